This is an optimization exercise on Yosys and OpenROAD, whose aim is small area, not a production implementation.
Where RTL was checked, it was by simulation tests only, not by an equivalence proof against the original.
The runs stand in the order in which they began. Some may have run side by side, so a run need not build on the results above it, and the first need not be the original design.
The series may have gaps, and a smaller design here may also do less where the tests do not look.
For runs 5, 6, 11 and 26, only the layout was checked, not whether the RTL still works.

**flow/design.v**
```verilog
module cpu16_core #(
  parameter logic [11:0] RESET_PC = 12'h000
) (
  input  logic        CLOCK_50,
  input  logic        reset,
  input  logic [15:0] inst,
  output logic [11:0] pc,
  output logic        retire,
  output logic        halted,
  input  logic [3:0]  dbg_sel,
  output logic [15:0] dbg_data
);
  typedef enum logic [2:0] {FETCH, DECODE, EXECUTE, WRITEBACK, HALTED} state_t;
  state_t state, next_state;
  logic [15:0] regs [16];
  logic [15:0] ir, res, hi, hi_c, alu, ra_v, rb_v, rc_v;
  logic [31:0] prod;
  logic zero, wen;
  wire [3:0] op = ir[15:12];
  wire [3:0] rc = ir[11:8];
  assign ra_v = regs[ir[7:4]];
  assign rb_v = regs[ir[3:0]];
  assign rc_v = regs[rc];
  assign prod = {16'd0, ra_v} * {16'd0, rb_v};
  assign wen = op <= 4'hA || op == 4'hD;
  assign retire = state == WRITEBACK;
  assign dbg_data = regs[dbg_sel];
  always_comb begin
    next_state = HALTED;
    case (state)
      FETCH:     next_state = DECODE;
      DECODE:    next_state = EXECUTE;
      EXECUTE:   next_state = WRITEBACK;
      WRITEBACK: next_state = op == 4'hF ? HALTED : FETCH;
      default:   next_state = HALTED;
    endcase
  end
  always_comb begin
    alu = '0;
    case (op)
      4'h0: alu = ra_v + rb_v;
      4'h1: alu = ra_v - rb_v;
      4'h2: alu = ra_v & rb_v;
      4'h3: alu = ra_v | rb_v;
      4'h4: alu = ra_v ^ rb_v;
      4'h5: alu = {15'd0, $signed(ra_v) < $signed(rb_v)};
      4'h6: alu = ra_v << ir[3:0];
      4'h7: alu = ra_v >> ir[3:0];
      4'h8: alu = ra_v + {12'd0, ir[3:0]};
      4'h9: alu = prod[15:0];
      4'hA: alu = hi;
      4'hB: alu = rc_v;
      4'hD: alu = {{8{ir[7]}}, ir[7:0]};
      default: alu = '0;
    endcase
  end
  always_ff @(posedge CLOCK_50) begin
    if (reset) begin
      state <= FETCH;
      pc <= RESET_PC;
      ir <= '0;
      hi <= '0;
      hi_c <= '0;
      res <= '0;
      zero <= 1'b0;
      halted <= 1'b0;
      for (int i = 0; i < 16; i++) regs[i] <= '0;
    end else begin
      state <= next_state;
      if (state == DECODE) ir <= inst;
      if (state == EXECUTE) begin
        res <= alu;
        zero <= alu == '0;
        hi_c <= prod[31:16];
      end
      if (state == WRITEBACK) begin
        if (wen && rc != 4'd0) regs[rc] <= res;
        if (op == 4'h9) hi <= hi_c;
        if (op == 4'hF) halted <= 1'b1;
        pc <= op == 4'hB ? (zero ? {4'h0, ir[7:0]} : pc + 12'd1) :
              op == 4'hC ? ir[11:0] :
              op == 4'hF ? pc : pc + 12'd1;
      end
    end
  end
endmodule
```
**flow/run.sh**
```bash
#!/bin/bash
# synth_recipe.tcl (not shown) runs the flow's synth.tcl, then flattens the netlist and writes it again
# the make line also repeats each setting of config.mk as NAME=value (left out here)
make -C /OpenROAD-flow-scripts/flow DESIGN_CONFIG=/design/flow/config.mk WORK_HOME=/design/flow/orfs CLKGATE_MAP_FILE= SYNTH_SCRIPT=/design/flow/synth_recipe.tcl finish
```
**flow/config.mk**
```make
export PLATFORM = sky130hd
export DESIGN_NAME = cpu16_core
export DESIGN_NICKNAME = cpu16_core
export VERILOG_FILES = /design/flow/design.v
export SDC_FILE = /design/flow/constraint.sdc
export NUM_CORES = 4
export LEC_CHECK = 0
export CAP_MARGIN = 20
export CORE_MARGIN = 2
export CORE_UTILIZATION = 40
export SLEW_MARGIN = 20
```
**flow/constraint.sdc**
```tcl
create_clock -name core_clock -period 10.0 [get_ports {CLOCK_50}]
set_input_delay 2.0000 -clock core_clock [delete_from_list [all_inputs] [get_ports {CLOCK_50}]]
set_output_delay 2.0000 -clock core_clock [all_outputs]
set_load 0.01 [all_outputs]
```
==> impl_results.md, run 1 <==
- Cell row count: roughly 110
- CTS root buf: clkbuf_16
- Number of global-route vias before repair: 27.79k
- Clock transition at the registers of the reported paths: ~0.070 ns
- Top FF cell, synth: edfxtp_1
- RSZ-0062 raised after global routing: false
- Die H: a little under 300 um
- Initial DRC count: ~3.5k
- Area Overhead vs Synth: 9.899%
- Inst Count DP: about 4.4k
- CP max-delay cell: or4b_2
- Clk sink count: around 350
- Port bufs: 51
- First-pass GRT wire length: 196,900 um
- Synth async-reset ratio: 0%
- Total Wirelength: about 140,000 um
- Met3 Use GR: 6.640%
- Hpwl dp: 97,250 um
- Worst Setup Path Type: reg2reg
- Met2 Usage GRT: between 40% and 50%
- Fin cells: roughly 4.4k
- Avg Cell Area, Syn: between 10 and 15 um2
- Synth Instances: 3,271
- Placer Congestion: 1.038
- Share of cells above drive strength 1: between 15 and 20%
- Vias/cell: around 6.3
- DRC errors left: 0
- Final ANT Viol Nets: 0
- Fmax: 0.1071 GHz
- Post-layout min period: 9.333 ns
- Post-route clock period utilization: between 90% and 100%
- Most frequent cell on the critical path: fa_1
- Worst min-delay path class: reg2reg
- Final setup viols: 0
- Largest net degree at the start of global routing: 67
- Number of max-cap violations: 0
- Crit path largest cell delay: 0.70 ns
- Setup crit start kind: register
- Worst EP required: 10.53 ns
- Cts hold-fix bufs: 0
- Starting density of the core: roughly two fifths
- DR WL/cell: 30.79 um
- Post-synth cell types: 95
- IO Count: between 50 and 60
- Slew at the pin closest to its max-slew limit: 1.108 ns
- Post-synth top area share: roughly 23%
- Met1 Usage GRT: between 30% and 40%
- CTS tree: done
- Number of buffers created by CTS: 43
- Arr. time, crit path: approximately 9.9 ns
- Status: finished clean
- CP max FO: 16
- EDFF count, synth: roughly 260
- Die area: around 88,000 um2
- Initial antenna violation count: 9
- GRT Resource Usage Total: slightly above 30%
- Die Width: 296.2 um
- DRT Pass-1 Iters: 6
- Max-slew violations: 0
- Synth Cell Area: 34,150 um2
- Worst clock skew: 0.01932 ns
- Core area: approximately 85,000 um2
- H-tree levels: 2
- CTS Buffer Depth: 3
- Vias post-DR: between 20k and 30k
- Area contributors post-synth: edfxtp_1 (23%), mux4_2 (18%), fa_1 (11%), ha_1 (6.2%), dfxtp_1 (5.5%)
- Count of state elements after synthesis: between 300 and 400
- Nature of the critical path endpoint: register
- Post-synth top area cell: edfxtp_1
- Sequential area share after synthesis: between 20% and 30%
- Synth warn: 1
- Post CTS Setup Buffer Count: 0
- Nets: approximately 3.6k
- Grt total ovfl: 0
- Gr busiest metal: met2
- Slew headroom: 26.14%
- Final hold vios: 0
- Setup TNS: 0 ns
- Post-CTS sizing: 0
- Worst-Skew Late Latency: 0.61 ns
[flip-flops by register name, indices dropped and copies added (netlist names), named ones only]
signal and cells:
halted 1, hi 16, hi_c 16, ir 16, pc 12, regs 256, res 16, state 3
zero 1
[path summary, 6_finish.rpt]
kind	startpoint	to	slack, ns	cells after the start
worst max register to register	register	zero	0.67	27
worst max-delay path	register	zero	0.67	27
worst min-delay path	hi_c[1]	hi[1]	0.44	2
worst min register to register	hi_c[1]	hi[1]	0.44	2
[cells in the final DEF (no fill, tap or decap), drive strengths merged, types with 15 or more instances in the layout]
cell type      instances
nand2                311
nor2                 288
inv                  277
mux4                 272
edfxtp               256
and2                 255
fa                   196
ha                   168
a21oi                134
buf                  118
dfxtp                 93
mux2i                 90
o21ai                 85
nor3                  60
clkbuf                51
clkdlybuf4s50         47
nand3                 37
a211oi                37
a22oi                 27
xnor2                 26
mux2                  26
or2                   24
clkinv                24
o22ai                 22
a31oi                 20
nor3b                 18
nand3b                16
nand4                 16
conb                  16
nand2b                15
and3                  15
[critical path, delay by kind of cell (launching register included)]
kind / cells / cell delay [ns]
DFF: 1 / 0.55
AOI/OAI and AO/OA: 4 / 1.17
buffers and inverters: 5 / 0.98
and+or+nand+nor: 8 / 2.07
muxes: 3 / 1.10
adders and majority gates: 7 / 3.36
[metal layers]
metal,share of wire (%),vias to the layer above
met3,9.6,448
met5,0.034,-
met2,45,1751
met4,7.0,8
li1,-,11770
met1,38,14140
[cell type report]
class / instances / area (um2)
Inverter: 279 / 1047
Multi-Input combinational cell: 2420 / 22670
Fill cell: 8085 / 47350
Tap cell: 1144 / 1431
Timing Repair Buffer: 165 / 1389
Clock buffer: 51 / 1149
Sequential cell: 349 / 9569
Antenna cell: 1 / 2.502
Clock inverter: 29 / 274.0
[stage by stage]
step	hold WS [ns]	util, %	setup slack [ns]	area [um2]
after floorplan	0.4270	-	1.243	34210
after global placement	0.4394	42.53	0.7887	36100
after detailed placement	0.4450	42.53	0.7013	36100
after CTS	0.4449	44.21	0.7235	37520
after global routing	0.4665	44.22	0.2720	37530
final	0.4356	44.22	0.6671	37530
[cell families after synthesis]
family | share of synthesized area, %
muxes | 21.52
buffers and inverters | 6.045
AOI/OAI and AO/OA | 9.500
other | 0.01098
xor gates and xnor gates | 1.000
DFF | 27.96
and+or+nand+nor | 16.32
adders and majority gates | 17.64
[synthesized netlist by cell type (36+ instances only)]
cell	count
dfxtp_1	93
inv_1	260
a211oi_1	36
and2_1	253
edfxtp_1	256
nor3_1	60
nand3_1	37
nor2_1	288
ha_1	168
a21oi_1	132
clkbuf_1	170
mux4_2	272
o21ai_0	76
fa_1	196
nand2_1	311
mux2i_1	88
Power of run 1 is not shown: the default activity estimate is doubtful for this run.
==> inputs of run 2 (changes only) <==
==> flow/design.v (replaced) <==
module cpu16_core #(
  parameter logic [11:0] RESET_PC = 12'h000
) (
  input  logic        CLOCK_50,
  input  logic        reset,
  input  logic [15:0] inst,
  output logic [11:0] pc,
  output logic        retire,
  output logic        halted,
  input  logic [3:0]  dbg_sel,
  output logic [15:0] dbg_data
);
  localparam logic [2:0] CLR = 3'd0, FETCH = 3'd1, EX = 3'd2, SLTW = 3'd3, HALT = 3'd4;
  logic [2:0]  st;
  logic [3:0]  ph;
  logic [15:0] rf [1:15];
  logic [15:0] hi, t;
  logic        c, bd;
  wire [3:0] op = inst[15:12];
  wire [3:0] rc = inst[11:8];
  wire [3:0] ra = inst[7:4];
  wire [3:0] rb = inst[3:0];
  wire s_clr   = st == CLR;
  wire s_fetch = st == FETCH;
  wire s_ex    = st == EX;
  wire s_sltw  = st == SLTW;
  wire last    = ph == 4'd15;
  wire op_sub = op == 4'h1;
  wire op_slt = op == 4'h5;
  wire op_shl = op == 4'h6;
  wire op_shr = op == 4'h7;
  wire op_mul = op == 4'h9;
  wire op_beq = op == 4'hB;
  assign halted = st == HALT;
  wire [3:0] psel = halted ? dbg_sel : ra;
  logic [15:0] pm;
  always_comb begin
    pm = '0;
    for (int i = 1; i < 16; i++) if (psel == 4'(i)) pm = rf[i];
  end
  always_comb begin
    for (int i = 0; i < 16; i++) dbg_data[i] = pm[4'(i) - ph];
  end
  wire [3:0] bsel = op_beq ? rc : rb;
  logic bnext;
  always_comb begin
    bnext = 1'b0;
    for (int i = 1; i < 16; i++) if (bsel == 4'(i)) bnext = rf[i][1];
  end
  wire       shl   = op_shl;
  wire [3:0] kk    = (op_shl | op_shr) ? inst[3:0] : 4'd0;
  wire [4:0] idx5  = {1'b0, ph} + {1'b0, shl ? ~kk : kk} + {4'd0, shl};
  wire       amask = shl ? idx5[4] : ~idx5[4];
  wire       x_t   = t[idx5[3:0]] & amask;
  wire op_addi = op == 4'h8;
  wire op_li   = op == 4'hD;
  logic imm;
  always_comb begin
    if (op_li) imm = ph[3] ? inst[7] : inst[ph[2:0]];
    else       imm = ph[3:2] == 2'b00 ? inst[ph[1:0]] : 1'b0;
  end
  wire x    = op_li ? 1'b0 : x_t;
  wire y    = (op_addi | op_li) ? imm : bd;
  wire flip = op_slt & last;             
  wire xx   = x ^ flip;
  wire yy   = y ^ (op_sub | op_slt) ^ flip;
  wire cin  = (ph == 4'd0) ? (op_sub | op_slt) : c;
  wire sum  = xx ^ yy ^ cin;
  wire cout = (xx & yy) | (xx & cin) | (yy & cin);
  wire zacc = ((ph == 4'd0) ? 1'b0 : c) | bd;
  wire        mstep = s_ex & op_mul;
  wire [15:0] acc   = {hi[15:1], hi[0] & ~(mstep & ph == 4'd0)};
  wire [15:0] pp    = (mstep & bd) ? t : 16'd0;
  wire [16:0] s17   = {1'b0, acc} + {1'b0, pp};
  wire        hclr  = s_clr | (s_fetch & op_mul & ph != 4'd0);
  wire        htop  = mstep ? s17[16] : (hclr ? 1'b0 : hi[0]);
  logic wbit, wen;
  always_comb begin
    wbit = 1'b0;
    case (op)
      4'h0, 4'h1, 4'h8, 4'hD: wbit = sum;
      4'h2: wbit = x & y;
      4'h3: wbit = x | y;
      4'h4: wbit = x ^ y;
      4'h5: wbit = (ph == 4'd0) & ~c;
      4'h6, 4'h7: wbit = x;
      4'h9: wbit = s17[0];
      4'hA: wbit = hi[0];
      default: wbit = 1'b0;
    endcase
    if (s_clr) wbit = 1'b0;
    wen = s_ex & (op <= 4'hA) & ~op_slt | s_ex & op_li | s_sltw;
  end
  wire fin = last & (s_ex & ~op_slt | s_sltw);
  assign retire = fin;
  always_ff @(posedge CLOCK_50) begin
    ph <= reset ? 4'd0 : ph + 4'd1;
    c  <= op_beq ? zacc : cout;
    bd <= bnext;
    hi <= {htop, s17[15:1]};
    if (s_fetch) t <= dbg_data;
    for (int i = 1; i < 16; i++)
      rf[i] <= {(s_clr | wen & rc == 4'(i)) ? wbit : rf[i][0], rf[i][15:1]};
    if (reset) begin
      st <= CLR;
      pc <= RESET_PC;
    end else if (last) begin
      case (st)
        CLR:   st <= FETCH;
        FETCH: st <= EX;
        EX:    st <= op_slt ? SLTW : (op == 4'hF ? HALT : FETCH);
        SLTW:  st <= FETCH;
        default: st <= HALT;
      endcase
      if (fin) begin
        if (op_beq) pc <= ~zacc ? {4'h0, inst[7:0]} : pc + 12'd1;
        else if (op == 4'hC) pc <= inst[11:0];
        else if (op != 4'hF) pc <= pc + 12'd1;
      end
    end
  end
endmodule
==> run 2 against run 1 <==
Still clean; area after synthesis is 63% lower; first-iteration DRC count is 78% lower; design area is 61% lower.
==> impl_results.md, run 2 <==
- DR WL/cell: about 22 um
- Commonest non-fill, non-tap cells in the layout: dfxtp_1 (277), nor2_1 (87), nand2_1 (82)
- RSZ-0062 raised after global routing: false
- Final ANT Viol Nets: 0
- Worst clock skew: 0.007153 ns
- Nature of the critical path endpoint: output pin
- Clk sink count: ~290
- Share of cells above drive strength 1: 11.55%
- Top FF cell, synth: dfxtp_1
- Final setup viols: 0
- Post-layout min period: between 8 and 9 ns
- Port bufs: between 50 and 60
- Cell with the most instances after synthesis: dfxtp_1
- Initial antenna violation count: 0
- DRC errors left: 0
- Avg Cell Area, Syn: 10.19 um2
- Cts hold-fix bufs: 0
- Met3 Use GR: roughly 3.1%
- Met2 Usage GRT: 36.05%
- Synth Instances: approximately 1.2k
- CTS Buffer Depth: 3
- Setup crit start kind: primary input
- Grt total ovfl: 0
- Most common cell after layout, fill and taps aside: dfxtp_1
- Placer Congestion: roughly 0.84
- Number of max-cap violations: 0
- Worst-Skew Late Latency: approximately 0.56 ns
- Synth cell count leaders: dfxtp_1 (277), nor2_1 (87), nand2_1 (82)
- CP max FO: 21
- Final hold vios: 0
- Total Wirelength: about 37,000 um
- Worst EP required: around 8.0 ns
- Fmax: ~0.11 GHz
- Post CTS Setup Buffer Count: 0
- Post-route clock period utilization: around 88%
- Area Overhead vs Synth: 14.94%
- Most flops, register: rf
- Clock transition at the registers of the reported paths: 0.06 ns
- Arr. time, crit path: just under 7 ns
- DRT Pass-1 Iters: 5
- EDFF count, synth: 16
- Largest net degree at the start of global routing: 27
- Slew at the pin closest to its max-slew limit: around 1 ns
- Post-CTS sizing: 0
- Hpwl dp: between 20,000 and 30,000 um
- Met1 Usage GRT: 30.28%
- Number of buffers created by CTS: 31
- Die H: approximately 180 um
- Worst min-delay path class: reg2reg
- Count of state elements after synthesis: between 200 and 300
- Initial DRC count: just under 800
- CTS tree: done
- First-pass GRT wire length: 56,970 um
- Sequential area share after synthesis: between 40% and 50%
- Worst Setup Path Type: in2out
- Area contributors post-synth: dfxtp_1 (44%), mux4_2 (4.6%), edfxtp_1 (3.8%), ha_1 (3.1%), a21oi_1 (2.7%)
- Number of flip-flops under the largest register name: 240
- GRT Resource Usage Total: between 20% and 30%
- H-tree levels: 1
- IO Count: 52
- Gr busiest metal: met2
- Ant diodes: 0
- Vias/cell: roughly 6
- Starting density of the core: between 40% and 50%
- Number of global-route vias before repair: ~9.6k
- Post-synth top area share: around 44%
- Die area: between 30,000 and 40,000 um2
- Post-synth cell types: 84
- Core area: around 31,000 um2
- Max-slew violations: 0
- Setup TNS: 0 ns
- Slew headroom: approximately 33%
- Top flop regs: rf (240), hi (16), t (16)
- Post-synth top area cell: dfxtp_1
- Synth async-reset ratio: 0%
- Cell row count: 65
- Synth warn: 2
- Synth Cell Area: 12,640 um2
- Nets: ~1.3k
- Status: finished clean
- Vias post-DR: about 9.9k
- Die Width: 181.8 um
- CTS root buf: clkbuf_16
-- run 2: cell count changes in the layout (fill, tap and decap cells not counted), sizes merged, moves of 137 or more --
cell / before / now
ha: 168 / 31
nor2: 288 / 88
nand2: 311 / 82
mux4: 272 / 26
inv: 277 / 25
edfxtp: 256 / 16
fa: 196 / 3
and2: 255 / 32
dfxtp: 93 / 277
-- run 2: layout make-up --
| type | instances | area (um2) |
|---|---|---|
| flip-flops and latches | 293 | 6026 |
| multi-input cells | 851 | 6213 |
| inverters | 26 | 97.59 |
| fillers | 2926 | 16780 |
| well taps | 402 | 503.0 |
| repair buffers | 66 | 623.1 |
| clock inverters | 14 | 186.4 |
| clock buffers | 40 | 882.1 |
-- run 2: per-layer routing --
metal  wire length, um  up-vias  part of all wire [%]
met2             17200      314                    47
met5                 0        -                     0
met4              1055        0                   2.9
met3              2061       69                   5.6
li1                  -     4695                     -
met1             16570     4794                    45
-- run 2: stage by stage --
| stage | hold WS [ns] | worst slack, ns | area [um2] | utilization, % | cells |
|---|---|---|---|---|---|
| 2_1_floorplan | 0.3226 | 3.382 | 12640 | - | 1241 |
| 6_report | 0.3477 | 1.159 | 14530 | 46.41 | 1692 |
| 4_1_cts | 0.3462 | 1.283 | 14530 | 46.41 | 1692 |
| 3_3_place_gp | 0.3311 | 1.280 | 13460 | 43.00 | 1638 |
| 5_1_grt | 0.3489 | 0.9138 | 14530 | 46.41 | 1692 |
| 3_5_place_dp | 0.3342 | 1.308 | 13460 | 43.00 | 1638 |
-- run 2: worst max-delay path: stages --
cell and delay [ns]:
clkdlybuf4s50_1 1.01, nor4bb_1 0.78, a21o_1 0.31, a2bb2oi_1 0.10, o21ai_0 0.31, a221oi_1 0.15
o31ai_1 0.66, mux2i_1 0.15, o21ai_0 0.42, mux4_2 0.36, clkdlybuf4s50_1 0.56
-- run 2: kinds of logic after synthesis --
logic type      Yosys count  synth area share [%]
simple gates            365                 15.04
compound gates          329                 17.91
flops                   293                 47.66
buf+inv                  97                 3.246
mux                      91                 10.37
fa+ha+maj                34                 3.543
xor+xnor                 32                 2.217
-- run 2: path summary, 6_finish.rpt --
path | start | to | slack, ns | cells after the start
max | dbg_sel[1] | dbg_data[10] | 1.16 | 11
min | rf[11][14] | rf[11][13] | 0.35 | 0
max reg2reg | ph[0] | rf[6][15] | 4.63 | 15
min reg2reg | rf[11][14] | rf[11][13] | 0.35 | 0
Power of run 2 is not shown: the default activity estimate is doubtful for this run.
==> inputs of run 3 (changes only) <==
--- a/flow/config.mk
+++ b/flow/config.mk
@@ -9,3 +9,4 @@
 export CORE_MARGIN = 2
-export CORE_UTILIZATION = 40
+export CORE_UTILIZATION = 60
+export CTS_BUF_LIST = sky130_fd_sc_hd__clkbuf_2 sky130_fd_sc_hd__clkbuf_4
 export SLEW_MARGIN = 20
==> run 3 against run 2 <==
Via count increased by 4.8%; synthesized cell count unchanged; utilization increased by 22 points; worst hold slack got worse by 0.0062 ns; critical path depth unchanged; design area decreased by 1.9%; wire length decreased by 0.95%; setup slack improved by 0.33 ns; critical endpoint is now dbg_data[14]; largest cell class unchanged; highest routed layer unchanged.
==> impl_results.md, run 3 <==
- H-tree levels: 3
- Most common cell after layout, fill and taps aside: dfxtp_1
- Number of max-cap violations: 0
- Setup TNS: 0 ns
- DRT Pass-1 Iters: 10
- Max-slew violations: 0
- Clock transition at the registers of the reported paths: approximately 0.07 ns
- First-pass GRT wire length: between 50,000 and 60,000 um
- DR WL/cell: 22.23 um
- Post-CTS sizing: 0
- Cts hold-fix bufs: 0
- Arr. time, crit path: about 6.5 ns
- Post-synth top area share: 43.86%
- Area Overhead vs Synth: 12.73%
- IO Count: between 50 and 60
- Top flop regs: rf (240), hi (16), t (16)
- Post-route clock period utilization: a little under nine tenths
- Simple-gate area share of the yosys netlist: 15.04%
- DRC errors left: 0
- Grt total ovfl: 0
- Worst EP required: ~8.0 ns
- Slew at the pin closest to its max-slew limit: around 0.95 ns
- Fmax: ~0.12 GHz
- Placer Congestion: between 0.8 and 0.9
- Post CTS Setup Buffer Count: 0
- Slew headroom: a little over a third
- Worst-Skew Late Latency: 0.71 ns
- Vias/cell: approximately 6.3
- Avg Cell Area, Syn: around 10 um2
- Layout Utilization: 68.44%
- Cell with the most instances after synthesis: dfxtp_1
- Die Width: 149.2 um
- Port bufs: 51
- CTS tree: done
- Hpwl dp: around 26,000 um
- Post-layout min period: ~8.5 ns
- Core area: 20,820 um2
- Initial antenna violation count: 1
- Final ANT Viol Nets: 0
- Area contributors post-synth: dfxtp_1 (44%), mux4_2 (4.6%), edfxtp_1 (3.8%), ha_1 (3.1%), a21oi_1 (2.7%)
- XOR/XNOR share of the synthesized area: under 10%
- Worst clock skew: between 0.03 and 0.04 ns
- Cell row count: 53
- Number of flip-flops under the largest register name: between 200 and 250
- Worst Setup Path Type: in2out
- Nature of the critical path endpoint: output pin
- Die H: about 150 um
- Die area: about 22,000 um2
- Share of cells above drive strength 1: 15.35%
- Clk sink count: 293
- Most flops, register: rf
- CTS Buffer Depth: 3
- Post-synth top area cell: dfxtp_1
- Synth Cell Area: 12,640 um2
- Synth cell count leaders: dfxtp_1 (277), nor2_1 (87), nand2_1 (82)
- Number of global-route vias before repair: between 10k and 15k
- Synth warn: 2
- Worst min-delay path class: reg2reg
- Post-synth cell types: between 80 and 90
- Largest net degree at the start of global routing: 26
- EDFF count, synth: 16
- Setup crit start kind: primary input
- Final hold vios: 0
- Synth async-reset ratio: 0%
- Dpl ws: roughly 1.6 ns
- Nets: around 1.4k
- Number of buffers created by CTS: 75
- Commonest non-fill, non-tap cells in the layout: dfxtp_1 (277), clkbuf_4 (100), nor2_1 (87)
- Final setup viols: 0
- Starting density of the core: about three fifths
- Post-synthesis adder-cell area fraction: approximately 3.5%
- Multiplexer area fraction after synthesis: between 10% and 20%
- GRT Resource Usage Total: approximately 33%
- Fill cells: 1,685
- Setup WS post-layout: ~1.5 ns
- Top FF cell, synth: dfxtp_1
- Vias post-DR: between 10k and 15k
- Largest family of logic cells by synthesized area: compound AO/OA/AOI/OAI gates
- CP max FO: 17
- CTS root buf: clkbuf_4
- Sequential area share after synthesis: 47.66%
- Initial DRC count: 956
- Post-synthesis compound-gate area fraction: 17.91%
- Count of state elements after synthesis: between 200 and 300
- RSZ-0062 raised after global routing: false
- Status: finished clean
- Synth Instances: roughly 1.2k
- Total Wirelength: ~37,000 um
run 3: cell count changes in the layout (fill, tap and decap cells not counted), sizes merged:
| cell | previous run | this run |
|---|---|---|
| clkbuf | 40 | 100 |
| clkinv | 9 | 27 |
| inv | 25 | 29 |
| bufinv | 4 | 1 |
| clkinvlp | 2 | 1 |
| diode | 0 | 1 |
run 3: critical path, cell delays in order:
cell and delay, ns:
clkdlybuf4s50_1 0.88, buf_4 0.28, nand4b_1 0.12, mux2i_1 0.73
a22oi_1 0.18, a31oi_1 0.23, a211oi_1 0.09, nor4_1 0.72
mux4_2 0.45, mux4_2 0.29, clkdlybuf4s50_1 0.54
run 3: per-layer routing:
metal	vias to the layer above	track usage (%)	routed length [um]
met1	4936	40.84	14850
met5	-	0	0
met3	100	7.615	2714
met2	503	55.30	17440
met4	0	15.19	1540
li1	4808	-	-
run 3: logic make-up (layout without fill, tap and decap cells):
logic type,Yosys count,after routing
AO/OA/AOI/OAI,329,329
XOR/XNOR,32,32
adder cells (fa/ha/maj),34,34
buffers and inverters,97,224
flip-flops,293,293
multiplexers,91,91
other,0,1
AND/OR/NAND/NOR,365,365
run 3: area by class of cell:
cell class / count / area, um2 / area share, %
Multi-Input combinational cell: 851 / 6217 / 43.63
Sequential cell: 293 / 6026 / 42.28
Clock buffer: 100 / 750.7 / 5.268
Timing Repair Buffer: 66 / 623.1 / 4.372
Tap cell: 275 / 344.1 / 2.414
Clock inverter: 32 / 190.2 / 1.334
Inverter: 26 / 97.59 / 0.6848
Antenna cell: 1 / 2.502 / 0.01756
run 3: metrics by stage:
| stage | area (um2) | hold WS [ns] | instances |
|---|---|---|---|
| 2_1_floorplan | 12640 | 0.3226 | 1241 |
| 3_3_place_gp | 13300 | 0.3347 | 1511 |
| 3_5_place_dp | 13300 | 0.3354 | 1511 |
| 4_1_cts | 14240 | 0.3334 | 1643 |
| 5_1_grt | 14250 | 0.3292 | 1644 |
| 6_report | 14250 | 0.3415 | 1644 |
run 3: final timing paths:
path,startpoint,endpoint,slack (ns),depth (start not counted)
worst max-delay path,inst[5],dbg_data[14],1.49,11
worst max register to register,ph[0],rf[4][15],4.45,14
worst min-delay path,rf[4][11],rf[4][10],0.34,0
worst min register to register,rf[4][11],rf[4][10],0.34,0
Power of run 3 is not shown: the default activity estimate is doubtful for this run.
==> inputs of run 4 (changes only) <==
--- a/flow/config.mk
+++ b/flow/config.mk
@@ -7,2 +7,3 @@
 export LEC_CHECK = 0
+export ABC_AREA = 1
 export CAP_MARGIN = 20
@@ -10,3 +11,3 @@
 export CORE_UTILIZATION = 60
-export CTS_BUF_LIST = sky130_fd_sc_hd__clkbuf_2 sky130_fd_sc_hd__clkbuf_4
+export CTS_BUF_LIST = sky130_fd_sc_hd__clkbuf_4 sky130_fd_sc_hd__clkbuf_8
 export SLEW_MARGIN = 20
==> run 4 against run 3 <==
Critical path type unchanged; setup slack improved by 0.79 ns; still clean; critical path depth rose by 8; non-clock buffer count down 10; register-to-register slack improved by 0.69 ns; clock skew fell by 0.019 ns.
==> impl_results.md, run 4 <==
- Post-synth cell types: 52
- Post-synth top area share: 45.76%
- RR Endpoint: rf[15][15]
- Synth warn: 2
- Commonest non-fill, non-tap cells in the layout: nand2_1 (330), dfxtp_1 (277), nand3_1 (215)
- Fill cells: 1,627
- CTS root buf: clkbuf_8
- Hpwl dp: approximately 22,000 um
- Worst min-delay path class: reg2reg
- Clock transition at the registers of the reported paths: 0.06 ns
- EDFF count, synth: 16
- Post-layout min period: 7.716 ns
- Worst EP required: 8.00 ns
- Most flops, register: rf
- Post CTS Setup Buffer Count: 0
- IO Count: 52
- Starting density of the core: 61.66%
- Number of max-cap violations: 0
- Synth cell count leaders: nand2_1 (330), dfxtp_1 (277), nand3_1 (215)
- Crit path launch: inst[7]
- Port bufs: 51
- Max-slew violations: 0
- DR WL/cell: approximately 16 um
- Most common cell after layout, fill and taps aside: nand2_1
- Share of cells above drive strength 1: under 10%
- Post-CTS sizing: 0
- Synth Instances: around 1.5k
- Setup crit start kind: primary input
- Number of global-route vias before repair: between 9k and 10k
- DRC errors left: 0
- Initial antenna violation count: 0
- Avg Cell Area, Syn: around 7.9 um2
- Nature of the critical path endpoint: output pin
- Total Wirelength: approximately 30,000 um
- Final ANT Viol Nets: 0
- Sequential area share after synthesis: 49.73%
- Number of flip-flops under the largest register name: 240
- Cell with the most instances after synthesis: nand2_1
- Nets: around 1.6k
- Die Width: around 150 um
- DRT Pass-1 Iters: 5
- Arr. time, crit path: 5.72 ns
- CTS tree: done
- Top flop regs: rf (240), hi (16), t (16)
- Vias post-DR: just over 10k
- GRT Resource Usage Total: about 28%
- Status: finished clean
- Core area: around 20,000 um2
- Post-synth top area cell: dfxtp_1
- Die H: roughly 150 um
- Grt total ovfl: 0
- Slew at the pin closest to its max-slew limit: roughly 1.0 ns
- Worst-Skew Late Latency: between 0.5 and 0.6 ns
- Largest net degree at the start of global routing: 36
- Area contributors post-synth: dfxtp_1 (46%), nand2_1 (10%), nand3_1 (8.9%), inv_1 (4.9%), nor2_1 (4.7%)
- Final hold vios: 0
- Reg2Reg Depth: 15
- Number of buffers created by CTS: 46
- Hold depth: 0
- Worst R2R Setup Slack: 5.14 ns
- Count of state elements after synthesis: 293
- H-tree levels: 2
- Initial DRC count: 772
- RSZ-0062 raised after global routing: false
- R2R Path Start: ph[0]
- Vias/cell: 5.423
- Setup crit end: dbg_data[12]
- Worst clock skew: a little over 0.02 ns
- CP max FO: 35
- Synth Cell Area: approximately 12,000 um2
- Final setup viols: 0
- Slew headroom: 33.51%
- First-pass GRT wire length: just under 50,000 um
- Die area: approximately 21,000 um2
- Post-route clock period utilization: 77.16%
- CTS Buffer Depth: 3
- Cell row count: 51
- Ant diodes: 0
- Top FF cell, synth: dfxtp_1
- Synth async-reset ratio: 0%
- Worst Setup Path Type: in2out
- Area Overhead vs Synth: 14.05%
- Placer Congestion: between 0.9 and 1
- Setup TNS: 0 ns
- Cts hold-fix bufs: 0
- Fmax: approximately 0.13 GHz
- Clk sink count: 293
-- run 4: cell types whose count changed in the layout (fill, tap and decap cells not counted), moves of 42 or more --
cell      previous run  this run
nand2_1             82       330
nand3_1             32       215
inv_1               23       157
clkbuf_4           100         7
nor2_1              87       151
clkbuf_8             0        62
a22oi_1             43         1
-- run 4: cell families after synthesis --
| group | share of synthesized area [%] |
|---|---|
| adder cells (fa/ha/maj) | 3.696 |
| AO/OA/AOI/OAI | 7.393 |
| XOR/XNOR | 1.735 |
| flip-flops | 49.73 |
| AND/OR/NAND/NOR | 30.10 |
| buffers and inverters | 7.352 |
-- run 4: layout make-up --
| type | instances | area (um2) | share of cell area, % |
|---|---|---|---|
| inverter | 176 | 663.1 | 4.798 |
| tap | 265 | 331.6 | 2.399 |
| clock inverter | 16 | 136.4 | 0.9868 |
| clock buffer | 69 | 905.9 | 6.554 |
| timing repair buffer | 56 | 548.0 | 3.965 |
| sequential | 293 | 6026 | 43.60 |
| multi-input combinational | 1017 | 5210 | 37.70 |
-- run 4: critical path, cell delays in order --
cell and delay, ns:
clkdlybuf4s50_1 0.53, nand2_1 0.17, nand2_4 0.10, nor2_4 0.59, nand2_2 0.36, nor2_1 0.18, nor2_1 0.07, nand3_1 0.07
nand2_1 0.07, nand4_1 0.08, nand2_1 0.06, nand3_1 0.06, nand2_1 0.08, nand4_1 0.16, nand3_1 0.18, nand3_1 0.15
nand3_1 0.08, nand2_1 0.15, clkdlybuf4s50_1 0.56
-- run 4: layer usage --
| layer | global-route usage (%) | share of wire (%) |
|---|---|---|
| met1 | 42.16 | 48 |
| met4 | 8.058 | 1.9 |
| met2 | 43.61 | 44 |
| met5 | 0 | 0 |
| met3 | 4.156 | 6.2 |
-- run 4: worst min path at each step --
stage / from / to / slack (ns)
2_1_floorplan: rf[10][3] / rf[10][2] / 0.32
3_3_place_gp: rf[10][4] / rf[10][3] / 0.32
3_5_place_dp: rf[6][15] / rf[6][14] / 0.33
4_1_cts: rf[6][8] / rf[6][7] / 0.35
5_1_grt: rf[15][11] / rf[15][10] / 0.35
6_report: rf[9][1] / rf[9][0] / 0.34
-- run 4: per-stage QoR --
step,instances,hold slack (ns),worst slack (ns),utilization (%),cell area (um2)
floorplan,1529,0.3235,4.365,-,12120
global placement,1807,0.3238,2.380,65.02,12780
detailed placement,1807,0.3289,2.326,65.02,12780
CTS,1892,0.3455,2.292,70.32,13820
global route,1892,0.3478,1.925,70.32,13820
finish,1892,0.3431,2.284,70.32,13820
Power of run 4 is not shown: the default activity estimate is doubtful for this run.
==> inputs of run 5 (changes only) <==
--- a/flow/design.v
+++ b/flow/design.v
@@ -34,17 +34,29 @@
   assign halted = st == HALT;
-  wire [3:0] psel = halted ? dbg_sel : ra;
-  logic [15:0] pm;
-  always_comb begin
-    pm = '0;
-    for (int i = 1; i < 16; i++) if (psel == 4'(i)) pm = rf[i];
+  wire       tload = s_fetch & (ph == 4'd14);
+  wire [3:0] bsel  = op_beq ? rc : rb;
+  wire [3:0] psel  = halted ? dbg_sel : (tload ? ra : bsel);
+  wire [15:1] oh;
+  for (genvar i = 1; i < 16; i++) begin : g_oh
+    assign oh[i] = psel == 4'(i);
   end
-  always_comb begin
-    for (int i = 0; i < 16; i++) dbg_data[i] = pm[4'(i) - ph];
+  wire [15:0] pm;
+  for (genvar b = 0; b < 16; b++) begin : g_pm
+    wire [4:0] g;
+    for (genvar k = 0; k < 5; k++) begin : g_k
+      cpu16_aoi222 u_aoi (
+        .a0(oh[3*k+1]), .b0(rf[3*k+1][b]),
+        .a1(oh[3*k+2]), .b1(rf[3*k+2][b]),
+        .a2(oh[3*k+3]), .b2(rf[3*k+3][b]),
+        .y(g[k]));
+    end
+    cpu16_nand5 u_nand (.a(g), .y(pm[b]));
   end
-  wire [3:0] bsel = op_beq ? rc : rb;
-  logic bnext;
-  always_comb begin
-    bnext = 1'b0;
-    for (int i = 1; i < 16; i++) if (bsel == 4'(i)) bnext = rf[i][1];
+  wire [15:0] r0, r1, r2;
+  for (genvar i = 0; i < 16; i++) begin : g_rot
+    cpu16_mux2i u0 (.a(pm[i]), .b(pm[(i + 15) % 16]), .s(ph[0]), .y(r0[i]));
+    cpu16_mux2i u1 (.a(r0[i]), .b(r0[(i + 14) % 16]), .s(ph[1]), .y(r1[i]));
+    cpu16_mux2i u2 (.a(r1[i]), .b(r1[(i + 12) % 16]), .s(ph[2]), .y(r2[i]));
+    cpu16_mux2i u3 (.a(r2[i]), .b(r2[(i + 8) % 16]), .s(ph[3]), .y(dbg_data[i]));
   end
+  wire bnext = pm[1];
   wire       shl   = op_shl;
@@ -100,3 +112,3 @@
     hi <= {htop, s17[15:1]};
-    if (s_fetch) t <= dbg_data;
+    if (tload) t <= {pm[1:0], pm[15:2]};
     for (int i = 1; i < 16; i++)
@@ -122 +134,19 @@
 endmodule
+module cpu16_aoi222 (
+  input  logic a0, b0, a1, b1, a2, b2,
+  output logic y
+);
+  assign y = ~(a0 & b0 | a1 & b1 | a2 & b2);
+endmodule
+module cpu16_nand5 (
+  input  logic [4:0] a,
+  output logic       y
+);
+  assign y = ~&a;
+endmodule
+module cpu16_mux2i (
+  input  logic a, b, s,
+  output logic y
+);
+  assign y = ~(s ? b : a);
+endmodule
--- a/flow/config.mk
+++ b/flow/config.mk
@@ -7,3 +7,2 @@
 export LEC_CHECK = 0
-export ABC_AREA = 1
 export CAP_MARGIN = 20
@@ -11,3 +10,7 @@
 export CORE_UTILIZATION = 60
-export CTS_BUF_LIST = sky130_fd_sc_hd__clkbuf_4 sky130_fd_sc_hd__clkbuf_8
+export CTS_BUF_LIST = sky130_fd_sc_hd__clkbuf_16
+export CTS_CLUSTER_DIAMETER = 40
+export CTS_CLUSTER_SIZE = 30
 export SLEW_MARGIN = 20
+export SYNTH_HIERARCHICAL = 1
+export SYNTH_MINIMUM_KEEP_SIZE = 0
==> run 5 against run 4 <==
Setup slack lost 1.3 ns; wire length fell by 15%; cell count shrank 35%; largest cell class unchanged; synthesized cell count is 40% lower; via count down 23%; area after synthesis down 12%; clock skew rose by 0.012 ns; worst hold slack better by 0.0033 ns; first-iteration DRC count decreased by 9.3%; non-clock buffer count grew 13; register-to-register slack gained 0.22 ns.
==> impl_results.md, run 5 <==
- Setup crit start kind: primary input
- CTS Buffer Depth: 3
- Final setup viols: 0
- Worst-Skew Late Latency: 0.56 ns
- GRT Resource Usage Total: 26.93%
- Ant diodes: 0
- RSZ-0062 raised after global routing: false
- Layout Utilization: about 73%
- Synth warn: 9
- Sequential area share after synthesis: a little under three fifths
- Slew at the pin closest to its max-slew limit: about 1.1 ns
- Worst Hold End: rf[13][12]
- Core area: ~17,000 um2
- CTS root buf: clkbuf_16
- Initial antenna violation count: 0
- Arr. time, crit path: a little over 7 ns
- Number of global-route vias before repair: about 7.7k
- Number of flip-flops under the largest register name: 240
- Die Width: 137.3 um
- Most frequent cell on the critical path: mux2i_1
- Top flop regs: rf (240), hi (16), t (16)
- Vias/cell: ~6.4
- Avg Cell Area, Syn: between 10 and 15 um2
- Clock transition at the registers of the reported paths: ~0.08 ns
- Die H: 137.3 um
- Nature of the critical path endpoint: output pin
- Area of the multi-input gates: roughly 4600 um2
- Slew headroom: roughly a quarter
- R2R Path Start: ph[2]
- Register area: approximately 6000 um2
- Area contributors post-synth: dfxtp_1 (52%), a222oi_1 (7.5%), mux2i_1 (6.7%), edfxtp_1 (4.5%), ha_1 (2.9%)
- Nets: about 1.0k
- Dpl ws: between 0.8 and 0.9 ns
- Number of buffers created by CTS: 28
- Cell with the most instances after synthesis: dfxtp_1
- Status: finished clean
- Cell row count: 48
- Number of max-cap violations: 0
- Initial DRC count: 700
- Synth Instances: between 900 and 1k
- Top FF cell, synth: dfxtp_1
- Placer Congestion: 0.8745
- Grt total ovfl: 0
- EDFF count, synth: 16
- Starting density of the core: around three fifths
- Worst EP required: around 8 ns
- Post-synth top area cell: dfxtp_1
- Fill cells: around 1.3k
- Worst R2R Setup Slack: approximately 5.4 ns
- Hold wc startpoint: rf[13][13]
- Synth cell count leaders: dfxtp_1 (277), a222oi_1 (80), mux2i_1 (71)
- Commonest non-fill, non-tap cells in the layout: dfxtp_1 (277), a222oi_1 (80), mux2i_1 (68)
- Count of state elements after synthesis: 293
- Crit path largest cell delay: 1.03 ns
- Synth async-reset ratio: 0%
- Most flops, register: rf
- Hpwl dp: approximately 18,000 um
- DRT Pass-1 Iters: 7
- First-pass GRT wire length: about 40,000 um
- H-tree levels: 1
- Worst Setup Path Type: in2out
- Post-route clock period utilization: 90.48%
- Hold depth: 0
- Post-CTS sizing: 0
- Port bufs: 51
- Worst min-delay path class: reg2reg
- Reg2Reg Depth: 14
- DRC errors left: 0
- Area Overhead vs Synth: 18.10%
- Cts hold-fix bufs: 0
- Share of cells above drive strength 1: 10.75%
- CP max-delay cell: nor4_4
- Largest net degree at the start of global routing: 26
- Post CTS Setup Buffer Count: 0
- Fmax: roughly 0.11 GHz
- Post-synth cell types: just under 70
- CTS tree: done
- Final hold vios: 0
- CP max FO: 18
- Setup TNS: 0 ns
- Die area: around 19,000 um2
- Worst-path cell chain: clkdlybuf4s50_1, nand4b_1, mux2i_1, o21ai_0, mux2i_2, nor4_4, a222oi_1, nand3_1, mux2i_1, mux2i_1, mux2i_1, mux2i_1, clkdlybuf4s50_1
- Vias post-DR: ~7.9k
- Total Wirelength: ~25,000 um
- Max-slew violations: 0
- Most common cell after layout, fill and taps aside: dfxtp_1
- Synth Cell Area: between 10,000 and 15,000 um2
- Post-synth top area share: 51.98%
- RR Endpoint: rf[9][15]
- Post-layout min period: between 9 and 10 ns
- DR WL/cell: 20.55 um
- Worst clock skew: 0.03208 ns
- IO Count: 52
- Clk sink count: around 300
- Final ANT Viol Nets: 0
- Setup WS post-layout: approximately 0.95 ns
-- run 5: cell types whose count changed after synthesis, moves of 71 or more --
cell      change
nand2_1     -293
nand3_1     -189
inv_1       -139
nor2_1       -94
a222oi_1     +80
mux2i_1      +71
-- run 5: final cells by class --
| cell class | count | share of cell area [%] |
|---|---|---|
| clock buffers | 28 | 5.561 |
| clock inverters | 24 | 2.006 |
| inverters | 18 | 0.5362 |
| multi-input cells | 582 | 36.71 |
| flip-flops and latches | 293 | 47.83 |
| well taps | 225 | 2.234 |
| repair buffers | 69 | 5.124 |
-- run 5: logic make-up after synthesis --
logic type	synth area share, %
fa+ha+maj	3.495
compound gates	15.97
flops	56.48
mux	8.526
buf+inv	1.689
xor+xnor	1.958
simple gates	11.88
-- run 5: worst max-delay path: cells and delay by family --
family                 cells  cell delay [ns]
AOI/OAI and AO/OA          2             0.61
buffers and inverters      2             1.40
muxes                      6             1.23
and+or+nand+nor            3             1.78
-- run 5: worst max path at each step --
stage | startpoint | end | slack, ns
after global placement | inst[15] | dbg_data[12] | 1.03
after CTS | inst[15] | dbg_data[9] | 0.80
after floorplan | inst[12] | dbg_data[0] | 2.18
after detailed placement | inst[15] | dbg_data[9] | 0.83
after global routing | inst[15] | dbg_data[3] | 0.61
final | inst[15] | dbg_data[3] | 0.95
-- run 5: per-module statistics from Yosys, one instance, submodules excluded --
| module | cells | flops+latches | copies in the design | cell area [um2] |
|---|---|---|---|---|
| cpu16_core | 741 | 293 | 1 | 9047 |
| cpu16_nand5 | 2 | 0 | 16 | 11.26 |
| cpu16_aoi222 | 1 | 0 | 80 | 10.01 |
| cpu16_mux2i | 1 | 0 | 64 | 10.01 |
-- run 5: through the flow --
stage	instances	hold slack [ns]	instance area (um2)
floorplan	917	0.3298	10670
global placement	1187	0.3315	11630
detailed placement	1187	0.3346	11630
CTS	1239	0.3472	12590
global route	1239	0.3452	12600
finish	1239	0.3463	12600
-- run 5: layer usage --
layer  share of wire (%)  track usage, %  vias to the layer above
met2                  49           46.38                      246
met5                   0               0                        -
met3                 5.1           3.790                       46
met4                 3.2           10.14                        0
met1                  42           34.47                     3887
li1                    -               -                     3716
Power of run 5 is not shown: the default activity estimate is doubtful for this run.
==> inputs of run 6 (changes only) <==
--- a/flow/config.mk
+++ b/flow/config.mk
@@ -10,5 +10,5 @@
 export CORE_UTILIZATION = 60
-export CTS_BUF_LIST = sky130_fd_sc_hd__clkbuf_16
+export CTS_BUF_LIST = sky130_fd_sc_hd__clkbuf_8
 export CTS_CLUSTER_DIAMETER = 40
-export CTS_CLUSTER_SIZE = 30
+export CTS_CLUSTER_SIZE = 16
 export SLEW_MARGIN = 20
==> run 6 against run 5 <==
Cell count is 0.24% lower; die area stayed put; worst hold slack got worse by 0.0017 ns; sequential cell count unchanged; area after synthesis unchanged; largest cell class unchanged; highest routed layer unchanged.
==> impl_results.md, run 6 <==
- XOR/XNOR share of the synthesized area: just under 2%
- Post-synth top area cell: dfxtp_1
- DRC errors left: 0
- Count of state elements after synthesis: ~300
- Synth cell count leaders: dfxtp_1 (277), a222oi_1 (80), mux2i_1 (71)
- Clk sink count: around 290
- Hpwl dp: between 15,000 and 20,000 um
- CTS root buf: clkbuf_8
- Worst-Skew Late Latency: around 0.6 ns
- Status: finished clean
- CTS Buffer Depth: 3
- Slew headroom: 25.85%
- Crit path largest cell delay: approximately 0.84 ns
- Simple-gate area share of the yosys netlist: between 10% and 20%
- Clock transition at the registers of the reported paths: ~0.1 ns
- First-pass GRT wire length: 39,280 um
- Met1 Usage GRT: about a third
- Largest family of logic cells by synthesized area: compound AO/OA/AOI/OAI gates
- Post-layout min period: ~9.0 ns
- Final setup viols: 0
- Sequential area share after synthesis: 56.48%
- Synth warn: 9
- Multiplexer area fraction after synthesis: approximately 8.5%
- H-tree levels: 1
- Area Overhead vs Synth: 15.39%
- Worst R2R Setup Slack: about 5.4 ns
- Synth Cell Area: between 10,000 and 15,000 um2
- Avg Cell Area, Syn: 11.63 um2
- Post-synthesis compound-gate area fraction: between 10% and 20%
- Met3 Use GR: 3.753%
- Grt total ovfl: 0
- Worst EP required: roughly 8 ns
- Gr busiest metal: met2
- Most frequent cell on the critical path: mux2i_1
- Starting density of the core: around 61%
- Register area: 6026 um2
- Slew at the pin closest to its max-slew limit: ~1.1 ns
- Top FF cell, synth: dfxtp_1
- Worst-path cell chain: clkdlybuf4s50_1, nand4b_1, a21oi_1, o21ai_0, mux2i_2, nor4_2, buf_4, a222oi_1, and3_1, nand3_1, mux2i_1, mux2i_1, mux2i_1, mux2i_1, clkdlybuf4s50_1
- DR WL/cell: roughly 20 um
- Post CTS Setup Buffer Count: 0
- Final hold vios: 0
- Number of global-route vias before repair: 7,648
- Area contributors post-synth: dfxtp_1 (52%), a222oi_1 (7.5%), mux2i_1 (6.7%), edfxtp_1 (4.5%), ha_1 (2.9%)
- Vias post-DR: slightly below 8k
- Core area: 17,360 um2
- Final ANT Viol Nets: 0
- Initial antenna violation count: 0
- Synth async-reset ratio: 0%
- GRT Resource Usage Total: about a quarter
- Top flop regs: rf (240), hi (16), t (16)
- Commonest non-fill, non-tap cells in the layout: dfxtp_1 (277), a222oi_1 (80), mux2i_1 (68)
- CP max FO: 18
- Die H: between 100 and 150 um
- Cell row count: 48
- Cell with the most instances after synthesis: dfxtp_1
- Setup crit start kind: primary input
- Worst clock skew: around 0.043 ns
- Crit path launch: inst[15]
- Setup TNS: 0 ns
- Fmax: approximately 0.11 GHz
- Nature of the critical path endpoint: output pin
- Initial DRC count: 756
- Ant diodes: 0
- Number of flip-flops under the largest register name: 240
- Nets: 1,044
- Hold wc startpoint: rf[13][13]
- Placer Congestion: 0.8745
- Met2 Usage GRT: between 40% and 50%
- Largest net degree at the start of global routing: 26
- Area of the multi-input gates: 4626 um2
- Post-CTS sizing: 0
- Placed Area: roughly 12,000 um2
- Total Wirelength: about 25,000 um
- Die area: approximately 19,000 um2
- CP max-delay cell: clkdlybuf4s50_1
- Cts hold-fix bufs: 0
- Number of buffers created by CTS: 30
- DRT Pass-1 Iters: 6
- Post-synth cell types: 69
- Final Cell Area: 12,310 um2
- Share of cells above drive strength 1: between 10% and 20%
- EDFF count, synth: 16
- Max-slew violations: 0
- R2R Path Start: ph[0]
- Number of max-cap violations: 0
- Post-synthesis adder-cell area fraction: 3.495%
- RSZ-0062 raised after global routing: false
- Post-synth top area share: about 52%
- Fill cells: approximately 1.3k
- Vias/cell: about 6.4
- Arr. time, crit path: 7.04 ns
- CTS tree: done
- Worst min-delay path class: reg2reg
- Worst Setup Path Type: in2out
- Most flops, register: rf
- Die Width: 137.3 um
- IO Count: between 50 and 60
- Synth Instances: about 920
- Port bufs: between 50 and 60
- Most common cell after layout, fill and taps aside: dfxtp_1
- Post-route clock period utilization: about nine tenths
run 6: per-module statistics from Yosys, one instance, submodules excluded:
| module | flops+latches | copies in the design |
|---|---|---|
| cpu16_core | 293 | 1 |
| cpu16_nand5 | 0 | 16 |
| cpu16_aoi222 | 0 | 80 |
| cpu16_mux2i | 0 | 64 |
run 6: critical path: cells and delay by family:
family	cells	cell delay, ns
AOI/OAI and AO/OA	3	1.00
and+or+nand+nor	4	1.00
muxes	5	1.45
buffers and inverters	3	1.56
run 6: cell type report:
cell class / count / area share [%]
Timing Repair Buffer: 69 / 5.244
Inverter: 18 / 0.5488
Multi-Input combinational cell: 582 / 37.57
Clock buffer: 34 / 3.801
Sequential cell: 293 / 48.95
Clock inverter: 15 / 1.596
Tap cell: 225 / 2.287
run 6: cells by family after synthesis:
| logic type | count (synthesis) |
|---|---|
| flip-flops | 293 |
| AND/OR/NAND/NOR | 238 |
| AO/OA/AOI/OAI | 211 |
| multiplexers | 82 |
| buffers and inverters | 42 |
| adder cells (fa/ha/maj) | 28 |
| XOR/XNOR | 23 |
run 6: metrics by stage:
stage	util [%]	instances	setup slack, ns	hold slack, ns
after floorplan	-	917	2.184	0.3298
after global placement	67.01	1187	1.031	0.3315
after detailed placement	67.03	1187	0.8335	0.3346
after CTS	70.86	1236	0.7818	0.3467
after global routing	70.93	1236	0.5725	0.3505
final	70.93	1236	0.9562	0.3446
run 6: path summary, 6_finish.rpt:
kind,to,cells past startpoint
max,dbg_data[3],15
min,rf[13][12],0
max reg2reg,rf[9][15],14
min reg2reg,rf[13][12],0
run 6: metal layers:
metal	share of wire, %	routed length (um)
met4	2.8	702
met5	0	0
met2	49	12470
met3	5.4	1372
met1	42	10750
Power of run 6 is not shown: the default activity estimate is doubtful for this run.
==> inputs of run 7 (changes only) <==
--- a/flow/design.v
+++ b/flow/design.v
@@ -107,2 +107,5 @@
   assign retire = fin;
+  wire        jump  = op == 4'hC | op_beq & ~zacc;
+  wire [11:0] pc_nx = reset ? RESET_PC : jump ? {op_beq ? 4'h0 : inst[11:8], inst[7:0]} : pc + 12'd1;
+  wire        pc_en = reset | fin & (op != 4'hF);
   always_ff @(posedge CLOCK_50) begin
@@ -115,5 +118,5 @@
       rf[i] <= {(s_clr | wen & rc == 4'(i)) ? wbit : rf[i][0], rf[i][15:1]};
+    if (pc_en) pc <= pc_nx;
     if (reset) begin
       st <= CLR;
-      pc <= RESET_PC;
     end else if (last) begin
@@ -126,7 +129,2 @@
       endcase
-      if (fin) begin
-        if (op_beq) pc <= ~zacc ? {4'h0, inst[7:0]} : pc + 12'd1;
-        else if (op == 4'hC) pc <= inst[11:0];
-        else if (op != 4'hF) pc <= pc + 12'd1;
-      end
     end
==> run 7 against run 6 <==
Setup slack better by 0.073 ns; sequential cell count unchanged; clock skew down 0.019 ns; global-route usage up 0.30 points; worst hold slack worse by 0.0014 ns; first-iteration DRC count up 6.1%; critical path type unchanged; highest routed layer unchanged.
==> impl_results.md, run 7 <==
- Nature of the critical path endpoint: output pin
- CTS Buffer Depth: 3
- Arr. time, crit path: 6.97 ns
- Worst min-delay path class: reg2reg
- Synth Instances: 897
- Vias/cell: 6.348
- DRC errors left: 0
- Final setup viols: 0
- Grt total ovfl: 0
- Worst Setup Path Type: in2out
- Area contributors post-synth: dfxtp_1 (50%), edfxtp_1 (7.9%), a222oi_1 (7.5%), mux2i_1 (6.9%), ha_1 (2.9%)
- Layout Utilization: just over 70%
- EDFF count, synth: 28
- Top flop regs: rf (240), hi (16), t (16)
- GRT Resource Usage Total: a little over a quarter
- CTS root buf: clkbuf_8
- Final hold vios: 0
- Initial DRC count: roughly 800
- Die area: 18,840 um2
- Die Width: between 100 and 150 um
- CTS tree: done
- Commonest non-fill, non-tap cells in the layout: dfxtp_1 (265), a222oi_1 (80), mux2i_1 (72)
- IO Count: between 50 and 60
- Post-synth top area share: about 50%
- Number of global-route vias before repair: approximately 7.5k
- Setup WS post-layout: about 1.0 ns
- Placer Congestion: approximately 0.89
- Worst EP required: roughly 8.0 ns
- Largest net degree at the start of global routing: 26
- Port bufs: between 50 and 60
- Top delay family on crit path: multiplexers
- Post-layout min period: 8.971 ns
- Hpwl dp: 18,010 um
- Setup crit start kind: primary input
- Clock transition at the registers of the reported paths: 0.10 ns
- Cell with the most instances after synthesis: dfxtp_1
- Synth async-reset ratio: 0%
- Setup TNS: 0 ns
- Number of max-cap violations: 0
- Crit path largest cell delay: 0.83 ns
- Core area: 17,360 um2
- Post-synth top area cell: dfxtp_1
- Sequential area share after synthesis: a little under 60%
- Final ANT Viol Nets: 0
- Placed Area: ~12,000 um2
- Synth Cell Area: between 10,000 and 15,000 um2
- Post-synth cell types: between 60 and 70
- Initial antenna violation count: 0
- Status: finished clean
- RSZ-0062 raised after global routing: false
- H-tree levels: 1
- Starting density of the core: 61.38%
- CP max FO: 16
- Final Cell Area: 12,250 um2
- Area Overhead vs Synth: 14.95%
- Worst-path cell chain: clkdlybuf4s50_1, nand4b_1, mux2i_1, o21ai_0, mux2i_1, nor4_2, buf_4, a222oi_1, and3_1, nand3_1, mux2i_1, mux2i_1, mux2i_1, mux2i_1, clkdlybuf4s50_1
- Number of flip-flops under the largest register name: between 200 and 250
- Worst-Skew Late Latency: just under 0.6 ns
- Most flops, register: rf
- Total Wirelength: roughly 25,000 um
- Fmax: 0.1115 GHz
- Number of buffers created by CTS: 29
- Most frequent cell on the critical path: mux2i_1
- Ant diodes: 0
- Most common cell after layout, fill and taps aside: dfxtp_1
- Die H: roughly 140 um
- Synth cell count leaders: dfxtp_1 (265), a222oi_1 (80), mux2i_1 (73)
- Post CTS Setup Buffer Count: 0
- Max-slew violations: 0
- Worst clock skew: 0.02436 ns
- Cell row count: 48
- DRT Pass-1 Iters: 8
- Vias post-DR: 7,726
- Post-route clock period utilization: around nine tenths
- Post-CTS sizing: 0
- CP max-delay cell: mux2i_1
- Synth warn: 9
- Cts hold-fix bufs: 0
- First-pass GRT wire length: 39,540 um
- Avg Cell Area, Syn: roughly 12 um2
- Slew headroom: 25.99%
- Dpl ws: slightly above 1 ns
- Top FF cell, synth: dfxtp_1
- Nets: between 1k and 1.5k
- Count of state elements after synthesis: 293
- DR WL/cell: about 21 um
- Slew at the pin closest to its max-slew limit: 1.079 ns
- Worst path buffer plus inverter count: 3
- Clk sink count: about 300
- Share of cells above drive strength 1: approximately a tenth
-- run 7: changes by cell type after synthesis, moves of 6 or more --
| cell | previous run | this run |
|---|---|---|
| and2_1 | 18 | 1 |
| dfxtp_1 | 277 | 265 |
| edfxtp_1 | 16 | 28 |
| nor2_1 | 57 | 45 |
| and3_1 | 25 | 35 |
| nand2_1 | 37 | 28 |
| o21ai_0 | 23 | 31 |
| a21oi_1 | 27 | 34 |
| o31ai_1 | 8 | 1 |
| nor3_1 | 14 | 20 |
-- run 7: cell type report --
| type | count | area (um2) |
|---|---|---|
| Sequential cell | 293 | 6146 |
| Clock inverter | 16 | 197.7 |
| Clock buffer | 30 | 412.9 |
| Timing Repair Buffer | 74 | 683.2 |
| Fill cell | 1230 | 5110 |
| Tap cell | 225 | 281.5 |
| Multi-Input combinational cell | 559 | 4451 |
| Inverter | 20 | 75.07 |
-- run 7: metrics by stage --
stage | instances | hold slack [ns]
after floorplan | 897 | 0.3298
after global placement | 1171 | 0.3314
after detailed placement | 1171 | 0.3363
after CTS | 1217 | 0.3415
after global routing | 1217 | 0.3490
final | 1217 | 0.3432
-- run 7: path summary, 6_finish.rpt --
kind | startpoint | end | slack, ns | depth (start not counted)
min reg2reg | rf[14][14] | rf[14][13] | 0.34 | 0
min | rf[14][14] | rf[14][13] | 0.34 | 0
max reg2reg | ph[0] | rf[1][15] | 4.98 | 15
max | inst[15] | dbg_data[14] | 1.03 | 15
-- run 7: metal layers --
layer | routed length (um) | vias to the layer above | track usage, %
met1 | 10760 | 3753 | 35.22
met3 | 1332 | 53 | 4.084
met2 | 12390 | 254 | 45.52
li1 | - | 3666 | -
met4 | 758 | 0 | 9.049
met5 | 0 | - | 0
-- run 7: logic make-up after synthesis --
group,Yosys count,share of synthesized area (%)
mux,84,8.796
xor+xnor,30,2.537
flops,293,57.69
simple gates,215,10.83
fa+ha+maj,28,3.500
compound gates,202,14.89
buf+inv,45,1.762
-- run 7: modules after synthesis (local to each module, per instance) --
module	times used	flops+latches
cpu16_core	1	293
cpu16_nand5	16	0
cpu16_aoi222	80	0
cpu16_mux2i	64	0
Power of run 7 is not shown: the default activity estimate is doubtful for this run.
==> inputs of run 8 (changes only) <==
==> flow/flow/run.sh (new file) <==
#!/bin/bash
set -euo pipefail
cd "$(dirname "$0")/.."
mkdir -p tmp
export TMPDIR="$PWD/tmp"
export CTS_ARGS="-sink_clustering_enable -repair_clock_nets -dont_use_dummy_load -sink_clustering_size 30 -sink_clustering_max_diameter 80 -buf_list sky130_fd_sc_hd__clkbuf_16 -root_buf sky130_fd_sc_hd__clkbuf_4 -tree_buf sky130_fd_sc_hd__clkbuf_4"
export BUFFER_PORTS_ARGS="-buffer_cell sky130_fd_sc_hd__buf_1"
bash standard.sh > standard.log 2>&1
rm -rf tmp
==> flow/standard.sh (new file) <==
#!/bin/bash
# synth_recipe.tcl (not shown) runs the flow's synth.tcl, then flattens the netlist and writes it again
# the make line also repeats each setting of config.mk as NAME=value (left out here)
make -C /OpenROAD-flow-scripts/flow DESIGN_CONFIG=/design/flow/config.mk WORK_HOME=/design/flow/orfs CLKGATE_MAP_FILE= SYNTH_SCRIPT=/design/flow/synth_recipe.tcl "${@:-finish}"
--- a/flow/config.mk
+++ b/flow/config.mk
@@ -10,5 +10,2 @@
 export CORE_UTILIZATION = 60
-export CTS_BUF_LIST = sky130_fd_sc_hd__clkbuf_8
-export CTS_CLUSTER_DIAMETER = 40
-export CTS_CLUSTER_SIZE = 16
 export SLEW_MARGIN = 20
removed: flow/run.sh
==> run 8 against run 7 <==
Highest routed layer unchanged; non-clock buffer count down 3; die area unchanged; worst hold slack worse by 0.020 ns; synthesized cell count unchanged; cell count down 2.8%; largest cell class unchanged; still clean on timing, DRC and antenna; wire length down 2.1%.
==> impl_results.md, run 8 <==
- Status: finished clean
- Count of state elements after synthesis: 293
- Fmax: around 0.12 GHz
- Starting density of the core: approximately three fifths
- Clk sink count: about 290
- Number of global-route vias before repair: 7,347
- Worst-Skew Late Latency: approximately 0.65 ns
- Synth warn: 9
- Avg Cell Area, Syn: approximately 12 um2
- Hpwl dp: ~18,000 um
- Initial DRC count: about 940
- Most common cell after layout, fill and taps aside: dfxtp_1
- Worst-path cell chain: buf_1, nand4b_1, nor2_1, a21oi_1, o21ai_0, mux2i_1, buf_4, nor4_4, a222oi_1, nand3_1, mux2i_1, mux2i_1, mux2i_1, mux2i_1, buf_1
- Worst R2R Setup Slack: 5.09 ns
- Commonest non-fill, non-tap cells in the layout: dfxtp_1 (265), a222oi_1 (80), mux2i_1 (72)
- Top FF cell, synth: dfxtp_1
- RR Endpoint: rf[1][15]
- Synth Cell Area: roughly 11,000 um2
- Largest net degree at the start of global routing: 31
- Setup TNS: 0 ns
- Final hold vios: 0
- Number of buffers created by CTS: 14
- RSZ-0062 raised after global routing: false
- Area Overhead vs Synth: 9.078%
- Core area: approximately 17,000 um2
- Max-slew violations: 0
- Number of max-cap violations: 0
- Die area: 18,840 um2
- CTS Buffer Depth: 3
- Grt total ovfl: 0
- Nature of the critical path endpoint: output pin
- Post-synth top area cell: dfxtp_1
- Post-CTS sizing: 0
- Number of flip-flops under the largest register name: 240
- Final setup viols: 0
- Top delay family on crit path: simple AND/OR/NAND/NOR gates
- Share of cells above drive strength 1: 7.315%
- GRT Resource Usage Total: 25.80%
- Crit path launch: inst[13]
- Worst Setup Path Type: in2out
- Initial antenna violation count: 1
- R2R Path Start: ph[0]
- Nets: around 1k
- Cell with the most instances after synthesis: dfxtp_1
- Slew at the pin closest to its max-slew limit: between 1 and 1.5 ns
- Cts hold-fix bufs: 0
- CTS tree: done
- Synth Instances: ~900
- Sequential area share after synthesis: 57.69%
- Most frequent cell on the critical path: mux2i_1
- Arr. time, crit path: approximately 6.3 ns
- EDFF count, synth: 28
- Hold wc startpoint: rf[14][6]
- CTS root buf: clkbuf_4
- Synth cell count leaders: dfxtp_1 (265), a222oi_1 (80), mux2i_1 (73)
- Worst path buffer plus inverter count: 3
- Worst Hold Slack: around 0.32 ns
- CP max FO: 16
- DR WL/cell: ~21 um
- Post-layout min period: 8.277 ns
- IO Count: 52
- Post-route clock period utilization: ~83%
- H-tree levels: 1
- Vias post-DR: approximately 7.6k
- Die Width: 137.3 um
- Area contributors post-synth: dfxtp_1 (50%), edfxtp_1 (7.9%), a222oi_1 (7.5%), mux2i_1 (6.9%), ha_1 (2.9%)
- Slew headroom: around 30%
- Top flop regs: rf (240), hi (16), t (16)
- CP max-delay cell: nor4_4
- Total Wirelength: 24,700 um
- DRC errors left: 0
- Worst Hold End: rf[14][5]
- First-pass GRT wire length: between 30,000 and 40,000 um
- Post CTS Setup Buffer Count: 0
- Cell row count: 48
- Hold depth: 0
- Die H: ~140 um
- Worst EP required: roughly 8.0 ns
- Crit path largest cell delay: 0.89 ns
- DRT Pass-1 Iters: 6
- Most flops, register: rf
- Vias/cell: 6.450
- Placer Congestion: between 0.8 and 0.9
- Final ANT Viol Nets: 0
- Synth async-reset ratio: 0%
- Clock transition at the registers of the reported paths: 0.10 ns
- Post-synth top area share: 49.79%
- Post-synth cell types: between 60 and 70
- Worst clock skew: about 0.076 ns
- Setup crit start kind: primary input
- Reg2Reg Depth: 15
- Port bufs: slightly above 50
- Worst min-delay path class: reg2reg
-- run 8: how the worst max path moves through the flow --
stage | to | depth (start not counted)
after global placement | dbg_data[7] | 15
after floorplan | dbg_data[0] | 14
after global routing | dbg_data[7] | 15
after detailed placement | dbg_data[5] | 15
final | dbg_data[3] | 15
after CTS | dbg_data[5] | 15
-- run 8: per-stage QoR --
stage,std cells,utilization [%],area (um2),setup slack [ns]
CTS,1182,66.92,11610,1.644
detailed placement,1168,65.20,11320,1.661
global placement,1168,65.20,11320,1.771
finish,1183,66.96,11620,1.723
floorplan,897,-,10650,2.186
global route,1183,66.96,11620,1.419
-- run 8: area by class of cell --
class	instances	area, um2
Antenna cell	1	2.502
Clock buffer	14	297.8
Fill cell	1314	5736
Inverter	20	75.07
Multi-Input combinational cell	559	4477
Sequential cell	293	6146
Tap cell	225	281.5
Timing Repair Buffer	71	341.6
-- run 8: cells by family after synthesis --
kind of cell	Yosys count	synth area share (%)
buf+inv	45	1.762
mux	84	8.796
xor+xnor	30	2.537
compound gates	202	14.89
simple gates	215	10.83
flops	293	57.69
fa+ha+maj	28	3.500
-- run 8: per-module statistics from Yosys, one instance, submodules excluded --
module	flops+latches	cell area, um2	cells	times used
cpu16_core	293	9032	721	1
cpu16_nand5	0	11.26	2	16
cpu16_aoi222	0	10.01	1	80
cpu16_mux2i	0	10.01	1	64
-- run 8: routing by layer --
metal | vias up | global-route usage (%) | wire (um)
li1 | 3618 | - | -
met1 | 3777 | 33.82 | 10680
met2 | 194 | 44.91 | 12390
met3 | 41 | 2.870 | 1007
met4 | 0 | 8.076 | 625
met5 | - | 0 | 0
Power of run 8 is not shown: the default activity estimate is doubtful for this run.
==> inputs of run 9 (changes only) <==
--- a/flow/design.v
+++ b/flow/design.v
@@ -37,5 +37,11 @@
   wire [3:0] psel  = halted ? dbg_sel : (tload ? ra : bsel);
+  wire [3:0] psel_n, lo_n, hi_n;
   wire [15:1] oh;
+  for (genvar k = 0; k < 4; k++) begin : g_pre
+    cpu16_inv   u_i (.a(psel[k]), .y(psel_n[k]));
+    cpu16_nand2 u_l (.a(k[0] ? psel[0] : psel_n[0]), .b(k[1] ? psel[1] : psel_n[1]), .y(lo_n[k]));
+    cpu16_nand2 u_h (.a(k[0] ? psel[2] : psel_n[2]), .b(k[1] ? psel[3] : psel_n[3]), .y(hi_n[k]));
+  end
   for (genvar i = 1; i < 16; i++) begin : g_oh
-    assign oh[i] = psel == 4'(i);
+    cpu16_nor2 u_o (.a(lo_n[i % 4]), .b(hi_n[i / 4]), .y(oh[i]));
   end
@@ -85,3 +91,9 @@
   wire [15:0] pp    = (mstep & bd) ? t : 16'd0;
-  wire [16:0] s17   = {1'b0, acc} + {1'b0, pp};
+  wire [16:0] s17;
+  wire [16:0] cy;
+  assign cy[0] = 1'b0;
+  for (genvar i = 0; i < 16; i++) begin : g_add
+    cpu16_fa u_fa (.a(acc[i]), .b(pp[i]), .ci(cy[i]), .s(s17[i]), .co(cy[i+1]));
+  end
+  assign s17[16] = cy[16];
   wire        hclr  = s_clr | (s_fetch & op_mul & ph != 4'd0);
@@ -150 +162,25 @@
 endmodule
+module cpu16_inv (
+  input  logic a,
+  output logic y
+);
+  assign y = ~a;
+endmodule
+module cpu16_nand2 (
+  input  logic a, b,
+  output logic y
+);
+  assign y = ~(a & b);
+endmodule
+module cpu16_nor2 (
+  input  logic a, b,
+  output logic y
+);
+  assign y = ~(a | b);
+endmodule
+module cpu16_fa (
+  input  logic a, b, ci,
+  output logic s, co
+);
+  assign {co, s} = a + b + ci;
+endmodule
==> run 9 against run 8 <==
Utilization shrank 1.3 points; critical path depth grew 8; sequential share of layout area grew 2.0 points; synthesized cell count shrank 6.5%; sequential cell count is the same; critical path type is now in2reg.
==> impl_results.md, run 9 <==
- Setup crit start kind: primary input
- Port bufs: 51
- CP max-delay cell: fa_1
- Worst-path cell chain: buf_1, and2b_1, nand2_1, nor3b_1, a31oi_1, fa_1, fa_1, fa_1, fa_1, fa_1, fa_1, fa_1, fa_1, fa_1, fa_1, fa_1, fa_1, fa_1, fa_1, fa_1, fa_1, nand2_1, nand2_1
- Worst R2R Setup Slack: 2.01 ns
- IO Count: 52
- Slew headroom: between 20% and 30%
- Synth warn: 9
- DRC errors left: 0
- Core area: approximately 17,000 um2
- Number of buffers created by CTS: 15
- Cts hold-fix bufs: 0
- Max-slew violations: 0
- Starting density of the core: between 60 and 70%
- Post CTS Setup Buffer Count: 0
- Placer Congestion: 0.8615
- Total Wirelength: about 23,000 um
- Final hold vios: 0
- Post-synth top area share: 51.23%
- Number of global-route vias before repair: 6,924
- DRT Pass-1 Iters: 8
- Clk sink count: between 200 and 300
- Avg Cell Area, Syn: around 12 um2
- Post-synth cell types: 58
- Most common cell after layout, fill and taps aside: dfxtp_1
- Area contributors post-synth: dfxtp_1 (51%), edfxtp_1 (8.1%), a222oi_1 (7.7%), mux2i_1 (7.2%), fa_1 (3.5%)
- CTS Buffer Depth: 3
- Post-route clock period utilization: between 80 and 90%
- Grt total ovfl: 0
- Die area: about 18,000 um2
- Worst min-delay path class: reg2reg
- Top FF cell, synth: dfxtp_1
- Nets: 947
- Fmax: roughly 0.11 GHz
- Final ANT Viol Nets: 0
- Placed Area: 10,850 um2
- Vias/cell: approximately 6.3
- H-tree levels: 1
- Count of state elements after synthesis: about 290
- Synth cell count leaders: dfxtp_1 (265), a222oi_1 (80), mux2i_1 (75)
- Cell with the most instances after synthesis: dfxtp_1
- Cell row count: 48
- Hpwl dp: 16,730 um
- Synth Cell Area: roughly 10,000 um2
- Die Width: around 140 um
- First-pass GRT wire length: about 36,000 um
- Status: finished clean
- Share of cells above drive strength 1: about 6.9%
- Arr. time, crit path: 9.36 ns
- CTS tree: done
- Area Overhead vs Synth: 8.071%
- Synth async-reset ratio: 0%
- Number of max-cap violations: 0
- Worst Setup Path Type: in2reg
- Worst EP required: approximately 10 ns
- Worst-Skew Late Latency: between 0.6 and 0.7 ns
- Number of flip-flops under the largest register name: between 200 and 250
- Top delay family on crit path: adder cells
- Worst clock skew: around 0.13 ns
- Top flop regs: rf (240), hi (16), t (16)
- Post-CTS sizing: 0
- Vias post-DR: 7,070
- Post-synth top area cell: dfxtp_1
- Crit path largest cell delay: approximately 0.45 ns
- Final Cell Area: approximately 11,000 um2
- Initial antenna violation count: 1
- Die H: ~140 um
- DR WL/cell: around 21 um
- CP max FO: 4
- Post-layout min period: 8.904 ns
- Worst path buffer plus inverter count: 1
- Sequential area share after synthesis: about three fifths
- RSZ-0062 raised after global routing: false
- Nature of the critical path endpoint: register
- CTS root buf: clkbuf_4
- Synth Instances: approximately 840
- Most flops, register: rf
- Most frequent cell on the critical path: fa_1
- Slew at the pin closest to its max-slew limit: approximately 1.2 ns
- EDFF count, synth: 28
- GRT Resource Usage Total: approximately a quarter
- Final setup viols: 0
- Setup TNS: 0 ns
- Initial DRC count: 616
- Largest net degree at the start of global routing: 31
- Clock transition at the registers of the reported paths: 0.10 ns
- Commonest non-fill, non-tap cells in the layout: dfxtp_1 (265), a222oi_1 (80), mux2i_1 (75)
run 9: cell count changes after synthesis, moves of 14 or more:
cell / change
ha_1: -16
o21ai_0: -20
nor4_1: -22
fa_1: +15
nor2_1: +14
nor3_1: -14
run 9: path summary, 6_finish.rpt:
kind	startpoint	endpoint	cells past startpoint
worst max-delay path	inst[13]	hi[15]	23
worst min-delay path	rf[12][15]	rf[12][14]	0
worst min register to register	rf[12][15]	rf[12][14]	0
worst max register to register	st[1]	hi[15]	21
run 9: final cells by class:
class	count	area (um2)
Sequential cell	293	6146
Timing Repair Buffer	67	311.5
Clock buffer	15	322.8
Tap cell	225	281.5
Multi-Input combinational cell	509	4081
Antenna cell	1	2.502
Fill cell	1336	5866
Inverter	12	45.04
run 9: layer usage:
metal / vias to the layer above / share of wire (%) / global-route usage (%)
met1: 3450 / 42 / 32.59
met4: 0 / 3.0 / 8.623
met5: - / 0 / 0
met2: 230 / 50 / 44.64
li1: 3342 / - / -
met3: 48 / 5.1 / 3.404
run 9: stage by stage:
stage               utilization [%]  hold WS (ns)  std cells  worst slack, ns
floorplan                         -        0.3298        839           0.3838
CTS                           65.52        0.2749       1121            1.110
global placement              63.59        0.3301       1106           0.6575
global route                  65.61        0.2815       1122           0.7222
detailed placement            63.63        0.3354       1106           0.5076
finish                        65.61        0.2650       1122            1.096
run 9: cells by family after synthesis:
family | Yosys count | synth area share, %
flops | 293 | 59.35
other cells | 1 | 0.03621
mux | 80 | 8.301
simple gates | 208 | 10.37
buf+inv | 37 | 1.547
compound gates | 172 | 14.05
fa+ha+maj | 27 | 4.567
xor+xnor | 21 | 1.776
run 9: per-module statistics from Yosys, one instance, submodules excluded:
module | cells | flops+latches | area [um2] | copies in the design
cpu16_nand2 | 1 | 0 | 3.754 | 8
cpu16_mux2i | 1 | 0 | 10.01 | 64
cpu16_nand5 | 2 | 0 | 11.26 | 16
cpu16_fa | 1 | 0 | 20.02 | 16
cpu16_aoi222 | 1 | 0 | 10.01 | 80
cpu16_core | 620 | 293 | 8312 | 1
cpu16_inv | 1 | 0 | 3.754 | 4
cpu16_nor2 | 1 | 0 | 3.754 | 15
Power of run 9 is not shown: the default activity estimate is doubtful for this run.
==> inputs of run 10 (changes only) <==
--- a/flow/config.mk
+++ b/flow/config.mk
@@ -7,6 +7,6 @@
 export LEC_CHECK = 0
-export CAP_MARGIN = 20
+export CAP_MARGIN = 10
 export CORE_MARGIN = 2
-export CORE_UTILIZATION = 60
-export SLEW_MARGIN = 20
+export CORE_UTILIZATION = 70
+export SLEW_MARGIN = 10
 export SYNTH_HIERARCHICAL = 1
==> run 10 against run 9 <==
Critical endpoint unchanged; via count rose by 2.1%; critical path type unchanged; worst hold slack improved by 0.026 ns; largest cell class unchanged; utilization rose by 11 points; cell count fell by 3.7%.
==> impl_results.md, run 10 <==
- RR Endpoint: hi[15]
- Worst clock skew: approximately 0.091 ns
- Status: finished clean
- Setup crit start kind: primary input
- Die H: roughly 130 um
- Placer Congestion: ~0.9
- Vias/cell: around 6.7
- CP max-delay cell: fa_1
- Most common cell after layout, fill and taps aside: dfxtp_1
- Area contributors post-synth: dfxtp_1 (51%), edfxtp_1 (8.1%), a222oi_1 (7.7%), mux2i_1 (7.2%), fa_1 (3.5%)
- Worst Hold Slack: ~0.29 ns
- Reg2Reg Depth: 21
- Cell row count: between 40 and 50
- Post-synth top area share: 51.23%
- Crit path largest cell delay: approximately 0.47 ns
- Max-slew violations: 0
- Clock transition at the registers of the reported paths: about 0.10 ns
- DRT Pass-1 Iters: 9
- DR WL/cell: approximately 22 um
- Core area: 14,480 um2
- Largest net degree at the start of global routing: 31
- Vias post-DR: approximately 7k
- IO Count: 52
- Hpwl dp: 16,630 um
- Number of max-cap violations: 0
- First-pass GRT wire length: roughly 38,000 um
- CTS root buf: clkbuf_4
- Synth async-reset ratio: 0%
- Post CTS Setup Buffer Count: 0
- Initial DRC count: between 900 and 1k
- Slew headroom: between 10% and 20%
- Clk sink count: around 290
- Most frequent cell on the critical path: fa_1
- Number of buffers created by CTS: 15
- Worst EP required: about 11 ns
- Commonest non-fill, non-tap cells in the layout: dfxtp_1 (265), a222oi_1 (80), mux2i_1 (75)
- Cts hold-fix bufs: 0
- Fmax: roughly 0.11 GHz
- Total Wirelength: 23,830 um
- Count of state elements after synthesis: 293
- Synth Instances: roughly 840
- Nets: roughly 950
- Area Overhead vs Synth: 7.455%
- Setup TNS: 0 ns
- Post-synth top area cell: dfxtp_1
- Post-synth cell types: 58
- EDFF count, synth: 28
- CTS Buffer Depth: 3
- Hold depth: 0
- Avg Cell Area, Syn: approximately 12 um2
- Nature of the critical path endpoint: register
- Fill cells: ~920
- Worst min-delay path class: reg2reg
- Final hold vios: 0
- Grt total ovfl: 0
- Sequential area share after synthesis: 59.35%
- Die area: approximately 16,000 um2
- Post-route clock period utilization: about 90%
- Ant diodes: 0
- Hold wc startpoint: rf[5][8]
- Cell with the most instances after synthesis: dfxtp_1
- Synth warn: 9
- Worst R2R Setup Slack: 1.97 ns
- Final setup viols: 0
- R2R Path Start: st[1]
- Final ANT Viol Nets: 0
- Top flop regs: rf (240), hi (16), t (16)
- Worst-Skew Late Latency: around 0.69 ns
- CTS tree: done
- Top delay family on crit path: adder cells
- Worst Hold End: rf[5][7]
- Die Width: 125.6 um
- CP max FO: 4
- Slew at the pin closest to its max-slew limit: 1.259 ns
- Arr. time, crit path: around 9.5 ns
- GRT Resource Usage Total: roughly 30%
- Worst Setup Path Type: in2reg
- Top FF cell, synth: dfxtp_1
- Number of global-route vias before repair: approximately 7k
- Synth Cell Area: 10,350 um2
- Share of cells above drive strength 1: about 6.2%
- Register area: between 6000 and 7000 um2
- Port bufs: 51
- Most flops, register: rf
- DRC errors left: 0
- Post-layout min period: around 9 ns
- Starting density of the core: a little under three quarters
- Worst-path cell chain: buf_1, and2b_1, nand2_1, nor3b_1, a31oi_1, fa_1, fa_1, fa_1, fa_1, fa_1, fa_1, fa_1, fa_1, fa_1, fa_1, fa_1, fa_1, fa_1, fa_1, fa_1, fa_1, nand2_1, nand2_1
- H-tree levels: 1
- Worst path buffer plus inverter count: 1
- Initial antenna violation count: 0
- Number of flip-flops under the largest register name: 240
- RSZ-0062 raised after global routing: false
- Synth cell count leaders: dfxtp_1 (265), a222oi_1 (80), mux2i_1 (75)
- Area of the multi-input gates: slightly above 4000 um2
- Layout Utilization: between 70% and 80%
- Post-CTS sizing: 0
run 10: cell counts after synthesis:
Identical to the previous run, type by type.
run 10: kinds of logic (layout without fill, tap and decap cells):
| kind of cell | after synthesis | in the layout | share of synthesized area (%) |
|---|---|---|---|
| multiplexers | 80 | 80 | 8.301 |
| AND/OR/NAND/NOR | 208 | 208 | 10.37 |
| other | 1 | 1 | 0.03621 |
| AO/OA/AOI/OAI | 172 | 172 | 14.05 |
| buffers and inverters | 37 | 95 | 1.547 |
| adder cells (fa/ha/maj) | 27 | 27 | 4.567 |
| flip-flops | 293 | 293 | 59.35 |
| XOR/XNOR | 21 | 21 | 1.776 |
run 10: worst max-delay path by stage:
stage	depth (start not counted)	startpoint	end
6_report	23	inst[13]	hi[15]
3_5_place_dp	23	inst[13]	hi[15]
4_1_cts	23	inst[13]	hi[15]
2_1_floorplan	24	inst[14]	hi[15]
3_3_place_gp	23	inst[13]	hi[15]
5_1_grt	23	inst[14]	hi[15]
run 10: per-layer routing:
layer	part of all wire (%)	routed length, um	vias to the layer above	GRT usage [%]
met5	0	0	-	0
met4	3.8	899	0	10.52
met3	6.0	1426	61	3.441
met2	50	11830	307	51.86
met1	41	9674	3507	39.41
li1	-	-	3340	-
run 10: cell type report:
type	instances	share of cell area (%)
clock buffers	15	2.901
flip-flops and latches	293	55.23
repair buffers	68	2.867
multi-input cells	509	36.52
inverters	12	0.4048
well taps	184	2.069
run 10: modules after synthesis (local to each module, per instance):
module        times used  flip-flops and latches
cpu16_fa              16                       0
cpu16_nand2            8                       0
cpu16_core             1                     293
cpu16_nand5           16                       0
cpu16_aoi222          80                       0
cpu16_nor2            15                       0
cpu16_inv              4                       0
cpu16_mux2i           64                       0
run 10: metrics by stage:
step	worst slack (ns)	cell area, um2	cells
2_1_floorplan	0.3838	10350	839
3_3_place_gp	0.6832	10790	1064
3_5_place_dp	0.4415	10790	1064
4_1_cts	1.070	11110	1079
5_1_grt	0.7438	11130	1081
6_report	1.037	11130	1081
Power of run 10 is not shown: the default activity estimate is doubtful for this run.
==> inputs of run 11 (changes only) <==
--- a/flow/design.v
+++ b/flow/design.v
@@ -12,4 +12,4 @@
 );
-  localparam logic [2:0] CLR = 3'd0, FETCH = 3'd1, EX = 3'd2, SLTW = 3'd3, HALT = 3'd4;
-  logic [2:0]  st;
+  localparam logic [1:0] CLR = 2'd0, FETCH = 2'd1, EX = 2'd2, HALT = 2'd3;
+  logic [1:0]  st;
   logic [3:0]  ph;
@@ -25,3 +25,2 @@
   wire s_ex    = st == EX;
-  wire s_sltw  = st == SLTW;
   wire last    = ph == 4'd15;
@@ -92,5 +91,5 @@
   wire [16:0] s17;
-  wire [16:0] cy;
-  assign cy[0] = 1'b0;
-  for (genvar i = 0; i < 16; i++) begin : g_add
+  wire [16:1] cy;
+  cpu16_ha u_ha (.a(acc[0]), .b(pp[0]), .s(s17[0]), .co(cy[1]));
+  for (genvar i = 1; i < 16; i++) begin : g_add
     cpu16_fa u_fa (.a(acc[i]), .b(pp[i]), .ci(cy[i]), .s(s17[i]), .co(cy[i+1]));
@@ -108,3 +107,3 @@
       4'h4: wbit = x ^ y;
-      4'h5: wbit = (ph == 4'd0) & ~c;
+      4'h5: wbit = s_fetch & ~c;
       4'h6, 4'h7: wbit = x;
@@ -115,5 +114,6 @@
     if (s_clr) wbit = 1'b0;
-    wen = s_ex & (op <= 4'hA) & ~op_slt | s_ex & op_li | s_sltw;
+    wen = s_ex & (op <= 4'hA) & ~(op_slt & ph == 4'd0) | s_ex & op_li
+        | s_fetch & op_slt & ph == 4'd0;
   end
-  wire fin = last & (s_ex & ~op_slt | s_sltw);
+  wire fin = last & s_ex;
   assign retire = fin;
@@ -124,3 +124,3 @@
     ph <= reset ? 4'd0 : ph + 4'd1;
-    c  <= op_beq ? zacc : cout;
+    c  <= s_clr | (op_beq ? zacc : cout);
     bd <= bnext;
@@ -137,4 +137,3 @@
         FETCH: st <= EX;
-        EX:    st <= op_slt ? SLTW : (op == 4'hF ? HALT : FETCH);
-        SLTW:  st <= FETCH;
+        EX:    st <= op == 4'hF ? HALT : FETCH;
         default: st <= HALT;
@@ -186 +185,7 @@
 endmodule
+module cpu16_ha (
+  input  logic a, b,
+  output logic s, co
+);
+  assign {co, s} = a + b;
+endmodule
--- a/flow/config.mk
+++ b/flow/config.mk
@@ -7,6 +7,6 @@
 export LEC_CHECK = 0
-export CAP_MARGIN = 10
+export CAP_MARGIN = 20
 export CORE_MARGIN = 2
-export CORE_UTILIZATION = 70
-export SLEW_MARGIN = 10
+export CORE_UTILIZATION = 60
+export SLEW_MARGIN = 20
 export SYNTH_HIERARCHICAL = 1
==> run 11 against run 10 <==
Still clean on timing, DRC and antenna; die area grew 14%; area after synthesis fell by 1.7%; wire length fell by 1.7%; utilization down 10 points; sequential cell count decreased by 1; non-clock buffer count shrank 2; count of clock-buffer cells in the layout fell by 1.
==> impl_results.md, run 11 <==
- Most frequent cell on the critical path: fa_1
- Fmax: around 0.11 GHz
- Area contributors post-synth: dfxtp_1 (52%), mux2i_1 (8.7%), edfxtp_1 (8.3%), a222oi_1 (7.9%), fa_1 (3.3%)
- DR WL/cell: approximately 21 um
- Die H: roughly 130 um
- DRC errors left: 0
- Vias/cell: around 6.3
- Count of state elements after synthesis: 292
- EDFF count, synth: 28
- Crit path largest cell delay: 0.42 ns
- IO Count: 52
- Setup TNS: 0 ns
- Synth warn: 9
- Worst R2R Setup Slack: about 1.8 ns
- Status: finished clean
- Worst Setup Path Type: in2reg
- Area Overhead vs Synth: 8.073%
- Slew at the pin closest to its max-slew limit: 1.147 ns
- Port bufs: between 50 and 60
- Post CTS Setup Buffer Count: 0
- Number of global-route vias before repair: about 6.7k
- Worst clock skew: between 0.06 and 0.07 ns
- Placer Congestion: roughly 0.9
- Number of buffers created by CTS: 14
- Initial DRC count: 770
- Commonest non-fill, non-tap cells in the layout: dfxtp_1 (263), mux2i_1 (88), a222oi_1 (80)
- DRT Pass-1 Iters: 6
- Most common cell after layout, fill and taps aside: dfxtp_1
- Most flops, register: rf
- Synth Instances: ~800
- Final hold vios: 0
- Sequential area share after synthesis: around three fifths
- Die area: 18,030 um2
- Worst-path cell chain: buf_1, nor2b_1, nand2_1, nor2_1, a21boi_0, ha_1, fa_1, fa_1, fa_1, fa_1, fa_1, fa_1, fa_1, fa_1, fa_1, fa_1, fa_1, fa_1, fa_1, fa_1, fa_1, mux2i_1, a21oi_1
- Synth Cell Area: about 10,000 um2
- Worst Hold Slack: about 0.3 ns
- CTS root buf: clkbuf_4
- Clock transition at the registers of the reported paths: about 0.11 ns
- Vias post-DR: about 6.8k
- CTS tree: done
- Final Cell Area: around 11,000 um2
- Post-synth cell types: between 50 and 60
- Post-synth top area cell: dfxtp_1
- Nets: 920
- CP max-delay cell: fa_1
- Starting density of the core: 61.40%
- Post-route clock period utilization: approximately nine tenths
- Final setup viols: 0
- Die Width: 134.3 um
- GRT Resource Usage Total: between 20% and 30%
- Initial antenna violation count: 1
- Post-layout min period: roughly 9.0 ns
- Avg Cell Area, Syn: 12.60 um2
- Cts hold-fix bufs: 0
- CP max FO: 15
- Grt total ovfl: 0
- Setup crit start kind: primary input
- Slew headroom: 23.26%
- Placed Area: roughly 11,000 um2
- Number of flip-flops under the largest register name: between 200 and 250
- Hpwl dp: about 17,000 um
- Max-slew violations: 0
- Core area: ~17,000 um2
- RSZ-0062 raised after global routing: false
- Cell row count: 47
- Nature of the critical path endpoint: register
- First-pass GRT wire length: ~36,000 um
- Fill cells: 1,291
- Clk sink count: 292
- Worst min-delay path class: reg2reg
- Share of cells above drive strength 1: roughly 5.6%
- Top FF cell, synth: dfxtp_1
- Post-CTS sizing: 0
- Number of max-cap violations: 0
- CTS Buffer Depth: 3
- Synth cell count leaders: dfxtp_1 (264), mux2i_1 (88), a222oi_1 (80)
- Final ANT Viol Nets: 0
- Synth async-reset ratio: 0%
- Largest net degree at the start of global routing: 31
- Worst-Skew Late Latency: 0.67 ns
- Post-synth top area share: 51.90%
- Arr. time, crit path: roughly 9.5 ns
- Worst EP required: between 10 and 15 ns
- Total Wirelength: around 23,000 um
- H-tree levels: 1
- Top flop regs: rf (240), hi (16), t (16)
- Cell with the most instances after synthesis: dfxtp_1
==> run 11: cell types whose count changed in the layout (fill, tap and decap cells not counted), moves of 5 or more <==
| cell | before | now |
|---|---|---|
| nand3_1 | 33 | 26 |
| a21oi_1 | 23 | 12 |
| o32a_2 | 9 | 0 |
| o31ai_1 | 0 | 6 |
| nand2b_1 | 5 | 10 |
| a31oi_1 | 11 | 1 |
| o311ai_0 | 0 | 5 |
| a31o_2 | 5 | 0 |
| nor2_2 | 1 | 8 |
| o41ai_1 | 0 | 7 |
| nor2_1 | 58 | 39 |
| inv_1 | 12 | 21 |
| mux2i_1 | 75 | 88 |
==> run 11: metal layers <==
metal	up-vias	wire length, um	share of wire (%)	global-route usage, %
li1	3223	-	-	-
met1	3320	9413	40	31.59
met5	-	0	0	0
met3	48	1394	6.0	3.666
met4	0	683	2.9	8.947
met2	252	11930	51	46.20
==> run 11: logic make-up (layout without fill, tap and decap cells) <==
| family | after synthesis | after routing | share of synthesized area [%] |
|---|---|---|---|
| DFF | 292 | 292 | 60.16 |
| and+or+nand+nor | 184 | 184 | 9.228 |
| AOI/OAI and AO/OA | 151 | 151 | 12.98 |
| muxes | 93 | 93 | 9.671 |
| buffers and inverters | 40 | 101 | 1.585 |
| adders and majority gates | 27 | 27 | 4.571 |
| xor gates and xnor gates | 21 | 21 | 1.806 |
| other | 0 | 1 | 0 |
==> run 11: Yosys stat by module (local to each module, per instance), a selection <==
module | flops+latches | area, um2
cpu16_aoi222 | 0 | 10.01
cpu16_core | 292 | 8147
cpu16_ha | 0 | 12.51
cpu16_inv | 0 | 3.754
cpu16_mux2i | 0 | 10.01
cpu16_nand2 | 0 | 3.754
cpu16_nand5 | 0 | 11.26
cpu16_nor2 | 0 | 3.754
==> run 11: layout make-up <==
| class | instances | area [um2] | share of cell area, % |
|---|---|---|---|
| Sequential cell | 292 | 6127 | 55.68 |
| Multi-Input combinational cell | 476 | 3919 | 35.61 |
| Timing Repair Buffer | 66 | 304.0 | 2.763 |
| Clock buffer | 14 | 297.8 | 2.706 |
| Tap cell | 220 | 275.3 | 2.501 |
| Inverter | 21 | 78.83 | 0.7163 |
| Antenna cell | 1 | 2.502 | 0.02274 |
==> run 11: worst paths after layout <==
kind	cells after the start	startpoint	to
hold / removal	0	rf[2][11]	rf[2][10]
hold reg to reg	0	rf[2][11]	rf[2][10]
setup reg to reg	23	ph[0]	hi[15]
setup / recovery	23	inst[15]	hi[15]
==> run 11: critical path, delay by kind of cell <==
| family | cells | cell delay, ns |
|---|---|---|
| compound gates | 2 | 0.17 |
| fa+ha+maj | 16 | 6.22 |
| mux | 1 | 0.14 |
| simple gates | 3 | 0.55 |
| buf+inv | 1 | 0.39 |
==> run 11: per-stage QoR <==
stage	utilization, %	instances	setup slack (ns)
2_1_floorplan	-	808	0.9083
3_3_place_gp	64.40	1075	0.7176
3_5_place_dp	64.40	1075	0.4603
4_1_cts	66.19	1089	1.085
5_1_grt	66.36	1090	0.8042
6_report	66.36	1090	1.036
Power of run 11 is not shown: the default activity estimate is doubtful for this run.
==> inputs of run 12 (changes only) <==
--- a/flow/design.v
+++ b/flow/design.v
@@ -34,4 +34,7 @@
   wire       tload = s_fetch & (ph == 4'd14);
-  wire [3:0] bsel  = op_beq ? rc : rb;
-  wire [3:0] psel  = halted ? dbg_sel : (tload ? ra : bsel);
+  wire [1:0] ps_s = {halted | op_beq, halted | tload};
+  wire [3:0] psel;
+  for (genvar k = 0; k < 4; k++) begin : g_psel
+    cpu16_mux4 u_m (.d({dbg_sel[k], rc[k], ra[k], rb[k]}), .s(ps_s), .y(psel[k]));
+  end
   wire [3:0] psel_n, lo_n, hi_n;
@@ -66,7 +69,20 @@
   wire bnext = pm[1];
-  wire       shl   = op_shl;
-  wire [3:0] kk    = (op_shl | op_shr) ? inst[3:0] : 4'd0;
-  wire [4:0] idx5  = {1'b0, ph} + {1'b0, shl ? ~kk : kk} + {4'd0, shl};
-  wire       amask = shl ? idx5[4] : ~idx5[4];
-  wire       x_t   = t[idx5[3:0]] & amask;
+  wire       shl = op_shl;
+  wire       sh  = op_shl | op_shr;
+  wire [3:0] km, kx, idx;
+  wire [4:0] ic;
+  assign ic[0] = shl;
+  for (genvar k = 0; k < 4; k++) begin : g_idx
+    cpu16_xor2 u_x (.a(inst[k]), .b(shl), .y(kx[k]));
+    cpu16_and2 u_a (.a(kx[k]), .b(sh), .y(km[k]));
+    cpu16_fa   u_f (.a(ph[k]), .b(km[k]), .ci(ic[k]), .s(idx[k]), .co(ic[k+1]));
+  end
+  wire amask, tsel;
+  cpu16_xnor2 u_mask (.a(ic[4]), .b(shl), .y(amask));
+  wire [3:0] tq;
+  for (genvar k = 0; k < 4; k++) begin : g_tq
+    cpu16_mux4 u_m (.d(t[4*k +: 4]), .s(idx[1:0]), .y(tq[k]));
+  end
+  cpu16_mux4 u_tsel (.d(tq), .s(idx[3:2]), .y(tsel));
+  wire x_t = tsel & amask;
   wire op_addi = op == 4'h8;
@@ -120,3 +136,22 @@
   wire        jump  = op == 4'hC | op_beq & ~zacc;
-  wire [11:0] pc_nx = reset ? RESET_PC : jump ? {op_beq ? 4'h0 : inst[11:8], inst[7:0]} : pc + 12'd1;
+  wire [11:0] pc_inc, pc_tgt, pc_nx_n, pc_nx;
+  wire [11:1] pc_cy;
+  cpu16_inv u_inc0 (.a(pc[0]), .y(pc_inc[0]));
+  assign pc_cy[1] = pc[0];
+  for (genvar i = 1; i < 11; i++) begin : g_inc
+    cpu16_ha u_h (.a(pc[i]), .b(pc_cy[i]), .s(pc_inc[i]), .co(pc_cy[i+1]));
+  end
+  cpu16_xor2 u_inc11 (.a(pc[11]), .b(pc_cy[11]), .y(pc_inc[11]));
+  assign pc_tgt[7:0] = inst[7:0];
+  for (genvar i = 8; i < 12; i++) begin : g_tgt
+    cpu16_and2 u_a (.a(inst[i]), .b(~op_beq), .y(pc_tgt[i]));
+  end
+  for (genvar i = 0; i < 12; i++) begin : g_pcnx
+    cpu16_mux2i u_m (.a(pc_inc[i]), .b(pc_tgt[i]), .s(jump), .y(pc_nx_n[i]));
+    if (RESET_PC[i]) begin : g_one
+      cpu16_nand2 u_r (.a(pc_nx_n[i]), .b(~reset), .y(pc_nx[i]));
+    end else begin : g_zero
+      cpu16_nor2  u_r (.a(pc_nx_n[i]), .b(reset), .y(pc_nx[i]));
+    end
+  end
   wire        pc_en = reset | fin & (op != 4'hF);
@@ -191 +226,26 @@
 endmodule
+module cpu16_mux4 (
+  input  logic [3:0] d,
+  input  logic [1:0] s,
+  output logic       y
+);
+  assign y = d[s];
+endmodule
+module cpu16_xor2 (
+  input  logic a, b,
+  output logic y
+);
+  assign y = a ^ b;
+endmodule
+module cpu16_xnor2 (
+  input  logic a, b,
+  output logic y
+);
+  assign y = ~(a ^ b);
+endmodule
+module cpu16_and2 (
+  input  logic a, b,
+  output logic y
+);
+  assign y = a & b;
+endmodule
==> run 12 against run 11 <==
Global-route usage is 0.75 points lower; clock skew increased by 0.018 ns; cell count decreased by 2.6%; design area is essentially flat; fmax rose by 1.2%; area after synthesis is essentially flat; setup slack gained 0.10 ns; critical endpoint unchanged; critical path depth unchanged; critical path type unchanged; count of clock-buffer cells in the layout stayed put.
==> impl_results.md, run 12 <==
- Clock transition at the registers of the reported paths: approximately 0.1 ns
- CTS root buf: clkbuf_4
- Clk sink count: 292
- Post-synth top area cell: dfxtp_1
- Most common cell after layout, fill and taps aside: dfxtp_1
- Number of flip-flops under the largest register name: 240
- Setup TNS: 0 ns
- DRC errors left: 0
- Post-layout min period: 8.860 ns
- IO Count: 52
- Total Wirelength: 22,320 um
- Synth Cell Area: ~10,000 um2
- Worst clock skew: between 0.08 and 0.09 ns
- Placer Congestion: 0.8886
- Post-route clock period utilization: around nine tenths
- Hpwl dp: 16,120 um
- Status: finished clean
- Die Width: 134.3 um
- Die H: around 130 um
- Top flop regs: rf (240), hi (16), t (16)
- Synth Instances: 776
- Cts hold-fix bufs: 0
- Setup crit start kind: primary input
- Worst-Skew Late Latency: 0.66 ns
- Share of cells above drive strength 1: roughly 6.3%
- Synth cell count leaders: dfxtp_1 (264), a222oi_1 (80), mux2i_1 (78)
- Area contributors post-synth: dfxtp_1 (52%), edfxtp_1 (8.3%), a222oi_1 (7.9%), mux2i_1 (7.7%), fa_1 (3.9%)
- Arr. time, crit path: about 9.4 ns
- Starting density of the core: 61.42%
- Sequential area share after synthesis: 60.14%
- Grt total ovfl: 0
- Worst EP required: approximately 11 ns
- Number of max-cap violations: 0
- CP max FO: 13
- Synth warn: 9
- Cell with the most instances after synthesis: dfxtp_1
- Count of state elements after synthesis: between 200 and 300
- CP max-delay cell: nor3b_1
- Worst-path cell chain: buf_1, buf_4, nand2b_1, nor3b_1, a31oi_1, ha_1, fa_1, fa_1, fa_1, fa_1, fa_1, fa_1, fa_1, fa_1, fa_1, fa_1, fa_1, fa_1, fa_1, fa_1, fa_1, mux2i_1, nor2_1
- Vias post-DR: 6,608
- Cell row count: 47
- Die area: 18,040 um2
- Max-slew violations: 0
- CTS tree: done
- Slew at the pin closest to its max-slew limit: between 1 and 1.5 ns
- Most flops, register: rf
- Post CTS Setup Buffer Count: 0
- Port bufs: 51
- Post-CTS sizing: 0
- H-tree levels: 1
- EDFF count, synth: 28
- Post-synth cell types: 51
- Nature of the critical path endpoint: register
- Vias/cell: ~6.2
- Final hold vios: 0
- Post-synth top area share: 51.89%
- Most frequent cell on the critical path: fa_1
- RSZ-0062 raised after global routing: false
- Initial DRC count: 734
- Largest net degree at the start of global routing: 31
- Initial antenna violation count: 1
- Commonest non-fill, non-tap cells in the layout: dfxtp_1 (264), a222oi_1 (80), mux2i_1 (78)
- Final setup viols: 0
- Synth async-reset ratio: 0%
- Nets: 901
- DR WL/cell: 21.02 um
- CTS Buffer Depth: 3
- Worst min-delay path class: reg2reg
- Worst Setup Path Type: in2reg
- First-pass GRT wire length: between 30,000 and 40,000 um
- Core area: between 15,000 and 20,000 um2
- Area Overhead vs Synth: 7.960%
- GRT Resource Usage Total: approximately a quarter
- Final ANT Viol Nets: 0
- Number of buffers created by CTS: 14
- Top FF cell, synth: dfxtp_1
- Avg Cell Area, Syn: ~13 um2
- Crit path largest cell delay: around 0.42 ns
- DRT Pass-1 Iters: 5
- Slew headroom: roughly a quarter
- Fmax: about 0.11 GHz
- Number of global-route vias before repair: 6,723
## run 12: cell count changes after synthesis, moves of 7 or more
cell      before  now
mux2i_1       88   78
and3_1        34   20
o21ai_0       12    3
o41ai_1        7    0
clkbuf_1      12    5
mux2_1         0   14
and2_1         2   27
nor3_1         3   15
## run 12: per-layer routing
metal	track usage [%]	part of all wire, %	vias up
met5	0	0	-
met4	7.778	2.9	0
met3	3.893	5.1	49
met2	42.91	50	194
met1	32.54	42	3273
li1	-	-	3092
## run 12: Yosys stat by module, one instance, submodules excluded, a selection
module / area, um2 / cells inside / copies in the design
cpu16_xnor2: 8.758 / 1 / 1
cpu16_fa: 20.02 / 1 / 19
cpu16_core: 7471 / 495 / 1
cpu16_inv: 3.754 / 1 / 5
cpu16_xor2: 8.758 / 1 / 5
cpu16_aoi222: 10.01 / 1 / 80
cpu16_and2: 6.256 / 1 / 8
## run 12: cell type report
| type | count | area (um2) |
|---|---|---|
| clock buffer | 14 | 297.8 |
| antenna | 1 | 2.502 |
| multi-input combinational | 455 | 3943 |
| fill | 1269 | 5587 |
| sequential | 292 | 6126 |
| timing repair buffer | 65 | 296.5 |
| inverter | 15 | 56.30 |
| tap | 220 | 275.3 |
## run 12: critical path, delay by kind of cell
family | cells | cell delay, ns
adders and majority gates | 16 | 6.22
muxes | 1 | 0.13
buffers and inverters | 2 | 0.24
AOI/OAI and AO/OA | 1 | 0.15
and+or+nand+nor | 3 | 0.67
## run 12: cell families (layout without fill, tap and decap cells)
family | Yosys count | after routing | synth area share, %
AOI/OAI and AO/OA | 119 | 119 | 10.70
xor gates and xnor gates | 11 | 11 | 0.9458
adders and majority gates | 36 | 36 | 5.896
buffers and inverters | 29 | 94 | 1.351
DFF | 292 | 292 | 60.14
muxes | 103 | 103 | 11.57
other | 0 | 1 | 0
and+or+nand+nor | 186 | 186 | 9.397
## run 12: path summary, 6_finish.rpt
| path | start | endpoint | slack [ns] | cells after the start |
|---|---|---|---|---|
| setup / recovery | inst[13] | hi[15] | 1.14 | 23 |
| hold / removal | rf[2][12] | rf[2][11] | 0.31 | 0 |
| setup reg to reg | st[1] | hi[15] | 2.24 | 20 |
| hold reg to reg | rf[2][12] | rf[2][11] | 0.31 | 0 |
## run 12: stage by stage
stage,cell area [um2],std cells,worst slack (ns),hold slack (ns),utilization [%]
4_1_cts,10970,1061,1.173,0.3151,66.18
2_1_floorplan,10190,776,1.152,0.3298,-
3_5_place_dp,10680,1047,0.5197,0.3363,64.38
3_3_place_gp,10660,1045,0.6872,0.3306,64.29
6_report,11000,1062,1.140,0.3145,66.31
5_1_grt,11000,1062,0.8392,0.3209,66.31
Power of run 12 is not shown: the default activity estimate is doubtful for this run.
==> inputs of run 13 (changes only) <==
==> flow/flow/run.sh (replaced) <==
#!/bin/bash
set -euo pipefail
cd "$(dirname "$0")/.."
mkdir -p tmp
export TMPDIR="$PWD/tmp"
export CTS_ARGS="-sink_clustering_enable -repair_clock_nets -dont_use_dummy_load -sink_clustering_size 20 -sink_clustering_max_diameter 60 -buf_list sky130_fd_sc_hd__clkbuf_8 -root_buf sky130_fd_sc_hd__clkbuf_4 -tree_buf sky130_fd_sc_hd__clkbuf_4"
export BUFFER_PORTS_ARGS="-buffer_cell sky130_fd_sc_hd__buf_1"
bash standard.sh > standard.log 2>&1
rm -rf tmp
==> run 13 against run 12 <==
Area after synthesis unchanged; sequential cell count did not move; register-to-register slack lost 0.02 ns; largest cell class unchanged; first-iteration DRC count down 3.7%; via count shrank 0.74%; setup slack lost 0.038 ns; count of clock-buffer cells in the layout is 6 higher; design area fell by 0.33%; utilization decreased by 0.22 points; wire length fell by 0.42%; non-clock buffer count is 1 higher; worst hold slack lost 0.080 ns; still clean on timing, DRC and antenna.
==> impl_results.md, run 13 <==
- Post-synth top area share: roughly 52%
- Top FF cell, synth: dfxtp_1
- DRT Pass-1 Iters: 6
- Final ANT Viol Nets: 0
- Count of state elements after synthesis: between 200 and 300
- Status: finished clean
- Die Width: about 130 um
- Vias/cell: around 6.1
- Avg Cell Area, Syn: 13.13 um2
- CTS root buf: clkbuf_4
- Final setup viols: 0
- Slew headroom: 25.21%
- Cts hold-fix bufs: 0
- Synth Instances: approximately 780
- CTS Buffer Depth: 3
- Top delay family on crit path: adder cells
- Total Wirelength: ~22,000 um
- Vias post-DR: around 6.6k
- Number of buffers created by CTS: 20
- CP max FO: 13
- Worst R2R Setup Slack: ~2.2 ns
- Nets: ~910
- Placer Congestion: between 0.8 and 0.9
- Die area: about 18,000 um2
- First-pass GRT wire length: approximately 35,000 um
- Max-slew violations: 0
- Number of max-cap violations: 0
- Worst clock skew: 0.1427 ns
- Hpwl dp: around 16,000 um
- Clk sink count: 292
- Most frequent cell on the critical path: fa_1
- GRT Resource Usage Total: 24.80%
- Worst Hold End: rf[3][14]
- Worst Setup Path Type: in2reg
- Final hold vios: 0
- Reg2Reg Depth: 20
- EDFF count, synth: 28
- Synth warn: 9
- H-tree levels: 1
- Post-synth cell types: between 50 and 60
- Setup crit start kind: primary input
- Register area: ~6000 um2
- Share of cells above drive strength 1: about 7.0%
- Synth async-reset ratio: 0%
- Core area: between 15,000 and 20,000 um2
- Post-layout min period: just under 9 ns
- Area of the multi-input gates: 3940 um2
- Post-CTS sizing: 0
- Most common cell after layout, fill and taps aside: dfxtp_1
- Worst path buffer plus inverter count: 2
- Synth cell count leaders: dfxtp_1 (264), a222oi_1 (80), mux2i_1 (78)
- Fmax: 0.1124 GHz
- DR WL/cell: about 21 um
- Largest net degree at the start of global routing: 24
- Number of global-route vias before repair: between 6k and 7k
- Slew at the pin closest to its max-slew limit: between 1 and 1.5 ns
- Nature of the critical path endpoint: register
- CTS tree: done
- R2R Path Start: st[1]
- Cell with the most instances after synthesis: dfxtp_1
- Area Overhead vs Synth: 7.603%
- Fill cells: about 1.3k
- Most flops, register: rf
- Grt total ovfl: 0
- RSZ-0062 raised after global routing: false
- Crit path largest cell delay: about 0.42 ns
- Initial DRC count: between 700 and 800
- RR Endpoint: hi[15]
- DRC errors left: 0
- Post-route clock period utilization: about 89%
- Worst-Skew Late Latency: 0.70 ns
- Hold wc startpoint: rf[3][15]
- Worst EP required: between 10 and 15 ns
- Post CTS Setup Buffer Count: 0
- Number of flip-flops under the largest register name: 240
- Area contributors post-synth: dfxtp_1 (52%), edfxtp_1 (8.3%), a222oi_1 (7.9%), mux2i_1 (7.7%), fa_1 (3.9%)
- Post-synth top area cell: dfxtp_1
- CP max-delay cell: nor3b_1
- Hold depth: 0
- Synth Cell Area: between 10,000 and 15,000 um2
- Die H: between 100 and 150 um
- Worst-path cell chain: buf_1, buf_4, nand2b_1, nor3b_1, a31oi_1, ha_1, fa_1, fa_1, fa_1, fa_1, fa_1, fa_1, fa_1, fa_1, fa_1, fa_1, fa_1, fa_1, fa_1, fa_1, fa_1, mux2i_1, nor2_1
- Worst min-delay path class: reg2reg
- Sequential area share after synthesis: 60.14%
- Starting density of the core: between 60% and 70%
- Port bufs: 51
- IO Count: 52
- Commonest non-fill, non-tap cells in the layout: dfxtp_1 (264), a222oi_1 (80), mux2i_1 (78)
- Top flop regs: rf (240), hi (16), t (16)
- Clock transition at the registers of the reported paths: approximately 0.11 ns
- Initial antenna violation count: 1
- Setup TNS: 0 ns
- Cell row count: 47
- Arr. time, crit path: around 9.4 ns
-- run 13: cell type report --
cell class              count  share of cell area, %
diodes                      1                0.02283
multi-input cells         455                  35.95
repair buffers             66                  2.774
clock buffers              20                  2.340
flip-flops and latches    292                  55.89
well taps                 220                  2.511
inverters                  15                 0.5137
-- run 13: cells by family (layout without fill, tap and decap cells) --
group | Yosys count | after routing | synth area share, %
flip-flops | 292 | 292 | 60.14
other | 0 | 1 | 0
adder cells (fa/ha/maj) | 36 | 36 | 5.896
multiplexers | 103 | 103 | 11.57
XOR/XNOR | 11 | 11 | 0.9458
AO/OA/AOI/OAI | 119 | 119 | 10.70
buffers and inverters | 29 | 101 | 1.351
AND/OR/NAND/NOR | 186 | 186 | 9.397
-- run 13: worst max path at each step --
stage                   from  endpoint  slack, ns  cells after the start
detailed placement  inst[13]    hi[15]       0.52                     23
CTS                 inst[13]    hi[15]       1.12                     23
floorplan           inst[13]    hi[15]       1.15                     22
finish              inst[13]    hi[15]       1.10                     23
global route        inst[13]    hi[15]       0.78                     23
global placement    inst[13]    hi[15]       0.69                     23
-- run 13: Yosys stat by module (local to each module, per instance), excerpt --
module	times used	flops+latches	cells inside
cpu16_and2	8	0	1
cpu16_core	1	292	495
cpu16_ha	11	0	1
cpu16_mux2i	76	0	1
cpu16_nand2	8	0	1
cpu16_xor2	5	0	1
-- run 13: layer usage --
metal / share of wire, % / track usage (%)
met1: 42 / 32.18
met4: 2.9 / 7.602
met5: 0 / 0
met2: 50 / 42.94
met3: 5.0 / 3.930
-- run 13: metrics by stage --
stage / utilization, % / area (um2) / hold WS [ns] / setup WS, ns / cells
2_1_floorplan: - / 10190 / 0.3298 / 1.152 / 776
3_3_place_gp: 64.29 / 10660 / 0.3306 / 0.6872 / 1045
3_5_place_dp: 64.38 / 10680 / 0.3363 / 0.5197 / 1047
4_1_cts: 65.93 / 10930 / 0.2167 / 1.118 / 1067
5_1_grt: 66.09 / 10960 / 0.2275 / 0.7832 / 1069
6_report: 66.09 / 10960 / 0.2344 / 1.103 / 1069
Power of run 13 is not shown: the default activity estimate is doubtful for this run.
==> inputs of run 14 (changes only) <==
--- a/flow/design.v
+++ b/flow/design.v
@@ -16,3 +16,3 @@
   logic [15:0] rf [1:15];
-  logic [15:0] hi, t;
+  logic [15:0] hin, t;    
   logic        c, bd;
@@ -104,13 +104,18 @@
   wire        mstep = s_ex & op_mul;
-  wire [15:0] acc   = {hi[15:1], hi[0] & ~(mstep & ph == 4'd0)};
-  wire [15:0] pp    = (mstep & bd) ? t : 16'd0;
-  wire [16:0] s17;
-  wire [16:1] cy;
-  cpu16_ha u_ha (.a(acc[0]), .b(pp[0]), .s(s17[0]), .co(cy[1]));
+  wire        pg    = mstep & bd;
+  wire [15:0] accn  = {hin[15:1], hin[0] | (mstep & ph == 4'd0)};
+  wire [15:0] ppn;
+  for (genvar i = 0; i < 16; i++) begin : g_pp
+    cpu16_nand2 u_p (.a(t[i]), .b(pg), .y(ppn[i]));
+  end
+  wire [16:0] s17n;    
+  wire [16:1] cyn;     
+  cpu16_xnor2 u_s0 (.a(accn[0]), .b(ppn[0]), .y(s17n[0]));
+  cpu16_or2   u_c0 (.a(accn[0]), .b(ppn[0]), .y(cyn[1]));
   for (genvar i = 1; i < 16; i++) begin : g_add
-    cpu16_fa u_fa (.a(acc[i]), .b(pp[i]), .ci(cy[i]), .s(s17[i]), .co(cy[i+1]));
-  end
-  assign s17[16] = cy[16];
+    cpu16_fa u_fa (.a(accn[i]), .b(ppn[i]), .ci(cyn[i]), .s(s17n[i]), .co(cyn[i+1]));
+  end
+  assign s17n[16] = cyn[16];
   wire        hclr  = s_clr | (s_fetch & op_mul & ph != 4'd0);
-  wire        htop  = mstep ? s17[16] : (hclr ? 1'b0 : hi[0]);
+  wire        htopn = mstep ? s17n[16] : (hclr | hin[0]);
   logic wbit, wen;
@@ -125,4 +130,4 @@
       4'h6, 4'h7: wbit = x;
-      4'h9: wbit = s17[0];
-      4'hA: wbit = hi[0];
+      4'h9: wbit = ~s17n[0];
+      4'hA: wbit = ~hin[0];
       default: wbit = 1'b0;
@@ -161,3 +166,3 @@
     bd <= bnext;
-    hi <= {htop, s17[15:1]};
+    hin <= {htopn, s17n[15:1]};
     if (tload) t <= {pm[1:0], pm[15:2]};
@@ -251 +256,7 @@
 endmodule
+module cpu16_or2 (
+  input  logic a, b,
+  output logic y
+);
+  assign y = a | b;
+endmodule
==> run 14 against run 13 <==
Utilization is 0.14 points lower; fmax is 0.89% lower; first-iteration DRC count is 12% higher; area after synthesis is 1.2% lower; register-to-register slack better by 0.21 ns; setup slack worse by 0.079 ns; sequential share of layout area is 0.52 points higher; wire length is 2.1% lower; design area is 0.91% lower; critical endpoint is now hin[15]; largest cell class unchanged; highest routed layer unchanged.
==> impl_results.md, run 14 <==
- Status: finished clean
- Area Overhead vs Synth: 7.933%
- GRT Resource Usage Total: 24.80%
- Port bufs: 51
- Reg2Reg Depth: 22
- Slew at the pin closest to its max-slew limit: 0.9456 ns
- Synth cell count leaders: dfxtp_1 (264), mux2i_1 (81), a222oi_1 (80)
- Commonest non-fill, non-tap cells in the layout: dfxtp_1 (264), mux2i_1 (81), a222oi_1 (80)
- Final ANT Viol Nets: 0
- Worst Setup Path Type: in2reg
- Synth Instances: around 760
- Met3 Wirelength: roughly 1000 um
- Top delay family on crit path: adder cells
- Cts hold-fix bufs: 0
- Worst Hold End: rf[9][14]
- IO Count: between 50 and 60
- CTS Buffer Depth: 3
- Worst Hold Slack: ~0.34 ns
- Worst-path cell chain: buf_1, nor2b_1, nand2_1, nor2_1, and2_1, nand2_1, or2_1, fa_1, fa_1, fa_1, fa_1, fa_1, fa_1, fa_1, fa_1, fa_1, fa_1, fa_1, fa_1, fa_1, fa_1, fa_1, mux2i_1, o21ai_0
- Synth warn: 9
- CTS tree: done
- Number of global-route vias before repair: about 6.5k
- Final hold vios: 0
- Cell row count: 47
- Total Wirelength: 21,780 um
- Routed length on met2: approximately 11,000 um
- Vias post-DR: around 6.5k
- Post-route clock period utilization: about nine tenths
- Die Width: about 130 um
- DRC errors left: 0
- Slew headroom: between 30% and 40%
- R2R Path Start: st[0]
- CP max FO: 12
- Core area: roughly 16,000 um2
- Crit path largest cell delay: about 0.41 ns
- Number of buffers created by CTS: 20
- Count of state elements after synthesis: roughly 300
- Post-CTS sizing: 0
- Hold depth: 0
- Post-synth cell types: 53
- RSZ-0062 raised after global routing: false
- Die H: about 130 um
- Sequential area share after synthesis: 60.88%
- H-tree levels: 1
- M1 WL: about 9500 um
- Setup TNS: 0 ns
- Max-slew violations: 0
- Grt total ovfl: 0
- Worst path buffer plus inverter count: 1
- Share of cells above drive strength 1: 8.183%
- Initial antenna violation count: 1
- Die area: 17,820 um2
- Placer Congestion: 0.9553
- Avg Cell Area, Syn: approximately 13 um2
- Worst clock skew: between 0.05 and 0.06 ns
- EDFF count, synth: 28
- XOR/XNOR share of the synthesized area: less than 1%
- Number of flip-flops under the largest register name: 240
- Synth Cell Area: 10,060 um2
- Most frequent cell on the critical path: fa_1
- Arr. time, crit path: approximately 9.5 ns
- DRT Pass-1 Iters: 6
- Final setup viols: 0
- Post-synth top area share: 52.52%
- Clk sink count: 292
- Top sig layer: met4
- Worst-Skew Late Latency: between 0.6 and 0.7 ns
- Post-synthesis adder-cell area fraction: 5.844%
- Post-layout min period: around 9 ns
- Largest family of logic cells by synthesized area: compound AO/OA/AOI/OAI gates
- Hold wc startpoint: rf[9][15]
- Top FF cell, synth: dfxtp_1
- Multiplexer area fraction after synthesis: 10.41%
- CTS root buf: clkbuf_4
- Cell with the most instances after synthesis: dfxtp_1
- Starting density of the core: about 60%
- Most flops, register: rf
- First-pass GRT wire length: roughly 35,000 um
- Fmax: approximately 0.11 GHz
- Post-synth top area cell: dfxtp_1
- Hpwl dp: around 16,000 um
- Worst EP required: around 11 ns
- Worst R2R Setup Slack: 2.43 ns
- Top flop regs: rf (240), hin (16), t (16)
- RR Endpoint: hin[15]
- Area contributors post-synth: dfxtp_1 (53%), edfxtp_1 (8.4%), mux2i_1 (8.1%), a222oi_1 (8.0%), fa_1 (4.0%)
- Post-synthesis compound-gate area fraction: between 10 and 15%
- Worst min-delay path class: reg2reg
- Clock transition at the registers of the reported paths: ~0.11 ns
- Initial DRC count: 792
- Post CTS Setup Buffer Count: 0
- Setup crit start kind: primary input
- DR WL/cell: around 21 um
- Number of max-cap violations: 0
- Largest net degree at the start of global routing: 25
- Nature of the critical path endpoint: register
- Synth async-reset ratio: 0%
- Most common cell after layout, fill and taps aside: dfxtp_1
- Simple-gate area share of the yosys netlist: under 10%
- Vias/cell: about 6.1
- CP max-delay cell: fa_1
- Fill cells: about 1.3k
- Nets: 890
## run 14: modules after synthesis, one instance, submodules excluded, excerpt
| module | cell area, um2 | flops+latches | times used |
|---|---|---|---|
| cpu16_fa | 20.02 | 0 | 19 |
| cpu16_or2 | 6.256 | 0 | 1 |
| cpu16_nor2 | 3.754 | 0 | 27 |
| cpu16_and2 | 6.256 | 0 | 8 |
| cpu16_mux4 | 22.52 | 0 | 9 |
| cpu16_inv | 3.754 | 0 | 5 |
## run 14: how the worst max path moves through the flow
stage	startpoint	end	slack, ns	depth (start not counted)
after floorplan	inst[12]	hin[15]	0.66	24
after global routing	inst[13]	hin[15]	0.69	24
after global placement	inst[13]	hin[15]	0.61	24
after detailed placement	inst[13]	hin[15]	0.40	24
final	inst[13]	hin[15]	1.02	24
after CTS	inst[13]	hin[15]	1.05	24
## run 14: kinds of logic after synthesis
kind of cell,count (synthesis)
AOI/OAI and AO/OA,132
xor gates and xnor gates,11
adders and majority gates,35
buffers and inverters,28
DFF,292
muxes,92
and+or+nand+nor,168
## run 14: worst reg2reg max path, delay by kind of cell (launching register included)
family | cells | cell delay (ns)
adder cells (fa/ha/maj) | 15 | 5.92
flip-flops | 1 | 0.39
AO/OA/AOI/OAI | 1 | 0.09
AND/OR/NAND/NOR | 5 | 0.92
multiplexers | 1 | 0.12
## run 14: per-layer routing
metal	vias up	global-route usage, %
met3	33	3.158
met2	184	43.10
met1	3195	33.30
met4	0	6.028
met5	-	0
li1	3048	-
## run 14: layout make-up
cell class	instances	area, um2	share of cell area, %
repair buffers	66	315.3	2.903
multi-input cells	438	3829	35.25
clock buffers	20	256.5	2.362
inverters	15	56.30	0.5184
well taps	220	275.3	2.535
flip-flops and latches	292	6126	56.41
diodes	1	2.502	0.02304
## run 14: through the flow
step,instances,instance area [um2],worst slack [ns],utilization [%]
2_1_floorplan,758,10060,0.6594,-
3_3_place_gp,1028,10540,0.6079,64.03
3_5_place_dp,1031,10590,0.3966,64.29
4_1_cts,1051,10840,1.053,65.85
5_1_grt,1052,10860,0.6921,65.96
6_report,1052,10860,1.023,65.96
Power of run 14 is not shown: the default activity estimate is doubtful for this run.
==> inputs of run 15 (changes only) <==
--- a/flow/config.mk
+++ b/flow/config.mk
@@ -9,3 +9,3 @@
 export CORE_MARGIN = 2
-export CORE_UTILIZATION = 60
+export CORE_UTILIZATION = 72
 export SLEW_MARGIN = 20
==> run 15 against run 14 <==
Still clean on timing, DRC and antenna; utilization rose by 12 points; setup slack got worse by 0.17 ns; register-to-register slack got worse by 0.08 ns; clock skew fell by 0.0029 ns; critical path depth did not move; global-route usage rose by 6.7 points; fmax fell by 1.9%; design area fell by 0.73%; worst hold slack got worse by 0.048 ns; synthesized cell count did not move; highest routed layer unchanged.
==> impl_results.md, run 15 <==
- Number of flip-flops under the largest register name: 240
- Setup WS post-layout: roughly 0.85 ns
- Placer Congestion: approximately 0.96
- Hpwl dp: about 16,000 um
- Fmax: around 0.11 GHz
- Total Wirelength: ~23,000 um
- Dpl ws: 0.3442 ns
- Grt total ovfl: 0
- Avg Cell Area, Syn: 13.27 um2
- Core area: 13,770 um2
- Clock transition at the registers of the reported paths: around 0.11 ns
- Initial antenna violation count: 1
- GRT Resource Usage Total: between 30% and 40%
- Slew at the pin closest to its max-slew limit: approximately 1.0 ns
- Number of max-cap violations: 0
- Synth Instances: ~760
- CTS Buffer Depth: 3
- Worst min-delay path class: reg2reg
- Die area: 14,940 um2
- Post-synth top area cell: dfxtp_1
- Die Width: about 120 um
- CP max FO: 15
- Worst EP required: around 11 ns
- Post-route clock period utilization: between 90 and 100%
- Post-synth cell types: 53
- Share of cells above drive strength 1: under 10%
- Setup crit start kind: primary input
- Final Cell Area: 10,780 um2
- Slew headroom: between 30% and 40%
- Synth Cell Area: 10,060 um2
- CTS root buf: clkbuf_4
- Port bufs: ~50
- DR WL/cell: ~23 um
- Arr. time, crit path: a little under 10 ns
- First-pass GRT wire length: 36,040 um
- Setup TNS: 0 ns
- Most flops, register: rf
- Post-CTS sizing: 0
- Largest net degree at the start of global routing: 25
- DRT Pass-1 Iters: 6
- Max-slew violations: 0
- Worst Setup Path Type: in2reg
- Final ANT Viol Nets: 0
- Cell with the most instances after synthesis: dfxtp_1
- H-tree levels: 1
- Initial DRC count: between 900 and 1k
- Post-synth top area share: 52.52%
- Area Overhead vs Synth: 7.150%
- Top flop regs: rf (240), hin (16), t (16)
- Count of state elements after synthesis: a little under 300
- Nature of the critical path endpoint: register
- CTS tree: done
- Nets: around 900
- Final hold vios: 0
- Sequential area share after synthesis: 60.88%
- Vias/cell: between 6 and 7
- Post-layout min period: 9.147 ns
- Worst-Skew Late Latency: roughly 0.65 ns
- Clk sink count: 292
- Top FF cell, synth: dfxtp_1
- EDFF count, synth: 28
- Number of buffers created by CTS: 20
- Post CTS Setup Buffer Count: 0
- DRC errors left: 0
- Vias post-DR: just under 7k
- Commonest non-fill, non-tap cells in the layout: dfxtp_1 (264), mux2i_1 (81), a222oi_1 (80)
- Starting density of the core: 73.06%
- Cts hold-fix bufs: 0
- Most common cell after layout, fill and taps aside: dfxtp_1
- Status: finished clean
- Synth warn: 9
- RSZ-0062 raised after global routing: false
- Worst clock skew: roughly 0.053 ns
- Area contributors post-synth: dfxtp_1 (53%), edfxtp_1 (8.4%), mux2i_1 (8.1%), a222oi_1 (8.0%), fa_1 (4.0%)
- Placed Area: ~10,000 um2
- Cell row count: 43
- Synth async-reset ratio: 0%
- Final setup viols: 0
- Synth cell count leaders: dfxtp_1 (264), mux2i_1 (81), a222oi_1 (80)
- Number of global-route vias before repair: 6,856
- Die H: around 120 um
- IO Count: between 50 and 60
-- run 15: stage by stage --
step                      std cells  hold slack (ns)  util, %
after global routing           1008           0.2883    78.28
after CTS                      1007           0.2920    78.08
after global placement          984           0.3307    75.96
after detailed placement        987           0.3358    76.22
after floorplan                 758           0.3298        -
final                          1008           0.2892    78.28
-- run 15: final timing paths --
kind / from / to / slack (ns) / cells past startpoint
setup / recovery: inst[15] / hin[15] / 0.85 / 24
hold / removal: rf[4][7] / rf[4][6] / 0.29 / 0
setup reg to reg: st[1] / hin[15] / 2.35 / 22
hold reg to reg: rf[4][7] / rf[4][6] / 0.29 / 0
-- run 15: per-module statistics from Yosys, one instance, submodules excluded, excerpt --
| module | cells inside | flip-flops and latches | times used | cell area [um2] |
|---|---|---|---|---|
| cpu16_ha | 1 | 0 | 10 | 12.51 |
| cpu16_nand5 | 2 | 0 | 16 | 11.26 |
| cpu16_mux2i | 1 | 0 | 76 | 10.01 |
| cpu16_nand2 | 1 | 0 | 24 | 3.754 |
| cpu16_nor2 | 1 | 0 | 27 | 3.754 |
| cpu16_or2 | 1 | 0 | 1 | 6.256 |
| cpu16_and2 | 1 | 0 | 8 | 6.256 |
| cpu16_mux4 | 1 | 0 | 9 | 22.52 |
| cpu16_xnor2 | 1 | 0 | 2 | 8.758 |
| cpu16_core | 460 | 292 | 1 | 7284 |
| cpu16_xor2 | 1 | 0 | 5 | 8.758 |
| cpu16_inv | 1 | 0 | 5 | 3.754 |
-- run 15: area by class of cell --
class                   count  area, um2
diodes                      1      2.502
well taps                 180      225.2
clock buffers              20      256.5
inverters                  15      56.30
flip-flops and latches    292       6126
multi-input cells         438       3834
fillers                   850       2992
repair buffers             62      281.5
-- run 15: layer usage --
metal | vias to the layer above | wire [um] | share of wire [%] | GRT usage [%]
met5 | - | 0 | 0 | 0
met4 | 0 | 1043 | 4.5 | 14.30
met3 | 76 | 1465 | 6.4 | 3.950
met2 | 330 | 11240 | 49 | 53.33
met1 | 3319 | 9309 | 40 | 40.61
li1 | 3045 | - | - | -
-- run 15: critical path, stage by stage --
cell	delay [ns]
buf_1	0.37
nor2b_1	0.24
nand2_1	0.13
nor2_1	0.17
and2_1	0.17
buf_4	0.20
nand2_1	0.10
fa_1	0.43
fa_1	0.39
fa_1	0.42
fa_1	0.40
fa_1	0.39
fa_1	0.40
fa_1	0.40
fa_1	0.42
fa_1	0.43
fa_1	0.43
fa_1	0.40
fa_1	0.39
fa_1	0.39
fa_1	0.39
fa_1	0.37
mux2i_1	0.12
o21ai_0	0.08
-- run 15: kinds of logic after synthesis --
family	after synthesis	share of synthesized area (%)
AOI/OAI and AO/OA	132	12.40
xor gates and xnor gates	11	0.9575
adders and majority gates	35	5.844
buffers and inverters	28	1.318
DFF	292	60.88
muxes	92	10.41
and+or+nand+nor	168	8.195
Power of run 15 is not shown: the default activity estimate is doubtful for this run.
==> inputs of run 16 (changes only) <==
--- a/flow/flow/run.sh
+++ b/flow/flow/run.sh
@@ -3,4 +3,7 @@
 cd "$(dirname "$0")/.."
-mkdir -p tmp
+mkdir -p tmp scripts
 export TMPDIR="$PWD/tmp"
+cp -r "$FLOW_HOME/scripts/." scripts/
+cp flow/abc_speed.script scripts/abc_speed.script
+export SCRIPTS_DIR="$PWD/scripts"
 export CTS_ARGS="-sink_clustering_enable -repair_clock_nets -dont_use_dummy_load -sink_clustering_size 20 -sink_clustering_max_diameter 60 -buf_list sky130_fd_sc_hd__clkbuf_8 -root_buf sky130_fd_sc_hd__clkbuf_4 -tree_buf sky130_fd_sc_hd__clkbuf_4"
==> flow/flow/abc_speed.script (new file) <==
&get -n
&st
&dch
&nf -R 1000 -p
&st
&syn2
&if -g -K 6
&synch2
&nf -R 1000 -p
&st
&syn2
&if -g -K 6
&synch2
&nf -R 1000 -p
&st
&syn2
&if -g -K 6
&synch2
&nf -R 1000 -p
&st
&syn2
&if -g -K 6
&synch2
&nf -R 1000 -p
&st
&syn2
&if -g -K 6
&synch2
&nf -R 1000 -p
&put
topo
stime -c
dnsize -c
--- a/flow/config.mk
+++ b/flow/config.mk
@@ -9,3 +9,3 @@
 export CORE_MARGIN = 2
-export CORE_UTILIZATION = 72
+export CORE_UTILIZATION = 60
 export SLEW_MARGIN = 20
==> run 16 against run 15 <==
Critical path type unchanged; fmax fell by 1.7%; die area rose by 17%; largest cell class unchanged; clock skew rose by 0.090 ns; worst hold slack got worse by 0.017 ns; design area fell by 0.88%; setup slack got worse by 0.16 ns; via count fell by 2.6%; still clean; sequential cell count did not move.
==> impl_results.md, run 16 <==
- Initial DRC count: ~690
- Area contributors post-synth: dfxtp_1 (54%), edfxtp_1 (8.5%), a222oi_1 (8.1%), mux2i_1 (7.8%), fa_1 (4.1%)
- Arr. time, crit path: a little under 10 ns
- Cts hold-fix bufs: 0
- Vias/cell: approximately 6.3
- Clock transition at the registers of the reported paths: around 0.11 ns
- RSZ-0062 raised after global routing: false
- Die Width: 132.2 um
- Post-synthesis compound-gate area fraction: between 10% and 20%
- DRC errors left: 0
- Number of max-cap violations: 0
- Max-slew violations: 0
- Total Wirelength: between 20,000 and 25,000 um
- Number of flip-flops under the largest register name: 240
- Hpwl dp: between 15,000 and 20,000 um
- Vias post-DR: roughly 6.6k
- Worst Hold Slack: about 0.27 ns
- Commonest non-fill, non-tap cells in the layout: dfxtp_1 (264), a222oi_1 (80), mux2i_1 (77)
- EDFF count, synth: 28
- Number of buffers created by CTS: 20
- Post-layout min period: slightly above 9 ns
- Fill cells: ~1.2k
- Setup crit start kind: primary input
- Register area: 6126 um2
- Post-synth cell types: 41
- Routed length on met2: about 11,000 um
- Cell row count: 46
- XOR/XNOR share of the synthesized area: less than 1%
- Starting density of the core: 61.61%
- CTS Buffer Depth: 3
- Core area: 16,000 um2
- DRT Pass-1 Iters: 7
- Fin cells: approximately 1.0k
- Slew headroom: ~25%
- CTS tree: done
- Worst min-delay path class: reg2reg
- Clk sink count: 292
- Slew at the pin closest to its max-slew limit: between 1 and 1.5 ns
- Most common cell after layout, fill and taps aside: dfxtp_1
- Post-synth top area cell: dfxtp_1
- Met3 Wirelength: ~1200 um
- Area Overhead vs Synth: 8.402%
- Fmax: approximately 0.11 GHz
- Post-route clock period utilization: a little over 90%
- Worst-Skew Late Latency: 0.67 ns
- Nets: 884
- Worst Setup Path Type: in2reg
- Synth Cell Area: just under 10,000 um2
- IO Count: 52
- Final ANT Viol Nets: 0
- Share of cells above drive strength 1: 6.424%
- Multiplexer area fraction after synthesis: 10.10%
- Area of the multi-input gates: roughly 3700 um2
- Synth async-reset ratio: 0%
- Status: finished clean
- CP max FO: 10
- CTS root buf: clkbuf_4
- Cell with the most instances after synthesis: dfxtp_1
- Final hold vios: 0
- Initial antenna violation count: 0
- Ant diodes: 0
- Synth Instances: about 740
- Placer Congestion: roughly 0.92
- Port bufs: 51
- Avg Cell Area, Syn: approximately 13 um2
- Largest net degree at the start of global routing: 24
- Die H: between 100 and 150 um
- Top sig layer: met4
- Post CTS Setup Buffer Count: 0
- Placed Area: 10,410 um2
- Post-synthesis adder-cell area fraction: 5.965%
- M1 WL: between 9000 and 10,000 um
- Sequential area share after synthesis: approximately 62%
- Top flop regs: rf (240), hin (16), t (16)
- First-pass GRT wire length: roughly 35,000 um
- Simple-gate area share of the yosys netlist: around 8.6%
- Nature of the critical path endpoint: register
- Worst clock skew: around 0.14 ns
- Count of state elements after synthesis: about 290
- GRT Resource Usage Total: 25.32%
- Number of global-route vias before repair: 6,536
- Die area: about 17,000 um2
- Grt total ovfl: 0
- DR WL/cell: approximately 21 um
- Most flops, register: rf
- Inst Count DP: a little over 1k
- Final setup viols: 0
- Setup TNS: 0 ns
- Worst EP required: roughly 10 ns
- Final Cell Area: between 10,000 and 15,000 um2
- Largest family of logic cells by synthesized area: compound AO/OA/AOI/OAI gates
- Synth cell count leaders: dfxtp_1 (264), a222oi_1 (80), mux2i_1 (77)
- H-tree levels: 1
- Top FF cell, synth: dfxtp_1
- Post-CTS sizing: 0
- Synth warn: 9
- Post-synth top area share: 53.61%
-- run 16: changes by cell type in the layout (fill, tap and decap cells not counted), sizes merged, moves of 3 or more --
| cell | change |
|---|---|
| mux2i | -4 |
| nor3 | +3 |
| a21oi | +5 |
| o21ai | +3 |
| clkinv | +11 |
| a32oi | -3 |
| and3 | +3 |
| inv | -15 |
-- run 16: metrics by stage --
step	worst slack, ns	utilization (%)
floorplan	0.7620	-
global placement	0.4065	64.97
detailed placement	0.1843	65.05
CTS	0.7552	66.65
global route	0.3550	66.79
finish	0.6963	66.79
-- run 16: area by class of cell --
cell class | instances | area share [%]
multi-input cells | 439 | 34.73
flip-flops and latches | 292 | 57.32
clock buffers | 20 | 2.400
repair buffers | 63 | 2.634
well taps | 216 | 2.529
inverters | 11 | 0.3864
-- run 16: worst max-delay path, cell delays in order --
cell      delay, ns
buf_1          0.19
nand2b_1       0.26
nor3b_1        0.46
and3_1         0.27
nand2_1        0.09
or2_0          0.25
fa_1           0.40
fa_1           0.40
fa_1           0.40
fa_1           0.40
fa_1           0.39
fa_1           0.41
fa_1           0.40
fa_1           0.39
fa_1           0.39
fa_1           0.41
fa_1           0.41
fa_1           0.40
fa_1           0.40
fa_1           0.39
fa_1           0.37
mux2i_1        0.13
o21ai_0        0.09
-- run 16: path summary, 6_finish.rpt --
| path | start | to | slack (ns) | depth (start not counted) |
|---|---|---|---|---|
| worst min-delay path | rf[12][15] | rf[12][14] | 0.27 | 0 |
| worst min register to register | rf[12][15] | rf[12][14] | 0.27 | 0 |
| worst max register to register | ph[0] | hin[15] | 2.09 | 22 |
| worst max-delay path | inst[13] | hin[15] | 0.70 | 23 |
-- run 16: per-layer routing --
metal  up-vias  global-route usage (%)
li1       3036                       -
met5         -                       0
met1      3273                   33.85
met4         0                   5.436
met2       251                   44.56
met3        32                   3.153
-- run 16: per-module statistics from Yosys (local to each module, per instance), a selection --
module | flops+latches | cells
cpu16_xnor2 | 0 | 1
cpu16_or2 | 0 | 1
cpu16_mux2i | 0 | 1
cpu16_nor2 | 0 | 1
cpu16_ha | 0 | 1
cpu16_core | 292 | 445
cpu16_nand2 | 0 | 1
cpu16_fa | 0 | 1
cpu16_nand5 | 0 | 2
cpu16_xor2 | 0 | 1
cpu16_aoi222 | 0 | 1
-- run 16: kinds of logic after synthesis --
group	Yosys count
AOI/OAI and AO/OA	133
xor gates and xnor gates	10
adders and majority gates	35
buffers and inverters	12
DFF	292
muxes	87
and+or+nand+nor	174
Power of run 16 is not shown: the default activity estimate is doubtful for this run.
==> inputs of run 17 (changes only) <==
--- a/flow/config.mk
+++ b/flow/config.mk
@@ -9,3 +9,3 @@
 export CORE_MARGIN = 2
-export CORE_UTILIZATION = 60
+export CORE_UTILIZATION = 70
 export SLEW_MARGIN = 20
==> run 17 against run 16 <==
Utilization rose by 10 points; wire length rose by 0.84%; via count rose by 0.52%; sequential share of layout area rose by 0.34 points; global-route usage rose by 4.1 points; worst hold slack improved by 0.053 ns; die area fell by 14%; setup slack improved by 0.20 ns; count of clock-buffer cells in the layout fell by 1; register-to-register slack improved by 0.09 ns; clock skew fell by 0.070 ns; critical path type unchanged; critical endpoint unchanged.
==> impl_results.md, run 17 <==
- Clock transition at the registers of the reported paths: ~0.11 ns
- Number of max-cap violations: 0
- Worst min-delay path class: reg2reg
- Crit path largest cell delay: about 0.43 ns
- DRT Pass-1 Iters: 10
- Met3 Use GR: under 10%
- DRC errors left: 0
- Fill cells: ~860
- Max-slew violations: 0
- Worst EP required: 10.45 ns
- GRT Resource Usage Total: between 20 and 30%
- Setup crit start kind: primary input
- Gr busiest metal: met2
- Post-route clock period utilization: 91.08%
- Placer Congestion: roughly 0.9
- Vias/cell: between 6 and 7
- Vias post-DR: 6,626
- Met2 Usage GRT: about half
- Met1 Usage GRT: about two fifths
- Number of buffers created by CTS: 19
- Post-synth top area share: 53.61%
- CP max-delay cell: nor3b_1
- Number of global-route vias before repair: between 6k and 7k
- Largest net degree at the start of global routing: 24
- Worst path buffer plus inverter count: 1
- Starting density of the core: 71.30%
- Most flops, register: rf
- Post-synthesis compound-gate area fraction: between 10% and 20%
- Post CTS Setup Buffer Count: 0
- Synth cell count leaders: dfxtp_1 (264), a222oi_1 (80), mux2i_1 (77)
- Synth Cell Area: slightly below 10,000 um2
- Post-synthesis adder-cell area fraction: approximately 6%
- CTS root buf: clkbuf_4
- Top FF cell, synth: dfxtp_1
- RSZ-0062 raised after global routing: false
- Commonest non-fill, non-tap cells in the layout: dfxtp_1 (264), a222oi_1 (80), mux2i_1 (77)
- Hpwl dp: about 16,000 um
- Post-CTS sizing: 0
- Port bufs: 51
- Synth async-reset ratio: 0%
- Number of flip-flops under the largest register name: 240
- Initial antenna violation count: 0
- Simple-gate area share of the yosys netlist: between 8 and 9%
- Arr. time, crit path: ~9.6 ns
- Final setup viols: 0
- Fmax: ~0.11 GHz
- Final hold vios: 0
- Worst-Skew Late Latency: between 0.6 and 0.7 ns
- Clk sink count: between 200 and 300
- CTS tree: done
- Count of state elements after synthesis: 292
- Die H: 122.7 um
- IO Count: 52
- EDFF count, synth: 28
- Most frequent cell on the critical path: fa_1
- Cell row count: 43
- Die area: ~15,000 um2
- Post-layout min period: just over 9 ns
- Worst-path cell chain: buf_1, nand2b_1, nor3b_1, and3_1, nand2_1, or2_0, fa_1, fa_1, fa_1, fa_1, fa_1, fa_1, fa_1, fa_1, fa_1, fa_1, fa_1, fa_1, fa_1, fa_1, fa_1, mux2i_1, o21ai_0
- Final ANT Viol Nets: 0
- CP max FO: 10
- Grt total ovfl: 0
- Cts hold-fix bufs: 0
- Post-synth cell types: between 40 and 50
- XOR/XNOR share of the synthesized area: less than 1%
- Initial DRC count: approximately 860
- Total Wirelength: 22,260 um
- Die Width: approximately 120 um
- Nature of the critical path endpoint: register
- Slew at the pin closest to its max-slew limit: approximately 1.1 ns
- Synth warn: 9
- Status: finished clean
- Top delay family on crit path: adder cells
- Nets: between 800 and 900
- Largest family of logic cells by synthesized area: compound AO/OA/AOI/OAI gates
- Avg Cell Area, Syn: 13.27 um2
- First-pass GRT wire length: between 30,000 and 40,000 um
- Area contributors post-synth: dfxtp_1 (54%), edfxtp_1 (8.5%), a222oi_1 (8.1%), mux2i_1 (7.8%), fa_1 (4.1%)
- Sequential area share after synthesis: 62.14%
- Worst Setup Path Type: in2reg
- Ant diodes: 0
- Cell with the most instances after synthesis: dfxtp_1
- Post-synth top area cell: dfxtp_1
- Synth Instances: approximately 740
- CTS Buffer Depth: 3
- Setup TNS: 0 ns
- Multiplexer area fraction after synthesis: roughly a tenth
- Worst clock skew: 0.07277 ns
- Slew headroom: 24.26%
- Most common cell after layout, fill and taps aside: dfxtp_1
- Area Overhead vs Synth: 7.767%
- Share of cells above drive strength 1: approximately 6.4%
- Top flop regs: rf (240), hin (16), t (16)
- H-tree levels: 1
- Core area: between 10,000 and 15,000 um2
- DR WL/cell: 22.21 um
run 17: changes by cell type in the layout (fill, tap and decap cells not counted):
cell	change
buf_4	-3
clkbuf_8	-1
nor2_2	+3
buf_6	+1
nor2_1	-3
run 17: metal layers:
| metal | wire [um] | part of all wire, % |
|---|---|---|
| met2 | 11170 | 50 |
| met3 | 1335 | 6.0 |
| met1 | 9188 | 41 |
| met4 | 561 | 2.5 |
| met5 | 0 | 0 |
run 17: worst paths after layout:
path | from | endpoint | slack, ns | cells after the start
max | inst[13] | hin[15] | 0.89 | 23
min | rf[14][1] | rf[14][0] | 0.33 | 0
max reg2reg | ph[0] | hin[15] | 2.18 | 22
min reg2reg | rf[14][1] | rf[14][0] | 0.33 | 0
run 17: worst register-to-register path, stage by stage, from the launching register on:
cell	delay (ns)
dfxtp_1	0.32
buf_4	0.33
clkinv_1	0.20
ha_1	0.26
a41o_1	0.21
or2_0	0.22
fa_1	0.39
fa_1	0.39
fa_1	0.40
fa_1	0.40
fa_1	0.39
fa_1	0.39
fa_1	0.39
fa_1	0.39
fa_1	0.41
fa_1	0.41
fa_1	0.39
fa_1	0.39
fa_1	0.39
fa_1	0.39
fa_1	0.37
mux2i_1	0.13
o21ai_0	0.10
run 17: area by class of cell:
type,count,area [um2],share of cell area [%]
Timing Repair Buffer,61,270.3,2.544
Sequential cell,292,6126,57.66
Multi-Input combinational cell,439,3719,35.00
Tap cell,180,225.2,2.120
Inverter,11,41.29,0.3886
Clock buffer,19,242.7,2.285
run 17: per-module statistics from Yosys (local to each module, per instance), a selection:
module | flip-flops and latches | times used
cpu16_and2 | 0 | 8
cpu16_xnor2 | 0 | 2
cpu16_nand2 | 0 | 24
cpu16_mux2i | 0 | 76
cpu16_mux4 | 0 | 9
cpu16_or2 | 0 | 1
cpu16_aoi222 | 0 | 80
cpu16_core | 292 | 1
run 17: logic make-up (layout without fill, tap and decap cells):
| logic type | count (synthesis) | after routing |
|---|---|---|
| compound gates | 133 | 133 |
| xor+xnor | 10 | 10 |
| fa+ha+maj | 35 | 35 |
| buf+inv | 12 | 91 |
| flops | 292 | 292 |
| mux | 87 | 87 |
| simple gates | 174 | 174 |
run 17: stage by stage:
step | instance area, um2 | hold WS, ns | setup slack [ns] | util (%) | cells
final | 10620 | 0.3252 | 0.8925 | 76.83 | 1002
after global routing | 10620 | 0.3125 | 0.5893 | 76.83 | 1002
after CTS | 10600 | 0.3040 | 0.9166 | 76.64 | 1002
after detailed placement | 10350 | 0.3354 | 0.2983 | 74.88 | 983
after global placement | 10330 | 0.3307 | 0.4402 | 74.74 | 982
after floorplan | 9858 | 0.3298 | 0.7620 | - | 743
Power of run 17 is not shown: the default activity estimate is doubtful for this run.
==> inputs of run 18 (changes only) <==
--- a/flow/design.v
+++ b/flow/design.v
@@ -94,4 +94,4 @@
   end
-  wire x    = op_li ? 1'b0 : x_t;
-  wire y    = (op_addi | op_li) ? imm : bd;
+  wire x    = x_t;
+  wire y    = op_addi ? imm : bd;
   wire flip = op_slt & last;             
@@ -100,4 +100,4 @@
   wire cin  = (ph == 4'd0) ? (op_sub | op_slt) : c;
-  wire sum  = xx ^ yy ^ cin;
-  wire cout = (xx & yy) | (xx & cin) | (yy & cin);
+  wire sum, cout;
+  cpu16_fa u_alu (.a(xx), .b(yy), .ci(cin), .s(sum), .co(cout));
   wire zacc = ((ph == 4'd0) ? 1'b0 : c) | bd;
@@ -124,3 +124,4 @@
     case (op)
-      4'h0, 4'h1, 4'h8, 4'hD: wbit = sum;
+      4'h0, 4'h1, 4'h8: wbit = sum;
+      4'hD: wbit = imm;
       4'h2: wbit = x & y;
--- a/flow/config.mk
+++ b/flow/config.mk
@@ -9,3 +9,4 @@
 export CORE_MARGIN = 2
-export CORE_UTILIZATION = 70
+export CORE_UTILIZATION = 60
+export GPL_TIMING_DRIVEN = 0
 export SLEW_MARGIN = 20
==> run 18 against run 17 <==
Still clean on timing, DRC and antenna; setup slack worse by 0.36 ns; global-route usage down 5.6 points; cell count up 2.3%; wire length down 5.7%; sequential share of layout area up 0.19 points; area after synthesis down 0.41%; highest routed layer is now met5.
==> impl_results.md, run 18 <==
- Status: finished clean
- Area contributors post-synth: dfxtp_1 (54%), edfxtp_1 (8.6%), a222oi_1 (8.2%), mux2i_1 (8.1%), fa_1 (4.1%)
- Worst-path cell chain: buf_1, nand2_1, nor2_1, and3_1, nand2_1, or2_0, fa_1, fa_1, fa_1, fa_1, fa_1, fa_1, fa_1, fa_1, fa_1, fa_1, fa_1, fa_1, fa_1, fa_1, fa_1, mux2i_1, o21ai_0
- Total Wirelength: 21,000 um
- Worst path buffer plus inverter count: 1
- DR WL/cell: around 20 um
- Fmax: 0.1056 GHz
- Vias post-DR: 6,376
- Port bufs: slightly above 50
- Slew headroom: 22.34%
- XOR/XNOR share of the synthesized area: less than 1%
- Final Cell Area: around 11,000 um2
- CTS root buf: clkbuf_4
- Post-synthesis adder-cell area fraction: 5.990%
- Synth cell count leaders: dfxtp_1 (264), a222oi_1 (80), mux2i_1 (79)
- Crit path largest cell delay: about 0.51 ns
- Largest net degree at the start of global routing: 26
- Top FF cell, synth: dfxtp_1
- Synth warn: 9
- Post-layout min period: ~9.5 ns
- Post CTS Setup Buffer Count: 0
- First-pass GRT wire length: 33,050 um
- Clk sink count: ~290
- Most flops, register: rf
- DRT Pass-1 Iters: 7
- Post-synth cell types: 40
- Most common cell after layout, fill and taps aside: dfxtp_1
- Simple-gate area share of the yosys netlist: approximately 7.7%
- Sequential area share after synthesis: between 60% and 70%
- Placer Congestion: around 0.87
- Number of global-route vias before repair: around 6.3k
- Layout Utilization: approximately 66%
- Placed Area: between 10,000 and 15,000 um2
- EDFF count, synth: 28
- CP max-delay cell: and3_1
- Inst Count DP: 1,003
- Cell row count: 46
- Synth Instances: approximately 740
- Fill cells: between 1k and 1.5k
- Starting density of the core: 61.58%
- Core area: 15,940 um2
- Share of cells above drive strength 1: between 6 and 7%
- GRT Resource Usage Total: between 20% and 30%
- Setup crit start kind: primary input
- Worst Setup Path Type: in2reg
- Number of flip-flops under the largest register name: 240
- Ant diodes: 0
- CP max FO: 16
- Worst Hold Slack: between 0.2 and 0.25 ns
- Worst min-delay path class: reg2reg
- H-tree levels: 1
- Vias/cell: roughly 6.2
- Nature of the critical path endpoint: register
- Initial antenna violation count: 1
- Fin cells: around 1.0k
- Die area: 17,400 um2
- Top delay family on crit path: adder cells
- Post-synth top area cell: dfxtp_1
- Post-CTS sizing: 0
- Cts hold-fix bufs: 0
- Synth Cell Area: approximately 9800 um2
- Grt total ovfl: 0
- Slew at the pin closest to its max-slew limit: ~1.2 ns
- Post-route clock period utilization: a little over nine tenths
- Post-synthesis compound-gate area fraction: approximately 12%
- Initial DRC count: ~780
- Multiplexer area fraction after synthesis: between 10% and 20%
- Cell with the most instances after synthesis: dfxtp_1
- Avg Cell Area, Syn: about 13 um2
- Number of buffers created by CTS: 20
- Max-slew violations: 0
- Count of state elements after synthesis: slightly below 300
- Final hold vios: 0
- Arr. time, crit path: between 9 and 10 ns
- Commonest non-fill, non-tap cells in the layout: dfxtp_1 (260), a222oi_1 (80), mux2i_1 (79)
- Die Width: 131.9 um
- DRC errors left: 0
- Final ANT Viol Nets: 0
- Area Overhead vs Synth: 7.940%
- Die H: 131.9 um
- Worst clock skew: 0.1314 ns
- Most frequent cell on the critical path: fa_1
- Worst-Skew Late Latency: 0.67 ns
- CTS Buffer Depth: 3
- Worst EP required: 10.43 ns
- CTS tree: done
- IO Count: 52
- Nets: slightly below 900
- Largest family of logic cells by synthesized area: compound AO/OA/AOI/OAI gates
- Final setup viols: 0
- Hpwl dp: 15,180 um
- Synth async-reset ratio: 0%
- Number of max-cap violations: 0
- RSZ-0062 raised after global routing: false
- Top flop regs: rf (240), hin (16), t (16)
- Clock transition at the registers of the reported paths: roughly 0.11 ns
- Post-synth top area share: 53.83%
## run 18: cell count changes in the layout (fill, tap and decap cells not counted), sizes merged, moves of 3 or more
cell	delta
a21oi	-5
buf	-7
nand2b	-6
nand2	+3
## run 18: cells by family (layout without fill, tap and decap cells)
| logic type | count (synthesis) | count (layout) |
|---|---|---|
| AND/OR/NAND/NOR | 162 | 162 |
| XOR/XNOR | 11 | 11 |
| adder cells (fa/ha/maj) | 35 | 35 |
| AO/OA/AOI/OAI | 133 | 133 |
| flip-flops | 292 | 292 |
| multiplexers | 89 | 89 |
| buffers and inverters | 14 | 87 |
## run 18: final cells by class
| cell class | instances | area (um2) | share of cell area, % |
|---|---|---|---|
| Inverter | 13 | 48.80 | 0.4604 |
| Clock buffer | 20 | 256.5 | 2.420 |
| Sequential cell | 292 | 6131 | 57.85 |
| Tap cell | 216 | 270.3 | 2.550 |
| Multi-Input combinational cell | 430 | 3677 | 34.70 |
| Buffer | 1 | 7.507 | 0.07084 |
| Timing Repair Buffer | 53 | 206.4 | 1.948 |
## run 18: per-layer routing
layer  up-vias  part of all wire [%]  global-route usage (%)  routed length [um]
met5         -                 0.062                       0                  13
met4         2                   2.8                   6.582                 587
met3        47                   5.0                   3.729                1044
met2       199                    50                   42.51               10520
met1      3138                    42                   30.32                8833
li1       2990                     -                       -                   -
## run 18: final timing paths
kind                            startpoint         to  slack, ns  cells past startpoint
worst max-delay path              inst[12]    hin[15]       0.53                     23
worst min-delay path             rf[4][15]  rf[4][14]       0.24                      0
worst max register to register       ph[0]    hin[15]       1.95                     21
worst min register to register   rf[4][15]  rf[4][14]       0.24                      0
## run 18: modules after synthesis (local to each module, per instance)
module,cells,flops+latches,copies in the design
cpu16_nand5,2,0,16
cpu16_nand2,1,0,24
cpu16_xor2,1,0,5
cpu16_aoi222,1,0,80
cpu16_core,437,292,1
cpu16_ha,1,0,10
cpu16_mux4,1,0,9
cpu16_mux2i,1,0,76
cpu16_and2,1,0,8
cpu16_inv,1,0,5
cpu16_or2,1,0,1
cpu16_nor2,1,0,27
cpu16_xnor2,1,0,2
cpu16_fa,1,0,20
## run 18: metrics by stage
step,setup slack (ns),TNS (ns)
CTS,0.5491,0
finish,0.5328,0
detailed placement,-0.01581,-0.01581
global route,0.1302,0
global placement,0.06769,0
floorplan,0.9329,0
Power of run 18 is not shown: the default activity estimate is doubtful for this run.
==> inputs of run 19 (changes only) <==
--- a/flow/config.mk
+++ b/flow/config.mk
@@ -9,3 +9,3 @@
 export CORE_MARGIN = 2
-export CORE_UTILIZATION = 60
+export CORE_UTILIZATION = 70
 export GPL_TIMING_DRIVEN = 0
==> run 19 against run 18 <==
Critical path depth unchanged; utilization up 10 points; die area shrank 14%; global-route usage grew 5.6 points; first-iteration DRC count increased by 2.6%; critical endpoint unchanged.
==> impl_results.md, run 19 <==
- Cell with the most instances after synthesis: dfxtp_1
- Final ANT Viol Nets: 0
- Synth Cell Area: between 9000 and 10,000 um2
- CTS Buffer Depth: 3
- Post-route clock period utilization: a little over nine tenths
- Area contributors post-synth: dfxtp_1 (54%), edfxtp_1 (8.6%), a222oi_1 (8.2%), mux2i_1 (8.1%), fa_1 (4.1%)
- IO Count: 52
- DRT Pass-1 Iters: 6
- Clock transition at the registers of the reported paths: 0.11 ns
- Total Wirelength: roughly 22,000 um
- Starting density of the core: between 70% and 80%
- Max-slew violations: 0
- Worst R2R Setup Slack: 1.82 ns
- Synth warn: 9
- Status: finished clean
- Clk sink count: 292
- RSZ-0062 raised after global routing: false
- Final setup viols: 0
- Cts hold-fix bufs: 0
- Number of flip-flops under the largest register name: 240
- Post-CTS sizing: 0
- Post-synth top area cell: dfxtp_1
- H-tree levels: 1
- CTS tree: done
- Synth cell count leaders: dfxtp_1 (264), a222oi_1 (80), mux2i_1 (79)
- Arr. time, crit path: between 10 and 15 ns
- Setup crit end: hin[15]
- CP max-delay cell: and3_1
- Port bufs: a little over 50
- Synth Instances: ~740
- CP max FO: 16
- Avg Cell Area, Syn: 13.34 um2
- CTS root buf: clkbuf_4
- Slew at the pin closest to its max-slew limit: between 1 and 1.5 ns
- Synth async-reset ratio: 0%
- Hpwl dp: 15,500 um
- Fin cells: roughly 990
- Ant diodes: 0
- Sequential area share after synthesis: between 60% and 70%
- Worst-Skew Late Latency: approximately 0.67 ns
- Nets: slightly below 900
- Largest net degree at the start of global routing: 26
- Most flops, register: rf
- Count of state elements after synthesis: 292
- Post-synth top area share: around 54%
- Worst min-delay path class: reg2reg
- Most frequent cell on the critical path: fa_1
- Initial DRC count: 795
- Worst path buffer plus inverter count: 1
- Crit path launch: inst[12]
- Worst EP required: ~10 ns
- Fmax: around 0.10 GHz
- Post CTS Setup Buffer Count: 0
- GRT Resource Usage Total: 29.52%
- Grt total ovfl: 0
- Inst Count DP: just under 1k
- Vias/cell: around 6.6
- Commonest non-fill, non-tap cells in the layout: dfxtp_1 (260), a222oi_1 (80), mux2i_1 (79)
- RR Endpoint: hin[15]
- First-pass GRT wire length: about 34,000 um
- Die Width: ~120 um
- R2R Path Start: ph[0]
- Top flop regs: rf (240), hin (16), t (16)
- Die H: around 120 um
- Worst clock skew: about 0.11 ns
- Top delay family on crit path: adder cells
- DRC errors left: 0
- Core area: 13,770 um2
- Post-synth cell types: 40
- Final hold vios: 0
- Nature of the critical path endpoint: register
- Cell row count: between 40 and 50
- Slew headroom: between 20% and 30%
- Initial antenna violation count: 0
- Area Overhead vs Synth: 7.545%
- Share of cells above drive strength 1: 6.428%
- Die area: between 10,000 and 15,000 um2
- Placer Congestion: between 0.8 and 0.9
- Vias post-DR: 6,493
- Setup crit start kind: primary input
- Number of max-cap violations: 0
- Crit path largest cell delay: roughly 0.53 ns
- Worst-path cell chain: buf_1, nand2_1, nor2_1, and3_1, nand2_1, or2_0, fa_1, fa_1, fa_1, fa_1, fa_1, fa_1, fa_1, fa_1, fa_1, fa_1, fa_1, fa_1, fa_1, fa_1, fa_1, mux2i_1, o21ai_0
- Number of cells on the critical path: 23
- Top FF cell, synth: dfxtp_1
- Worst Setup Path Type: in2reg
- EDFF count, synth: 28
- Reg2Reg Depth: 21
- Number of buffers created by CTS: 21
- Number of global-route vias before repair: around 6.5k
- Post-layout min period: slightly below 10 ns
- Most common cell after layout, fill and taps aside: dfxtp_1
- DR WL/cell: 21.81 um
[run 19: cell counts after synthesis]
Identical to the previous run, type by type.
[run 19: layer usage]
metal / GRT usage (%) / wire, um / vias up
li1: - / - / 3005
met1: 37.05 / 8591 / 3180
met2: 51.77 / 10920 / 252
met3: 4.368 / 1238 / 56
met4: 11.14 / 829 / 0
met5: 0 / 0 / -
[run 19: per-stage QoR]
step	worst slack (ns)	area, um2	hold WS [ns]	utilization (%)	TNS (ns)
after floorplan	0.9329	9818	0.3298	-	0
after global placement	0.07751	10230	0.3302	74.31	0
after detailed placement	-0.1842	10250	0.3349	74.44	-0.2269
after CTS	0.4205	10520	0.3019	76.40	0
after global routing	0.04519	10560	0.3121	76.66	0
final	0.3618	10560	0.3099	76.66	0
[run 19: worst min-delay path by stage]
| stage | end | cells after the start | slack (ns) | startpoint |
|---|---|---|---|---|
| after floorplan | rf[10][0] | 0 | 0.33 | rf[10][1] |
| after global placement | rf[7][8] | 0 | 0.33 | rf[7][9] |
| after detailed placement | rf[8][1] | 0 | 0.33 | rf[8][2] |
| after CTS | rf[5][14] | 0 | 0.30 | rf[5][15] |
| after global routing | rf[5][14] | 0 | 0.31 | rf[5][15] |
| final | rf[5][14] | 0 | 0.31 | rf[5][15] |
[run 19: cell families after synthesis]
family,synth area share (%)
flip-flops,62.39
AND/OR/NAND/NOR,7.672
AO/OA/AOI/OAI,12.04
adder cells (fa/ha/maj),5.990
XOR/XNOR,0.9812
buffers and inverters,0.5735
multiplexers,10.35
[run 19: final cells by class]
class,count,area [um2]
buffer,1,7.507
clock buffer,21,270.3
fill,909,3214
inverter,13,48.80
multi-input combinational,430,3677
sequential,292,6131
tap,180,225.2
timing repair buffer,52,198.9
[run 19: per-module statistics from Yosys, one instance, submodules excluded]
module / cells inside / flip-flops and latches
cpu16_core: 437 / 292
cpu16_mux4: 1 / 0
cpu16_fa: 1 / 0
cpu16_ha: 1 / 0
cpu16_nand5: 2 / 0
cpu16_aoi222: 1 / 0
cpu16_mux2i: 1 / 0
cpu16_xnor2: 1 / 0
cpu16_xor2: 1 / 0
cpu16_and2: 1 / 0
cpu16_or2: 1 / 0
cpu16_inv: 1 / 0
cpu16_nand2: 1 / 0
cpu16_nor2: 1 / 0
Power of run 19 is not shown: the default activity estimate is doubtful for this run.
==> inputs of run 20 (changes only) <==
--- a/flow/config.mk
+++ b/flow/config.mk
@@ -9,3 +9,4 @@
 export CORE_MARGIN = 2
-export CORE_UTILIZATION = 70
+export CORE_UTILIZATION = 60
+export GPL_ROUTABILITY_DRIVEN = 0
 export GPL_TIMING_DRIVEN = 0
==> run 20 against run 19 <==
Via count fell by 0.62%; first-iteration DRC count shrank 3.5%; critical path depth unchanged; fmax rose by 2.0%; design area up 0.37%; utilization down 10 points; synthesized cell count is the same; die area is 16% higher; non-clock buffer count is the same.
==> impl_results.md, run 20 <==
- Status: finished clean
- Worst-path cell chain: buf_1, nand2_1, nor2_1, and3_1, nand2_1, or2_0, fa_1, fa_1, fa_1, fa_1, fa_1, fa_1, fa_1, fa_1, fa_1, fa_1, fa_1, fa_1, fa_1, fa_1, fa_1, mux2i_1, o21ai_0
- Area Overhead vs Synth: 7.940%
- Synth warn: 9
- Avg Cell Area, Syn: about 13 um2
- DRT Pass-1 Iters: 8
- Hpwl dp: 15,400 um
- Sequential area share after synthesis: 62.39%
- CP max-delay cell: and3_1
- CTS tree: done
- Clock transition at the registers of the reported paths: roughly 0.11 ns
- CTS root buf: clkbuf_4
- Vias/cell: 6.296
- Fill cells: 1,249
- Cell row count: 46
- Worst Hold Slack: 0.2854 ns
- H-tree levels: 1
- Max-slew violations: 0
- Slew headroom: between 30% and 40%
- Arr. time, crit path: a little under 10 ns
- Post-CTS sizing: 0
- Worst min-delay path class: reg2reg
- Top flop regs: rf (240), hin (16), t (16)
- Die area: between 15,000 and 20,000 um2
- Top delay family on crit path: adder cells
- Final setup viols: 0
- Initial DRC count: about 770
- DR WL/cell: between 20 and 25 um
- Layout Utilization: approximately 66%
- Worst Setup Path Type: in2reg
- First-pass GRT wire length: approximately 34,000 um
- Clk sink count: about 300
- Most frequent cell on the critical path: fa_1
- RSZ-0062 raised after global routing: false
- Most common cell after layout, fill and taps aside: dfxtp_1
- Number of flip-flops under the largest register name: 240
- Synth cell count leaders: dfxtp_1 (264), a222oi_1 (80), mux2i_1 (79)
- Post-route clock period utilization: 94.50%
- Share of cells above drive strength 1: 6.559%
- Synth Cell Area: between 9000 and 10,000 um2
- Dpl ws: ~0.00070 ns
- Post CTS Setup Buffer Count: 0
- Number of max-cap violations: 0
- Number of buffers created by CTS: 20
- Initial antenna violation count: 1
- Setup crit start kind: primary input
- Post-synth cell types: 40
- Cell with the most instances after synthesis: dfxtp_1
- Synth Instances: 736
- Grt total ovfl: 0
- Nature of the critical path endpoint: register
- Worst-Skew Late Latency: just under 0.7 ns
- Vias post-DR: ~6.5k
- Synth async-reset ratio: 0%
- Worst clock skew: between 0.1 and 0.15 ns
- DRC errors left: 0
- Slew at the pin closest to its max-slew limit: 0.9169 ns
- Final hold vios: 0
- Core area: between 15,000 and 20,000 um2
- Fmax: approximately 0.11 GHz
- Top FF cell, synth: dfxtp_1
- EDFF count, synth: 28
- CP max FO: 16
- Post-synth top area share: 53.83%
- Worst EP required: roughly 10 ns
- Number of global-route vias before repair: roughly 6.5k
- Most flops, register: rf
- Worst path buffer plus inverter count: 1
- Count of state elements after synthesis: slightly below 300
- Die H: ~130 um
- Nets: slightly below 900
- CTS Buffer Depth: 3
- Crit path largest cell delay: 0.49 ns
- Port bufs: between 50 and 60
- Post-layout min period: 9.450 ns
- Post-synth top area cell: dfxtp_1
- Setup WS post-layout: 0.5498 ns
- Starting density of the core: 61.58%
- IO Count: 52
- Commonest non-fill, non-tap cells in the layout: dfxtp_1 (260), a222oi_1 (80), mux2i_1 (79)
- Area contributors post-synth: dfxtp_1 (54%), edfxtp_1 (8.6%), a222oi_1 (8.2%), mux2i_1 (8.1%), fa_1 (4.1%)
- GRT Resource Usage Total: 24.69%
- Setup TNS: 0 ns
- Die Width: between 100 and 150 um
- Largest net degree at the start of global routing: 26
- Cts hold-fix bufs: 0
- Total Wirelength: between 20,000 and 25,000 um
- Final ANT Viol Nets: 0
[run 20: routing by layer]
layer / wire [um] / vias to the layer above / GRT usage (%)
met5: 0 / - / 0
met4: 568 / 0 / 7.790
met3: 1115 / 38 / 3.691
met2: 11090 / 217 / 43.92
met1: 8861 / 3208 / 31.08
li1: - / 2990 / -
[run 20: final timing paths]
kind / start / slack, ns / depth (start not counted) / to
hold / removal: rf[7][15] / 0.29 / 0 / rf[7][14]
setup / recovery: inst[12] / 0.55 / 23 / hin[15]
setup reg to reg: ph[0] / 1.91 / 21 / hin[15]
hold reg to reg: rf[7][15] / 0.29 / 0 / rf[7][14]
[run 20: worst reg2reg max path, delay by kind of cell, from the launching register on]
kind | cells | cell delay [ns]
compound gates | 2 | 0.31
simple gates | 1 | 0.23
flops | 1 | 0.79
fa+ha+maj | 16 | 6.24
mux | 1 | 0.12
buf+inv | 1 | 0.28
[run 20: cells by family after synthesis]
family | after synthesis | synth area share, %
buffers and inverters | 14 | 0.5735
multiplexers | 89 | 10.35
XOR/XNOR | 11 | 0.9812
AND/OR/NAND/NOR | 162 | 7.672
flip-flops | 292 | 62.39
AO/OA/AOI/OAI | 133 | 12.04
adder cells (fa/ha/maj) | 35 | 5.990
[run 20: area by class of cell]
cell class	instances	area, um2	area share, %
flip-flops and latches	292	6131	57.85
multi-input cells	430	3682	34.75
well taps	216	270.3	2.550
clock buffers	20	256.5	2.420
repair buffers	52	198.9	1.877
inverters	13	48.80	0.4604
plain buffers	1	7.507	0.07084
diodes	1	2.502	0.02361
[run 20: modules after synthesis (local to each module, per instance)]
| module | flops+latches | area, um2 | cells inside | copies in the design |
|---|---|---|---|---|
| cpu16_nor2 | 0 | 3.754 | 1 | 27 |
| cpu16_ha | 0 | 12.51 | 1 | 10 |
| cpu16_xnor2 | 0 | 8.758 | 1 | 2 |
| cpu16_core | 292 | 7020 | 437 | 1 |
| cpu16_nand5 | 0 | 11.26 | 2 | 16 |
| cpu16_mux2i | 0 | 10.01 | 1 | 76 |
| cpu16_aoi222 | 0 | 10.01 | 1 | 80 |
| cpu16_or2 | 0 | 6.256 | 1 | 1 |
| cpu16_nand2 | 0 | 3.754 | 1 | 24 |
| cpu16_inv | 0 | 3.754 | 1 | 5 |
| cpu16_xor2 | 0 | 8.758 | 1 | 5 |
| cpu16_mux4 | 0 | 22.52 | 1 | 9 |
| cpu16_and2 | 0 | 6.256 | 1 | 8 |
| cpu16_fa | 0 | 20.02 | 1 | 20 |
[run 20: metrics by stage]
step / instance area (um2) / cells
final: 10600 / 1025
after global placement: 10280 / 1003
after global routing: 10600 / 1025
after CTS: 10570 / 1023
after floorplan: 9818 / 736
after detailed placement: 10310 / 1003
Power of run 20 is not shown: the default activity estimate is doubtful for this run.
==> inputs of run 21 (changes only) <==
--- a/flow/config.mk
+++ b/flow/config.mk
@@ -10,4 +10,4 @@
 export CORE_UTILIZATION = 60
-export GPL_ROUTABILITY_DRIVEN = 0
 export GPL_TIMING_DRIVEN = 0
+export PLACE_DENSITY = 0.75
 export SLEW_MARGIN = 20
==> run 21 against run 20 <==
Register-to-register slack worse by 0.02 ns; cell count hardly changed; worst hold slack gained 0.029 ns; fmax fell by 0.28%; via count decreased by 1.4%; critical path depth is the same; setup slack got worse by 0.027 ns; count of clock-buffer cells in the layout shrank 1; critical path type unchanged; largest cell class unchanged; highest routed layer unchanged.
==> impl_results.md, run 21 <==
- Hold wc startpoint: rf[6][14]
- CTS Buffer Depth: 3
- Dpl ws: -0.07271 ns
- Crit path largest cell delay: between 0.5 and 0.6 ns
- Final setup viols: 0
- Initial DRC count: between 700 and 800
- Post-synth top area share: 53.83%
- Cell with the most instances after synthesis: dfxtp_1
- EDFF count, synth: 28
- Die Width: about 130 um
- Nets: 866
- Hold depth: 0
- Post-route clock period utilization: a little over nine tenths
- Synth cell count leaders: dfxtp_1 (264), a222oi_1 (80), mux2i_1 (79)
- Worst Hold End: rf[6][13]
- Setup TNS: 0 ns
- H-tree levels: 1
- Area contributors post-synth: dfxtp_1 (54%), edfxtp_1 (8.6%), a222oi_1 (8.2%), mux2i_1 (8.1%), fa_1 (4.1%)
- CTS tree: done
- Hpwl dp: ~15,000 um
- Max-slew violations: 0
- CP max FO: 16
- Vias/cell: 6.216
- Final hold vios: 0
- Die H: around 130 um
- Post-layout min period: ~9.5 ns
- DRT Pass-1 Iters: 5
- CTS root buf: clkbuf_4
- Crit path launch: inst[12]
- Post-synth top area cell: dfxtp_1
- Port bufs: between 50 and 60
- Slew headroom: around a quarter
- Nature of the critical path endpoint: register
- Initial antenna violation count: 1
- Avg Cell Area, Syn: 13.34 um2
- Most frequent cell on the critical path: fa_1
- Most flops, register: rf
- Number of flip-flops under the largest register name: 240
- RSZ-0062 raised after global routing: false
- Area Overhead vs Synth: 7.774%
- Post CTS Setup Buffer Count: 0
- CP max-delay cell: and3_1
- Worst R2R Setup Slack: about 1.9 ns
- DRC errors left: 0
- Die area: around 17,000 um2
- Total Wirelength: approximately 22,000 um
- Clk sink count: a little under 300
- Cts hold-fix bufs: 0
- Synth Cell Area: roughly 10000 um2
- Placer Congestion: roughly 0.91
- Synth async-reset ratio: 0%
- Worst Setup Path Type: in2reg
- Core area: ~16,000 um2
- Status: finished clean
- Synth Instances: ~740
- Commonest non-fill, non-tap cells in the layout: dfxtp_1 (260), a222oi_1 (80), mux2i_1 (79)
- Top FF cell, synth: dfxtp_1
- Top flop regs: rf (240), hin (16), t (16)
- Layout Utilization: 66.37%
- Setup WS post-layout: 0.5229 ns
- Worst-Skew Late Latency: roughly 0.65 ns
- First-pass GRT wire length: approximately 35,000 um
- Cell row count: 46
- Final ANT Viol Nets: 0
- GRT Resource Usage Total: 24.91%
- Setup crit start kind: primary input
- Reg2Reg Depth: 21
- Fmax: about 0.11 GHz
- Starting density of the core: 61.58%
- Vias post-DR: roughly 6.4k
- Slew at the pin closest to its max-slew limit: 1.125 ns
- Worst-path cell chain: buf_1, nand2_1, nor2_1, and3_1, nand2_1, or2_0, fa_1, fa_1, fa_1, fa_1, fa_1, fa_1, fa_1, fa_1, fa_1, fa_1, fa_1, fa_1, fa_1, fa_1, fa_1, mux2i_1, o21ai_0
- Share of cells above drive strength 1: under 10%
- IO Count: 52
- Sequential area share after synthesis: between 60 and 70%
- Number of max-cap violations: 0
- Worst EP required: 10.48 ns
- Count of state elements after synthesis: around 290
- Number of buffers created by CTS: 19
- Number of global-route vias before repair: 6,562
- Clock transition at the registers of the reported paths: around 0.10 ns
- Worst min-delay path class: reg2reg
- R2R Path Start: ph[0]
- Post-CTS sizing: 0
- RR Endpoint: hin[15]
- Arr. time, crit path: 9.95 ns
- Post-synth cell types: 40
- Synth warn: 9
- Most common cell after layout, fill and taps aside: dfxtp_1
- Worst clock skew: between 0.06 and 0.07 ns
- DR WL/cell: around 21 um
- Largest net degree at the start of global routing: 26
- Grt total ovfl: 0
==> run 21: cells by family (layout without fill, tap and decap cells) <==
family,after synthesis,after routing,share of synthesized area (%)
mux,89,89,10.35
xor+xnor,11,11,0.9812
flops,292,292,62.39
buf+inv,14,85,0.5735
compound gates,133,133,12.04
other cells,0,1,0
simple gates,162,162,7.672
fa+ha+maj,35,35,5.990
==> run 21: critical path: cells and delay by family <==
family	cells	cell delay (ns)
adders and majority gates	15	5.91
AOI/OAI and AO/OA	1	0.11
buffers and inverters	1	0.35
muxes	1	0.13
and+or+nand+nor	5	1.44
==> run 21: routing by layer <==
| layer | global-route usage, % | part of all wire [%] | vias to the layer above |
|---|---|---|---|
| li1 | - | - | 2975 |
| met1 | 31.39 | 41 | 3158 |
| met2 | 44.62 | 52 | 192 |
| met3 | 4.383 | 5.8 | 40 |
| met4 | 6.039 | 1.9 | 0 |
| met5 | 0 | 0 | - |
==> run 21: worst max path at each step <==
stage	to	slack, ns	cells past startpoint
floorplan	hin[15]	0.93	23
global placement	hin[15]	0.03	23
detailed placement	hin[15]	-0.07	23
CTS	hin[15]	0.54	23
global route	hin[15]	0.20	23
finish	hin[15]	0.52	23
==> run 21: Yosys stat by module (local to each module, per instance), excerpt <==
module	area [um2]	cells inside	copies in the design	flip-flops and latches
cpu16_nor2	3.754	1	27	0
cpu16_inv	3.754	1	5	0
cpu16_nand5	11.26	2	16	0
cpu16_xor2	8.758	1	5	0
cpu16_or2	6.256	1	1	0
cpu16_core	7020	437	1	292
cpu16_mux4	22.52	1	9	0
cpu16_mux2i	10.01	1	76	0
cpu16_aoi222	10.01	1	80	0
cpu16_nand2	3.754	1	24	0
cpu16_fa	20.02	1	20	0
==> run 21: stage by stage <==
step | std cells | area, um2 | hold WS, ns
2_1_floorplan | 736 | 9818 | 0.3298
3_3_place_gp | 1003 | 10280 | 0.3299
3_5_place_dp | 1003 | 10310 | 0.3363
4_1_cts | 1022 | 10550 | 0.2921
5_1_grt | 1024 | 10580 | 0.3104
6_report | 1024 | 10580 | 0.3142
==> run 21: cell type report <==
cell class | instances | area [um2]
diodes | 1 | 2.502
plain buffers | 1 | 7.507
clock buffers | 19 | 242.7
fillers | 1204 | 5361
inverters | 13 | 48.80
multi-input cells | 430 | 3680
flip-flops and latches | 292 | 6131
well taps | 216 | 270.3
repair buffers | 52 | 198.9
Power of run 21 is not shown: the default activity estimate is doubtful for this run.
==> inputs of run 22 (changes only) <==
--- a/flow/config.mk
+++ b/flow/config.mk
@@ -7,3 +7,3 @@
 export LEC_CHECK = 0
-export CAP_MARGIN = 20
+export CAP_MARGIN = 10
 export CORE_MARGIN = 2
@@ -11,4 +11,3 @@
 export GPL_TIMING_DRIVEN = 0
-export PLACE_DENSITY = 0.75
-export SLEW_MARGIN = 20
+export SLEW_MARGIN = 10
 export SYNTH_HIERARCHICAL = 1
==> run 22 against run 21 <==
Worst hold slack got worse by 0.054 ns; register-to-register slack lost 0.22 ns; sequential cell count unchanged; first-iteration DRC count fell by 12%; setup slack improved by 0.016 ns; still clean; highest routed layer unchanged; wire length is 3.8% lower; non-clock buffer count unchanged; via count shrank 0.28%.
==> impl_results.md, run 22 <==
- Die Width: roughly 130 um
- Worst clock skew: 0.1272 ns
- Commonest non-fill, non-tap cells in the layout: dfxtp_1 (262), a222oi_1 (80), mux2i_1 (79)
- Cell row count: 46
- Core area: ~16,000 um2
- Status: finished clean
- Routed length on met2: 10,590 um
- Die H: 131.9 um
- Worst min-delay path class: reg2reg
- Most frequent cell on the critical path: fa_1
- Number of buffers created by CTS: 20
- Number of cells on the critical path: 23
- Register area: slightly above 6000 um2
- Total Wirelength: 20,770 um
- Post-layout min period: roughly 9.5 ns
- Slew at the pin closest to its max-slew limit: around 1.2 ns
- Post-synth top area share: between 50% and 60%
- RR Endpoint: hin[15]
- Clk sink count: roughly 300
- Synth Cell Area: approximately 9800 um2
- Number of max-cap violations: 0
- Largest net degree at the start of global routing: 26
- Hpwl dp: 15,100 um
- DRT Pass-1 Iters: 8
- Post-synth top area cell: dfxtp_1
- Synth async-reset ratio: 0%
- Worst path buffer plus inverter count: 1
- Initial DRC count: 621
- CP max-delay cell: and3_1
- Reg2Reg Depth: 21
- Top delay family on crit path: adder cells
- Worst EP required: 10.43 ns
- Crit path launch: inst[12]
- DRC errors left: 0
- Initial antenna violation count: 0
- Final ANT Viol Nets: 0
- Nets: just under 900
- Synth Instances: 736
- RSZ-0062 raised after global routing: false
- Setup TNS: 0 ns
- Final setup viols: 0
- Most flops, register: rf
- Top FF cell, synth: dfxtp_1
- CTS root buf: clkbuf_4
- Worst-path cell chain: buf_1, nand2_1, nor2_1, and3_1, nand2_1, or2_0, fa_1, fa_1, fa_1, fa_1, fa_1, fa_1, fa_1, fa_1, fa_1, fa_1, fa_1, fa_1, fa_1, fa_1, fa_1, mux2i_1, o21ai_0
- Met3 Wirelength: roughly 1000 um
- Cell with the most instances after synthesis: dfxtp_1
- Area of the multi-input gates: 3655 um2
- Starting density of the core: 61.58%
- Number of global-route vias before repair: approximately 6.3k
- Area contributors post-synth: dfxtp_1 (54%), edfxtp_1 (8.6%), a222oi_1 (8.2%), mux2i_1 (8.1%), fa_1 (4.1%)
- Grt total ovfl: 0
- Sequential area share after synthesis: between 60% and 70%
- Synth warn: 9
- Port bufs: 51
- Post-CTS sizing: 0
- Worst Setup Path Type: in2reg
- Share of cells above drive strength 1: under 10%
- Count of state elements after synthesis: roughly 290
- Top sig layer: met4
- Most common cell after layout, fill and taps aside: dfxtp_1
- Worst R2R Setup Slack: about 1.7 ns
- Vias post-DR: around 6.3k
- Cts hold-fix bufs: 0
- Clock transition at the registers of the reported paths: around 0.11 ns
- Placer Congestion: 0.8690
- IO Count: 52
- First-pass GRT wire length: around 33,000 um
- Fill cells: ~1.2k
- Crit path largest cell delay: a little over 0.5 ns
- Setup WS post-layout: 0.5388 ns
- Vias/cell: 6.198
- Die area: 17,400 um2
- DR WL/cell: about 20 um
- Nature of the critical path endpoint: register
- Area Overhead vs Synth: 7.608%
- Slew headroom: 17.45%
- Ant diodes: 0
- Post-route clock period utilization: a little over nine tenths
- Post-synth cell types: 40
- GRT Resource Usage Total: between 20% and 30%
- Hold wc startpoint: rf[6][15]
- Avg Cell Area, Syn: around 13 um2
- Setup crit end: hin[15]
- R2R Path Start: ph[1]
- Setup crit start kind: primary input
- H-tree levels: 1
- Synth cell count leaders: dfxtp_1 (264), a222oi_1 (80), mux2i_1 (79)
- CTS Buffer Depth: 3
- CP max FO: 16
- Top flop regs: rf (240), hin (16), t (16)
- Fmax: about 0.11 GHz
- Worst-Skew Late Latency: between 0.6 and 0.7 ns
- M1 WL: 8675 um
- Post CTS Setup Buffer Count: 0
- Max-slew violations: 0
- EDFF count, synth: 28
- CTS tree: done
- Arr. time, crit path: 9.89 ns
- Dpl ws: between 0.0015 and 0.002 ns
- Number of flip-flops under the largest register name: 240
- Final hold vios: 0
[run 22: cell counts after synthesis]
Identical to the previous run, type by type.
[run 22: logic make-up (layout without fill, tap and decap cells)]
group           Yosys count  count (layout)  share of synthesized area [%]
mux                      89              89                          10.35
fa+ha+maj                35              35                          5.990
flops                   292             292                          62.39
simple gates            162             162                          7.672
compound gates          133             133                          12.04
buf+inv                  14              86                         0.5735
xor+xnor                 11              11                         0.9812
[run 22: routing by layer]
layer  GRT usage (%)  up-vias
met5               0        -
met4           5.556        0
met3           3.652       40
met2           42.77      208
met1           30.39     3107
li1                -     2992
[run 22: worst min path at each step]
| stage | to | slack, ns | cells past startpoint |
|---|---|---|---|
| finish | rf[6][14] | 0.26 | 0 |
| floorplan | rf[10][0] | 0.33 | 0 |
| global placement | rf[7][8] | 0.33 | 0 |
| CTS | rf[6][14] | 0.24 | 0 |
| detailed placement | rf[2][5] | 0.33 | 0 |
| global route | rf[6][14] | 0.24 | 0 |
[run 22: modules after synthesis, one instance, submodules excluded, excerpt]
module	flops+latches	times used	cells
cpu16_aoi222	0	80	1
cpu16_ha	0	10	1
cpu16_inv	0	5	1
cpu16_mux4	0	9	1
cpu16_nand2	0	24	1
cpu16_nand5	0	16	2
cpu16_nor2	0	27	1
cpu16_or2	0	1	1
cpu16_xnor2	0	2	1
[run 22: area by class of cell]
| class | count | share of cell area (%) |
|---|---|---|
| buffer | 1 | 0.07106 |
| timing repair buffer | 52 | 1.883 |
| tap | 216 | 2.558 |
| clock buffer | 20 | 2.428 |
| inverter | 13 | 0.4619 |
| multi-input combinational | 430 | 34.59 |
| sequential | 292 | 58.01 |
[run 22: per-stage QoR]
step,std cells,instance area (um2),hold WS (ns),util (%)
final,1024,10570,0.2598,66.27
after floorplan,736,9818,0.3298,-
after global placement,1003,10280,0.3311,64.48
after CTS,1023,10540,0.2444,66.09
after global routing,1024,10570,0.2442,66.27
after detailed placement,1003,10280,0.3348,64.48
Power of run 22 is not shown: the default activity estimate is doubtful for this run.
==> inputs of run 23 (changes only) <==
--- a/flow/design.v
+++ b/flow/design.v
@@ -142,3 +142,3 @@
   wire        jump  = op == 4'hC | op_beq & ~zacc;
-  wire [11:0] pc_inc, pc_tgt, pc_nx_n, pc_nx;
+  wire [11:0] pc_inc, pc_nx;
   wire [11:1] pc_cy;
@@ -150,12 +150,13 @@
   cpu16_xor2 u_inc11 (.a(pc[11]), .b(pc_cy[11]), .y(pc_inc[11]));
-  assign pc_tgt[7:0] = inst[7:0];
-  for (genvar i = 8; i < 12; i++) begin : g_tgt
-    cpu16_and2 u_a (.a(inst[i]), .b(~op_beq), .y(pc_tgt[i]));
-  end
+  wire sel_tgt_lo = jump & ~reset;
+  wire sel_tgt_hi = jump & ~reset & ~op_beq;
+  wire sel_inc    = ~jump & ~reset;
   for (genvar i = 0; i < 12; i++) begin : g_pcnx
-    cpu16_mux2i u_m (.a(pc_inc[i]), .b(pc_tgt[i]), .s(jump), .y(pc_nx_n[i]));
+    wire pc_or;
+    cpu16_a22o u_m (.a1(i < 8 ? sel_tgt_lo : sel_tgt_hi), .a2(inst[i]), .b1(sel_inc), .b2(pc_inc[i]),
+                    .y(pc_or));
     if (RESET_PC[i]) begin : g_one
-      cpu16_nand2 u_r (.a(pc_nx_n[i]), .b(~reset), .y(pc_nx[i]));
+      assign pc_nx[i] = pc_or | reset;
     end else begin : g_zero
-      cpu16_nor2  u_r (.a(pc_nx_n[i]), .b(reset), .y(pc_nx[i]));
+      assign pc_nx[i] = pc_or;
     end
@@ -263 +264,7 @@
 endmodule
+module cpu16_a22o (
+  input  logic a1, a2, b1, b2,
+  output logic y
+);
+  assign y = a1 & a2 | b1 & b2;
+endmodule
==> run 23 against run 22 <==
Area after synthesis shrank 0.99%; count of clock-buffer cells in the layout shrank 1; cell count shrank 2.0%; critical path type unchanged; setup slack lost 0.092 ns.
==> impl_results.md, run 23 <==
- Post-CTS sizing: 0
- Number of buffers created by CTS: 19
- RR Endpoint: hin[15]
- Post-route clock period utilization: a little over nine tenths
- R2R Path Start: ph[1]
- Top flop regs: rf (240), hin (16), t (16)
- Cell row count: 46
- XOR/XNOR share of the synthesized area: less than 1%
- Post-synthesis compound-gate area fraction: between 10% and 20%
- Sequential area share after synthesis: between 60% and 70%
- Largest net degree at the start of global routing: 26
- Post-synth top area share: a little over half
- Post-synthesis adder-cell area fraction: 6.050%
- Setup TNS: 0 ns
- Setup crit start kind: primary input
- Die H: between 100 and 150 um
- Final ANT Viol Nets: 0
- Grt total ovfl: 0
- CTS Buffer Depth: 3
- Multiplexer area fraction after synthesis: 9.113%
- Hpwl dp: 15,320 um
- Nets: 846
- Clk sink count: ~290
- Synth async-reset ratio: 0%
- Status: finished clean
- IO Count: between 50 and 60
- DR WL/cell: roughly 21 um
- Final hold vios: 0
- CTS root buf: clkbuf_4
- Post-layout min period: 9.553 ns
- Commonest non-fill, non-tap cells in the layout: dfxtp_1 (261), a222oi_1 (80), mux2i_1 (66)
- Arr. time, crit path: 10.04 ns
- RSZ-0062 raised after global routing: false
- Initial antenna violation count: 1
- Crit path largest cell delay: 0.52 ns
- CP max-delay cell: and3_1
- Worst min-delay path class: reg2reg
- Share of cells above drive strength 1: 5.210%
- Max-slew violations: 0
- DRT Pass-1 Iters: 6
- Hold wc startpoint: rf[7][14]
- Top FF cell, synth: dfxtp_1
- Cts hold-fix bufs: 0
- Core area: about 16,000 um2
- Hold depth: 0
- CP max FO: 16
- Fill cells: between 1k and 1.5k
- Worst Hold End: rf[7][13]
- Vias post-DR: about 6.3k
- Most frequent cell on the critical path: fa_1
- Post-synth cell types: 40
- Post-synth top area cell: dfxtp_1
- Vias/cell: between 6 and 7
- Cell with the most instances after synthesis: dfxtp_1
- Final setup viols: 0
- DRC errors left: 0
- EDFF count, synth: 28
- Count of state elements after synthesis: 292
- Slew headroom: between 10% and 20%
- First-pass GRT wire length: 34,250 um
- Port bufs: 51
- Synth Cell Area: 9721 um2
- Synth warn: 9
- Die Width: about 130 um
- Total Wirelength: 21,550 um
- Synth Instances: 715
- Synth cell count leaders: dfxtp_1 (264), a222oi_1 (80), mux2i_1 (66)
- Slew at the pin closest to its max-slew limit: 1.287 ns
- Starting density of the core: between 60% and 70%
- Most common cell after layout, fill and taps aside: dfxtp_1
- Worst EP required: 10.48 ns
- Avg Cell Area, Syn: 13.60 um2
- Worst Setup Path Type: in2reg
- Post CTS Setup Buffer Count: 0
- Initial DRC count: between 700 and 800
- Worst-path cell chain: buf_1, nand2b_1, nor2_1, and3_1, nand2_1, or2_0, fa_1, fa_1, fa_1, fa_1, fa_1, fa_1, fa_1, fa_1, fa_1, fa_1, fa_1, fa_1, fa_1, fa_1, fa_1, mux2i_1, o21ai_0
- Placer Congestion: 0.8984
- Worst-Skew Late Latency: around 0.66 ns
- Die area: roughly 17,000 um2
- Final Cell Area: 10,460 um2
- Number of max-cap violations: 0
- Area Overhead vs Synth: 7.620%
- Simple-gate area share of the yosys netlist: just over 7%
- Fmax: between 0.1 and 0.15 GHz
- Number of global-route vias before repair: 6,354
- Nature of the critical path endpoint: register
- CTS tree: done
- Reg2Reg Depth: 21
- Worst R2R Setup Slack: ~1.6 ns
- Area contributors post-synth: dfxtp_1 (54%), edfxtp_1 (8.6%), a222oi_1 (8.2%), mux2i_1 (6.8%), fa_1 (4.1%)
- Largest family of logic cells by synthesized area: compound AO/OA/AOI/OAI gates
- Number of flip-flops under the largest register name: 240
- GRT Resource Usage Total: 24.83%
- Placed Area: a little over 10,000 um2
- Top delay family on crit path: adder cells
- Worst clock skew: slightly below 0.09 ns
- Clock transition at the registers of the reported paths: roughly 0.11 ns
- Most flops, register: rf
- H-tree levels: 1
- Worst path buffer plus inverter count: 1
run 23: cell count changes after synthesis, moves of 8 or more:
cell and change:
a21oi_1 +16, a22o_1 +12, a311oi_1 +15, mux2i_1 -13
nand3_1 -9, nor2_1 -12, o211ai_1 -8, o31ai_1 -10
run 23: layer usage:
| layer | part of all wire, % | GRT usage, % | wire length (um) |
|---|---|---|---|
| met5 | 0 | 0 | 0 |
| met4 | 2.8 | 7.186 | 602 |
| met3 | 5.3 | 3.241 | 1140 |
| met2 | 50 | 43.30 | 10750 |
| met1 | 42 | 32.67 | 9054 |
run 23: Yosys stat by module, one instance, submodules excluded:
module        area, um2  flops+latches  cells inside  times used
cpu16_aoi222      10.01              0             1          80
cpu16_inv         3.754              0             1           5
cpu16_and2        6.256              0             1           4
cpu16_nor2        3.754              0             1          15
cpu16_mux4        22.52              0             1           9
cpu16_nand2       3.754              0             1          24
cpu16_xnor2       8.758              0             1           2
cpu16_fa          20.02              0             1          20
cpu16_mux2i       10.01              0             1          64
cpu16_a22o        8.758              0             1          12
cpu16_xor2        8.758              0             1           5
cpu16_core         7008            292           432           1
cpu16_or2         6.256              0             1           1
cpu16_nand5       11.26              0             2          16
cpu16_ha          12.51              0             1          10
run 23: worst reg2reg max path, cell delays in order (launching register included):
cell and delay, ns:
dfxtp_1 1.14, clkinv_1 0.20, ha_1 0.28, a41o_1 0.22
or2_0 0.24, fa_1 0.41, fa_1 0.40, fa_1 0.42
fa_1 0.41, fa_1 0.39, fa_1 0.39, fa_1 0.41
fa_1 0.39, fa_1 0.40, fa_1 0.41, fa_1 0.41
fa_1 0.39, fa_1 0.40, fa_1 0.39, fa_1 0.38
mux2i_1 0.12, o21ai_0 0.08
run 23: worst max path at each step:
stage                  start  slack, ns  cells after the start  endpoint
floorplan           inst[13]       0.88                     22   hin[15]
global placement    inst[12]      -0.06                     23   hin[15]
detailed placement  inst[12]      -0.16                     23   hin[15]
CTS                 inst[12]       0.49                     23   hin[15]
global route        inst[12]       0.11                     23   hin[15]
finish              inst[12]       0.45                     23   hin[15]
run 23: layout make-up:
class | count | area, um2 | area share [%]
repair buffers | 53 | 206.4 | 1.973
clock buffers | 19 | 242.7 | 2.320
flip-flops and latches | 292 | 6130 | 58.59
multi-input cells | 412 | 3565 | 34.07
well taps | 216 | 270.3 | 2.583
inverters | 10 | 37.54 | 0.3588
plain buffers | 1 | 7.507 | 0.07176
diodes | 1 | 2.502 | 0.02392
run 23: cells by family (layout without fill, tap and decap cells):
group,count (synthesis),in the layout
adder cells (fa/ha/maj),35,35
AND/OR/NAND/NOR,141,141
XOR/XNOR,11,11
other,0,1
multiplexers,76,76
flip-flops,292,292
buffers and inverters,11,83
AO/OA/AOI/OAI,149,149
run 23: metrics by stage:
stage / std cells / util, % / hold slack (ns) / worst slack (ns)
floorplan: 715 / - / 0.3298 / 0.8843
detailed placement: 982 / 64.10 / 0.3354 / -0.1619
CTS: 1001 / 65.63 / 0.3089 / 0.4894
global placement: 982 / 64.10 / 0.3323 / -0.06340
global route: 1004 / 65.86 / 0.3140 / 0.1148
finish: 1004 / 65.86 / 0.2994 / 0.4465
Power of run 23 is not shown: the default activity estimate is doubtful for this run.
==> inputs of run 24 (changes only) <==
--- a/flow/config.mk
+++ b/flow/config.mk
@@ -9,3 +9,3 @@
 export CORE_MARGIN = 2
-export CORE_UTILIZATION = 60
+export CORE_UTILIZATION = 66
 export GPL_TIMING_DRIVEN = 0
==> run 24 against run 23 <==
Clock skew rose by 0.056 ns; worst hold slack got worse by 0.013 ns; global-route usage rose by 1.3 points; register-to-register slack got worse by 0.17 ns; critical path depth did not move; die area fell by 8.8%; highest routed layer unchanged.
==> impl_results.md, run 24 <==
- Final setup viols: 0
- Ant diodes: 0
- Post CTS Setup Buffer Count: 0
- Synth cell count leaders: dfxtp_1 (264), a222oi_1 (80), mux2i_1 (66)
- DRT Pass-1 Iters: 6
- Clock transition at the registers of the reported paths: roughly 0.11 ns
- Fill cells: between 1k and 1.5k
- Worst path buffer plus inverter count: 1
- Die Width: roughly 130 um
- Area Overhead vs Synth: 7.131%
- Post-synth top area cell: dfxtp_1
- Commonest non-fill, non-tap cells in the layout: dfxtp_1 (262), a222oi_1 (80), mux2i_1 (66)
- CP max FO: 16
- Setup crit start kind: primary input
- Placer Congestion: approximately 0.89
- Fin cells: 971
- Final ANT Viol Nets: 0
- Max-slew violations: 0
- Die area: 15,720 um2
- Number of buffers created by CTS: 20
- Most common cell after layout, fill and taps aside: dfxtp_1
- Worst EP required: roughly 10 ns
- Post-synth cell types: 40
- Arr. time, crit path: 10.15 ns
- Worst R2R Setup Slack: 1.47 ns
- Share of cells above drive strength 1: around 4.6%
- Nature of the critical path endpoint: register
- IO Count: between 50 and 60
- Status: finished clean
- Vias/cell: about 6.6
- Clk sink count: roughly 290
- Top FF cell, synth: dfxtp_1
- Grt total ovfl: 0
- Hold wc startpoint: rf[4][2]
- Area contributors post-synth: dfxtp_1 (54%), edfxtp_1 (8.6%), a222oi_1 (8.2%), mux2i_1 (6.8%), fa_1 (4.1%)
- Synth warn: 9
- Most flops, register: rf
- CP max-delay cell: and3_1
- Total Wirelength: 20,780 um
- Core area: around 14,000 um2
- Number of flip-flops under the largest register name: 240
- Synth Cell Area: a little under 10,000 um2
- RSZ-0062 raised after global routing: false
- Post-CTS sizing: 0
- EDFF count, synth: 28
- DRC errors left: 0
- CTS tree: done
- Top flop regs: rf (240), hin (16), t (16)
- DR WL/cell: about 21 um
- Fmax: 0.1030 GHz
- R2R Path Start: ph[1]
- Initial antenna violation count: 0
- Count of state elements after synthesis: approximately 300
- Most frequent cell on the critical path: fa_1
- Vias post-DR: approximately 6.4k
- Hold depth: 0
- Initial DRC count: 770
- Area of the multi-input gates: approximately 3600 um2
- Hpwl dp: ~15,000 um
- GRT Resource Usage Total: between 20% and 30%
- Slew at the pin closest to its max-slew limit: roughly 1.2 ns
- Post-route clock period utilization: a little over nine tenths
- Inst Count DP: 950
- Number of max-cap violations: 0
- Crit path largest cell delay: around 0.5 ns
- Worst clock skew: ~0.15 ns
- H-tree levels: 1
- Post-synth top area share: ~54%
- Largest net degree at the start of global routing: 26
- Cell row count: 44
- Avg Cell Area, Syn: roughly 14 um2
- RR Endpoint: hin[15]
- Port bufs: 51
- Final hold vios: 0
- Register area: ~6100 um2
- Number of global-route vias before repair: roughly 6.3k
- Cts hold-fix bufs: 0
- Synth async-reset ratio: 0%
- Worst Setup Path Type: in2reg
- Slew headroom: roughly 17%
- Starting density of the core: between 60% and 70%
- Top delay family on crit path: adder cells
- CTS Buffer Depth: 3
- Nets: ~850
- Worst min-delay path class: reg2reg
- Reg2Reg Depth: 21
- First-pass GRT wire length: ~33,000 um
- Sequential area share after synthesis: around 63%
- Post-layout min period: 9.710 ns
- Worst-path cell chain: buf_1, nand2b_1, nor2_1, and3_1, nand2_1, or2_0, fa_1, fa_1, fa_1, fa_1, fa_1, fa_1, fa_1, fa_1, fa_1, fa_1, fa_1, fa_1, fa_1, fa_1, fa_1, mux2i_1, o21ai_0
- Die H: 125.4 um
- CTS root buf: clkbuf_4
- Worst Hold End: rf[4][1]
- Synth Instances: 715
- Worst-Skew Late Latency: between 0.6 and 0.7 ns
- Cell with the most instances after synthesis: dfxtp_1
## run 24: cells by family (layout without fill, tap and decap cells)
family / after synthesis / in the layout / share of synthesized area (%)
mux: 76 / 76 / 9.113
compound gates: 149 / 149 / 13.31
fa+ha+maj: 35 / 35 / 6.050
simple gates: 141 / 141 / 7.054
flops: 292 / 292 / 63.02
buf+inv: 11 / 83 / 0.4635
xor+xnor: 11 / 11 / 0.9911
## run 24: cell type report
class | instances | area share, %
Tap cell | 184 | 2.211
Multi-Input combinational cell | 412 | 34.13
Timing Repair Buffer | 52 | 1.910
Clock buffer | 20 | 2.463
Buffer | 1 | 0.07209
Sequential cell | 292 | 58.85
Inverter | 10 | 0.3604
## run 24: Yosys stat by module, one instance, submodules excluded, a selection
| module | flops+latches | area (um2) |
|---|---|---|
| cpu16_a22o | 0 | 8.758 |
| cpu16_mux2i | 0 | 10.01 |
| cpu16_mux4 | 0 | 22.52 |
| cpu16_nand2 | 0 | 3.754 |
| cpu16_nand5 | 0 | 11.26 |
| cpu16_or2 | 0 | 6.256 |
| cpu16_xnor2 | 0 | 8.758 |
| cpu16_xor2 | 0 | 8.758 |
## run 24: worst max path at each step
stage | slack, ns | startpoint | end | depth (start not counted)
4_1_cts | 0.42 | inst[12] | hin[15] | 23
5_1_grt | 0.05 | inst[12] | hin[15] | 23
3_5_place_dp | -0.18 | inst[12] | hin[15] | 23
6_report | 0.29 | inst[12] | hin[15] | 23
3_3_place_gp | 0.07 | inst[12] | hin[15] | 23
2_1_floorplan | 0.88 | inst[13] | hin[15] | 22
## run 24: layer usage
layer	vias to the layer above	share of wire [%]	global-route usage (%)
met1	3197	42	35.22
met5	-	0	0
met4	0	2.4	6.601
met2	227	50	44.82
met3	39	5.6	3.937
li1	2945	-	-
## run 24: through the flow
step | instance area, um2 | hold WS (ns) | setup TNS [ns] | setup WS [ns] | util (%)
floorplan | 9721 | 0.3298 | 0 | 0.8843 | -
global placement | 10140 | 0.3314 | 0 | 0.06803 | 70.05
detailed placement | 10140 | 0.3354 | -0.1821 | -0.1811 | 70.05
CTS | 10400 | 0.2822 | 0 | 0.4198 | 71.82
global route | 10410 | 0.2807 | 0 | 0.05419 | 71.92
finish | 10410 | 0.2863 | 0 | 0.2901 | 71.92
Power of run 24 is not shown: the default activity estimate is doubtful for this run.
==> inputs of run 25 (changes only) <==
--- a/flow/config.mk
+++ b/flow/config.mk
@@ -7,7 +7,7 @@
 export LEC_CHECK = 0
-export CAP_MARGIN = 10
+export CAP_MARGIN = 5
 export CORE_MARGIN = 2
-export CORE_UTILIZATION = 66
+export CORE_UTILIZATION = 60
 export GPL_TIMING_DRIVEN = 0
-export SLEW_MARGIN = 10
+export SLEW_MARGIN = 5
 export SYNTH_HIERARCHICAL = 1
==> run 25 against run 24 <==
Still clean; clock skew is 0.059 ns lower; first-iteration DRC count is 13% higher; utilization is 6.3 points lower; critical endpoint unchanged.
==> impl_results.md, run 25 <==
- Status: finished clean
- Largest net degree at the start of global routing: 26
- Worst Setup Path Type: in2reg
- DRC errors left: 0
- RSZ-0062 raised after global routing: false
- Post-synth cell types: 40
- Top FF cell, synth: dfxtp_1
- Vias post-DR: 6,306
- Grt total ovfl: 0
- Final hold vios: 0
- Area of the multi-input gates: about 3600 um2
- Worst-path cell chain: buf_1, nand2b_1, nor2_1, and3_1, nand2_1, or2_0, fa_1, fa_1, fa_1, fa_1, fa_1, fa_1, fa_1, fa_1, fa_1, fa_1, fa_1, fa_1, fa_1, fa_1, fa_1, mux2i_1, o21ai_0
- Synth async-reset ratio: 0%
- Fill cells: 1,245
- Reg2Reg Depth: 21
- CTS tree: done
- Initial DRC count: about 870
- CP max-delay cell: and3_1
- EDFF count, synth: 28
- Cell with the most instances after synthesis: dfxtp_1
- Synth Cell Area: 9721 um2
- Die Width: 131.3 um
- Worst EP required: around 10 ns
- Worst Hold Slack: ~0.3 ns
- Area contributors post-synth: dfxtp_1 (54%), edfxtp_1 (8.6%), a222oi_1 (8.2%), mux2i_1 (6.8%), fa_1 (4.1%)
- Crit path launch: inst[12]
- Worst min-delay path class: reg2reg
- R2R Path Start: ph[0]
- Crit path largest cell delay: ~0.52 ns
- Nets: around 840
- CTS Buffer Depth: 3
- Register area: 6126 um2
- Sequential area share after synthesis: approximately 63%
- CP max FO: 16
- Die area: about 17,000 um2
- GRT Resource Usage Total: between 20% and 30%
- H-tree levels: 1
- Avg Cell Area, Syn: 13.60 um2
- Post-CTS sizing: 0
- Share of cells above drive strength 1: 3.949%
- Clock transition at the registers of the reported paths: approximately 0.11 ns
- Slew at the pin closest to its max-slew limit: approximately 1.3 ns
- Initial antenna violation count: 1
- Most common cell after layout, fill and taps aside: dfxtp_1
- Post-route clock period utilization: 95.86%
- Core area: approximately 16,000 um2
- Port bufs: 51
- Vias/cell: roughly 6.3
- Slew headroom: between 10% and 20%
- Post-synth top area share: 54.37%
- Hold wc startpoint: rf[9][15]
- Fmax: approximately 0.10 GHz
- Setup TNS: 0 ns
- Number of global-route vias before repair: around 6.4k
- Synth cell count leaders: dfxtp_1 (264), a222oi_1 (80), mux2i_1 (66)
- CTS root buf: clkbuf_4
- DR WL/cell: 21.59 um
- Worst-Skew Late Latency: around 0.65 ns
- Final ANT Viol Nets: 0
- Setup crit end: hin[15]
- Number of max-cap violations: 0
- Area Overhead vs Synth: 7.298%
- Number of flip-flops under the largest register name: 240
- Layout Utilization: between 60% and 70%
- Post-synth top area cell: dfxtp_1
- Max-slew violations: 0
- Most frequent cell on the critical path: fa_1
- Placed Area: between 10,000 and 15,000 um2
- Clk sink count: approximately 300
- Die H: around 130 um
- Post-layout min period: around 9.6 ns
- Cts hold-fix bufs: 0
- Synth Instances: approximately 720
- Most flops, register: rf
- Setup crit start kind: primary input
- Arr. time, crit path: around 10 ns
- Worst R2R Setup Slack: roughly 1.4 ns
- Post CTS Setup Buffer Count: 0
- Count of state elements after synthesis: 292
- Worst clock skew: about 0.087 ns
- Placer Congestion: roughly 0.90
- IO Count: 52
- Nature of the critical path endpoint: register
- Total Wirelength: 21,630 um
- Starting density of the core: about three fifths
- Number of buffers created by CTS: 19
- Hpwl dp: 15,320 um
- Final Cell Area: between 10,000 and 15,000 um2
- Top flop regs: rf (240), hin (16), t (16)
- RR Endpoint: hin[15]
- Final setup viols: 0
- DRT Pass-1 Iters: 6
- Commonest non-fill, non-tap cells in the layout: dfxtp_1 (264), a222oi_1 (80), mux2i_1 (66)
- Synth warn: 9
- First-pass GRT wire length: 34,250 um
- Cell row count: 46
-- run 25: cell count changes in the layout (fill, tap and decap cells not counted), sizes merged --
cell and delta:
clkbuf -1, buf -1, diode +1
-- run 25: modules after synthesis, one instance, submodules excluded, excerpt --
module | area [um2] | flip-flops and latches | copies in the design
cpu16_core | 7008 | 292 | 1
cpu16_mux4 | 22.52 | 0 | 9
cpu16_fa | 20.02 | 0 | 20
cpu16_nand5 | 11.26 | 0 | 16
cpu16_aoi222 | 10.01 | 0 | 80
cpu16_mux2i | 10.01 | 0 | 64
cpu16_a22o | 8.758 | 0 | 12
cpu16_or2 | 6.256 | 0 | 1
cpu16_and2 | 6.256 | 0 | 4
cpu16_nand2 | 3.754 | 0 | 24
cpu16_nor2 | 3.754 | 0 | 15
cpu16_inv | 3.754 | 0 | 5
-- run 25: cell families after synthesis --
kind of cell / share of synthesized area, %
XOR/XNOR: 0.9911
flip-flops: 63.02
AO/OA/AOI/OAI: 13.31
buffers and inverters: 0.4635
adder cells (fa/ha/maj): 6.050
AND/OR/NAND/NOR: 7.054
multiplexers: 9.113
-- run 25: stage by stage --
stage / setup WS, ns / std cells
final: 0.4141 / 1002
after global routing: 0.1146 / 1002
after CTS: 0.4894 / 1001
after detailed placement: -0.1619 / 982
after global placement: -0.06340 / 982
after floorplan: 0.8843 / 715
-- run 25: how the worst min path moves through the flow --
| stage | to | depth (start not counted) |
|---|---|---|
| 2_1_floorplan | rf[10][0] | 0 |
| 3_3_place_gp | rf[10][7] | 0 |
| 3_5_place_dp | rf[13][6] | 0 |
| 4_1_cts | rf[9][14] | 0 |
| 5_1_grt | rf[7][13] | 0 |
| 6_report | rf[9][14] | 0 |
-- run 25: per-layer routing --
| layer | GRT usage [%] | wire [um] | part of all wire, % | vias to the layer above |
|---|---|---|---|---|
| met2 | 43.30 | 10820 | 50 | 217 |
| met5 | 0 | 0 | 0 | - |
| li1 | - | - | - | 2945 |
| met1 | 32.67 | 9165 | 42 | 3108 |
| met4 | 7.186 | 576 | 2.7 | 0 |
| met3 | 3.241 | 1069 | 4.9 | 36 |
-- run 25: worst max-delay path, delay by kind of cell --
kind                       cells  cell delay, ns
adders and majority gates     15            5.99
and+or+nand+nor                5            1.54
AOI/OAI and AO/OA              1            0.08
muxes                          1            0.12
buffers and inverters          1            0.33
-- run 25: cell type report --
type	count	share of cell area, %
inverter	10	0.3599
buffer	1	0.07198
sequential	292	58.73
antenna	1	0.02399
multi-input combinational	412	34.06
tap	216	2.591
clock buffer	19	2.327
timing repair buffer	51	1.835
Power of run 25 is not shown: the default activity estimate is doubtful for this run.
==> inputs of run 26 (changes only) <==
--- a/flow/design.v
+++ b/flow/design.v
@@ -99,3 +99,6 @@
   wire yy   = y ^ (op_sub | op_slt) ^ flip;
-  wire cin  = (ph == 4'd0) ? (op_sub | op_slt) : c;
+  wire op_and = op == 4'h2;
+  wire op_or  = op == 4'h3;
+  wire op_xor = op == 4'h4;
+  wire cin  = (op_and | op_or | op_xor) ? op_or : (ph == 4'd0) ? (op_sub | op_slt) : c;
   wire sum, cout;
@@ -126,5 +129,4 @@
       4'hD: wbit = imm;
-      4'h2: wbit = x & y;
-      4'h3: wbit = x | y;
-      4'h4: wbit = x ^ y;
+      4'h2, 4'h3: wbit = cout;
+      4'h4: wbit = sum;
       4'h5: wbit = s_fetch & ~c;
==> run 26 against run 25 <==
Design area increased by 0.18%; utilization rose by 0.36 points; sequential cell count did not move; still clean on timing, DRC and antenna; worst hold slack improved by 0.023 ns; setup slack lost 0.0072 ns.
==> impl_results.md, run 26 <==
- Top sig layer: met4
- Arr. time, crit path: approximately 10 ns
- Fmax: about 0.10 GHz
- Post-route clock period utilization: 95.93%
- Initial antenna violation count: 1
- Grt total ovfl: 0
- Routed length on met2: about 11,000 um
- Number of global-route vias before repair: about 6.2k
- Core area: between 15,000 and 20,000 um2
- IO Count: 52
- CTS Buffer Depth: 3
- Final hold vios: 0
- Most flops, register: rf
- Crit path largest cell delay: 0.48 ns
- Synth Cell Area: just under 10,000 um2
- DRC errors left: 0
- Placed Area: about 10,000 um2
- RSZ-0062 raised after global routing: false
- Largest net degree at the start of global routing: 26
- Final ANT Viol Nets: 0
- Most common cell after layout, fill and taps aside: dfxtp_1
- H-tree levels: 1
- Synth cell count leaders: dfxtp_1 (264), a222oi_1 (80), mux2i_1 (68)
- Number of flip-flops under the largest register name: 240
- R2R Path Start: ph[0]
- Post-synth top area cell: dfxtp_1
- Die H: between 100 and 150 um
- Worst-Skew Late Latency: roughly 0.65 ns
- Synth Instances: around 730
- Top FF cell, synth: dfxtp_1
- Inst Count DP: roughly 1,000
- Synth async-reset ratio: 0%
- CP max FO: 16
- Status: finished clean
- Worst path buffer plus inverter count: 1
- Final Cell Area: between 10,000 and 15,000 um2
- DR WL/cell: 20.45 um
- Worst Setup Path Type: in2reg
- Vias post-DR: approximately 6.3k
- Worst EP required: approximately 10 ns
- Number of buffers created by CTS: 20
- Cts hold-fix bufs: 0
- Sequential area share after synthesis: 63.13%
- Die Width: around 130 um
- Vias/cell: slightly above 6
- Share of cells above drive strength 1: under 10%
- M1 WL: 8761 um
- Placer Congestion: around 0.84
- Max-slew violations: 0
- Setup crit start kind: primary input
- Die area: around 17,000 um2
- Worst-path cell chain: buf_1, nand2b_1, nor3_1, and2_1, nand2_1, or2_0, fa_1, fa_1, fa_1, fa_1, fa_1, fa_1, fa_1, fa_1, fa_1, fa_1, fa_1, fa_1, fa_1, fa_1, fa_1, mux2i_1, o21ai_0
- First-pass GRT wire length: approximately 33,000 um
- Synth warn: 9
- Number of max-cap violations: 0
- CP max-delay cell: and2_1
- Post-layout min period: ~9.6 ns
- Avg Cell Area, Syn: around 13 um2
- Slew at the pin closest to its max-slew limit: 1.325 ns
- Worst min-delay path class: reg2reg
- Port bufs: between 50 and 60
- Worst Hold Slack: around 0.32 ns
- CTS tree: done
- Top flop regs: rf (240), hin (16), t (16)
- Post-synth top area share: a little over half
- Most frequent cell on the critical path: fa_1
- Slew headroom: a little under an eighth
- Clk sink count: 292
- CTS root buf: clkbuf_4
- Nets: roughly 860
- Top delay family on crit path: adder cells
- Total Wirelength: between 20,000 and 25,000 um
- Fin cells: approximately 1k
- Fill cells: ~1.2k
- Cell with the most instances after synthesis: dfxtp_1
- GRT Resource Usage Total: a little under a quarter
- Hold wc startpoint: rf[2][1]
- Worst clock skew: 0.05507 ns
- Count of state elements after synthesis: between 200 and 300
- Hpwl dp: around 15,000 um
- Final setup viols: 0
- Cell row count: 46
- Initial DRC count: about 680
- Post-synth cell types: 39
- Area Overhead vs Synth: 7.672%
- Crit path launch: inst[12]
- DRT Pass-1 Iters: 8
- Nature of the critical path endpoint: register
- Clock transition at the registers of the reported paths: ~0.11 ns
- Met3 Wirelength: between 1000 and 1500 um
- Starting density of the core: around 61%
- EDFF count, synth: 28
- Commonest non-fill, non-tap cells in the layout: dfxtp_1 (264), a222oi_1 (80), mux2i_1 (68)
- Area contributors post-synth: dfxtp_1 (54%), edfxtp_1 (8.7%), a222oi_1 (8.3%), mux2i_1 (7.0%), fa_1 (4.1%)
[run 26: final timing paths]
| check | to | slack, ns | cells after the start |
|---|---|---|---|
| setup / recovery | hin[15] | 0.41 | 23 |
| hold / removal | rf[2][0] | 0.32 | 0 |
| setup reg to reg | hin[15] | 1.23 | 22 |
| hold reg to reg | rf[2][0] | 0.32 | 0 |
[run 26: kinds of logic (layout without fill, tap and decap cells)]
| family | count (synthesis) | count (layout) | share of synthesized area (%) |
|---|---|---|---|
| adders and majority gates | 34 | 34 | 5.905 |
| AOI/OAI and AO/OA | 127 | 127 | 11.50 |
| buffers and inverters | 12 | 85 | 0.5029 |
| xor gates and xnor gates | 11 | 11 | 0.9928 |
| DFF | 292 | 292 | 63.13 |
| other | 0 | 1 | 0 |
| muxes | 78 | 78 | 9.335 |
| and+or+nand+nor | 175 | 175 | 8.639 |
[run 26: cell type report]
cell class              count  area (um2)  area share, %
flip-flops and latches    292        6126          58.63
multi-input cells         425        3538          33.86
well taps                 216       270.3          2.587
clock buffers              20       256.5          2.455
repair buffers             53       206.4          1.976
inverters                  11       41.29         0.3952
plain buffers               1       7.507        0.07185
diodes                      1       2.502        0.02395
[run 26: modules after synthesis, one instance, submodules excluded, excerpt]
module        flops+latches  area (um2)  times used  cells inside
cpu16_core              292        6992           1           446
cpu16_mux4                0       22.52           9             1
cpu16_fa                  0       20.02          20             1
cpu16_nand5               0       11.26          16             2
cpu16_aoi222              0       10.01          80             1
cpu16_mux2i               0       10.01          64             1
cpu16_xnor2               0       8.758           2             1
cpu16_xor2                0       8.758           5             1
cpu16_a22o                0       8.758          12             1
cpu16_nor2                0       3.754          15             1
cpu16_nand2               0       3.754          24             1
[run 26: through the flow]
step / TNS, ns / util (%) / setup slack (ns)
after floorplan: 0 / - / 0.7300
after global placement: -0.3550 / 64.23 / -0.2555
after detailed placement: -0.6116 / 64.32 / -0.3874
after CTS: 0 / 65.94 / 0.2063
after global routing: 0 / 66.02 / 0.004031
final: 0 / 66.02 / 0.4069
[run 26: per-layer routing]
layer | up-vias | GRT usage (%)
met5 | - | 0
met4 | 0 | 6.582
met3 | 32 | 3.086
met2 | 197 | 41.55
met1 | 3085 | 31.24
li1 | 2964 | -
[run 26: repair_timing]
item / CTS / global route
gates resized for setup: 0 / 1
setup buffers: 0 / 0
setup endpoints to repair: 0 / 1
[run 26: worst reg2reg max path, cell delays in order (launching register included)]
cell and delay [ns]:
dfxtp_1 1.14, clkinv_1 0.33, ha_1 0.29, and2_0 0.22, a21o_1 0.23, or2_0 0.23
fa_1 0.39, fa_1 0.39, fa_1 0.41, fa_1 0.40, fa_1 0.38, fa_1 0.40
fa_1 0.42, fa_1 0.39, fa_1 0.38, fa_1 0.41, fa_1 0.40, fa_1 0.41
fa_1 0.40, fa_1 0.40, fa_1 0.39, mux2i_1 0.15, o21ai_0 0.10
Power of run 26 is not shown: the default activity estimate is doubtful for this run.

## separate check: timing with driven ports
The results above use ideal ports. As a check the final layouts listed here were re-extracted and re-timed, cells and wires unchanged. Step 1 assumes that a clkbuf_16 drives the clock port and a buf_2 every other input. Step 2 moves the port delays by t, midway between the first and last clock arrival at a register: inputs arrive t later, outputs are due t later. That takes back most of the time a late clock gives input paths. a / b / c = no drivers / after step 1 / after step 2; a / b = the first two.
run | shift t [ns] | setup slack, ns | worst setup path after step 2
run 1 | 0.673 | 0.667 / 0.667 / 0.667 | register to register
run 2 | 0.609 | 1.159 / 1.136 / 1.136 | input to output
run 3 | 0.726 | 1.490 / 1.468 / 1.468 | input to output
run 4 | 0.609 | 2.284 / 2.256 / 2.256 | input to output
run 5 | 0.589 | 0.952 / 0.925 / 0.925 | input to output
run 6 | 0.635 | 0.956 / 0.929 / 0.929 | input to output
run 7 | 0.622 | 1.029 / 1.004 / 1.004 | input to output
run 8 | 0.655 | 1.723 / 1.697 / 1.697 | input to output
run 9 | 0.661 | 1.096 / 1.112 / 0.451 | input to register
run 10 | 0.680 | 1.037 / 1.051 / 0.371 | input to register
run 11 | 0.673 | 1.036 / 1.046 / 0.372 | input to register
run 12 | 0.659 | 1.140 / 1.159 / 0.500 | input to register
run 13 | 0.664 | 1.103 / 1.119 / 0.455 | input to register
run 14 | 0.651 | 1.023 / 1.036 / 0.384 | input to register
run 15 | 0.664 | 0.853 / 0.863 / 0.198 | input to register
run 16 | 0.639 | 0.696 / 0.709 / 0.069 | input to register
run 17 | 0.649 | 0.892 / 0.908 / 0.260 | input to register
run 18 | 0.643 | 0.533 / 0.543 / -0.100 | input to register
run 19 | 0.651 | 0.362 / 0.374 / -0.277 | input to register
run 20 | 0.655 | 0.550 / 0.566 / -0.089 | input to register
run 21 | 0.659 | 0.523 / 0.533 / -0.126 | input to register
run 22 | 0.642 | 0.539 / 0.544 / -0.099 | input to register
run 23 | 0.648 | 0.447 / 0.456 / -0.192 | input to register
run 24 | 0.643 | 0.290 / 0.305 / -0.338 | input to register
run 25 | 0.643 | 0.414 / 0.424 / -0.219 | input to register
run 26 | 0.659 | 0.407 / 0.418 / -0.241 | input to register
With both steps, setup timing fails in 9 of these runs, where it was met with ideal ports. The setup slack of run 10, which loses most, moves by +0.014 ns with the drivers and by -0.666 ns with both steps.
